What follows belongs to an exercise in optimizing a design on an open flow for small area, a short achievable clock period and few clock cycles per item; a production flow would make more cautious choices. Only simulation tests tie the RTL to the original design; equivalence was not proved. Order is by start time. A run may have started before the one above it ended, and the first run may already hold edits. The series may have gaps, and a smaller design here may also do less where the tests do not look. No activity file was given, so power comes from the tool's default toggle rates.

==> flow/design.v <==
package rdc_pkg;
  localparam int unsigned VALUE_BITS_DEF = 63;
  localparam int unsigned MAX_DIGITS_DEF = 64;
  localparam int unsigned BASE_W  = 9;
  localparam int unsigned DIGIT_W = 8;
  localparam logic [BASE_W-1:0] BASE_RESET = 9'd10;
  localparam logic [BASE_W-1:0] BASE_MIN   = 9'd2;
  localparam logic [BASE_W-1:0] BASE_MAX   = 9'd256;
  localparam int unsigned RADIX_BITS = 4;
  localparam int unsigned QUEUE_DEPTH = 4;
  localparam int unsigned QPTR_W      = $clog2(QUEUE_DEPTH);
  typedef struct packed {
    logic [DIGIT_W-1:0] digit;
    logic               msd;     
  } digit_beat_t;
  typedef enum logic [1:0] {
    FS_IDLE,
    FS_DIV,
    FS_PUSH
  } front_state_e;
  typedef enum logic [1:0] {
    BS_FILL,
    BS_RD,
    BS_OUT
  } back_state_e;
endpackage
module rdc_queue (
  input  logic        clk_i,
  input  logic        rst_ni,
  input  logic        push_valid_i,
  output logic        push_ready_o,
  input  rdc_pkg::digit_beat_t push_beat_i,
  output logic        pop_valid_o,
  input  logic        pop_ready_i,
  output rdc_pkg::digit_beat_t pop_beat_o
);
  logic [rdc_pkg::DIGIT_W:0]    entry_q [rdc_pkg::QUEUE_DEPTH];   
  logic [rdc_pkg::QPTR_W-1:0]   wr_ptr_q, wr_ptr_d;
  logic [rdc_pkg::QPTR_W-1:0]   rd_ptr_q, rd_ptr_d;
  logic [rdc_pkg::QPTR_W:0]     fill_q, fill_d;
  logic                push, pop;
  assign push_ready_o = (fill_q != (rdc_pkg::QPTR_W + 1)'(rdc_pkg::QUEUE_DEPTH));
  assign pop_valid_o  = (fill_q != '0);
  assign pop_beat_o   = entry_q[rd_ptr_q];
  assign push = push_valid_i && push_ready_o;
  assign pop  = pop_valid_o && pop_ready_i;
  always_comb begin
    wr_ptr_d = wr_ptr_q;
    rd_ptr_d = rd_ptr_q;
    fill_d   = fill_q;
    if (push) begin
      wr_ptr_d = (wr_ptr_q == rdc_pkg::QPTR_W'(rdc_pkg::QUEUE_DEPTH - 1)) ? '0 : rdc_pkg::QPTR_W'(wr_ptr_q + 1'b1);
    end
    if (pop) begin
      rd_ptr_d = (rd_ptr_q == rdc_pkg::QPTR_W'(rdc_pkg::QUEUE_DEPTH - 1)) ? '0 : rdc_pkg::QPTR_W'(rd_ptr_q + 1'b1);
    end
    if (push && !pop) begin
      fill_d = (rdc_pkg::QPTR_W + 1)'(fill_q + 1'b1);
    end else if (pop && !push) begin
      fill_d = (rdc_pkg::QPTR_W + 1)'(fill_q - 1'b1);
    end
  end
  always_ff @(posedge clk_i or negedge rst_ni) begin
    if (!rst_ni) begin
      wr_ptr_q <= '0;
      rd_ptr_q <= '0;
      fill_q   <= '0;
    end else begin
      wr_ptr_q <= wr_ptr_d;
      rd_ptr_q <= rd_ptr_d;
      fill_q   <= fill_d;
    end
  end
  always_ff @(posedge clk_i) begin
    if (push) begin
      entry_q[wr_ptr_q] <= push_beat_i;
    end
  end
endmodule
module rdc_front #(
  parameter int unsigned VALUE_BITS = rdc_pkg::VALUE_BITS_DEF,
  parameter int unsigned MAX_DIGITS = rdc_pkg::MAX_DIGITS_DEF
) (
  input  logic                  clk_i,
  input  logic                  rst_ni,
  input  logic                  in_valid_i,
  output logic                  in_ready_o,
  input  logic [VALUE_BITS-1:0] value_i,
  input  logic [rdc_pkg::BASE_W-1:0]     base_i,
  output logic                  q_valid_o,
  input  logic                  q_ready_i,
  output rdc_pkg::digit_beat_t           q_beat_o
);
  localparam int unsigned STEPS  = (VALUE_BITS + rdc_pkg::RADIX_BITS - 1) / rdc_pkg::RADIX_BITS;
  localparam int unsigned PAD_W  = STEPS * rdc_pkg::RADIX_BITS;
  localparam int unsigned STEP_W = $clog2(STEPS);
  localparam int unsigned CNT_W  = $clog2(MAX_DIGITS);
  rdc_pkg::front_state_e       state_q, state_d;
  logic [PAD_W-1:0]   quo_q, quo_d;
  logic [rdc_pkg::DIGIT_W-1:0] rem_q, rem_d;
  logic [rdc_pkg::BASE_W-1:0]  base_q, base_d;
  logic [STEP_W-1:0]  step_q, step_d;
  logic [CNT_W-1:0]   cnt_q, cnt_d;
  logic               msd_q, msd_d;
  logic [PAD_W-1:0]   div_quo;
  logic [rdc_pkg::DIGIT_W-1:0] div_rem;
  always_comb begin
    logic [rdc_pkg::BASE_W-1:0] trial;
    div_rem = rem_q;
    div_quo = quo_q;
    trial   = '0;
    for (int j = 0; j < rdc_pkg::RADIX_BITS; j++) begin
      trial   = {div_rem, div_quo[PAD_W-1]};
      div_quo = {div_quo[PAD_W-2:0], 1'b0};
      if (trial >= base_q) begin
        trial      = trial - base_q;
        div_quo[0] = 1'b1;
      end
      div_rem = trial[rdc_pkg::DIGIT_W-1:0];
    end
  end
  always_comb begin
    state_d    = state_q;
    quo_d      = quo_q;
    rem_d      = rem_q;
    base_d     = base_q;
    step_d     = step_q;
    cnt_d      = cnt_q;
    msd_d      = msd_q;
    in_ready_o = 1'b0;
    q_valid_o  = 1'b0;
    case (state_q)
      rdc_pkg::FS_IDLE: begin
        in_ready_o = 1'b1;
        if (in_valid_i) begin
          quo_d   = PAD_W'(value_i);
          rem_d   = '0;
          base_d  = base_i;
          step_d  = '0;
          cnt_d   = '0;
          state_d = rdc_pkg::FS_DIV;
        end
      end
      rdc_pkg::FS_DIV: begin
        quo_d  = div_quo;
        rem_d  = div_rem;
        step_d = STEP_W'(step_q + 1'b1);
        if (step_q == STEP_W'(STEPS - 1)) begin
          msd_d   = (div_quo == '0) || (cnt_q == CNT_W'(MAX_DIGITS - 1));
          state_d = rdc_pkg::FS_PUSH;
        end
      end
      rdc_pkg::FS_PUSH: begin
        q_valid_o = 1'b1;
        if (q_ready_i) begin
          if (msd_q) begin
            state_d = rdc_pkg::FS_IDLE;
          end else begin
            cnt_d   = CNT_W'(cnt_q + 1'b1);
            rem_d   = '0;
            step_d  = '0;
            state_d = rdc_pkg::FS_DIV;
          end
        end
      end
      default: begin
        state_d = rdc_pkg::FS_IDLE;
      end
    endcase
  end
  assign q_beat_o.digit = rem_q;
  assign q_beat_o.msd   = msd_q;
  always_ff @(posedge clk_i or negedge rst_ni) begin
    if (!rst_ni) begin
      state_q <= rdc_pkg::FS_IDLE;
    end else begin
      state_q <= state_d;
    end
  end
  always_ff @(posedge clk_i) begin
    quo_q  <= quo_d;
    rem_q  <= rem_d;
    base_q <= base_d;
    step_q <= step_d;
    cnt_q  <= cnt_d;
    msd_q  <= msd_d;
  end
endmodule
module rdc_back #(
  parameter int unsigned MAX_DIGITS = rdc_pkg::MAX_DIGITS_DEF
) (
  input  logic               clk_i,
  input  logic               rst_ni,
  input  logic               q_valid_i,
  output logic               q_ready_o,
  input  rdc_pkg::digit_beat_t        q_beat_i,
  output logic               out_valid_o,
  input  logic               out_ready_i,
  output logic [rdc_pkg::DIGIT_W-1:0] digit_o,
  output logic               last_digit_o
);
  localparam int unsigned AW = $clog2(MAX_DIGITS);
  rdc_pkg::back_state_e        state_q, state_d;
  logic [AW-1:0]      wr_ptr_q, wr_ptr_d;
  logic [AW-1:0]      rd_idx_q, rd_idx_d;
  logic               out_valid_q, out_valid_d;
  logic [rdc_pkg::DIGIT_W-1:0] digit_q, digit_d;
  logic               last_q, last_d;
  logic [rdc_pkg::DIGIT_W-1:0] stack_mem [MAX_DIGITS];
  logic [rdc_pkg::DIGIT_W-1:0] rd_data_q;
  logic               wr_en;
  assign q_ready_o = (state_q == rdc_pkg::BS_FILL);
  assign wr_en     = (state_q == rdc_pkg::BS_FILL) && q_valid_i;
  always_ff @(posedge clk_i) begin
    if (wr_en) begin
      stack_mem[wr_ptr_q] <= q_beat_i.digit;
    end
    rd_data_q <= stack_mem[rd_idx_q];
  end
  always_comb begin
    state_d     = state_q;
    wr_ptr_d    = wr_ptr_q;
    rd_idx_d    = rd_idx_q;
    digit_d     = digit_q;
    last_d      = last_q;
    out_valid_d = out_valid_q && !out_ready_i;
    case (state_q)
      rdc_pkg::BS_FILL: begin
        if (q_valid_i) begin
          if (q_beat_i.msd) begin
            rd_idx_d = wr_ptr_q;
            wr_ptr_d = '0;
            state_d  = rdc_pkg::BS_RD;
          end else begin
            wr_ptr_d = AW'(wr_ptr_q + 1'b1);
          end
        end
      end
      rdc_pkg::BS_RD: begin
        state_d = rdc_pkg::BS_OUT;
      end
      rdc_pkg::BS_OUT: begin
        if (!out_valid_q || out_ready_i) begin
          out_valid_d = 1'b1;
          digit_d     = rd_data_q;
          last_d      = (rd_idx_q == '0);
          if (rd_idx_q == '0) begin
            state_d = rdc_pkg::BS_FILL;
          end else begin
            rd_idx_d = AW'(rd_idx_q - 1'b1);
            state_d  = rdc_pkg::BS_RD;
          end
        end
      end
      default: begin
        state_d = rdc_pkg::BS_FILL;
      end
    endcase
  end
  always_ff @(posedge clk_i or negedge rst_ni) begin
    if (!rst_ni) begin
      state_q     <= rdc_pkg::BS_FILL;
      wr_ptr_q    <= '0;
      rd_idx_q    <= '0;
      out_valid_q <= 1'b0;
    end else begin
      state_q     <= state_d;
      wr_ptr_q    <= wr_ptr_d;
      rd_idx_q    <= rd_idx_d;
      out_valid_q <= out_valid_d;
    end
  end
  always_ff @(posedge clk_i) begin
    digit_q <= digit_d;
    last_q  <= last_d;
  end
  assign out_valid_o  = out_valid_q;
  assign digit_o      = digit_q;
  assign last_digit_o = last_q;
endmodule
module radix_digit_converter_core #(
  parameter int unsigned VALUE_BITS = rdc_pkg::VALUE_BITS_DEF,
  parameter int unsigned MAX_DIGITS = rdc_pkg::MAX_DIGITS_DEF
) (
  input  logic                  clk_i,
  input  logic                  rst_ni,
  input  logic                  cfg_we_i,
  input  logic [rdc_pkg::BASE_W-1:0]     cfg_wdata_i,
  input  logic                  in_valid_i,
  output logic                  in_ready_o,
  input  logic [VALUE_BITS-1:0] value_i,
  output logic                  out_valid_o,
  input  logic                  out_ready_i,
  output logic [rdc_pkg::DIGIT_W-1:0]    digit_o,
  output logic                  last_digit_o
);
  logic [rdc_pkg::BASE_W-1:0] digit_base_q, digit_base_d;
  logic [rdc_pkg::BASE_W-1:0] base_eff;
  logic        fq_valid, fq_ready;
  rdc_pkg::digit_beat_t fq_beat;
  logic        qb_valid, qb_ready;
  rdc_pkg::digit_beat_t qb_beat;
  assign digit_base_d = cfg_we_i ? cfg_wdata_i : digit_base_q;
  always_comb begin
    base_eff = digit_base_q;
    if (digit_base_q < rdc_pkg::BASE_MIN) begin
      base_eff = rdc_pkg::BASE_MIN;
    end else if (digit_base_q > rdc_pkg::BASE_MAX) begin
      base_eff = rdc_pkg::BASE_MAX;
    end
  end
  always_ff @(posedge clk_i or negedge rst_ni) begin
    if (!rst_ni) begin
      digit_base_q <= rdc_pkg::BASE_RESET;
    end else begin
      digit_base_q <= digit_base_d;
    end
  end
  rdc_front #(
    .VALUE_BITS (VALUE_BITS),
    .MAX_DIGITS (MAX_DIGITS)
  ) u_front (
    .clk_i      (clk_i),
    .rst_ni     (rst_ni),
    .in_valid_i (in_valid_i),
    .in_ready_o (in_ready_o),
    .value_i    (value_i),
    .base_i     (base_eff),
    .q_valid_o  (fq_valid),
    .q_ready_i  (fq_ready),
    .q_beat_o   (fq_beat)
  );
  rdc_queue u_queue (
    .clk_i        (clk_i),
    .rst_ni       (rst_ni),
    .push_valid_i (fq_valid),
    .push_ready_o (fq_ready),
    .push_beat_i  (fq_beat),
    .pop_valid_o  (qb_valid),
    .pop_ready_i  (qb_ready),
    .pop_beat_o   (qb_beat)
  );
  rdc_back #(
    .MAX_DIGITS (MAX_DIGITS)
  ) u_back (
    .clk_i        (clk_i),
    .rst_ni       (rst_ni),
    .q_valid_i    (qb_valid),
    .q_ready_o    (qb_ready),
    .q_beat_i     (qb_beat),
    .out_valid_o  (out_valid_o),
    .out_ready_i  (out_ready_i),
    .digit_o      (digit_o),
    .last_digit_o (last_digit_o)
  );
endmodule
==> flow/run.sh <==
#!/bin/bash
# synth_recipe.tcl (not shown) runs the flow's synth.tcl, then flattens the netlist and writes it again
# the make line also repeats each setting of config.mk as NAME=value (left out here)
make -C /OpenROAD-flow-scripts/flow DESIGN_CONFIG=/design/flow/config.mk WORK_HOME=/design/flow/orfs CLKGATE_MAP_FILE= SYNTH_SCRIPT=/design/flow/synth_recipe.tcl finish
==> flow/config.mk <==
export PLATFORM = sky130hd
export DESIGN_NAME = radix_digit_converter_core
export DESIGN_NICKNAME = radix_digit_converter_core
export VERILOG_FILES = /design/flow/design.v
export SDC_FILE = /design/flow/constraint.sdc
export NUM_CORES = 4
export LEC_CHECK = 0
export CAP_MARGIN = 20
export CORE_MARGIN = 2
export CORE_UTILIZATION = 40
export SLEW_MARGIN = 20
==> flow/constraint.sdc <==
create_clock -name core_clock -period 9.0 [get_ports {clk_i}]
set_input_delay 1.8000 -clock core_clock [delete_from_list [all_inputs] [get_ports {clk_i}]]
set_output_delay 1.8000 -clock core_clock [all_outputs]
set_load 0.01 [all_outputs]
==> out/qor.csv, run 1 <==
stage;metric;value;unit
hold_path;hold path cells;0;
sta;relative slew slack;28.9;%
global_route;vias in the first global route;16500;
sta;final worst path period share;90.4;%
cts;clk buf depth;3;
global_route;Congestion Overflow GR;0;
route;drt wl/cell;22.5;µm
route;DR vias/cell;5.50;
route;routed via count;16500;
finish;Area Overhead vs Synth;14.6;%
critical_path;CP arrival;8.58;ns
logic_synthesis;FF+latch count, synth;690;
route;final WL;67600;µm
route;drt first pass iters;5;
sta;worst-margin pin slew;1.07;ns
cts;TritonCTS Buffers;73;
finish;antenna cells;0;
die;full die area;75200;µm²
critical_path;FF-to-FF path depth;25;
placed_design;placed instance count;2868;
critical_path;critical path peak fanout;15;
logic_synthesis;syn_nets;2026;
cts;CTS tree;done;
sta;post-route setup TNS;0;ns
route;# DRC;0;
die;Core Footprint;72600;µm²
logic_synthesis;post-synthesis cell type count;64;
logic_synthesis;Synth Cell Area;29200;µm²
sta;Final Hold Viols;0;
placed_design;post-DP HPWL;42700;µm
die;chip height;274;µm
hold_path;Worst Hold Class;flop to flop;
cts;# hold bufs at CTS;0;
logic_synthesis;Mean Syn Cell Area;15.4;µm²
finish;Final #Nets;2113;
die;Site Rows;99;
route;Routed Antenna Nets;0;
sta;Setup WS post-layout;0.862;ns
cts;Root Driver;clkbuf_16;
die;Initial Utilization;40.2;%
sta;RSZ-0062 raised after global routing;no;
cts;post-CTS sizing;0;
global_route;first-pass GRT wire length;101000;µm
global_route;GRT Overall Usage;18.0;%
critical_path;Startpoint Class;flop;
global_route;pin count of the biggest net entering global routing;94;
critical_path;setup slack, reg-to-reg;0.86;ns
global_route;initial antenna violation count;1;
placed_design;Placer Congestion;0.853;
cts;Worst-Skew Late Latency;0.62;ns
critical_path;crit end category;flop;
sta;Hold WS;0.406;ns
placed_design;# port buffers;87;
cts;# H-tree levels;3;
die;I/O pin count;88;
placed_design;post-place setup slack;0.949;ns
finish;non-filler instance count after layout;3002;
logic_synthesis;Synth Flop Type;edfxtp_1;
logic_synthesis;Post-synth EDFFs;649;
die;Die X;274;µm
logic_synthesis;Post-Synthesis Cells;1897;
logic_synthesis;Async S/R FF share, synth;4.78;%
cts;clock slew at reported path FFs;0.06;ns
logic_synthesis;Yosys Warn Count;4;
flow_run;max_cap viols;0;
route;DR iter-0 viols;1436;
sta;Final setup viols;0;
logic_synthesis;sequential area share after synthesis;70.1;%
cts;setup bufs post-CTS;0;
sta;Slew Limit Fails;0;
cts;CTS Sinks;690;
sta;post-route minimum period;8.14;ns
critical_path;Setup Crit Path Kind;flop to flop;
sta;clk_skew;0.0271;ns
finish;share of cells above drive strength 1;13.6;%
run_status;status;no timing/DRC/antenna violations;
critical_path;CP required;9.44;ns
sta;Achievable Freq;0.123;GHz
## synth_stat cells (4+ instances only)
library cell	count	area share, %
xor2_1	16	0.48
o22ai_1	17	0.36
nand3_1	20	0.34
mux4_2	73	5.6
inv_1	33	0.42
dfrtp_1	31	2.7
o21a_1	10	0.26
nand2_1	216	2.8
nor2_1	127	1.6
buf_4	4	0.10
xnor2_1	13	0.39
a21oi_1	91	1.6
nand2b_1	14	0.30
a32o_1	8	0.27
nor2b_1	16	0.34
nor4_1	19	0.41
mux2_2	45	1.7
o21ai_1	4	0.069
mux2i_1	103	3.5
dfxtp_1	8	0.55
fa_1	5	0.34
nand3b_1	4	0.10
buf_2	25	0.43
o221ai_1	49	1.5
and2_1	8	0.17
o21ai_0	78	1.3
o21bai_1	5	0.13
edfxtp_1	649	67
mux2_4	4	0.21
a211oi_1	5	0.13
nor3_1	18	0.31
buf_1	11	0.14
clkbuf_1	53	0.68
or2_2	6	0.13
a31o_2	4	0.12
a21o_1	11	0.28
ha_1	47	2.0
nand4_1	9	0.19
## critical path, cell delays in order, from the launching register on
cell and delay, ns:
edfxtp_1 0.48, ha_1 0.45, nand4_1 0.15, a211o_1 0.32
a21oi_4 0.35, mux2i_1 0.47, inv_1 0.09, ha_1 0.38
a211oi_1 0.10, o21bai_1 0.24, a211oi_2 0.12, nor2_2 0.55
mux2_4 0.37, ha_1 0.21, nor4_1 0.36, o21ai_0 0.26
o211ai_2 0.68, o21ai_0 0.36, ha_1 0.40, nor2b_1 0.15
o31a_1 0.26, or2_2 0.32, o21ai_1 0.35, nand2_1 0.19
o21a_1 0.23, a41oi_1 0.15
## registers in the layout (all words and copies together), names as in the netlist, 2 cells and up
register          count
digit_base_q          9
u_back.digit_q        8
u_back.rd_data_q      8
u_back.rd_idx_q       6
u_back.stack_mem    512
u_back.state_q        2
u_back.wr_ptr_q       6
u_front.base_q        9
u_front.cnt_q         6
u_front.quo_q        64
u_front.rem_q         8
u_front.state_q       2
u_front.step_q        4
u_queue.entry_q      36
u_queue.fill_q        3
u_queue.rd_ptr_q      2
u_queue.wr_ptr_q      2
## layout by cell type (no fill, tap or decap), types with 19 or more instances in the layout
master,n
a21oi_1,91
nand3_1,20
clkbuf_16,75
o21ai_0,78
ha_1,47
dfrtp_1,28
nand2_1,216
edfxtp_1,649
mux4_2,73
o221ai_1,49
nor2_1,125
nor4_1,19
mux2i_1,103
mux2_2,45
inv_1,33
clkdlybuf4s50_1,86
## per-layer routing
layer | GRT usage, % | wire length (µm) | up-vias
met4 | 6.51 | 2240 | 2
met3 | 3.28 | 4030 | 142
met1 | 24.7 | 29300 | 8262
met5 | 0 | 13 | -
met2 | 28.8 | 32100 | 573
li1 | - | - | 7524
## cells by family (layout without fill, tap and decap cells)
logic type	count (synthesis)	count (layout)	synth area share, %
adder cells (fa/ha/maj)	52	52	2.36
multiplexers	225	225	11.1
flip-flops	690	690	70.1
XOR/XNOR	29	29	0.869
AO/OA/AOI/OAI	303	303	6.68
buffers and inverters	126	272	1.78
AND/OR/NAND/NOR	472	472	7.12
## stage by stage
step / instance area, µm² / utilization, %
final: 33500 / 46.1
after global routing: 33500 / 46.1
after CTS: 33500 / 46.1
after detailed placement: 31100 / 42.8
after global placement: 31100 / 42.8
after floorplan: 29200 / -
## final timing paths
path / start / end
min: u_back.rd_data_q[3] / u_back.digit_q[3]
min in group asynchronous: rst_ni / digit_base_q[7]
max in group asynchronous: rst_ni / u_back.rd_idx_q[0]
min reg2reg: u_back.rd_data_q[3] / u_back.digit_q[3]
max reg2reg: u_front.rem_q[3] / u_front.rem_q[4]
max: u_front.rem_q[3] / u_front.rem_q[4]
## layout make-up
type / count / area, µm²
inverters: 33 / 124
well taps: 959 / 1200
clock buffers: 94 / 1990
fillers: 6371 / 39100
flip-flops and latches: 690 / 20500
repair buffers: 105 / 1010
clock inverters: 40 / 433
multi-input cells: 1081 / 8230
Testbench counts, summed over its fixed seeds: cycles 70,080, digits 4,076.
Power of run 1 is not shown: the default activity estimate is doubtful for this run.
==> run 2: changes to the inputs <==
==> flow/design.v (replaced) <==
package rdc_pkg;
  localparam int unsigned VALUE_BITS_DEF = 63;
  localparam int unsigned MAX_DIGITS_DEF = 64;
  localparam int unsigned BASE_W  = 9;
  localparam int unsigned DIGIT_W = 8;
  localparam logic [BASE_W-1:0] BASE_RESET = 9'd10;
endpackage
module radix_digit_converter_core #(
  parameter int unsigned VALUE_BITS = rdc_pkg::VALUE_BITS_DEF,
  parameter int unsigned MAX_DIGITS = rdc_pkg::MAX_DIGITS_DEF
) (
  input  logic                  clk_i,
  input  logic                  rst_ni,
  input  logic                  cfg_we_i,
  input  logic [rdc_pkg::BASE_W-1:0]     cfg_wdata_i,
  input  logic                  in_valid_i,
  output logic                  in_ready_o,
  input  logic [VALUE_BITS-1:0] value_i,
  output logic                  out_valid_o,
  input  logic                  out_ready_i,
  output logic [rdc_pkg::DIGIT_W-1:0]    digit_o,
  output logic                  last_digit_o
);
  localparam int NST = 4;    
  localparam logic [2:0] ST_IDLE = 3'd0;
  localparam logic [2:0] ST_P2   = 3'd1;   
  localparam logic [2:0] ST_DD   = 3'd2;   
  localparam logic [2:0] ST_DIV  = 3'd3;   
  localparam logic [2:0] ST_SOUT = 3'd4;   
  logic [8:0] cfg_q;
  logic [8:0] beff;
  always_ff @(posedge clk_i or negedge rst_ni) begin
    if (!rst_ni) begin
      cfg_q <= rdc_pkg::BASE_RESET;
    end else if (cfg_we_i) begin
      cfg_q <= cfg_wdata_i;
    end
  end
  always_comb begin
    beff = cfg_q;
    if (cfg_q < 9'd2) begin
      beff = 9'd2;
    end else if (cfg_q > 9'd256) begin
      beff = 9'd256;
    end
  end
  logic [2:0]  state_q, state_d;
  logic [62:0] v_q, v_d;           
  logic [63:0] w_q, w_d;           
  logic [79:0] s_q, s_d;           
  logic [8:0]  b_q, b_d;
  logic [1:0]  pw_q, pw_d;         
  logic        byte_q, byte_d;     
  logic [5:0]  pp_q, pp_d;         
  logic        lead_q, lead_d;     
  logic [3:0]  cp_q, cp_d;         
  logic        first_q, first_d;   
  logic [3:0]  vtop_q, vtop_d;     
  logic [5:0]  ntop_q, ntop_d;     
  logic [5:0]  k_q, k_d;           
  logic [5:0]  remd_q, remd_d;     
  logic        pass1_q, pass1_d;
  logic [4:0]  rp_q, rp_d;         
  logic [4:0]  pops_q, pops_d;     
  logic        ov_q, ov_d;
  logic [7:0]  dig_q, dig_d;
  logic        last_q, last_d;
  logic       sv_q [NST];          
  logic       sf_q [NST];          
  logic [5:0] sp_q [NST];          
  logic [7:0] sr_q [NST];          
  logic       sz_q [NST];          
  logic       sb_q [NST];          
  logic       sv_d [NST];
  logic       sf_d [NST];
  logic [5:0] sp_d [NST];
  logic [7:0] sr_d [NST];
  logic       sz_d [NST];
  logic       sb_d [NST];
  logic adv;
  assign adv = !ov_q || out_ready_i;
  assign in_ready_o   = (state_q == ST_IDLE);
  assign out_valid_o  = ov_q;
  assign digit_o      = dig_q;
  assign last_digit_o = last_q;
  logic [3:0] in_top;      
  always_comb begin
    in_top = '0;
    for (int c = 0; c < 16; c++) begin
      if (((64'(value_i) >> (4 * c)) & 64'hf) != 64'd0) in_top = 4'(c);
    end
  end
  logic [5:0] oct_start;
  always_comb begin
    logic [5:0] t;
    t = {in_top, 2'b11};
    oct_start = 6'd0;
    for (int i = 0; i < 21; i++) begin
      if (6'(3 * i) <= t) oct_start = 6'(3 * i);
    end
  end
  logic [7:0] w_win;       
  logic [3:0] ptr_c;
  assign ptr_c = (state_q == ST_P2) ? pp_q[5:2] : cp_q;
  assign w_win = 8'(w_q >> {ptr_c, 2'b00});
  logic       w_bit;       
  assign w_bit = w_q[sp_q[0]];
  logic [3:0] s_hi, s_lo;
  logic [4:0] s_ptr;
  logic [4:0] s_top;
  always_comb begin
    s_top = '0;
    for (int i = 0; i < 20; i++) begin
      if (s_q[4*i +: 4] != 4'd0) s_top = 5'(i);
    end
  end
  assign s_ptr = (first_q && !byte_q && b_q == 9'd10) ? s_top : rp_q;
  assign s_hi  = 4'(s_q >> {s_ptr, 2'b00});
  assign s_lo  = 4'(s_q >> {s_ptr[4:1], 3'b000});
  function automatic logic [3:0] dd_corr(input logic [3:0] d);
    dd_corr = (d >= 4'd5) ? 4'(d + 4'd3) : d;
  endfunction
  logic [79:0] dd_next;
  always_comb begin
    logic [79:0] t;
    dd_next = first_q ? 80'd0 : s_q;
    for (int j = 3; j >= 0; j--) begin
      for (int i = 0; i < 20; i++) t[4*i +: 4] = dd_corr(dd_next[4*i +: 4]);
      dd_next = {t[78:0], w_win[j]};
    end
  end
  logic       st_q    [NST];       
  logic [7:0] st_r    [NST];       
  logic       st_z    [NST];       
  logic       st_zin  [NST];       
  always_comb begin
    for (int s = 0; s < NST; s++) begin
      logic [8:0] t, d;
      logic       n;
      logic [7:0] rin;
      rin       = sf_q[s] ? 8'd0 : sr_q[s];
      st_zin[s] = sf_q[s] ? 1'b0 : sz_q[s];
      t = {rin, (s == 0) ? w_bit : sb_q[s]};
      {n, d} = {1'b0, t} - {1'b0, b_q};
      st_q[s] = !n;
      st_r[s] = n ? t[7:0] : d[7:0];
      st_z[s] = st_zin[s] | !n;
    end
  end
  logic       fin;
  logic [7:0] fin_dig;
  logic       fin_zero;      
  logic       fin_lastst;    
  always_comb begin
    fin        = 1'b0;
    fin_dig    = '0;
    fin_zero   = 1'b0;
    fin_lastst = 1'b0;
    for (int s = 0; s < NST; s++) begin
      if (sv_q[s] && sp_q[s] == 6'd0) begin
        fin        = 1'b1;
        fin_dig    = st_r[s];
        fin_zero   = !st_z[s];
        fin_lastst = (s == NST - 1);
      end
    end
  end
  always_comb begin
    logic [5:0] kn;
    logic [5:0] cap;
    state_d = state_q;
    v_d     = v_q;
    w_d     = w_q;
    s_d     = s_q;
    b_d     = b_q;
    pw_d    = pw_q;
    byte_d  = byte_q;
    pp_d    = pp_q;
    lead_d  = lead_q;
    cp_d    = cp_q;
    first_d = first_q;
    vtop_d  = vtop_q;
    ntop_d  = ntop_q;
    k_d     = k_q;
    remd_d  = remd_q;
    pass1_d = pass1_q;
    rp_d    = rp_q;
    pops_d  = pops_q;
    ov_d    = ov_q && !out_ready_i;
    dig_d   = dig_q;
    last_d  = last_q;
    kn  = k_q + 6'd1;
    cap = byte_q ? 6'd10 : 6'd20;
    for (int s = 0; s < NST; s++) begin
      sr_d[s] = sr_q[s];
      sz_d[s] = sz_q[s];
      if (sv_q[s]) begin
        sr_d[s] = st_r[s];
        sz_d[s] = st_z[s];
      end
    end
    sv_d[0] = sv_q[0] && (sp_q[0] != 6'd0);
    sf_d[0] = 1'b0;
    sp_d[0] = sp_q[0] - 6'd1;
    sb_d[0] = 1'b0;
    for (int s = 1; s < NST; s++) begin
      sv_d[s] = sv_q[s-1] && (state_q == ST_DIV);
      sf_d[s] = sf_q[s-1];
      sp_d[s] = sp_q[s-1];
      sb_d[s] = st_q[s-1];
    end
    if (state_q != ST_DIV) sv_d[0] = 1'b0;
    if (sv_q[NST-1]) begin
      w_d[sp_q[NST-1]] = st_q[NST-1];
      if (st_q[NST-1] && !st_zin[NST-1]) ntop_d = sp_q[NST-1];
    end
    case (state_q)
      ST_IDLE: begin
        v_d     = value_i;
        w_d     = 64'(value_i);
        b_d     = beff;
        byte_d  = (beff > 9'd16);
        vtop_d  = in_top;
        cp_d    = in_top;
        first_d = 1'b1;
        lead_d  = 1'b1;
        k_d     = '0;
        pass1_d = 1'b1;
        if (beff == 9'd2) begin
          pw_d = 2'd0;
          pp_d = {in_top, 2'b11};
        end else if (beff == 9'd8) begin
          pw_d = 2'd1;
          pp_d = oct_start;
        end else begin
          pw_d = 2'd2;
          pp_d = {in_top, 2'b00};
        end
        if (in_valid_i) begin
          if (beff == 9'd2 || beff == 9'd8 || beff == 9'd16) begin
            state_d = ST_P2;
          end else if (beff == 9'd10) begin
            state_d = ST_DD;
          end else begin
            state_d = ST_DIV;
            sv_d[0] = 1'b1;
            sf_d[0] = 1'b1;
            sp_d[0] = {in_top, 2'b11};
          end
        end
      end
      ST_P2: begin
        logic [3:0] dg;
        logic [5:0] step;
        case (pw_q)
          2'd0:    dg = {3'd0, w_win[pp_q[1:0]]};
          2'd1:    dg = {1'b0, 3'(w_win >> pp_q[1:0])};
          default: dg = w_win[3:0];
        endcase
        case (pw_q)
          2'd0:    step = 6'd1;
          2'd1:    step = 6'd3;
          default: step = 6'd4;
        endcase
        if (lead_q && dg == 4'd0 && pp_q != 6'd0) begin
          pp_d = pp_q - step;
        end else if (adv) begin
          ov_d   = 1'b1;
          dig_d  = {4'd0, dg};
          last_d = (pp_q == 6'd0);
          lead_d = 1'b0;
          pp_d   = pp_q - step;
          if (pp_q == 6'd0) state_d = ST_IDLE;
        end
      end
      ST_DD: begin
        s_d     = dd_next;
        first_d = 1'b0;
        cp_d    = cp_q - 4'd1;
        if (cp_q == 4'd0) begin
          first_d = 1'b1;
          state_d = ST_SOUT;
        end
      end
      ST_DIV: begin
        if (fin) begin
          k_d = kn;
          if (byte_q) s_d = {fin_dig, s_q[79:8]};
          else        s_d = {fin_dig[3:0], s_q[79:4]};
          if ((pass1_q && fin_zero) || (!pass1_q && kn == remd_q)) begin
            if (pass1_q) remd_d = kn;
            rp_d    = 5'd19;
            pops_d  = 5'((kn > cap) ? cap : kn);
            first_d = 1'b0;
            state_d = ST_SOUT;
          end else if (fin_lastst) begin
            sv_d[0] = 1'b1;
            sf_d[0] = 1'b1;
            sp_d[0] = st_zin[NST-1] ? ntop_q : 6'd0;
          end
        end
      end
      ST_SOUT: begin
        if (adv) begin
          ov_d    = 1'b1;
          first_d = 1'b0;
          if (b_q == 9'd10) begin
            dig_d  = {4'd0, s_hi};
            last_d = (s_ptr == 5'd0);
            rp_d   = s_ptr - 5'd1;
            if (s_ptr == 5'd0) state_d = ST_IDLE;
          end else begin
            dig_d  = byte_q ? {s_hi, s_lo} : {4'd0, s_hi};
            last_d = (remd_q == 6'd1);
            remd_d = remd_q - 6'd1;
            pops_d = pops_q - 5'd1;
            rp_d   = byte_q ? (rp_q - 5'd2) : (rp_q - 5'd1);
            if (remd_q == 6'd1) begin
              state_d = ST_IDLE;
            end else if (pops_q == 5'd1) begin
              w_d     = 64'(v_q);
              k_d     = '0;
              pass1_d = 1'b0;
              state_d = ST_DIV;
              sv_d[0] = 1'b1;
              sf_d[0] = 1'b1;
              sp_d[0] = {vtop_q, 2'b11};
            end
          end
        end
      end
      default: state_d = ST_IDLE;
    endcase
  end
  always_ff @(posedge clk_i or negedge rst_ni) begin
    if (!rst_ni) begin
      state_q <= ST_IDLE;
      ov_q    <= 1'b0;
      for (int s = 0; s < NST; s++) sv_q[s] <= 1'b0;
    end else begin
      state_q <= state_d;
      ov_q    <= ov_d;
      for (int s = 0; s < NST; s++) sv_q[s] <= sv_d[s];
    end
  end
  always_ff @(posedge clk_i) begin
    v_q     <= v_d;
    w_q     <= w_d;
    s_q     <= s_d;
    b_q     <= b_d;
    pw_q    <= pw_d;
    byte_q  <= byte_d;
    pp_q    <= pp_d;
    lead_q  <= lead_d;
    cp_q    <= cp_d;
    first_q <= first_d;
    vtop_q  <= vtop_d;
    ntop_q  <= ntop_d;
    k_q     <= k_d;
    remd_q  <= remd_d;
    pass1_q <= pass1_d;
    rp_q    <= rp_d;
    pops_q  <= pops_d;
    dig_q   <= dig_d;
    last_q  <= last_d;
    for (int s = 0; s < NST; s++) begin
      sf_q[s] <= sf_d[s];
      sp_q[s] <= sp_d[s];
      sr_q[s] <= sr_d[s];
      sz_q[s] <= sz_d[s];
      sb_q[s] <= sb_d[s];
    end
  end
endmodule
==> run 2 against run 1 <==
Against the previous run: via count rose by 59%; synthesized area rose by 4.4%; sequential cell count fell by 333.
==> out/qor.csv, run 2 <==
stage;metric;value;unit
finish;Area Overhead vs Synth;10.8;%
sta;relative slew slack;25.4;%
critical_path;Slowest cell on crit path;nor3b_4;
critical_path;critical path peak fanout;17;
logic_synthesis;top-count cell post-synth;nand2_1;
sta;post-route minimum period;6.92;ns
logic_synthesis;compound-cell area share of the yosys netlist;19.8;%
die;Site Rows;101;
finish;FILL cells;7263;
route;M1 WL;41600;µm
logic_synthesis;Yosys Warn Count;17;
finish;max reg flops;80;
route;met3 wire len;5790;µm
flow_run;max_cap viols;0;
global_route;initial antenna violation count;2;
route;drt wl/cell;20.2;µm
logic_synthesis;Mean Syn Cell Area;8.83;µm²
logic_synthesis;syn_nets;3755;
cts;Worst-Skew Late Latency;0.59;ns
critical_path;Startpoint Class;flop;
cts;Root Driver;clkbuf_16;
cts;CTS Sinks;357;
logic_synthesis;top cell type's share of synthesized area;24.1;%
global_route;first-pass GRT wire length;140000;µm
logic_synthesis;cell accounting for the most synthesized area;edfxtp_1;
critical_path;CP arrival;7.33;ns
cts;TritonCTS Buffers;43;
cts;post-CTS sizing;0;
finish;share of cells above drive strength 1;8.47;%
route;routed via count;26300;
route;met2 wire length;39900;µm
critical_path;crit end category;flop;
logic_synthesis;XOR/XNOR Fraction of Synth Area;3.93;%
finish;register with the highest flop count;s_q;
logic_synthesis;Post-synth EDFFs;245;
critical_path;setup slack, reg-to-reg;2.08;ns
route;DR iter-0 viols;2188;
cts;clk buf depth;3;
sta;Achievable Freq;0.144;GHz
placed_design;placed instance count;4380;
global_route;vias in the first global route;24500;
finish;most common cell after layout, fill and taps aside;nand2_1;
cts;clock slew at reported path FFs;0.06;ns
die;chip height;280;µm
cts;# hold bufs at CTS;0;
sta;Final setup viols;0;
route;DR vias/cell;5.89;
cts;CTS tree;done;
run_status;status;no timing/DRC/antenna violations;
logic_synthesis;Post-Synthesis Cells;3454;
logic_synthesis;post-synthesis simple-gate area fraction;17.0;%
logic_synthesis;sequential area share after synthesis;31.7;%
logic_synthesis;Post-synth top cells;nand2_1, a21oi_1, edfxtp_1, nor2_1, inv_1;
sta;Slew Limit Fails;0;
route;# DRC;0;
die;I/O pin count;88;
route;drt first pass iters;6;
placed_design;# port buffers;87;
route;DR top layer;met4;
critical_path;cell family with most CP delay;simple AND/OR/NAND/NOR gates;
logic_synthesis;Synth Flop Type;edfxtp_1;
global_route;GRT Overall Usage;22.4;%
die;Core Footprint;75700;µm²
placed_design;post-DP HPWL;66900;µm
logic_synthesis;main combinational cell family by area after synthesis;compound AO/OA/AOI/OAI gates;
cts;setup bufs post-CTS;0;
sta;RSZ-0062 raised after global routing;no;
critical_path;CP dominant cell by count;ha_1;
logic_synthesis;adder-cell share of the synthesized area;9.31;%
critical_path;CP required;9.41;ns
logic_synthesis;post-synthesis cell type count;94;
global_route;pin count of the biggest net entering global routing;105;
placed_design;Placer Congestion;1.00;
finish;Top Registers;s_q: 80 flops, w_q: 64 flops, v_q: 63 flops;
critical_path;chain of cells forming the critical path;nor3b_4 -> inv_2 -> a21oi_2 -> nand2_1 -> a311oi_1 -> nor3_1 -> nor2_1 -> inv_1 -> ha_1 -> nand2b_1 -> a21oi_1 -> or4_1 -> nand4_1 -> inv_1 -> ha_1 -> nor2b_1 -> o21a_1 -> o22ai_1 -> o31ai_2 -> ha_1 -> nor2b_1 -> o21ai_0 -> mux2_2 -> o21ai_1;
logic_synthesis;Synth Cell Area;30500;µm²
route;final WL;90200;µm
critical_path;Setup Crit Path Kind;flop to flop;
hold_path;Worst Hold Class;flop to flop;
die;Die X;280;µm
logic_synthesis;Async S/R FF share, synth;4.76;%
die;full die area;78500;µm²
logic_synthesis;mux cell area share after synthesis;13.0;%
critical_path;max incr delay on CP;0.65;ns
sta;final worst path period share;76.9;%
finish;antenna cells;0;
global_route;Congestion Overflow GR;0;
finish;Final #Nets;3749;
logic_synthesis;synth top area cells;edfxtp_1, ha_1, mux2i_1, dfxtp_1, a21oi_1;
critical_path;crit path buf inv count;3;
finish;non-filler instance count after layout;4461;
sta;Hold WS;0.348;ns
sta;post-route setup TNS;0;ns
cts;# H-tree levels;2;
sta;clk_skew;0.0343;ns
logic_synthesis;FF+latch count, synth;357;
finish;Final Util;44.7;%
route;Routed Antenna Nets;0;
finish;most frequent cells in the layout;nand2_1, a21oi_1, edfxtp_1;
die;Initial Utilization;40.3;%
sta;Final Hold Viols;0;
sta;worst-margin pin slew;1.12;ns
==> run 2: final timing paths <==
path	startpoint	endpoint	cells after the start
worst max-delay path	state_q[0]	s_q[6]	24
worst min-delay path	sp_q[2][2]	sp_q[3][2]	0
worst max register to register	state_q[0]	s_q[6]	24
worst min register to register	sp_q[2][2]	sp_q[3][2]	0
max in group asynchronous	rst_ni	state_q[2]	1
min in group asynchronous	rst_ni	state_q[1]	1
==> run 2: logic make-up (layout without fill, tap and decap cells) <==
logic type / count (synthesis) / count (layout)
AOI/OAI and AO/OA: 937 / 937
xor gates and xnor gates: 137 / 137
adders and majority gates: 224 / 224
buffers and inverters: 405 / 434
DFF: 357 / 357
muxes: 342 / 342
and+or+nand+nor: 1052 / 1052
==> run 2: metal layers <==
metal	GRT usage [%]	up-vias
met3	2.79	183
met1	31.7	12600
li1	-	12700
met5	0	-
met2	35.1	875
met4	7.54	0
==> run 2: layout make-up <==
type	instances	area, µm²	area share (%)
Clock inverter	16	248	0.733
Sequential cell	357	9690	28.6
Tap cell	978	1220	3.62
Timing Repair Buffer	126	1190	3.51
Clock buffer	64	1310	3.87
Multi-Input combinational cell	2692	19300	57.1
Inverter	228	858	2.54
==> run 2: through the flow <==
step                setup WS (ns)  cell area [µm²]
CTS                          2.21            33800
floorplan                    2.82            30500
global route                 1.60            33800
detailed placement           2.26            32200
finish                       2.08            33800
global placement             2.42            32200
Testbench counts for the RTL of run 2, summed over its fixed seeds: cycles 10,776, digits 4,076.
Power of run 2 is left out: the tool's default activity adds up to more than one toggle a clock period on the data nets, which glitch-free logic cannot reach.
==> run 3: changes to the inputs <==
--- a/flow/design.v
+++ b/flow/design.v
@@ -53,7 +53,7 @@
   logic        byte_q, byte_d;     
   logic [5:0]  pp_q, pp_d;         
   logic        lead_q, lead_d;     
-  logic [3:0]  cp_q, cp_d;         
+  logic [4:0]  cp_q, cp_d;         
   logic        first_q, first_d;   
   logic [3:0]  vtop_q, vtop_d;     
   logic [5:0]  ntop_q, ntop_d;     
@@ -101,7 +101,7 @@
   end
   logic [7:0] w_win;       
   logic [3:0] ptr_c;
-  assign ptr_c = (state_q == ST_P2) ? pp_q[5:2] : cp_q;
+  assign ptr_c = (state_q == ST_P2) ? pp_q[5:2] : cp_q[4:1];
   assign w_win = 8'(w_q >> {ptr_c, 2'b00});
   logic       w_bit;       
   assign w_bit = w_q[sp_q[0]];
@@ -123,10 +123,12 @@
   logic [79:0] dd_next;
   always_comb begin
     logic [79:0] t;
-    dd_next = first_q ? 80'd0 : s_q;
-    for (int j = 3; j >= 0; j--) begin
+    logic [1:0] g;
+    g = cp_q[0] ? w_win[3:2] : w_win[1:0];
+    dd_next = s_q;
+    for (int j = 1; j >= 0; j--) begin
       for (int i = 0; i < 20; i++) t[4*i +: 4] = dd_corr(dd_next[4*i +: 4]);
-      dd_next = {t[78:0], w_win[j]};
+      dd_next = {t[78:0], g[j]};
     end
   end
   logic       st_q    [NST];       
@@ -221,7 +223,8 @@
         b_d     = beff;
         byte_d  = (beff > 9'd16);
         vtop_d  = in_top;
-        cp_d    = in_top;
+        cp_d    = {in_top, 1'b1};
+        s_d     = '0;
         first_d = 1'b1;
         lead_d  = 1'b1;
         k_d     = '0;
@@ -276,8 +279,8 @@
       ST_DD: begin
         s_d     = dd_next;
         first_d = 1'b0;
-        cp_d    = cp_q - 4'd1;
-        if (cp_q == 4'd0) begin
+        cp_d    = cp_q - 5'd1;
+        if (cp_q == 5'd0) begin
           first_d = 1'b1;
           state_d = ST_SOUT;
         end
==> run 3 against run 2 <==
Against the previous run: first-iteration DRC count grew 2.9%; utilization grew 0.38 points; synthesized cell count shrank 25%; critical path type unchanged; largest cell class unchanged.
==> out/qor.csv, run 3 <==
stage;metric;value;unit
cts;CTS tree;done;
sta;Hold WS;0.346;ns
global_route;pin count of the biggest net entering global routing;87;
finish;antenna cells;0;
finish;Final #Nets;2838;
sta;Final Hold Viols;0;
logic_synthesis;top-count cell post-synth;edfxtp_1;
logic_synthesis;synth top area cells;edfxtp_1, dfxtp_1, ha_1, mux2i_1, o21ai_0;
finish;register with the highest flop count;s_q;
cts;TritonCTS Buffers;42;
cts;Root Driver;clkbuf_16;
route;Routed Antenna Nets;0;
logic_synthesis;Async S/R FF share, synth;4.75;%
sta;Achievable Freq;0.164;GHz
critical_path;Startpoint Class;flop;
logic_synthesis;sequential area share after synthesis;38.5;%
route;DR vias/cell;6.06;
sta;post-route minimum period;6.11;ns
sta;RSZ-0062 raised after global routing;no;
sta;worst-margin pin slew;1.12;ns
cts;post-CTS sizing;0;
die;full die area;65100;µm²
critical_path;CP required;9.21;ns
die;chip height;255;µm
global_route;initial antenna violation count;1;
cts;clk buf depth;3;
global_route;GRT Overall Usage;23.8;%
die;Initial Utilization;40.2;%
finish;Finished Cell Area;28300;µm²
route;routed via count;21100;
global_route;vias in the first global route;20200;
finish;max reg flops;80;
logic_synthesis;FF+latch count, synth;358;
route;final WL;78400;µm
critical_path;critical path peak fanout;19;
route;# DRC;0;
cts;Worst-Skew Late Latency;0.59;ns
finish;Top Registers;s_q: 80 flops, w_q: 64 flops, v_q: 63 flops;
sta;Slew Limit Fails;0;
placed_design;post-DP HPWL;57200;µm
route;drt wl/cell;22.5;µm
sta;relative slew slack;25.5;%
critical_path;Setup Crit Path Kind;flop to flop;
sta;Final setup viols;0;
cts;# hold bufs at CTS;0;
global_route;Congestion Overflow GR;0;
finish;share of cells above drive strength 1;8.83;%
placed_design;Placer Congestion;0.959;
logic_synthesis;Mean Syn Cell Area;9.78;µm²
sta;final worst path period share;67.9;%
sta;clk_skew;0.0327;ns
global_route;met3 capacity usage during global routing;3.07;%
logic_synthesis;post-synthesis cell type count;88;
cts;# H-tree levels;2;
die;Site Rows;92;
logic_synthesis;Post-synth top cells;edfxtp_1, o21ai_0, mux2i_1, inv_1, a21oi_1;
route;drt first pass iters;8;
finish;non-filler instance count after layout;3486;
logic_synthesis;top cell type's share of synthesized area;29.3;%
logic_synthesis;cell accounting for the most synthesized area;edfxtp_1;
logic_synthesis;Synth Cell Area;25200;µm²
placed_design;# port buffers;87;
global_route;layer with the highest usage;met2;
critical_path;CP arrival;6.32;ns
logic_synthesis;syn_nets;2811;
placed_design;Placed Area;26800;µm²
run_status;status;no timing/DRC/antenna violations;
logic_synthesis;Yosys Warn Count;17;
global_route;GR Util met2;38.9;%
die;Core Footprint;62700;µm²
global_route;first-pass GRT wire length;120000;µm
finish;Area Overhead vs Synth;12.1;%
die;Die X;255;µm
finish;most common cell after layout, fill and taps aside;edfxtp_1;
finish;most frequent cells in the layout;edfxtp_1, o21ai_0, mux2i_1;
logic_synthesis;Post-synth EDFFs;246;
cts;clock slew at reported path FFs;0.06;ns
die;I/O pin count;88;
flow_run;max_cap viols;0;
route;DR iter-0 viols;2251;
hold_path;Worst Hold Class;flop to flop;
cts;CTS Sinks;358;
global_route;GRT met1 Usage;32.7;%
placed_design;placed instance count;3408;
logic_synthesis;Post-Synthesis Cells;2579;
logic_synthesis;Synth Flop Type;edfxtp_1;
critical_path;crit end category;flop;
sta;post-route setup TNS;0;ns
cts;setup bufs post-CTS;0;
## run 3: cell count changes after synthesis, sizes merged, moves of 57 or more
cell,delta
inv,-57
a211oi,-67
ha,-69
nor2,-104
nand2,-172
a21oi,-101
## run 3: metrics by stage
| step | utilization [%] | setup slack, ns |
|---|---|---|
| after floorplan | - | 2.71 |
| after global placement | 42.8 | 3.00 |
| after detailed placement | 42.8 | 2.89 |
| after CTS | 45.1 | 2.86 |
| after global routing | 45.1 | 2.59 |
| final | 45.1 | 2.89 |
## run 3: metal layers
metal | up-vias | wire length, µm | part of all wire [%]
met4 | 2 | 2410 | 3.1
met2 | 870 | 36300 | 46
li1 | 9754 | - | -
met5 | - | 2 | 0.0026
met3 | 134 | 5150 | 6.6
met1 | 10400 | 34500 | 44
## run 3: final timing paths
kind,endpoint,from,depth (start not counted),slack (ns)
worst min register to register,sp_q[3][3],sp_q[2][3],0,0.35
worst max-delay path,rp_q[3],sp_q[0][1],15,2.89
worst min-delay path,sp_q[3][3],sp_q[2][3],0,0.35
worst max register to register,rp_q[3],sp_q[0][1],15,2.89
max in group asynchronous,state_q[2],rst_ni,1,6.71
min in group asynchronous,cfg_q[0],rst_ni,1,1.73
## run 3: logic make-up (layout without fill, tap and decap cells)
kind of cell / count (synthesis) / after routing / share of synthesized area (%)
xor+xnor: 106 / 106 / 3.68
mux: 280 / 280 / 13.4
fa+ha+maj: 156 / 156 / 7.88
flops: 358 / 358 / 38.5
compound gates: 711 / 711 / 17.8
buf+inv: 298 / 359 / 4.60
simple gates: 670 / 670 / 14.0
## run 3: critical path, cell delays in order (launching register included)
cell and delay [ns]:
dfxtp_1 0.91, mux4_2 0.59, mux4_2 0.46, mux2_2 0.28, o21ai_0 0.46, ha_1 0.29, nor2b_1 0.05, o21a_1 0.17
o21ai_0 0.29, a211oi_1 0.21, or2_2 0.45, a2111oi_0 0.49, o31a_1 0.19, o31ai_1 0.06, buf_4 0.22, a211oi_1 0.58
## run 3: final cells by class
type                            count  area [µm²]
Fill cell                        5819       34500
Multi-Input combinational cell   1923       14400
Sequential cell                   358        9720
Clock buffer                       59        1230
Timing Repair Buffer              113        1070
Tap cell                          846        1060
Inverter                          168         631
Clock inverter                     19         194
Testbench counts for the RTL of run 3, summed over its fixed seeds: cycles 11,975, digits 4,076.
Power of run 3 is not shown: the default activity estimate is doubtful for this run.
==> run 4: changes to the inputs <==
--- a/flow/config.mk
+++ b/flow/config.mk
@@ -5,6 +5,7 @@
 export SDC_FILE = /design/flow/constraint.sdc
 export NUM_CORES = 4
 export LEC_CHECK = 0
+export ABC_AREA = 1
 export CAP_MARGIN = 20
 export CORE_MARGIN = 2
 export CORE_UTILIZATION = 40
==> run 4 against run 3 <==
Against the previous run: highest routed layer is now met4; global-route usage grew 0.59 points; first-iteration DRC count grew 7.8%; wire length grew 5.1%; final cell count grew 23%; clock skew shrank 0.0032 ns; via count grew 13%; utilization grew 0.056 points; non-clock buffer count shrank 5; sequential cell count is the same; register-to-register slack gained 0.76 ns.
==> out/qor.csv, run 4 <==
stage;metric;value;unit
critical_path;CP dominant cell by count;nand3_1;
sta;post-route setup TNS;0;ns
global_route;Congestion Overflow GR;0;
run_status;status;no timing/DRC/antenna violations;
sta;Slew Limit Fails;0;
cts;Worst-Skew Late Latency;0.61;ns
logic_synthesis;Synth Cell Area;25600;µm²
sta;clk_skew;0.0295;ns
cts;clk buf depth;3;
die;Die X;257;µm
critical_path;Startpoint Class;flop;
finish;Final Util;45.1;%
global_route;GRT Overall Usage;24.4;%
placed_design;Placer Congestion;0.980;
die;Core Footprint;63200;µm²
global_route;initial antenna violation count;0;
global_route;first-pass GRT wire length;127000;µm
finish;most frequent cells in the layout;nand2_1, o21ai_0, inv_1;
logic_synthesis;Mean Syn Cell Area;7.54;µm²
finish;FILL cells;6388;
cts;CTS Sinks;358;
finish;area of the multi-input gates;13600;µm²
logic_synthesis;Post-Synthesis Cells;3392;
route;final WL;82400;µm
logic_synthesis;Post-synth top cells;nand2_1, o21ai_0, inv_1, nor2_1, edfxtp_1;
finish;Area Overhead vs Synth;11.4;%
finish;share of cells above drive strength 1;4.27;%
cts;TritonCTS Buffers;43;
logic_synthesis;synth top area cells;edfxtp_1, o21ai_0, nand2_1, dfxtp_1, ha_1;
sta;RSZ-0062 raised after global routing;no;
cts;Root Driver;clkbuf_16;
global_route;pin count of the biggest net entering global routing;99;
cts;CTS tree;done;
placed_design;# port buffers;87;
cts;# H-tree levels;2;
route;drt first pass iters;8;
logic_synthesis;sequential area share after synthesis;38.0;%
route;# DRC;0;
logic_synthesis;Synth Flop Type;edfxtp_1;
cts;setup bufs post-CTS;0;
critical_path;Setup Crit Path Kind;flop to flop;
flow_run;max_cap viols;0;
sta;Achievable Freq;0.187;GHz
die;Initial Utilization;40.5;%
logic_synthesis;syn_nets;3624;
finish;antenna cells;0;
route;DR vias/cell;5.56;
finish;max reg flops;80;
critical_path;critical path peak fanout;37;
sta;Final Hold Viols;0;
sta;Hold WS;0.340;ns
critical_path;setup slack, reg-to-reg;3.65;ns
hold_path;hold path cells;0;
route;DR iter-0 viols;2427;
cts;# hold bufs at CTS;0;
logic_synthesis;Yosys Warn Count;17;
critical_path;CP arrival;5.62;ns
logic_synthesis;post-synthesis cell type count;66;
critical_path;r2r endpoint;remd_q[2];
logic_synthesis;top cell type's share of synthesized area;28.9;%
critical_path;max incr delay on CP;0.72;ns
finish;register area;9720;µm²
logic_synthesis;Post-synth EDFFs;246;
finish;most common cell after layout, fill and taps aside;nand2_1;
route;drt wl/cell;19.2;µm
critical_path;FF-to-FF path depth;26;
logic_synthesis;FF+latch count, synth;358;
route;Routed Antenna Nets;0;
hold_path;Worst Hold Class;flop to flop;
sta;Final setup viols;0;
finish;register with the highest flop count;s_q;
die;full die area;66000;µm²
critical_path;CP required;9.27;ns
logic_synthesis;cell accounting for the most synthesized area;edfxtp_1;
die;I/O pin count;88;
finish;Final #Nets;3642;
placed_design;post-DP HPWL;60600;µm
critical_path;crit end category;flop;
finish;Top Registers;s_q: 80 flops, w_q: 64 flops, v_q: 63 flops;
critical_path;Slowest cell on crit path;dfxtp_2;
sta;worst-margin pin slew;1.15;ns
sta;post-route minimum period;5.35;ns
die;chip height;257;µm
die;Site Rows;92;
logic_synthesis;Async S/R FF share, synth;4.75;%
global_route;vias in the first global route;22100;
logic_synthesis;top-count cell post-synth;nand2_1;
hold_path;hold path startpoint;sp_q[2][3];
critical_path;Worst R2R Start;sp_q[0][0];
route;routed via count;23800;
cts;post-CTS sizing;0;
hold_path;Worst Hold End;sp_q[3][3];
sta;relative slew slack;22.4;%
cts;clock slew at reported path FFs;0.07;ns
sta;final worst path period share;59.5;%
==> run 4: cell count changes after synthesis, sizes merged, moves of 41 or more <==
| cell | change |
|---|---|
| inv | +285 |
| mux2 | -55 |
| mux2i | -183 |
| mux4 | -41 |
| nand2 | +503 |
| nand2b | -47 |
| nand3 | +124 |
| nor2 | +133 |
| nor2b | -67 |
| nor3b | -48 |
| o211ai | +60 |
| o21ai | +353 |
| xnor2 | -63 |
| xor2 | +41 |
==> run 4: logic make-up after synthesis <==
logic type / after synthesis / synth area share [%]
AO/OA/AOI/OAI: 1036 / 23.5
XOR/XNOR: 84 / 2.88
adder cells (fa/ha/maj): 155 / 7.73
buffers and inverters: 593 / 8.96
flip-flops: 358 / 38.0
multiplexers: 1 / 0.0391
AND/OR/NAND/NOR: 1165 / 19.0
==> run 4: worst max-delay path by stage <==
stage | startpoint | endpoint | slack [ns] | depth (start not counted)
after global routing | sp_q[0][0] | remd_q[2] | 3.07 | 26
after CTS | sp_q[0][0] | remd_q[1] | 3.19 | 26
after floorplan | sp_q[0][0] | s_q[0] | 2.88 | 12
after detailed placement | sp_q[0][0] | remd_q[3] | 3.22 | 26
final | sp_q[0][0] | remd_q[2] | 3.65 | 26
after global placement | sp_q[0][0] | remd_q[2] | 3.34 | 26
==> run 4: per-layer routing <==
| metal | vias up | wire (µm) | track usage [%] |
|---|---|---|---|
| li1 | 11800 | - | - |
| met1 | 11100 | 38000 | 34.5 |
| met2 | 819 | 36700 | 38.4 |
| met3 | 140 | 5000 | 2.90 |
| met4 | 0 | 2680 | 8.54 |
| met5 | - | 0 | 0 |
==> run 4: through the flow <==
step	setup WS, ns	instance area [µm²]	std cells
after global placement	3.34	27100	4211
after detailed placement	3.22	27100	4211
after CTS	3.19	28500	4289
after floorplan	2.88	25600	3392
final	3.65	28500	4289
after global routing	3.07	28500	4289
==> run 4: area by class of cell <==
cell class	instances	share of cell area, %
clock inverters	27	0.851
multi-input cells	2441	47.7
well taps	846	3.71
flip-flops and latches	358	34.1
repair buffers	108	3.61
clock buffers	51	3.95
inverters	458	6.04
==> run 4: critical path, delay by kind of cell (launching register included) <==
kind | cells | cell delay [ns]
adder cells (fa/ha/maj) | 1 | 0.13
AND/OR/NAND/NOR | 12 | 1.55
flip-flops | 1 | 0.72
AO/OA/AOI/OAI | 8 | 1.31
buffers and inverters | 5 | 1.27
Power of run 4 is not shown: the default activity estimate is doubtful for this run.
==> run 5: changes to the inputs <==
--- a/flow/design.v
+++ b/flow/design.v
@@ -65,6 +65,12 @@
   logic        ov_q, ov_d;
   logic [7:0]  dig_q, dig_d;
   logic        last_q, last_d;
+  logic       rv_q, rv_d;          
+  logic       rf_q, rf_d;          
+  logic [5:0] rpos_q, rpos_d;      
+  logic       lz_q, lz_d;          
+  logic       iss_q, iss_d;        
+  logic       done_q, done_d;      
   logic       sv_q [NST];          
   logic       sf_q [NST];          
   logic [5:0] sp_q [NST];          
@@ -104,7 +110,7 @@
   assign ptr_c = (state_q == ST_P2) ? pp_q[5:2] : cp_q[4:1];
   assign w_win = 8'(w_q >> {ptr_c, 2'b00});
   logic       w_bit;       
-  assign w_bit = w_q[sp_q[0]];
+  assign w_bit = w_q[rpos_q];
   logic [3:0] s_hi, s_lo;
   logic [4:0] s_ptr;
   logic [4:0] s_top;
@@ -142,7 +148,7 @@
       logic [7:0] rin;
       rin       = sf_q[s] ? 8'd0 : sr_q[s];
       st_zin[s] = sf_q[s] ? 1'b0 : sz_q[s];
-      t = {rin, (s == 0) ? w_bit : sb_q[s]};
+      t = {rin, sb_q[s]};
       {n, d} = {1'b0, t} - {1'b0, b_q};
       st_q[s] = !n;
       st_r[s] = n ? t[7:0] : d[7:0];
@@ -201,20 +207,28 @@
         sz_d[s] = st_z[s];
       end
     end
-    sv_d[0] = sv_q[0] && (sp_q[0] != 6'd0);
-    sf_d[0] = 1'b0;
-    sp_d[0] = sp_q[0] - 6'd1;
-    sb_d[0] = 1'b0;
+    rv_d    = rv_q && (rpos_q != 6'd0) && (state_q == ST_DIV);
+    rf_d    = 1'b0;
+    rpos_d  = rpos_q - 6'd1;
+    lz_d    = lz_q;
+    iss_d   = iss_q;
+    done_d  = done_q;
+    sv_d[0] = rv_q && (state_q == ST_DIV);
+    sf_d[0] = rf_q;
+    sp_d[0] = rpos_q;
+    sb_d[0] = w_bit;
     for (int s = 1; s < NST; s++) begin
       sv_d[s] = sv_q[s-1] && (state_q == ST_DIV);
       sf_d[s] = sf_q[s-1];
       sp_d[s] = sp_q[s-1];
       sb_d[s] = st_q[s-1];
     end
-    if (state_q != ST_DIV) sv_d[0] = 1'b0;
     if (sv_q[NST-1]) begin
       w_d[sp_q[NST-1]] = st_q[NST-1];
-      if (st_q[NST-1] && !st_zin[NST-1]) ntop_d = sp_q[NST-1];
+      if (st_q[NST-1] && !st_zin[NST-1]) begin
+        ntop_d = sp_q[NST-1];
+        lz_d   = 1'b1;
+      end
     end
     case (state_q)
       ST_IDLE: begin
@@ -227,6 +241,9 @@
         s_d     = '0;
         first_d = 1'b1;
         lead_d  = 1'b1;
+        lz_d    = 1'b0;
+        iss_d   = 1'b0;
+        done_d  = 1'b0;
         k_d     = '0;
         pass1_d = 1'b1;
         if (beff == 9'd2) begin
@@ -246,9 +263,9 @@
             state_d = ST_DD;
           end else begin
             state_d = ST_DIV;
-            sv_d[0] = 1'b1;
-            sf_d[0] = 1'b1;
-            sp_d[0] = {in_top, 2'b11};
+            rv_d    = 1'b1;
+            rf_d    = 1'b1;
+            rpos_d  = {in_top, 2'b11};
           end
         end
       end
@@ -286,20 +303,37 @@
         end
       end
       ST_DIV: begin
-        if (fin) begin
-          k_d = kn;
-          if (byte_q) s_d = {fin_dig, s_q[79:8]};
-          else        s_d = {fin_dig[3:0], s_q[79:4]};
-          if ((pass1_q && fin_zero) || (!pass1_q && kn == remd_q)) begin
-            if (pass1_q) remd_d = kn;
-            rp_d    = 5'd19;
-            pops_d  = 5'((kn > cap) ? cap : kn);
-            first_d = 1'b0;
-            state_d = ST_SOUT;
-          end else if (fin_lastst) begin
-            sv_d[0] = 1'b1;
-            sf_d[0] = 1'b1;
-            sp_d[0] = st_zin[NST-1] ? ntop_q : 6'd0;
+        if (done_q) begin
+          if (pass1_q) remd_d = k_q;
+          rp_d    = 5'd19;
+          pops_d  = 5'((k_q > cap) ? cap : k_q);
+          first_d = 1'b0;
+          done_d  = 1'b0;
+          rv_d    = 1'b0;
+          state_d = ST_SOUT;
+        end else begin
+          if (fin) begin
+            k_d = kn;
+            if (byte_q) s_d = {fin_dig, s_q[79:8]};
+            else        s_d = {fin_dig[3:0], s_q[79:4]};
+            if ((pass1_q && fin_zero) || (!pass1_q && kn == remd_q)) begin
+              done_d = 1'b1;
+            end else if (fin_lastst) begin
+              iss_d = 1'b0;
+              if (!iss_q) begin
+                rv_d   = 1'b1;
+                rf_d   = 1'b1;
+                rpos_d = st_zin[NST-1] ? ntop_q : 6'd0;
+                lz_d   = 1'b0;
+              end
+            end
+          end
+          if (lz_q && !iss_q && !rv_q && pass1_q) begin
+            rv_d   = 1'b1;
+            rf_d   = 1'b1;
+            rpos_d = ntop_q;
+            lz_d   = 1'b0;
+            iss_d  = 1'b1;
           end
         end
       end
@@ -325,9 +359,11 @@
               k_d     = '0;
               pass1_d = 1'b0;
               state_d = ST_DIV;
-              sv_d[0] = 1'b1;
-              sf_d[0] = 1'b1;
-              sp_d[0] = {vtop_q, 2'b11};
+              rv_d    = 1'b1;
+              rf_d    = 1'b1;
+              rpos_d  = {vtop_q, 2'b11};
+              lz_d    = 1'b0;
+              iss_d   = 1'b0;
             end
           end
         end
@@ -339,10 +375,12 @@
     if (!rst_ni) begin
       state_q <= ST_IDLE;
       ov_q    <= 1'b0;
+      rv_q    <= 1'b0;
       for (int s = 0; s < NST; s++) sv_q[s] <= 1'b0;
     end else begin
       state_q <= state_d;
       ov_q    <= ov_d;
+      rv_q    <= rv_d;
       for (int s = 0; s < NST; s++) sv_q[s] <= sv_d[s];
     end
   end
@@ -366,6 +404,11 @@
     pops_q  <= pops_d;
     dig_q   <= dig_d;
     last_q  <= last_d;
+    rf_q    <= rf_d;
+    rpos_q  <= rpos_d;
+    lz_q    <= lz_d;
+    iss_q   <= iss_d;
+    done_q  <= done_d;
     for (int s = 0; s < NST; s++) begin
       sf_q[s] <= sf_d[s];
       sp_q[s] <= sp_d[s];
==> run 5 against run 4 <==
Against the previous run: register-to-register slack better by 0.77 ns; clock-buffer cell count grew 13; first-iteration DRC count shrank 17%; sequential cell count increased by 12; critical endpoint is now dig_q[4]; final area increased by 2.4%; sequential share of layout area rose by 0.11 points; wire length is essentially flat.
==> out/qor.csv, run 5 <==
stage;metric;value;unit
run_status;status;no timing/DRC/antenna violations;
sta;RSZ-0062 raised after global routing;no;
logic_synthesis;Post-synth top cells;nand2_1, o21ai_0, inv_1, nor2_1, edfxtp_1;
finish;most common cell after layout, fill and taps aside;nand2_1;
finish;Final #Nets;3704;
global_route;initial antenna violation count;0;
critical_path;Crit. Startpoint;state_q[0];
finish;share of cells above drive strength 1;4.99;%
finish;register area;9980;µm²
cts;CTS tree;done;
critical_path;Setup Crit Path Kind;flop to flop;
finish;Top Registers;s_q: 80 flops, w_q: 64 flops, v_q: 63 flops;
finish;max reg flops;80;
finish;register with the highest flop count;s_q;
global_route;vias in the first global route;22800;
sta;Final Hold Viols;0;
cts;clock slew at reported path FFs;0.06;ns
cts;setup bufs post-CTS;0;
logic_synthesis;Post-Synthesis Cells;3445;
logic_synthesis;Yosys Warn Count;17;
die;chip height;259;µm
logic_synthesis;top-count cell post-synth;nand2_1;
global_route;pin count of the biggest net entering global routing;80;
cts;# H-tree levels;2;
placed_design;post-DP HPWL;61100;µm
cts;clk buf depth;3;
finish;Area Overhead vs Synth;11.8;%
cts;Root Driver;clkbuf_16;
placed_design;Placer Congestion;0.978;
sta;clk_skew;0.0471;ns
logic_synthesis;Async S/R FF share, synth;4.86;%
critical_path;crit end category;flop;
die;Die X;259;µm
sta;Final setup viols;0;
hold_path;hold path startpoint;sp_q[1][1];
logic_synthesis;sequential area share after synthesis;38.2;%
global_route;Congestion Overflow GR;0;
route;final WL;82400;µm
die;Initial Utilization;40.5;%
logic_synthesis;Synth Cell Area;26100;µm²
global_route;first-pass GRT wire length;129000;µm
route;drt wl/cell;18.9;µm
sta;worst-margin pin slew;1.04;ns
logic_synthesis;syn_nets;3678;
logic_synthesis;top cell type's share of synthesized area;28.5;%
finish;antenna cells;0;
cts;Worst-Skew Late Latency;0.62;ns
critical_path;CP required;9.22;ns
route;Routed Antenna Nets;0;
sta;Achievable Freq;0.218;GHz
finish;FILL cells;6510;
placed_design;# port buffers;87;
finish;area of the multi-input gates;13800;µm²
finish;non-filler instance count after layout;4362;
cts;CTS Sinks;370;
sta;relative slew slack;31.0;%
die;I/O pin count;88;
sta;post-route setup TNS;0;ns
logic_synthesis;post-synthesis cell type count;70;
cts;post-CTS sizing;0;
die;Core Footprint;64500;µm²
route;DR vias/cell;5.49;
logic_synthesis;Post-synth EDFFs;248;
sta;final worst path period share;50.9;%
sta;post-route minimum period;4.58;ns
flow_run;max_cap viols;0;
hold_path;Worst Hold Class;flop to flop;
route;routed via count;24000;
critical_path;critical path peak fanout;50;
critical_path;Startpoint Class;flop;
critical_path;Worst R2R Start;state_q[0];
critical_path;CP arrival;4.80;ns
finish;most frequent cells in the layout;nand2_1, o21ai_0, inv_1;
die;full die area;67300;µm²
cts;TritonCTS Buffers;46;
die;Site Rows;93;
logic_synthesis;cell accounting for the most synthesized area;edfxtp_1;
logic_synthesis;synth top area cells;edfxtp_1, o21ai_0, nand2_1, dfxtp_1, ha_1;
global_route;GRT Overall Usage;24.3;%
logic_synthesis;Synth Flop Type;edfxtp_1;
route;# DRC;0;
route;drt first pass iters;6;
sta;Slew Limit Fails;0;
logic_synthesis;FF+latch count, synth;370;
placed_design;placed instance count;4278;
route;DR iter-0 viols;2015;
cts;# hold bufs at CTS;0;
logic_synthesis;Mean Syn Cell Area;7.58;µm²
[run 5: kinds of logic (layout without fill, tap and decap cells)]
group,count (synthesis),after routing,share of synthesized area (%)
muxes,1,1,0.0431
xor gates and xnor gates,87,87,2.95
DFF,370,370,38.2
buffers and inverters,595,657,9.00
adders and majority gates,156,156,7.62
AOI/OAI and AO/OA,1041,1041,23.0
and+or+nand+nor,1195,1195,19.1
[run 5: layer usage]
layer	up-vias	wire [µm]	share of wire [%]	global-route usage, %
met2	762	36300	44	38.4
met4	0	4030	4.9	11.4
met1	11100	37200	45	32.7
met5	-	0	0	0
met3	177	4870	5.9	3.61
li1	11900	-	-	-
[run 5: through the flow]
stage / setup WS, ns / cell area (µm²) / hold slack [ns] / util [%]
after global placement: 4.05 / 27700 / 0.338 / 42.9
after CTS: 4.48 / 29200 / 0.347 / 45.3
final: 4.42 / 29200 / 0.346 / 45.3
after floorplan: 3.77 / 26100 / 0.310 / -
after global routing: 3.94 / 29200 / 0.348 / 45.3
after detailed placement: 4.03 / 27700 / 0.338 / 42.9
[run 5: worst max-delay path, stage by stage, from the launching register on]
cell and delay (ns):
dfrtp_1 0.56, nand2_2 0.29, o21ai_4 0.19, buf_4 0.43
inv_4 0.28, o21ai_0 0.24, a21oi_1 0.06, o311ai_0 0.36
nand2_1 0.23, inv_1 0.12, o21ai_1 0.08, nand2_1 0.08
a21oi_1 0.06, a21oi_1 0.17, nor2_1 0.07, nand2_1 0.11
nand2_1 0.09, a21oi_1 0.74
[run 5: area by class of cell]
cell class	count	area share, %
clock buffers	64	4.53
clock inverters	20	0.729
repair buffers	117	3.76
inverters	456	5.88
flip-flops and latches	370	34.2
multi-input cells	2480	47.2
well taps	855	3.67
[run 5: path summary, 6_finish.rpt]
| path | endpoint | slack [ns] | cells after the start |
|---|---|---|---|
| min in group asynchronous | cfg_q[0] | 1.69 | 1 |
| setup reg to reg | dig_q[4] | 4.42 | 17 |
| hold reg to reg | sp_q[2][1] | 0.35 | 0 |
| setup / recovery | dig_q[4] | 4.42 | 17 |
| hold / removal | sp_q[2][1] | 0.35 | 0 |
| max in group asynchronous | state_q[0] | 6.73 | 1 |
Testbench counts for the RTL of run 5, summed over its fixed seeds: cycles 12,058, digits 4,076.
Power of run 5 is not shown: the default activity estimate is doubtful for this run.
==> run 6: changes to the inputs <==
--- a/flow/config.mk
+++ b/flow/config.mk
@@ -9,4 +9,6 @@
 export CAP_MARGIN = 20
 export CORE_MARGIN = 2
 export CORE_UTILIZATION = 40
+export SETUP_SLACK_MARGIN = 4.5
 export SLEW_MARGIN = 20
+export TNS_END_PERCENT = 100
==> run 6 against run 5 <==
Against the previous run: still clean on timing, DRC and antenna; first-iteration DRC count up 9.9%; sequential cell count did not move; global-route usage down 0.15 points; die area is the same; final area hardly changed; via count grew 0.65%; largest cell class unchanged.
==> out/qor.csv, run 6 <==
stage;metric;value;unit
run_status;status;no timing/DRC/antenna violations;
route;drt first pass iters;8;
finish;most frequent cells in the layout;nand2_1, o21ai_0, inv_1;
critical_path;max incr delay on CP;0.69;ns
critical_path;Startpoint Class;flop;
cts;TritonCTS Buffers;46;
die;Core Footprint;64500;µm²
global_route;pin count of the biggest net entering global routing;84;
sta;Final Hold Viols;0;
cts;CTS tree;done;
die;Site Rows;93;
logic_synthesis;post-synthesis cell type count;70;
placed_design;post-DP HPWL;60400;µm
critical_path;CP required;7.20;ns
logic_synthesis;top-count cell post-synth;nand2_1;
flow_run;max_cap viols;0;
critical_path;crit path buf inv count;2;
global_route;GRT Overall Usage;24.2;%
cts;setup bufs post-CTS;0;
hold_path;Worst Hold Class;flop to flop;
sta;clk_skew;0.0298;ns
logic_synthesis;Synth Flop Type;edfxtp_1;
sta;worst-margin pin slew;1.00;ns
sta;post-route minimum period;4.31;ns
cts;# H-tree levels;2;
finish;Final #Nets;3701;
die;full die area;67300;µm²
critical_path;cell family with most CP delay;buffers and inverters;
finish;max reg flops;80;
finish;Final Util;45.3;%
sta;Slew Limit Fails;0;
sta;Setup WS post-layout;4.69;ns
finish;share of cells above drive strength 1;5.02;%
sta;post-route setup TNS;0;ns
cts;# hold bufs at CTS;0;
global_route;first-pass GRT wire length;129000;µm
logic_synthesis;Post-synth EDFFs;248;
route;final WL;82400;µm
cts;clock slew at reported path FFs;0.06;ns
logic_synthesis;top cell type's share of synthesized area;28.5;%
logic_synthesis;Post-Synthesis Cells;3445;
die;chip height;259;µm
logic_synthesis;syn_nets;3678;
finish;antenna cells;0;
route;DR vias/cell;5.53;
sta;relative slew slack;33.1;%
logic_synthesis;cell accounting for the most synthesized area;edfxtp_1;
critical_path;critical path peak fanout;15;
cts;CTS Sinks;370;
logic_synthesis;synth top area cells;edfxtp_1, o21ai_0, nand2_1, dfxtp_1, ha_1;
die;I/O pin count;88;
sta;Hold WS;0.340;ns
finish;FILL cells;6554;
route;DR iter-0 viols;2214;
sta;RSZ-0062 raised after global routing;yes;
logic_synthesis;Mean Syn Cell Area;7.58;µm²
route;drt wl/cell;18.9;µm
cts;Worst-Skew Late Latency;0.61;ns
placed_design;# port buffers;87;
critical_path;chain of cells forming the critical path;nor2_2 -> inv_1 -> nor2_4 -> clkdlybuf4s50_1;
route;routed via count;24100;
sta;final worst path period share;47.9;%
finish;Area Overhead vs Synth;11.9;%
die;Die X;259;µm
logic_synthesis;Synth Cell Area;26100;µm²
global_route;vias in the first global route;22700;
critical_path;CP arrival;2.51;ns
placed_design;Placer Congestion;0.981;
global_route;Congestion Overflow GR;0;
route;# DRC;0;
cts;clk buf depth;3;
sta;Final setup viols;0;
route;Routed Antenna Nets;0;
finish;Top Registers;s_q: 80 flops, w_q: 64 flops, v_q: 63 flops;
logic_synthesis;Yosys Warn Count;17;
logic_synthesis;Post-synth top cells;nand2_1, o21ai_0, inv_1, nor2_1, edfxtp_1;
finish;most common cell after layout, fill and taps aside;nand2_1;
die;Initial Utilization;40.5;%
sta;Achievable Freq;0.232;GHz
critical_path;Slowest cell on crit path;clkdlybuf4s50_1;
logic_synthesis;FF+latch count, synth;370;
critical_path;Setup Crit Path Kind;flop to primary output;
finish;register with the highest flop count;s_q;
cts;Root Driver;clkbuf_16;
placed_design;post-place setup slack;4.04;ns
logic_synthesis;Async S/R FF share, synth;4.86;%
logic_synthesis;sequential area share after synthesis;38.2;%
critical_path;crit end category;primary output;
global_route;initial antenna violation count;0;
==> run 6: cell families after synthesis <==
family / count (synthesis) / synth area share (%)
xor+xnor: 87 / 2.95
compound gates: 1041 / 23.0
fa+ha+maj: 156 / 7.62
simple gates: 1195 / 19.1
mux: 1 / 0.0431
flops: 370 / 38.2
buf+inv: 595 / 9.00
==> run 6: timing repair <==
item                                    in CTS  in global routing
cloned                                       0                  1
resized for setup                            3                  7
endpoints found under the setup margin      10                 25
pin swaps                                    0                  1
==> run 6: layer usage <==
layer	track usage (%)	routed length (µm)
met5	0	0
met4	8.96	3090
met3	3.09	4880
met2	38.9	37200
met1	33.2	37300
==> run 6: area by class of cell <==
| cell class | instances | area [µm²] | share of cell area (%) |
|---|---|---|---|
| Clock buffer | 58 | 1250 | 4.27 |
| Tap cell | 855 | 1070 | 3.66 |
| Multi-Input combinational cell | 2481 | 13800 | 47.3 |
| Inverter | 456 | 1720 | 5.89 |
| Timing Repair Buffer | 113 | 1070 | 3.66 |
| Sequential cell | 370 | 9980 | 34.2 |
| Clock inverter | 28 | 293 | 1.00 |
==> run 6: worst paths after layout <==
check	startpoint	to	slack (ns)	cells past startpoint
max in group asynchronous	rst_ni	ov_q	6.72	1
setup / recovery	state_q[1]	in_ready_o	4.69	4
setup reg to reg	state_q[0]	remd_q[5]	4.90	10
min in group asynchronous	rst_ni	cfg_q[7]	1.71	1
hold / removal	sp_q[1][0]	sp_q[2][0]	0.34	0
hold reg to reg	sp_q[1][0]	sp_q[2][0]	0.34	0
==> run 6: per-stage QoR <==
step,area [µm²],instances
after detailed placement,27600,4274
after CTS,29200,4360
final,29200,4361
after global placement,27600,4274
after global routing,29200,4361
after floorplan,26100,3445
Power of run 6 is not shown: the default activity estimate is doubtful for this run.
==> run 7: changes to the inputs <==
--- a/flow/design.v
+++ b/flow/design.v
@@ -56,7 +56,8 @@
   logic [4:0]  cp_q, cp_d;         
   logic        first_q, first_d;   
   logic [3:0]  vtop_q, vtop_d;     
-  logic [5:0]  ntop_q, ntop_d;     
+  logic [4:0]  ntop_q, ntop_d;     
+  logic [10:0] b3_q, b3_d;         
   logic [5:0]  k_q, k_d;           
   logic [5:0]  remd_q, remd_d;     
   logic        pass1_q, pass1_d;
@@ -67,22 +68,22 @@
   logic        last_q, last_d;
   logic       rv_q, rv_d;          
   logic       rf_q, rf_d;          
-  logic [5:0] rpos_q, rpos_d;      
+  logic [4:0] rpos_q, rpos_d;      
   logic       lz_q, lz_d;          
   logic       iss_q, iss_d;        
   logic       done_q, done_d;      
   logic       sv_q [NST];          
   logic       sf_q [NST];          
-  logic [5:0] sp_q [NST];          
+  logic [4:0] sp_q [NST];          
   logic [7:0] sr_q [NST];          
   logic       sz_q [NST];          
-  logic       sb_q [NST];          
+  logic [1:0] sb_q [NST];          
   logic       sv_d [NST];
   logic       sf_d [NST];
-  logic [5:0] sp_d [NST];
+  logic [4:0] sp_d [NST];
   logic [7:0] sr_d [NST];
   logic       sz_d [NST];
-  logic       sb_d [NST];
+  logic [1:0] sb_d [NST];
   logic adv;
   assign adv = !ov_q || out_ready_i;
   assign in_ready_o   = (state_q == ST_IDLE);
@@ -109,8 +110,8 @@
   logic [3:0] ptr_c;
   assign ptr_c = (state_q == ST_P2) ? pp_q[5:2] : cp_q[4:1];
   assign w_win = 8'(w_q >> {ptr_c, 2'b00});
-  logic       w_bit;       
-  assign w_bit = w_q[rpos_q];
+  logic [1:0] w_pair;      
+  assign w_pair = 2'(w_q >> {rpos_q, 1'b0});
   logic [3:0] s_hi, s_lo;
   logic [4:0] s_ptr;
   logic [4:0] s_top;
@@ -137,22 +138,36 @@
       dd_next = {t[78:0], g[j]};
     end
   end
-  logic       st_q    [NST];       
+  logic [1:0] st_q    [NST];       
   logic [7:0] st_r    [NST];       
   logic       st_z    [NST];       
   logic       st_zin  [NST];       
   always_comb begin
     for (int s = 0; s < NST; s++) begin
-      logic [8:0] t, d;
-      logic       n;
-      logic [7:0] rin;
+      logic [9:0]  t;
+      logic [10:0] d1, d2, d3;
+      logic        n1, n2, n3;
+      logic [7:0]  rin;
       rin       = sf_q[s] ? 8'd0 : sr_q[s];
       st_zin[s] = sf_q[s] ? 1'b0 : sz_q[s];
       t = {rin, sb_q[s]};
-      {n, d} = {1'b0, t} - {1'b0, b_q};
-      st_q[s] = !n;
-      st_r[s] = n ? t[7:0] : d[7:0];
-      st_z[s] = st_zin[s] | !n;
+      {n1, d1} = {2'b00, t} - {3'b000, b_q};
+      {n2, d2} = {2'b00, t} - {2'b00, b_q, 1'b0};
+      {n3, d3} = {2'b00, t} - {1'b0, b3_q};
+      if (!n3) begin
+        st_q[s] = 2'd3;
+        st_r[s] = d3[7:0];
+      end else if (!n2) begin
+        st_q[s] = 2'd2;
+        st_r[s] = d2[7:0];
+      end else if (!n1) begin
+        st_q[s] = 2'd1;
+        st_r[s] = d1[7:0];
+      end else begin
+        st_q[s] = 2'd0;
+        st_r[s] = t[7:0];
+      end
+      st_z[s] = st_zin[s] | !n1;
     end
   end
   logic       fin;
@@ -165,7 +180,7 @@
     fin_zero   = 1'b0;
     fin_lastst = 1'b0;
     for (int s = 0; s < NST; s++) begin
-      if (sv_q[s] && sp_q[s] == 6'd0) begin
+      if (sv_q[s] && sp_q[s] == 5'd0) begin
         fin        = 1'b1;
         fin_dig    = st_r[s];
         fin_zero   = !st_z[s];
@@ -181,6 +196,7 @@
     w_d     = w_q;
     s_d     = s_q;
     b_d     = b_q;
+    b3_d    = b3_q;
     pw_d    = pw_q;
     byte_d  = byte_q;
     pp_d    = pp_q;
@@ -207,16 +223,16 @@
         sz_d[s] = st_z[s];
       end
     end
-    rv_d    = rv_q && (rpos_q != 6'd0) && (state_q == ST_DIV);
+    rv_d    = rv_q && (rpos_q != 5'd0) && (state_q == ST_DIV);
     rf_d    = 1'b0;
-    rpos_d  = rpos_q - 6'd1;
+    rpos_d  = rpos_q - 5'd1;
     lz_d    = lz_q;
     iss_d   = iss_q;
     done_d  = done_q;
     sv_d[0] = rv_q && (state_q == ST_DIV);
     sf_d[0] = rf_q;
     sp_d[0] = rpos_q;
-    sb_d[0] = w_bit;
+    sb_d[0] = w_pair;
     for (int s = 1; s < NST; s++) begin
       sv_d[s] = sv_q[s-1] && (state_q == ST_DIV);
       sf_d[s] = sf_q[s-1];
@@ -224,8 +240,8 @@
       sb_d[s] = st_q[s-1];
     end
     if (sv_q[NST-1]) begin
-      w_d[sp_q[NST-1]] = st_q[NST-1];
-      if (st_q[NST-1] && !st_zin[NST-1]) begin
+      w_d[{sp_q[NST-1], 1'b0} +: 2] = st_q[NST-1];
+      if (st_q[NST-1] != 2'd0 && !st_zin[NST-1]) begin
         ntop_d = sp_q[NST-1];
         lz_d   = 1'b1;
       end
@@ -235,6 +251,7 @@
         v_d     = value_i;
         w_d     = 64'(value_i);
         b_d     = beff;
+        b3_d    = 11'(beff) + {1'b0, beff, 1'b0};
         byte_d  = (beff > 9'd16);
         vtop_d  = in_top;
         cp_d    = {in_top, 1'b1};
@@ -265,7 +282,7 @@
             state_d = ST_DIV;
             rv_d    = 1'b1;
             rf_d    = 1'b1;
-            rpos_d  = {in_top, 2'b11};
+            rpos_d  = {in_top, 1'b1};
           end
         end
       end
@@ -323,7 +340,7 @@
               if (!iss_q) begin
                 rv_d   = 1'b1;
                 rf_d   = 1'b1;
-                rpos_d = st_zin[NST-1] ? ntop_q : 6'd0;
+                rpos_d = st_zin[NST-1] ? ntop_q : 5'd0;
                 lz_d   = 1'b0;
               end
             end
@@ -361,7 +378,7 @@
               state_d = ST_DIV;
               rv_d    = 1'b1;
               rf_d    = 1'b1;
-              rpos_d  = {vtop_q, 2'b11};
+              rpos_d  = {vtop_q, 1'b1};
               lz_d    = 1'b0;
               iss_d   = 1'b0;
             end
@@ -389,6 +406,7 @@
     w_q     <= w_d;
     s_q     <= s_d;
     b_q     <= b_d;
+    b3_q    <= b3_d;
     pw_q    <= pw_d;
     byte_q  <= byte_d;
     pp_q    <= pp_d;
==> run 7 against run 6 <==
Against the previous run: final cell count up 12%; final area up 12%; clock skew about the same; critical path depth unchanged; worst setup slack gained 0.0078 ns; first-iteration DRC count up 15%; sequential cell count rose by 8; utilization is 0.25 points lower; global-route usage is 0.39 points lower; hold slack worse by 0.015 ns; critical endpoint unchanged.
==> out/qor.csv, run 7 <==
stage;metric;value;unit
critical_path;FF-to-FF path depth;17;
die;Core Footprint;72800;µm²
sta;relative slew slack;30.2;%
route;final WL;91300;µm
sta;final worst path period share;47.8;%
logic_synthesis;Mean Syn Cell Area;7.63;µm²
global_route;pin count of the biggest net entering global routing;157;
logic_synthesis;Synth Flop Type;edfxtp_1;
cts;CTS tree;done;
global_route;Congestion Overflow GR;0;
finish;most frequent cells in the layout;nand2_1, inv_1, o21ai_0;
critical_path;Worst R2R Start;b_q[5];
route;DR iter-0 viols;2543;
logic_synthesis;top cell type's share of synthesized area;26.2;%
die;Die X;275;µm
flow_run;max_cap viols;0;
sta;Final Hold Viols;0;
logic_synthesis;syn_nets;4181;
sta;clk_skew;0.0294;ns
finish;antenna cells;0;
cts;# hold bufs at CTS;0;
global_route;initial antenna violation count;0;
critical_path;CP required;7.20;ns
die;full die area;75700;µm²
logic_synthesis;Synth Cell Area;29400;µm²
placed_design;# port buffers;87;
logic_synthesis;Post-synth EDFFs;257;
logic_synthesis;sequential area share after synthesis;34.8;%
critical_path;Setup Crit Path Kind;flop to primary output;
route;met2 wire length;40600;µm
hold_path;Worst Hold Class;flop to flop;
cts;TritonCTS Buffers;45;
logic_synthesis;synth top area cells;edfxtp_1, ha_1, o21ai_0, nand2_1, dfxtp_1;
global_route;first-pass GRT wire length;142000;µm
sta;Achievable Freq;0.232;GHz
critical_path;setup slack, reg-to-reg;4.83;ns
sta;worst-margin pin slew;1.04;ns
hold_path;hold path startpoint;rf_q;
route;met3 wire len;5580;µm
sta;RSZ-0062 raised after global routing;no;
route;routed via count;27000;
critical_path;crit end category;primary output;
placed_design;post-DP HPWL;66600;µm
logic_synthesis;Post-Synthesis Cells;3852;
hold_path;Worst Hold End;sf_q[0];
logic_synthesis;cell accounting for the most synthesized area;edfxtp_1;
finish;Top Registers;s_q: 80 flops, w_q: 64 flops, v_q: 63 flops;
cts;Root Driver;clkbuf_16;
placed_design;Placer Congestion;0.938;
sta;Slew Limit Fails;0;
route;DR vias/cell;5.51;
finish;most common cell after layout, fill and taps aside;nand2_1;
logic_synthesis;FF+latch count, synth;378;
finish;Final Util;45.1;%
cts;Worst-Skew Late Latency;0.61;ns
finish;share of cells above drive strength 1;5.52;%
logic_synthesis;top-count cell post-synth;nand2_1;
finish;Area Overhead vs Synth;11.6;%
critical_path;CP arrival;2.51;ns
finish;max reg flops;80;
route;Routed Antenna Nets;0;
logic_synthesis;Async S/R FF share, synth;4.76;%
route;drt wl/cell;18.7;µm
sta;Hold WS;0.324;ns
logic_synthesis;post-synthesis cell type count;76;
global_route;GRT Overall Usage;23.8;%
die;Site Rows;99;
logic_synthesis;Yosys Warn Count;17;
sta;post-route setup TNS;0;ns
route;drt first pass iters;6;
placed_design;placed instance count;4796;
finish;register with the highest flop count;s_q;
finish;non-filler instance count after layout;4892;
die;I/O pin count;88;
cts;clk buf depth;3;
sta;Final setup viols;0;
global_route;vias in the first global route;25000;
critical_path;Startpoint Class;flop;
cts;clock slew at reported path FFs;0.06;ns
logic_synthesis;Post-synth top cells;nand2_1, inv_1, o21ai_0, a21oi_1, nor2_1;
die;Initial Utilization;40.4;%
run_status;status;no timing/DRC/antenna violations;
route;# DRC;0;
route;M1 WL;42900;µm
finish;Final #Nets;4225;
sta;post-route minimum period;4.31;ns
critical_path;r2r endpoint;dig_q[0];
cts;CTS Sinks;378;
cts;# H-tree levels;2;
critical_path;critical path peak fanout;7;
route;DR top layer;met4;
die;chip height;275;µm
hold_path;hold path cells;0;
run 7: what timing repair did:
| action | CTS | global route |
|---|---|---|
| setup endpoints to repair | 0 | 46 |
| hold endpoints to repair | 0 | 0 |
| gates resized for setup | 0 | 7 |
| setup buffers | 0 | 10 |
run 7: critical path: stages, from the launching register on:
cell and delay [ns]:
dfrtp_1 0.45, nor2_1 0.32, inv_1 0.26, nor2_4 0.28, clkdlybuf4s50_1 0.60
run 7: cell families (layout without fill, tap and decap cells):
logic type	after synthesis	count (layout)	synth area share, %
AOI/OAI and AO/OA	1182	1183	23.6
muxes	4	4	0.145
buffers and inverters	678	758	9.12
xor gates and xnor gates	127	127	3.78
adders and majority gates	252	252	11.1
and+or+nand+nor	1231	1231	17.5
DFF	378	378	34.8
run 7: metal layers:
metal  up-vias  global-route usage, %
met5         -                      0
met4         0                   6.10
met3       124                   2.64
met2       853                   37.9
met1     12600                   34.2
li1      13400                      -
run 7: through the flow:
step,cell area [µm²],setup slack (ns)
final,32800,4.69
after detailed placement,31100,4.15
after floorplan,29400,4.59
after global routing,32800,4.51
after CTS,32700,4.52
after global placement,31100,4.19
run 7: how the worst max path moves through the flow:
stage                      from         end  slack (ns)  cells past startpoint
floorplan            state_q[0]  in_ready_o        4.59                      5
global placement    value_i[38]     pp_q[0]        4.19                     13
detailed placement  value_i[37]     pp_q[0]        4.15                     13
CTS                  state_q[2]    dig_q[7]        4.52                     15
global route        value_i[37]     pp_q[0]        4.51                     13
finish               state_q[0]  in_ready_o        4.69                      4
run 7: final cells by class:
class	instances	area, µm²
multi-input cells	2797	16600
clock buffers	63	1300
repair buffers	119	1140
fillers	7394	40000
repair inverters	1	7.51
inverters	554	2090
clock inverters	21	282
flip-flops and latches	378	10200
well taps	959	1200
Testbench counts for the RTL of run 7, summed over its fixed seeds: cycles 9,769, digits 4,076.
Power of run 7 is not shown: the default activity estimate is doubtful for this run.
==> run 8: changes to the inputs <==
--- a/flow/design.v
+++ b/flow/design.v
@@ -21,7 +21,7 @@
   output logic [rdc_pkg::DIGIT_W-1:0]    digit_o,
   output logic                  last_digit_o
 );
-  localparam int NST = 4;    
+  localparam int NST = 2;    
   localparam logic [2:0] ST_IDLE = 3'd0;
   localparam logic [2:0] ST_P2   = 3'd1;   
   localparam logic [2:0] ST_DD   = 3'd2;   
==> run 8 against run 7 <==
Against the previous run: synthesized cell count down 11%; critical endpoint is now iss_q; sequential cell count down 36; hold slack better by 0.00062 ns; largest cell class unchanged; still clean on timing, DRC and antenna; via count down 12%.
==> out/qor.csv, run 8 <==
stage;metric;value;unit
run_status;status;no timing/DRC/antenna violations;
hold_path;Worst Hold Class;flop to flop;
logic_synthesis;Synth Cell Area;25900;µm²
critical_path;crit path buf inv count;5;
cts;TritonCTS Buffers;43;
logic_synthesis;Post-Synthesis Cells;3447;
sta;final worst path period share;47.7;%
logic_synthesis;top-count cell post-synth;nand2_1;
logic_synthesis;top cell type's share of synthesized area;27.7;%
critical_path;cell family with most CP delay;buffers and inverters;
cts;clock slew at reported path FFs;0.06;ns
critical_path;CP dominant cell by count;nand2_1;
route;# DRC;0;
finish;FILL cells;6565;
placed_design;post-DP HPWL;59100;µm
finish;most frequent cells in the layout;nand2_1, inv_1, o21ai_0;
critical_path;Startpoint Class;input pin;
finish;Top Registers;s_q: 80 flops, w_q: 64 flops, v_q: 63 flops;
die;Core Footprint;64200;µm²
route;Routed Antenna Nets;0;
route;routed via count;23700;
route;DR iter-0 viols;1761;
sta;Achievable Freq;0.233;GHz
finish;antenna cells;0;
global_route;GRT Overall Usage;23.5;%
logic_synthesis;Async S/R FF share, synth;4.68;%
global_route;initial antenna violation count;0;
die;Site Rows;93;
sta;relative slew slack;32.0;%
die;Initial Utilization;40.3;%
critical_path;chain of cells forming the critical path;clkdlybuf4s50_1 -> nor2_1 -> nor3_2 -> inv_2 -> nand2_2 -> clkinvlp_4 -> buf_12 -> nand2_1 -> nand2_1 -> inv_1 -> nand2_1 -> a21oi_4 -> nand2_1 -> o21ai_0;
finish;most common cell after layout, fill and taps aside;nand2_1;
critical_path;CP required;9.29;ns
route;drt first pass iters;5;
logic_synthesis;syn_nets;3717;
logic_synthesis;Mean Syn Cell Area;7.52;µm²
die;full die area;66800;µm²
finish;register area;9320;µm²
die;Die X;259;µm
route;DR vias/cell;5.41;
cts;# H-tree levels;2;
finish;Final #Nets;3756;
cts;Worst-Skew Late Latency;0.61;ns
critical_path;max incr delay on CP;0.58;ns
logic_synthesis;Post-synth EDFFs;239;
sta;Final Hold Viols;0;
logic_synthesis;Post-synth top cells;nand2_1, inv_1, o21ai_0, nor2_1, edfxtp_1;
route;drt wl/cell;18.2;µm
critical_path;Slowest cell on crit path;clkdlybuf4s50_1;
finish;register with the highest flop count;s_q;
logic_synthesis;post-synthesis cell type count;75;
die;I/O pin count;88;
cts;clk buf depth;3;
sta;post-route minimum period;4.29;ns
sta;post-route setup TNS;0;ns
sta;Final setup viols;0;
cts;CTS tree;done;
global_route;vias in the first global route;22000;
global_route;pin count of the biggest net entering global routing;85;
cts;Root Driver;clkbuf_16;
logic_synthesis;cell accounting for the most synthesized area;edfxtp_1;
finish;share of cells above drive strength 1;5.37;%
critical_path;setup slack, reg-to-reg;4.89;ns
logic_synthesis;synth top area cells;edfxtp_1, nand2_1, ha_1, o21ai_0, inv_1;
critical_path;Setup Crit Path Kind;input pin to flop;
finish;max reg flops;80;
logic_synthesis;Yosys Warn Count;17;
global_route;Congestion Overflow GR;0;
placed_design;Placer Congestion;0.925;
critical_path;crit end category;flop;
sta;clk_skew;0.0400;ns
sta;RSZ-0062 raised after global routing;no;
critical_path;critical path peak fanout;21;
route;final WL;79700;µm
logic_synthesis;FF+latch count, synth;342;
finish;area of the multi-input gates;14300;µm²
sta;worst-margin pin slew;1.02;ns
finish;Area Overhead vs Synth;12.3;%
global_route;first-pass GRT wire length;125000;µm
cts;CTS Sinks;342;
flow_run;max_cap viols;0;
logic_synthesis;sequential area share after synthesis;36.0;%
sta;Slew Limit Fails;0;
logic_synthesis;Synth Flop Type;edfxtp_1;
die;chip height;259;µm
cts;# hold bufs at CTS;0;
placed_design;# port buffers;87;
critical_path;CP arrival;4.58;ns
## run 8: changes by cell type in the layout (fill, tap and decap cells not counted), moves of 24 or more
cell / delta
nand2_1: +59
nor2_1: -37
a21oi_1: -68
inv_1: -49
o21ai_0: -44
o211ai_1: -51
a22oi_1: -30
a32o_1: +38
o22ai_1: -24
ha_1: -53
## run 8: kinds of logic after synthesis
| group | Yosys count | synth area share (%) |
|---|---|---|
| AOI/OAI and AO/OA | 966 | 22.0 |
| adders and majority gates | 193 | 9.55 |
| xor gates and xnor gates | 101 | 3.41 |
| DFF | 342 | 36.0 |
| buffers and inverters | 619 | 9.35 |
| and+or+nand+nor | 1225 | 19.7 |
| muxes | 1 | 0.0435 |
## run 8: layout make-up
class,instances,area share (%)
multi-input cells,2486,49.0
flip-flops and latches,342,32.0
inverters,501,6.53
clock buffers,50,3.97
repair buffers,112,3.72
well taps,855,3.68
clock inverters,30,1.07
## run 8: repair_timing
action | in CTS | in global routing
endpoints found under the setup margin | 32 | 49
gates resized for setup | 5 | 18
setup buffers | 0 | 2
## run 8: stage by stage
stage	hold slack [ns]	util (%)	std cells	setup slack, ns	cell area (µm²)
final	0.325	45.3	4376	4.71	29100
after global routing	0.338	45.3	4376	4.54	29100
after CTS	0.327	45.1	4374	4.44	29000
after detailed placement	0.313	42.8	4294	3.44	27500
after global placement	0.310	42.8	4294	3.50	27500
after floorplan	0.310	-	3447	4.64	25900
## run 8: final timing paths
path	from	to	cells after the start
max	out_ready_i	iss_q	14
min	rf_q	sf_q[0]	0
max reg2reg	sf_q[1]	w_q[30]	16
min reg2reg	rf_q	sf_q[0]	0
max in group asynchronous	rst_ni	rv_q	1
min in group asynchronous	rst_ni	cfg_q[6]	1
## run 8: metal layers
| metal | GRT usage [%] | wire length [µm] | vias to the layer above |
|---|---|---|---|
| met2 | 38.7 | 36500 | 665 |
| met5 | 0 | 0 | - |
| met1 | 32.6 | 37000 | 11000 |
| li1 | - | - | 11900 |
| met4 | 6.94 | 2220 | 0 |
| met3 | 2.41 | 4020 | 109 |
Testbench counts for the RTL of run 8, summed over its fixed seeds: cycles 11,130, digits 4,076.
Power of run 8 is not shown: the default activity estimate is doubtful for this run.
==> run 9: changes to the inputs <==
--- a/flow/design.v
+++ b/flow/design.v
@@ -21,7 +21,7 @@
   output logic [rdc_pkg::DIGIT_W-1:0]    digit_o,
   output logic                  last_digit_o
 );
-  localparam int NST = 2;    
+  localparam int NST = 4;    
   localparam logic [2:0] ST_IDLE = 3'd0;
   localparam logic [2:0] ST_P2   = 3'd1;   
   localparam logic [2:0] ST_DD   = 3'd2;   
@@ -53,7 +53,11 @@
   logic        byte_q, byte_d;     
   logic [5:0]  pp_q, pp_d;         
   logic        lead_q, lead_d;     
-  logic [4:0]  cp_q, cp_d;         
+  logic        rdy_q, rdy_d;       
+  logic        pend_q, pend_d;     
+  logic [2:0]  nst_q, nst_d;       
+  logic        o10_q, o10_d;       
+  logic        obyte_q, obyte_d;   
   logic        first_q, first_d;   
   logic [3:0]  vtop_q, vtop_d;     
   logic [4:0]  ntop_q, ntop_d;     
@@ -86,7 +90,7 @@
   logic [1:0] sb_d [NST];
   logic adv;
   assign adv = !ov_q || out_ready_i;
-  assign in_ready_o   = (state_q == ST_IDLE);
+  assign in_ready_o   = rdy_q;
   assign out_valid_o  = ov_q;
   assign digit_o      = dig_q;
   assign last_digit_o = last_q;
@@ -99,17 +103,13 @@
   end
   logic [5:0] oct_start;
   always_comb begin
-    logic [5:0] t;
-    t = {in_top, 2'b11};
     oct_start = 6'd0;
     for (int i = 0; i < 21; i++) begin
-      if (6'(3 * i) <= t) oct_start = 6'(3 * i);
+      if (((64'(value_i) >> (3 * i)) & 64'h7) != 64'd0) oct_start = 6'(3 * i);
     end
   end
   logic [7:0] w_win;       
-  logic [3:0] ptr_c;
-  assign ptr_c = (state_q == ST_P2) ? pp_q[5:2] : cp_q[4:1];
-  assign w_win = 8'(w_q >> {ptr_c, 2'b00});
+  assign w_win = 8'(w_q >> {pp_q[5:2], 2'b00});
   logic [1:0] w_pair;      
   assign w_pair = 2'(w_q >> {rpos_q, 1'b0});
   logic [3:0] s_hi, s_lo;
@@ -121,7 +121,7 @@
       if (s_q[4*i +: 4] != 4'd0) s_top = 5'(i);
     end
   end
-  assign s_ptr = (first_q && !byte_q && b_q == 9'd10) ? s_top : rp_q;
+  assign s_ptr = (first_q && o10_q) ? s_top : rp_q;
   assign s_hi  = 4'(s_q >> {s_ptr, 2'b00});
   assign s_lo  = 4'(s_q >> {s_ptr[4:1], 3'b000});
   function automatic logic [3:0] dd_corr(input logic [3:0] d);
@@ -131,7 +131,7 @@
   always_comb begin
     logic [79:0] t;
     logic [1:0] g;
-    g = cp_q[0] ? w_win[3:2] : w_win[1:0];
+    g = pp_q[1] ? w_win[3:2] : w_win[1:0];
     dd_next = s_q;
     for (int j = 1; j >= 0; j--) begin
       for (int i = 0; i < 20; i++) t[4*i +: 4] = dd_corr(dd_next[4*i +: 4]);
@@ -188,6 +188,14 @@
       end
     end
   end
+  assign rdy_d = (state_d == ST_IDLE) ||
+                 (state_d == ST_SOUT && !pend_d && (o10_d || remd_d == 6'(pops_d)));
+  logic [2:0] nst_in;
+  always_comb begin
+    if (beff == 9'd2 || beff == 9'd8 || beff == 9'd16) nst_in = ST_P2;
+    else if (beff == 9'd10)                              nst_in = ST_DD;
+    else                                                 nst_in = ST_DIV;
+  end
   always_comb begin
     logic [5:0] kn;
     logic [5:0] cap;
@@ -201,7 +209,6 @@
     byte_d  = byte_q;
     pp_d    = pp_q;
     lead_d  = lead_q;
-    cp_d    = cp_q;
     first_d = first_q;
     vtop_d  = vtop_q;
     ntop_d  = ntop_q;
@@ -211,6 +218,10 @@
     rp_d    = rp_q;
     pops_d  = pops_q;
     ov_d    = ov_q && !out_ready_i;
+    pend_d  = pend_q;
+    nst_d   = nst_q;
+    o10_d   = o10_q;
+    obyte_d = obyte_q;
     dig_d   = dig_q;
     last_d  = last_q;
     kn  = k_q + 6'd1;
@@ -246,17 +257,13 @@
         lz_d   = 1'b1;
       end
     end
-    case (state_q)
-      ST_IDLE: begin
+    if (rdy_q) begin
         v_d     = value_i;
         w_d     = 64'(value_i);
         b_d     = beff;
         b3_d    = 11'(beff) + {1'b0, beff, 1'b0};
         byte_d  = (beff > 9'd16);
         vtop_d  = in_top;
-        cp_d    = {in_top, 1'b1};
-        s_d     = '0;
-        first_d = 1'b1;
         lead_d  = 1'b1;
         lz_d    = 1'b0;
         iss_d   = 1'b0;
@@ -269,21 +276,23 @@
         end else if (beff == 9'd8) begin
           pw_d = 2'd1;
           pp_d = oct_start;
-        end else begin
+        end else if (beff == 9'd16) begin
           pw_d = 2'd2;
           pp_d = {in_top, 2'b00};
+        end else begin
+          pw_d = 2'd2;
+          pp_d = {in_top, 2'b10};
         end
+        nst_d = nst_in;
+    end
+    case (state_q)
+      ST_IDLE: begin
         if (in_valid_i) begin
-          if (beff == 9'd2 || beff == 9'd8 || beff == 9'd16) begin
-            state_d = ST_P2;
-          end else if (beff == 9'd10) begin
-            state_d = ST_DD;
-          end else begin
-            state_d = ST_DIV;
-            rv_d    = 1'b1;
-            rf_d    = 1'b1;
-            rpos_d  = {in_top, 1'b1};
-          end
+          state_d = nst_in;
+          s_d     = '0;
+          rv_d    = (nst_in == ST_DIV);
+          rf_d    = 1'b1;
+          rpos_d  = {in_top, 1'b1};
         end
       end
       ST_P2: begin
@@ -313,9 +322,10 @@
       ST_DD: begin
         s_d     = dd_next;
         first_d = 1'b0;
-        cp_d    = cp_q - 5'd1;
-        if (cp_q == 5'd0) begin
+        pp_d    = pp_q - 6'd2;
+        if (pp_q[5:1] == 5'd0) begin
           first_d = 1'b1;
+          o10_d   = 1'b1;
           state_d = ST_SOUT;
         end
       end
@@ -327,6 +337,8 @@
           first_d = 1'b0;
           done_d  = 1'b0;
           rv_d    = 1'b0;
+          o10_d   = 1'b0;
+          obyte_d = byte_q;
           state_d = ST_SOUT;
         end else begin
           if (fin) begin
@@ -355,22 +367,25 @@
         end
       end
       ST_SOUT: begin
+        logic fin_out;
+        fin_out = 1'b0;
+        if (rdy_q && in_valid_i) pend_d = 1'b1;
         if (adv) begin
           ov_d    = 1'b1;
           first_d = 1'b0;
-          if (b_q == 9'd10) begin
-            dig_d  = {4'd0, s_hi};
-            last_d = (s_ptr == 5'd0);
-            rp_d   = s_ptr - 5'd1;
-            if (s_ptr == 5'd0) state_d = ST_IDLE;
+          if (o10_q) begin
+            dig_d   = {4'd0, s_hi};
+            last_d  = (s_ptr == 5'd0);
+            rp_d    = s_ptr - 5'd1;
+            fin_out = (s_ptr == 5'd0);
           end else begin
-            dig_d  = byte_q ? {s_hi, s_lo} : {4'd0, s_hi};
+            dig_d  = obyte_q ? {s_hi, s_lo} : {4'd0, s_hi};
             last_d = (remd_q == 6'd1);
             remd_d = remd_q - 6'd1;
             pops_d = pops_q - 5'd1;
-            rp_d   = byte_q ? (rp_q - 5'd2) : (rp_q - 5'd1);
+            rp_d   = obyte_q ? (rp_q - 5'd2) : (rp_q - 5'd1);
             if (remd_q == 6'd1) begin
-              state_d = ST_IDLE;
+              fin_out = 1'b1;
             end else if (pops_q == 5'd1) begin
               w_d     = 64'(v_q);
               k_d     = '0;
@@ -384,6 +399,18 @@
             end
           end
         end
+        if (fin_out) begin
+          if (pend_d) begin
+            state_d = pend_q ? nst_q : nst_in;
+            pend_d  = 1'b0;
+            s_d     = '0;
+            rv_d    = ((pend_q ? nst_q : nst_in) == ST_DIV);
+            rf_d    = 1'b1;
+            rpos_d  = pend_q ? {vtop_q, 1'b1} : {in_top, 1'b1};
+          end else begin
+            state_d = ST_IDLE;
+          end
+        end
       end
       default: state_d = ST_IDLE;
     endcase
@@ -392,11 +419,15 @@
     if (!rst_ni) begin
       state_q <= ST_IDLE;
       ov_q    <= 1'b0;
+      rdy_q   <= 1'b1;
+      pend_q  <= 1'b0;
       rv_q    <= 1'b0;
       for (int s = 0; s < NST; s++) sv_q[s] <= 1'b0;
     end else begin
       state_q <= state_d;
       ov_q    <= ov_d;
+      rdy_q   <= rdy_d;
+      pend_q  <= pend_d;
       rv_q    <= rv_d;
       for (int s = 0; s < NST; s++) sv_q[s] <= sv_d[s];
     end
@@ -411,7 +442,6 @@
     byte_q  <= byte_d;
     pp_q    <= pp_d;
     lead_q  <= lead_d;
-    cp_q    <= cp_d;
     first_q <= first_d;
     vtop_q  <= vtop_d;
     ntop_q  <= ntop_d;
@@ -427,6 +457,9 @@
     lz_q    <= lz_d;
     iss_q   <= iss_d;
     done_q  <= done_d;
+    nst_q   <= nst_d;
+    o10_q   <= o10_d;
+    obyte_q <= obyte_d;
     for (int s = 0; s < NST; s++) begin
       sf_q[s] <= sf_d[s];
       sp_q[s] <= sp_d[s];
--- a/flow/config.mk
+++ b/flow/config.mk
@@ -9,6 +9,6 @@
 export CAP_MARGIN = 20
 export CORE_MARGIN = 2
 export CORE_UTILIZATION = 40
-export SETUP_SLACK_MARGIN = 4.5
+export SETUP_SLACK_MARGIN = 5
 export SLEW_MARGIN = 20
 export TNS_END_PERCENT = 100
==> run 9 against run 8 <==
Against the previous run: synthesized area increased by 16%; sequential cell count grew 37; first-iteration DRC count up 44%; critical path depth decreased by 13; die area increased by 16%; clock-buffer cell count rose by 7; hold slack improved by 0.025 ns; via count increased by 20%; global-route usage barely moved; synthesized cell count is 19% higher; maximum frequency increased by 10%.
==> out/qor.csv, run 9 <==
stage;metric;value;unit
run_status;status;no timing/DRC/antenna violations;
die;Site Rows;100;
die;Core Footprint;74400;µm²
global_route;first-pass GRT wire length;146000;µm
critical_path;CP required;7.20;ns
sta;relative slew slack;27.9;%
placed_design;Placer Congestion;0.926;
route;DR vias/cell;5.47;
cts;CTS Sinks;379;
logic_synthesis;Mean Syn Cell Area;7.32;µm²
sta;Hold WS;0.350;ns
global_route;Congestion Overflow GR;0;
route;drt wl/cell;18.3;µm
critical_path;CP arrival;2.08;ns
route;DR iter-0 viols;2543;
logic_synthesis;Synth Flop Type;edfxtp_1;
logic_synthesis;Post-Synthesis Cells;4114;
logic_synthesis;post-synthesis cell type count;82;
cts;CTS tree;done;
finish;Area Overhead vs Synth;14.1;%
finish;most frequent cells in the layout;nand2_1, inv_1, o21ai_0;
logic_synthesis;post-synthesis simple-gate area fraction;19.9;%
die;full die area;77500;µm²
finish;max reg flops;80;
cts;# H-tree levels;2;
hold_path;Worst Hold Class;flop to flop;
global_route;vias in the first global route;26300;
finish;antenna cells;0;
route;final WL;95200;µm
critical_path;Setup Crit Path Kind;flop to primary output;
sta;final worst path period share;43.2;%
cts;# hold bufs at CTS;0;
logic_synthesis;cell accounting for the most synthesized area;edfxtp_1;
finish;Final #Nets;4530;
cts;TritonCTS Buffers;44;
global_route;initial antenna violation count;0;
logic_synthesis;Post-synth EDFFs;229;
sta;clk_skew;0.0393;ns
finish;most common cell after layout, fill and taps aside;nand2_1;
cts;clk buf depth;3;
sta;RSZ-0062 raised after global routing;yes;
logic_synthesis;main combinational cell family by area after synthesis;compound AO/OA/AOI/OAI gates;
sta;worst-margin pin slew;1.08;ns
die;I/O pin count;88;
global_route;pin count of the biggest net entering global routing;90;
route;routed via count;28500;
cts;Worst-Skew Late Latency;0.62;ns
logic_synthesis;XOR/XNOR Fraction of Synth Area;3.55;%
sta;post-route minimum period;3.88;ns
critical_path;crit end category;primary output;
sta;Final setup viols;0;
die;chip height;278;µm
placed_design;# port buffers;87;
logic_synthesis;Synth Cell Area;30100;µm²
logic_synthesis;Async S/R FF share, synth;5.28;%
logic_synthesis;FF+latch count, synth;379;
logic_synthesis;sequential area share after synthesis;33.1;%
sta;Achievable Freq;0.257;GHz
route;# DRC;0;
critical_path;crit path buf inv count;1;
logic_synthesis;Yosys Warn Count;17;
logic_synthesis;syn_nets;4444;
critical_path;critical path peak fanout;27;
critical_path;Startpoint Class;flop;
cts;clock slew at reported path FFs;0.06;ns
critical_path;cell family with most CP delay;flip-flops;
critical_path;max incr delay on CP;0.86;ns
die;Die X;278;µm
flow_run;max_cap viols;0;
logic_synthesis;Post-synth top cells;nand2_1, inv_1, o21ai_0, nor2_1, a21oi_1;
die;Initial Utilization;40.5;%
cts;Root Driver;clkbuf_16;
logic_synthesis;top-count cell post-synth;nand2_1;
sta;post-route setup TNS;0;ns
logic_synthesis;top cell type's share of synthesized area;22.8;%
logic_synthesis;compound-cell area share of the yosys netlist;23.0;%
logic_synthesis;adder-cell share of the synthesized area;10.9;%
critical_path;chain of cells forming the critical path;clkdlybuf4s50_1;
finish;share of cells above drive strength 1;7.91;%
sta;Final Hold Viols;0;
placed_design;post-DP HPWL;68000;µm
finish;Top Registers;s_q: 80 flops, w_q: 64 flops, v_q: 63 flops;
critical_path;Slowest cell on crit path;dfstp_4;
route;drt first pass iters;6;
logic_synthesis;synth top area cells;edfxtp_1, nand2_1, ha_1, dfxtp_1, o21ai_0;
global_route;GRT Overall Usage;23.5;%
sta;Slew Limit Fails;0;
logic_synthesis;mux cell area share after synthesis;0.0706;%
finish;register with the highest flop count;s_q;
route;Routed Antenna Nets;0;
## run 9: cell count changes after synthesis, moves of 16 or more
cell,change
dfxtp_1,+43
nor2_1,+102
o221ai_1,-16
nand2_1,+91
inv_1,+63
a22oi_1,-23
o21ai_0,+24
a31oi_1,+66
ha_1,+54
o211ai_1,+37
a21oi_1,+104
buf_2,+16
inv_2,+26
## run 9: area by class of cell
cell class,instances,area (µm²)
timing repair buffer,172,1790
inverter,591,2250
clock buffer,57,1240
fill,7468,40100
multi-input combinational,3010,17500
tap,969,1210
timing repair inverter,2,15.0
sequential,379,9990
clock inverter,25,298
## run 9: logic make-up (layout without fill, tap and decap cells)
group	after synthesis	in the layout
flip-flops	379	379
multiplexers	2	2
XOR/XNOR	122	122
AO/OA/AOI/OAI	1190	1190
AND/OR/NAND/NOR	1442	1443
buffers and inverters	726	847
adder cells (fa/ha/maj)	253	253
## run 9: final timing paths
kind                             from    endpoint  slack, ns  depth (start not counted)
max                             rdy_q  in_ready_o       5.12                          1
min                        sp_q[0][0]  sp_q[1][0]       0.35                          0
max reg2reg                    s_q[8]     s_q[10]       5.15                         33
min reg2reg                sp_q[0][0]  sp_q[1][0]       0.35                          0
max in group asynchronous      rst_ni  state_q[1]       7.41                          1
min in group asynchronous      rst_ni    cfg_q[5]       1.19                          1
## run 9: per-stage QoR
| step | instances | util [%] | area, µm² | worst slack [ns] |
|---|---|---|---|---|
| finish | 5205 | 46.1 | 34400 | 5.12 |
| CTS | 5149 | 45.1 | 33600 | 5.00 |
| global placement | 5062 | 42.8 | 31900 | 3.74 |
| floorplan | 4114 | - | 30200 | 3.58 |
| detailed placement | 5062 | 42.8 | 31900 | 3.61 |
| global route | 5205 | 46.1 | 34400 | 4.77 |
## run 9: repair_timing
item | in CTS | in global routing
setup endpoints to repair | 102 | 145
setup buffers | 2 | 48
pin swaps | 0 | 8
cloned | 3 | 8
gates resized for setup | 24 | 62
## run 9: metal layers
layer  track usage [%]  wire (µm)
met1              33.1      43700
met4              6.36       2460
met3              2.97       6260
met2              37.9      42800
met5                 0          0
Testbench counts for the RTL of run 9, summed over its fixed seeds: cycles 9,513, digits 4,076.
Power of run 9 is not shown: the default activity estimate is doubtful for this run.
==> run 10: changes to the inputs <==
==> flow/design.v (replaced) <==
package rdc_pkg;
  localparam int unsigned VALUE_BITS_DEF = 63;
  localparam int unsigned MAX_DIGITS_DEF = 64;
  localparam int unsigned BASE_W  = 9;
  localparam int unsigned DIGIT_W = 8;
  localparam logic [BASE_W-1:0] BASE_RESET = 9'd10;
endpackage
module radix_digit_converter_core #(
  parameter int unsigned VALUE_BITS = rdc_pkg::VALUE_BITS_DEF,
  parameter int unsigned MAX_DIGITS = rdc_pkg::MAX_DIGITS_DEF
) (
  input  logic                  clk_i,
  input  logic                  rst_ni,
  input  logic                  cfg_we_i,
  input  logic [rdc_pkg::BASE_W-1:0]     cfg_wdata_i,
  input  logic                  in_valid_i,
  output logic                  in_ready_o,
  input  logic [VALUE_BITS-1:0] value_i,
  output logic                  out_valid_o,
  input  logic                  out_ready_i,
  output logic [rdc_pkg::DIGIT_W-1:0]    digit_o,
  output logic                  last_digit_o
);
  localparam int NST = 4;    
  localparam logic [1:0] PS_IDLE = 2'd0;
  localparam logic [1:0] PS_DD   = 2'd1;   
  localparam logic [1:0] PS_DIV  = 2'd2;   
  localparam logic [1:0] PS_XFER = 2'd3;   
  localparam logic [1:0] OM_P2  = 2'd0;
  localparam logic [1:0] OM_BCD = 2'd1;
  localparam logic [1:0] OM_DIV = 2'd2;
  logic [8:0] cfg_q;
  logic [8:0] beff;
  always_ff @(posedge clk_i or negedge rst_ni) begin
    if (!rst_ni) begin
      cfg_q <= rdc_pkg::BASE_RESET;
    end else if (cfg_we_i) begin
      cfg_q <= cfg_wdata_i;
    end
  end
  always_comb begin
    beff = cfg_q;
    if (cfg_q < 9'd2) begin
      beff = 9'd2;
    end else if (cfg_q > 9'd256) begin
      beff = 9'd256;
    end
  end
  logic [1:0]  ps_q, ps_d;
  logic        rdy_q, rdy_d;       
  logic        p2_q, p2_d;         
  logic [62:0] v_q, v_d;           
  logic [63:0] w_q, w_d;           
  logic [79:0] s_q, s_d;           
  logic [8:0]  b_q, b_d;
  logic [10:0] b3_q, b3_d;         
  logic [1:0]  pw_q, pw_d;         
  logic        byte_q, byte_d;     
  logic [5:0]  pp_q, pp_d;         
  logic [3:0]  vtop_q, vtop_d;     
  logic [4:0]  ntop_q, ntop_d;     
  logic [5:0]  k_q, k_d;           
  logic [5:0]  remd_q, remd_d;     
  logic        pass1_q, pass1_d;
  logic       rv_q, rv_d;          
  logic       rf_q, rf_d;          
  logic [4:0] rpos_q, rpos_d;      
  logic       lz_q, lz_d;          
  logic       iss_q, iss_d;        
  logic       done_q, done_d;      
  logic       sv_q [NST];          
  logic       sf_q [NST];          
  logic [4:0] sp_q [NST];          
  logic [7:0] sr_q [NST];          
  logic       sz_q [NST];          
  logic [1:0] sb_q [NST];          
  logic       sv_d [NST];
  logic       sf_d [NST];
  logic [4:0] sp_d [NST];
  logic [7:0] sr_d [NST];
  logic       sz_d [NST];
  logic [1:0] sb_d [NST];
  logic        oact_q, oact_d;     
  logic [1:0]  om_q, om_d;
  logic [79:0] o_q, o_d;           
  logic [5:0]  op_q, op_d;         
  logic [1:0]  opw_q, opw_d;
  logic        olead_q, olead_d;   
  logic        ofirst_q, ofirst_d; 
  logic [4:0]  orp_q, orp_d;       
  logic [4:0]  ocnt_q, ocnt_d;     
  logic        ofinal_q, ofinal_d; 
  logic        obyte_q, obyte_d;
  logic        ov_q, ov_d;
  logic [7:0]  dig_q, dig_d;
  logic        last_q, last_d;
  logic adv;
  assign adv = !ov_q || out_ready_i;
  assign in_ready_o   = rdy_q;
  assign out_valid_o  = ov_q;
  assign digit_o      = dig_q;
  assign last_digit_o = last_q;
  logic [3:0] in_top;      
  always_comb begin
    in_top = '0;
    for (int c = 0; c < 16; c++) begin
      if (((64'(value_i) >> (4 * c)) & 64'hf) != 64'd0) in_top = 4'(c);
    end
  end
  logic [5:0] oct_start;
  always_comb begin
    oct_start = 6'd0;
    for (int i = 0; i < 21; i++) begin
      if (((64'(value_i) >> (3 * i)) & 64'h7) != 64'd0) oct_start = 6'(3 * i);
    end
  end
  logic [1:0] w_grp;       
  assign w_grp = 2'(w_q >> {pp_q[5:1], 1'b0});
  logic [1:0] w_pair;      
  assign w_pair = 2'(w_q >> {rpos_q, 1'b0});
  logic [7:0] o_win;       
  assign o_win = 8'(o_q >> {op_q[5:2], 2'b00});
  logic [3:0] o_hi, o_lo;
  logic [4:0] o_ptr;
  logic [4:0] o_top;
  always_comb begin
    o_top = '0;
    for (int i = 0; i < 20; i++) begin
      if (o_q[4*i +: 4] != 4'd0) o_top = 5'(i);
    end
  end
  assign o_ptr = ofirst_q ? o_top : orp_q;
  assign o_hi  = 4'(o_q >> {o_ptr, 2'b00});
  assign o_lo  = 4'(o_q >> {o_ptr[4:1], 3'b000});
  function automatic logic [3:0] dd_corr(input logic [3:0] d);
    dd_corr = (d >= 4'd5) ? 4'(d + 4'd3) : d;
  endfunction
  logic [79:0] dd_next;
  always_comb begin
    logic [79:0] t;
    dd_next = s_q;
    for (int j = 1; j >= 0; j--) begin
      for (int i = 0; i < 20; i++) t[4*i +: 4] = dd_corr(dd_next[4*i +: 4]);
      dd_next = {t[78:0], w_grp[j]};
    end
  end
  logic [1:0] st_q    [NST];       
  logic [7:0] st_r    [NST];       
  logic       st_z    [NST];       
  logic       st_zin  [NST];       
  always_comb begin
    for (int s = 0; s < NST; s++) begin
      logic [9:0]  t;
      logic [10:0] d1, d2, d3;
      logic        n1, n2, n3;
      logic [7:0]  rin;
      rin       = sf_q[s] ? 8'd0 : sr_q[s];
      st_zin[s] = sf_q[s] ? 1'b0 : sz_q[s];
      t = {rin, sb_q[s]};
      {n1, d1} = {2'b00, t} - {3'b000, b_q};
      {n2, d2} = {2'b00, t} - {2'b00, b_q, 1'b0};
      {n3, d3} = {2'b00, t} - {1'b0, b3_q};
      if (!n3) begin
        st_q[s] = 2'd3;
        st_r[s] = d3[7:0];
      end else if (!n2) begin
        st_q[s] = 2'd2;
        st_r[s] = d2[7:0];
      end else if (!n1) begin
        st_q[s] = 2'd1;
        st_r[s] = d1[7:0];
      end else begin
        st_q[s] = 2'd0;
        st_r[s] = t[7:0];
      end
      st_z[s] = st_zin[s] | !n1;
    end
  end
  logic       fin;
  logic [7:0] fin_dig;
  logic       fin_zero;      
  logic       fin_lastst;    
  always_comb begin
    fin        = 1'b0;
    fin_dig    = '0;
    fin_zero   = 1'b0;
    fin_lastst = 1'b0;
    for (int s = 0; s < NST; s++) begin
      if (sv_q[s] && sp_q[s] == 5'd0) begin
        fin        = 1'b1;
        fin_dig    = st_r[s];
        fin_zero   = !st_z[s];
        fin_lastst = (s == NST - 1);
      end
    end
  end
  logic ofin;                
  always_comb begin
    logic [3:0] dg;
    logic [5:0] step;
    oact_d   = oact_q;
    om_d     = om_q;
    o_d      = o_q;
    op_d     = op_q;
    opw_d    = opw_q;
    olead_d  = olead_q;
    ofirst_d = ofirst_q;
    orp_d    = orp_q;
    ocnt_d   = ocnt_q;
    ofinal_d = ofinal_q;
    obyte_d  = obyte_q;
    ov_d     = ov_q && !out_ready_i;
    dig_d    = dig_q;
    last_d   = last_q;
    ofin     = 1'b0;
    case (opw_q)
      2'd0:    dg = {3'd0, o_win[op_q[1:0]]};
      2'd1:    dg = {1'b0, 3'(o_win >> op_q[1:0])};
      default: dg = o_win[3:0];
    endcase
    case (opw_q)
      2'd0:    step = 6'd1;
      2'd1:    step = 6'd3;
      default: step = 6'd4;
    endcase
    if (oact_q) begin
      case (om_q)
        OM_P2: begin
          if (olead_q && dg == 4'd0 && op_q != 6'd0) begin
            op_d = op_q - step;
          end else if (adv) begin
            ov_d    = 1'b1;
            dig_d   = {4'd0, dg};
            last_d  = (op_q == 6'd0);
            olead_d = 1'b0;
            op_d    = op_q - step;
            ofin    = (op_q == 6'd0);
          end
        end
        OM_BCD: begin
          if (adv) begin
            ov_d     = 1'b1;
            ofirst_d = 1'b0;
            dig_d    = {4'd0, o_hi};
            last_d   = (o_ptr == 5'd0);
            orp_d    = o_ptr - 5'd1;
            ofin     = (o_ptr == 5'd0);
          end
        end
        default: begin
          if (adv) begin
            ov_d   = 1'b1;
            dig_d  = obyte_q ? {o_hi, o_lo} : {4'd0, o_hi};
            last_d = ofinal_q && (ocnt_q == 5'd1);
            ocnt_d = ocnt_q - 5'd1;
            orp_d  = obyte_q ? (orp_q - 5'd2) : (orp_q - 5'd1);
            ofin   = (ocnt_q == 5'd1);
          end
        end
      endcase
      if (ofin) oact_d = 1'b0;
    end
  end
  logic ofree;               
  assign ofree = !oact_q || ofin;
  assign rdy_d = (ps_d == PS_IDLE);
  always_comb begin
    logic [5:0] kn;
    logic [5:0] cap;
    logic [5:0] kept;
    ps_d    = ps_q;
    p2_d    = p2_q;
    v_d     = v_q;
    w_d     = w_q;
    s_d     = s_q;
    b_d     = b_q;
    b3_d    = b3_q;
    pw_d    = pw_q;
    byte_d  = byte_q;
    pp_d    = pp_q;
    vtop_d  = vtop_q;
    ntop_d  = ntop_q;
    k_d     = k_q;
    remd_d  = remd_q;
    pass1_d = pass1_q;
    kn   = k_q + 6'd1;
    cap  = byte_q ? 6'd10 : 6'd20;
    kept = (k_q > cap) ? cap : k_q;
    for (int s = 0; s < NST; s++) begin
      sr_d[s] = sr_q[s];
      sz_d[s] = sz_q[s];
      if (sv_q[s]) begin
        sr_d[s] = st_r[s];
        sz_d[s] = st_z[s];
      end
    end
    rv_d    = rv_q && (rpos_q != 5'd0) && (ps_q == PS_DIV);
    rf_d    = 1'b0;
    rpos_d  = rpos_q - 5'd1;
    lz_d    = lz_q;
    iss_d   = iss_q;
    done_d  = done_q;
    sv_d[0] = rv_q && (ps_q == PS_DIV);
    sf_d[0] = rf_q;
    sp_d[0] = rpos_q;
    sb_d[0] = w_pair;
    for (int s = 1; s < NST; s++) begin
      sv_d[s] = sv_q[s-1] && (ps_q == PS_DIV);
      sf_d[s] = sf_q[s-1];
      sp_d[s] = sp_q[s-1];
      sb_d[s] = st_q[s-1];
    end
    if (sv_q[NST-1]) begin
      w_d[{sp_q[NST-1], 1'b0} +: 2] = st_q[NST-1];
      if (st_q[NST-1] != 2'd0 && !st_zin[NST-1]) begin
        ntop_d = sp_q[NST-1];
        lz_d   = 1'b1;
      end
    end
    if (rdy_q) begin
      v_d     = value_i;
      w_d     = 64'(value_i);
      b_d     = beff;
      b3_d    = 11'(beff) + {1'b0, beff, 1'b0};
      byte_d  = (beff > 9'd16);
      p2_d    = (beff == 9'd2 || beff == 9'd8 || beff == 9'd16);
      vtop_d  = in_top;
      s_d     = '0;
      lz_d    = 1'b0;
      iss_d   = 1'b0;
      done_d  = 1'b0;
      k_d     = '0;
      pass1_d = 1'b1;
      rf_d    = 1'b1;
      rpos_d  = {in_top, 1'b1};
      if (beff == 9'd2) begin
        pw_d = 2'd0;
        pp_d = {in_top, 2'b11};
      end else if (beff == 9'd8) begin
        pw_d = 2'd1;
        pp_d = oct_start;
      end else if (beff == 9'd16) begin
        pw_d = 2'd2;
        pp_d = {in_top, 2'b00};
      end else begin
        pw_d = 2'd2;
        pp_d = {in_top, 2'b10};
      end
    end
    case (ps_q)
      PS_IDLE: begin
        if (in_valid_i) begin
          if (beff == 9'd2 || beff == 9'd8 || beff == 9'd16) begin
            ps_d = PS_XFER;
          end else if (beff == 9'd10) begin
            ps_d = PS_DD;
          end else begin
            ps_d = PS_DIV;
            rv_d = 1'b1;
          end
        end
      end
      PS_DD: begin
        s_d  = dd_next;
        pp_d = pp_q - 6'd2;
        if (pp_q[5:1] == 5'd0) ps_d = PS_XFER;
      end
      PS_DIV: begin
        if (done_q) begin
          if (pass1_q) remd_d = k_q;
          done_d = 1'b0;
          rv_d   = 1'b0;
          ps_d   = PS_XFER;
        end else begin
          if (fin) begin
            k_d = kn;
            if (byte_q) s_d = {fin_dig, s_q[79:8]};
            else        s_d = {fin_dig[3:0], s_q[79:4]};
            if ((pass1_q && fin_zero) || (!pass1_q && kn == remd_q)) begin
              done_d = 1'b1;
            end else if (fin_lastst) begin
              iss_d = 1'b0;
              if (!iss_q) begin
                rv_d   = 1'b1;
                rf_d   = 1'b1;
                rpos_d = st_zin[NST-1] ? ntop_q : 5'd0;
                lz_d   = 1'b0;
              end
            end
          end
          if (lz_q && !iss_q && !rv_q && pass1_q) begin
            rv_d   = 1'b1;
            rf_d   = 1'b1;
            rpos_d = ntop_q;
            lz_d   = 1'b0;
            iss_d  = 1'b1;
          end
        end
      end
      default: begin   
      end
    endcase
    if (ps_q == PS_XFER && ofree) begin
      if (!p2_q && pw_q == 2'd2 && b_q != 9'd10) begin
        remd_d = remd_q - kept;
        if (remd_q != kept) begin
          w_d     = 64'(v_q);
          k_d     = '0;
          pass1_d = 1'b0;
          ps_d    = PS_DIV;
          rv_d    = 1'b1;
          rf_d    = 1'b1;
          rpos_d  = {vtop_q, 1'b1};
          lz_d    = 1'b0;
          iss_d   = 1'b0;
        end else begin
          ps_d = PS_IDLE;
        end
      end else begin
        ps_d = PS_IDLE;
      end
    end
  end
  logic                xfer;
  logic [1:0]          xfer_om;
  always_comb begin
    xfer    = (ps_q == PS_XFER) && ofree;
    xfer_om = p2_q ? OM_P2 : ((b_q == 9'd10) ? OM_BCD : OM_DIV);
  end
  logic [79:0] o_n;
  logic [1:0]  om_n;
  logic [5:0]  op_n;
  logic [1:0]  opw_n;
  logic        olead_n, ofirst_n, oact_n, ofinal_n, obyte_n;
  logic [4:0]  orp_n, ocnt_n;
  always_comb begin
    logic [5:0] kept;
    kept     = (k_q > (byte_q ? 6'd10 : 6'd20)) ? (byte_q ? 6'd10 : 6'd20) : k_q;
    o_n      = o_d;
    om_n     = om_d;
    op_n     = op_d;
    opw_n    = opw_d;
    olead_n  = olead_d;
    ofirst_n = ofirst_d;
    orp_n    = orp_d;
    ocnt_n   = ocnt_d;
    ofinal_n = ofinal_d;
    obyte_n  = obyte_d;
    oact_n   = oact_d;
    if (xfer) begin
      oact_n   = 1'b1;
      om_n     = xfer_om;
      o_n      = p2_q ? 80'(w_q) : s_q;
      op_n     = pp_q;
      opw_n    = pw_q;
      olead_n  = 1'b1;
      ofirst_n = (xfer_om == OM_BCD);
      orp_n    = 5'd19;
      ocnt_n   = 5'(kept);
      ofinal_n = (remd_q == kept);
      obyte_n  = byte_q;
    end
  end
  always_ff @(posedge clk_i or negedge rst_ni) begin
    if (!rst_ni) begin
      ps_q   <= PS_IDLE;
      rdy_q  <= 1'b1;
      rv_q   <= 1'b0;
      oact_q <= 1'b0;
      ov_q   <= 1'b0;
      for (int s = 0; s < NST; s++) sv_q[s] <= 1'b0;
    end else begin
      ps_q   <= ps_d;
      rdy_q  <= rdy_d;
      rv_q   <= rv_d;
      oact_q <= oact_n;
      ov_q   <= ov_d;
      for (int s = 0; s < NST; s++) sv_q[s] <= sv_d[s];
    end
  end
  always_ff @(posedge clk_i) begin
    p2_q     <= p2_d;
    v_q      <= v_d;
    w_q      <= w_d;
    s_q      <= s_d;
    b_q      <= b_d;
    b3_q     <= b3_d;
    pw_q     <= pw_d;
    byte_q   <= byte_d;
    pp_q     <= pp_d;
    vtop_q   <= vtop_d;
    ntop_q   <= ntop_d;
    k_q      <= k_d;
    remd_q   <= remd_d;
    pass1_q  <= pass1_d;
    rf_q     <= rf_d;
    rpos_q   <= rpos_d;
    lz_q     <= lz_d;
    iss_q    <= iss_d;
    done_q   <= done_d;
    om_q     <= om_n;
    o_q      <= o_n;
    op_q     <= op_n;
    opw_q    <= opw_n;
    olead_q  <= olead_n;
    ofirst_q <= ofirst_n;
    orp_q    <= orp_n;
    ocnt_q   <= ocnt_n;
    ofinal_q <= ofinal_n;
    obyte_q  <= obyte_n;
    dig_q    <= dig_d;
    last_q   <= last_d;
    for (int s = 0; s < NST; s++) begin
      sf_q[s] <= sf_d[s];
      sp_q[s] <= sp_d[s];
      sr_q[s] <= sr_d[s];
      sz_q[s] <= sz_d[s];
      sb_q[s] <= sb_d[s];
    end
  end
endmodule
==> run 10 against run 9 <==
Against the previous run: still clean on timing, DRC and antenna; first-iteration DRC count rose by 39%; final cell count rose by 15%; register-to-register slack got worse by 0.02 ns; wire length rose by 29%; final area rose by 15%; synthesized area rose by 15%; clock skew rose by 0.026 ns; non-clock buffer count fell by 6; die area rose by 14%; worst setup slack got worse by 0.029 ns; critical path depth rose by 17; critical path type is now input pin to flop.
==> out/qor.csv, run 10 <==
stage;metric;value;unit
placed_design;post-DP HPWL;87300;µm
logic_synthesis;Post-synth EDFFs;244;
logic_synthesis;Yosys Warn Count;17;
cts;TritonCTS Buffers;56;
power;sequential power share;26.2;%
cts;CTS tree;done;
placed_design;Placer Congestion;0.933;
route;# DRC;0;
finish;Final Util;46.1;%
logic_synthesis;Mean Syn Cell Area;7.22;µm²
cts;Worst-Skew Late Latency;0.66;ns
critical_path;FF-to-FF path depth;36;
route;routed via count;34000;
placed_design;# port buffers;87;
hold_path;Worst Hold Class;flop to flop;
finish;share of cells above drive strength 1;6.41;%
power;static leakage;16.5;nW
sta;Final setup viols;0;
critical_path;Setup Crit Path Kind;input pin to flop;
sta;Slew Limit Fails;0;
critical_path;Startpoint Class;input pin;
die;Initial Utilization;40.4;%
power;Comb pwr share;57.0;%
logic_synthesis;top cell type's share of synthesized area;21.2;%
route;Routed Antenna Nets;0;
cts;# hold bufs at CTS;0;
global_route;first-pass GRT wire length;185000;µm
finish;most frequent cells in the layout;nand2_1, inv_1, o21ai_0;
finish;Top Registers;o_q: 80 flops, s_q: 80 flops, w_q: 64 flops;
sta;final worst path period share;43.5;%
cts;# H-tree levels;2;
die;full die area;88600;µm²
sta;post-route setup TNS;0;ns
logic_synthesis;post-synthesis cell type count;67;
power;Int Power;7.16;mW
logic_synthesis;Synth Cell Area;34500;µm²
critical_path;crit end category;flop;
sta;worst-margin pin slew;1.14;ns
logic_synthesis;compound-cell area share of the yosys netlist;23.8;%
logic_synthesis;Post-Synthesis Cells;4775;
route;drt first pass iters;6;
logic_synthesis;mux cell area share after synthesis;0.149;%
die;Site Rows;107;
logic_synthesis;sequential area share after synthesis;34.5;%
logic_synthesis;adder-cell share of the synthesized area;9.43;%
sta;Final Hold Viols;0;
power;switch share;49.9;%
logic_synthesis;syn_nets;5103;
die;I/O pin count;88;
flow_run;max_cap viols;0;
die;Core Footprint;85300;µm²
logic_synthesis;Async S/R FF share, synth;4.07;%
sta;Setup WS post-layout;5.09;ns
cts;clk buf depth;3;
sta;Hold WS;0.335;ns
finish;Final #Nets;5135;
logic_synthesis;top-count cell post-synth;nand2_1;
finish;most common cell after layout, fill and taps aside;nand2_1;
global_route;vias in the first global route;31300;
critical_path;CP required;9.39;ns
run_status;status;no timing/DRC/antenna violations;
logic_synthesis;synth top area cells;edfxtp_1, dfxtp_1, nand2_1, ha_1, o21ai_0;
sta;Achievable Freq;0.256;GHz
sta;RSZ-0062 raised after global routing;yes;
placed_design;placed instance count;5848;
die;chip height;298;µm
route;DR vias/cell;5.67;
route;drt wl/cell;20.4;µm
finish;non-filler instance count after layout;6000;
cts;clock slew at reported path FFs;0.07;ns
critical_path;critical path peak fanout;4;
finish;Area Overhead vs Synth;14.0;%
logic_synthesis;post-synthesis simple-gate area fraction;20.2;%
logic_synthesis;FF+latch count, synth;467;
sta;post-route minimum period;3.91;ns
logic_synthesis;XOR/XNOR Fraction of Synth Area;3.02;%
sta;relative slew slack;24.0;%
global_route;initial antenna violation count;2;
global_route;pin count of the biggest net entering global routing;106;
cts;CTS Sinks;467;
critical_path;CP arrival;4.31;ns
route;DR iter-0 viols;3547;
global_route;GRT Overall Usage;26.4;%
global_route;Congestion Overflow GR;0;
logic_synthesis;main combinational cell family by area after synthesis;compound AO/OA/AOI/OAI gates;
route;final WL;122000;µm
power;switching power;7.14;mW
logic_synthesis;cell accounting for the most synthesized area;edfxtp_1;
die;Die X;298;µm
logic_synthesis;Synth Flop Type;edfxtp_1;
power;power per cell area;364;nW/µm²
cts;Root Driver;clkbuf_16;
placed_design;post-place setup slack;3.18;ns
power;share of power burned in the clock network;16.8;%
power;Max VDD drop;0.000237;V
hold_path;hold path cells;0;
logic_synthesis;Post-synth top cells;nand2_1, inv_1, o21ai_0, a21oi_1, nor2_1;
sta;clk_skew;0.0652;ns
==> run 10: cell families (layout without fill, tap and decap cells) <==
family	after synthesis	in the layout
AOI/OAI and AO/OA	1434	1434
xor gates and xnor gates	119	119
adders and majority gates	251	251
buffers and inverters	806	883
DFF	467	467
muxes	5	5
other	0	1
and+or+nand+nor	1693	1696
==> run 10: path summary, 6_finish.rpt <==
path	slack (ns)	startpoint	endpoint
max	5.09	value_i[10]	pp_q[2]
min	0.34	rf_q	sf_q[0]
max reg2reg	5.13	o_q[9]	w_q[56]
min reg2reg	0.34	rf_q	sf_q[0]
max in group asynchronous	7.17	rst_ni	rdy_q
min in group asynchronous	1.51	rst_ni	cfg_q[8]
==> run 10: area by class of cell <==
cell class	count	area [µm²]
clock inverters	40	439
inverters	608	2360
fillers	8711	45900
diodes	1	2.50
clock buffers	66	1500
well taps	1144	1430
flip-flops and latches	467	11900
multi-input cells	3505	19900
repair buffers	166	1790
repair inverters	3	27.5
==> run 10: critical path, cell delays in order <==
cell,delay (ns)
clkdlybuf4s50_1,0.56
nor3_1,0.08
inv_1,0.13
nor2_1,0.09
o41ai_2,0.06
a31oi_1,0.15
o21ai_0,0.22
nand2_1,0.12
nand2_1,0.08
nand2_1,0.09
nand2_1,0.08
nand2_1,0.06
o21ai_0,0.17
nand2_1,0.09
nand3_1,0.07
nand2_1,0.11
o221ai_2,0.24
o21ai_0,0.12
==> run 10: metrics by stage <==
step                      total power, mW  instance area (µm²)
after floorplan                      9.25                34500
after global placement               11.4                36300
after detailed placement             11.5                36300
after CTS                            14.0                38800
after global routing                 15.5                39300
final                                14.3                39300
==> run 10: power by group through the flow <==
stage | Sequential [mW] | Combinational (mW) | Clock [mW]
after floorplan | 3.43 | 5.82 | 0
after global placement | 3.77 | 7.67 | 0
after detailed placement | 3.77 | 7.74 | 0
after CTS | 3.72 | 7.88 | 2.42
after global routing | 3.79 | 9.21 | 2.50
final | 3.75 | 8.15 | 2.40
==> run 10: what timing repair did <==
action,4_1_cts,5_1_grt
endpoints found under the hold margin,0,0
pin swaps,3,3
resized for setup,53,81
setup buffers,15,13
endpoints found under the setup margin,268,217
cloned,7,9
==> run 10: layer usage <==
| metal | global-route usage (%) | wire length, µm |
|---|---|---|
| met1 | 36.9 | 54300 |
| met2 | 41.2 | 53400 |
| met3 | 2.87 | 8620 |
| met4 | 11.9 | 6090 |
| met5 | 0 | 11 |
Testbench counts for the RTL of run 10, summed over its fixed seeds: cycles 7,920, digits 4,076.
==> run 11: changes to the inputs <==
--- a/flow/design.v
+++ b/flow/design.v
@@ -325,7 +325,7 @@
       byte_d  = (beff > 9'd16);
       p2_d    = (beff == 9'd2 || beff == 9'd8 || beff == 9'd16);
       vtop_d  = in_top;
-      s_d     = '0;
+      s_d     = (beff == 9'd2 || beff == 9'd8 || beff == 9'd16) ? 80'(value_i) : 80'd0;
       lz_d    = 1'b0;
       iss_d   = 1'b0;
       done_d  = 1'b0;
@@ -450,7 +450,7 @@
     if (xfer) begin
       oact_n   = 1'b1;
       om_n     = xfer_om;
-      o_n      = p2_q ? 80'(w_q) : s_q;
+      o_n      = s_q;
       op_n     = pp_q;
       opw_n    = pw_q;
       olead_n  = 1'b1;
==> run 11 against run 10 <==
Against the previous run: critical path type unchanged; worst setup slack got worse by 0.098 ns; largest power group unchanged; sequential cell count unchanged; synthesized area decreased by 2.2%; clock power about the same; hold slack got worse by 0.0055 ns; critical path depth decreased by 5; still clean on timing, DRC and antenna.
==> out/qor.csv, run 11 <==
stage;metric;value;unit
run_status;status;no timing/DRC/antenna violations;
critical_path;setup slack, reg-to-reg;5.15;ns
route;DR vias/cell;5.72;
logic_synthesis;synth top area cells;edfxtp_1, dfxtp_1, nand2_1, ha_1, o21ai_0;
route;Routed Antenna Nets;0;
die;full die area;86700;µm²
route;routed via count;32900;
flow_run;max_cap viols;0;
logic_synthesis;Synth Cell Area;33700;µm²
hold_path;Worst Hold Class;flop to flop;
logic_synthesis;Mean Syn Cell Area;7.36;µm²
die;I/O pin count;88;
power;Max VDD drop;0.000175;V
critical_path;CP arrival;4.52;ns
critical_path;critical path peak fanout;3;
logic_synthesis;sequential area share after synthesis;35.2;%
global_route;Congestion Overflow GR;0;
cts;Root Driver;clkbuf_16;
placed_design;Placer Congestion;0.970;
logic_synthesis;Post-synth EDFFs;244;
placed_design;# port buffers;87;
sta;worst-margin pin slew;1.08;ns
die;Die X;294;µm
sta;RSZ-0062 raised after global routing;yes;
finish;share of cells above drive strength 1;6.00;%
logic_synthesis;Synth Flop Type;edfxtp_1;
cts;CTS Sinks;467;
sta;post-route minimum period;4.01;ns
critical_path;crit end category;flop;
die;chip height;294;µm
critical_path;FF-to-FF path depth;14;
cts;# H-tree levels;2;
sta;Final setup viols;0;
finish;Area Overhead vs Synth;13.6;%
route;final WL;118000;µm
die;Initial Utilization;40.4;%
route;# DRC;0;
logic_synthesis;Post-Synthesis Cells;4585;
cts;TritonCTS Buffers;54;
sta;Slew Limit Fails;0;
critical_path;Startpoint Class;input pin;
logic_synthesis;cell accounting for the most synthesized area;edfxtp_1;
critical_path;Crit. Startpoint;value_i[24];
critical_path;chain of cells forming the critical path;clkdlybuf4s50_1 -> nor3_1 -> nand2_1 -> a311oi_2 -> o21ai_0 -> nand2_1 -> nand2_1 -> o21ai_0 -> o21ai_0 -> o21ai_0 -> nand3_1 -> nand3_1 -> nand2_1;
route;drt wl/cell;20.5;µm
logic_synthesis;post-synthesis cell type count;70;
cts;clock slew at reported path FFs;0.07;ns
critical_path;Slowest cell on crit path;clkdlybuf4s50_1;
global_route;initial antenna violation count;3;
finish;most frequent cells in the layout;nand2_1, inv_1, o21ai_0;
logic_synthesis;Yosys Warn Count;17;
logic_synthesis;syn_nets;4913;
cts;Worst-Skew Late Latency;0.62;ns
logic_synthesis;Post-synth top cells;nand2_1, inv_1, o21ai_0, nor2_1, a21oi_1;
cts;CTS tree;done;
logic_synthesis;top-count cell post-synth;nand2_1;
global_route;vias in the first global route;29300;
route;DR top layer;met4;
power;power per cell area;307;nW/µm²
route;met2 wire length;49100;µm
critical_path;r2r endpoint;dig_q[1];
finish;Final Util;45.9;%
route;DR iter-0 viols;3865;
power;static leakage;16.0;nW
finish;Top Registers;o_q: 80 flops, s_q: 80 flops, w_q: 64 flops;
route;met3 wire len;10500;µm
sta;Achievable Freq;0.249;GHz
critical_path;Setup Crit Path Kind;input pin to flop;
critical_path;CP Capture Point;rpos_q[2];
critical_path;CP required;9.51;ns
die;Site Rows;106;
logic_synthesis;top cell type's share of synthesized area;21.7;%
sta;Final Hold Viols;0;
critical_path;Worst R2R Start;o_q[53];
route;M1 WL;54900;µm
placed_design;post-DP HPWL;85500;µm
sta;final worst path period share;44.6;%
critical_path;max incr delay on CP;0.46;ns
cts;clk buf depth;3;
finish;most common cell after layout, fill and taps aside;nand2_1;
cts;# hold bufs at CTS;0;
finish;Final #Nets;4951;
sta;post-route setup TNS;0;ns
die;Core Footprint;83600;µm²
global_route;first-pass GRT wire length;176000;µm
global_route;GRT Overall Usage;26.2;%
route;drt first pass iters;7;
sta;clk_skew;0.0351;ns
sta;relative slew slack;27.6;%
global_route;pin count of the biggest net entering global routing;74;
logic_synthesis;FF+latch count, synth;467;
logic_synthesis;Async S/R FF share, synth;4.07;%
-- run 11: cell count changes after synthesis, sizes merged, moves of 19 or more --
cell,delta
nand3,-46
a21oi,-102
clkbuf,-24
nor2,-83
a2bb2oi,+63
o22ai,+19
o211ai,-133
o21ai,+62
-- run 11: worst max-delay path: cells and delay by family --
kind	cells	cell delay, ns
and+or+nand+nor	7	1.13
AOI/OAI and AO/OA	5	1.12
buffers and inverters	1	0.46
-- run 11: cells by family after synthesis --
kind of cell / synth area share [%]
flip-flops: 35.2
AO/OA/AOI/OAI: 23.6
multiplexers: 0.182
AND/OR/NAND/NOR: 19.3
XOR/XNOR: 3.14
adder cells (fa/ha/maj): 9.64
buffers and inverters: 8.90
-- run 11: what timing repair did --
action	in CTS	in global routing
setup buffers	11	33
endpoints found under the hold margin	0	0
pin swaps	2	4
gates cloned	3	6
endpoints found under the setup margin	264	266
gates resized for setup	42	67
-- run 11: worst min-delay path by stage --
stage / startpoint / to / depth (start not counted)
2_1_floorplan: rf_q / sf_q[0] / 0
3_3_place_gp: rf_q / sf_q[0] / 0
3_5_place_dp: rf_q / sf_q[0] / 0
4_1_cts: rf_q / sf_q[0] / 0
5_1_grt: rf_q / sf_q[0] / 0
6_report: rf_q / sf_q[0] / 0
-- run 11: final cells by class --
cell class / count / area (µm²)
diodes: 3 / 7.51
clock buffers: 70 / 1530
clock inverters: 30 / 374
fillers: 8422 / 45200
inverters: 595 / 2310
multi-input cells: 3343 / 19200
flip-flops and latches: 467 / 11900
well taps: 1080 / 1350
repair buffers: 161 / 1670
repair inverters: 1 / 5.00
-- run 11: through the flow --
step / setup WS, ns / instances / hold slack [ns] / cell area [µm²] / power [mW]
2_1_floorplan: 5.27 / 4585 / 0.310 / 33700 / 7.23
5_1_grt: 4.78 / 5749 / 0.328 / 38300 / 12.5
4_1_cts: 5.00 / 5708 / 0.330 / 37700 / 11.5
6_report: 4.99 / 5750 / 0.330 / 38300 / 11.8
3_5_place_dp: 3.65 / 5594 / 0.317 / 35400 / 9.01
3_3_place_gp: 3.72 / 5594 / 0.320 / 35400 / 8.97
-- run 11: report_power, final --
group	switching [mW]	internal (mW)	leakage [nW]
Clock	0.944	1.43	0.927
Sequential	0.483	2.90	4.17
Combinational	4.08	1.95	10.9
-- run 11: per-layer routing --
layer	vias to the layer above	GRT usage, %
met3	222	3.27
met2	1390	38.4
met4	0	8.21
met1	15500	39.5
li1	15800	-
met5	-	0
Testbench counts for the RTL of run 11, summed over its fixed seeds: cycles 7,920, digits 4,076.
==> run 12: changes to the inputs <==
--- a/flow/config.mk
+++ b/flow/config.mk
@@ -9,6 +9,6 @@
 export CAP_MARGIN = 20
 export CORE_MARGIN = 2
 export CORE_UTILIZATION = 40
-export SETUP_SLACK_MARGIN = 5
+export SETUP_SLACK_MARGIN = 3.5
 export SLEW_MARGIN = 20
 export TNS_END_PERCENT = 100
==> run 12 against run 11 <==
Against the previous run: clock power shrank 2%; non-clock buffer count shrank 43; still clean on timing, DRC and antenna; via count shrank 1.6%; worst setup slack lost 0.92 ns.
==> out/qor.csv, run 12 <==
stage;metric;value;unit
logic_synthesis;main combinational cell family by area after synthesis;compound AO/OA/AOI/OAI gates;
run_status;status;no timing/DRC/antenna violations;
sta;post-route setup TNS;0;ns
die;I/O pin count;88;
cts;clk buf depth;3;
logic_synthesis;Synth Cell Area;33700;µm²
finish;share of cells above drive strength 1;3.87;%
route;drt first pass iters;8;
critical_path;Setup Crit Path Kind;flop to flop;
sta;worst-margin pin slew;1.07;ns
sta;RSZ-0062 raised after global routing;no;
die;Site Rows;106;
sta;Hold WS;0.332;ns
power;static leakage;15.6;nW
critical_path;CP required;9.56;ns
logic_synthesis;Post-synth EDFFs;244;
power;Comb pwr share;50.3;%
finish;Top Registers;o_q: 80 flops, s_q: 80 flops, w_q: 64 flops;
logic_synthesis;FF+latch count, synth;467;
logic_synthesis;Yosys Warn Count;17;
logic_synthesis;syn_nets;4913;
critical_path;critical path peak fanout;72;
finish;Finished Cell Area;37300;µm²
critical_path;crit end category;flop;
cts;# H-tree levels;2;
power;share of power burned in the clock network;20.2;%
power;Tot Pwr;11.5;mW
route;drt wl/cell;19.9;µm
placed_design;Placer Congestion;0.955;
sta;relative slew slack;28.7;%
power;switch share;47.3;%
route;DR vias/cell;5.68;
logic_synthesis;Synth Flop Type;edfxtp_1;
critical_path;Startpoint Class;flop;
cts;# hold bufs at CTS;0;
finish;Area Overhead vs Synth;10.6;%
sta;clk_skew;0.0495;ns
die;Core Footprint;83600;µm²
placed_design;Placed Area;35400;µm²
cts;Worst-Skew Late Latency;0.65;ns
route;# DRC;0;
logic_synthesis;adder-cell share of the synthesized area;9.64;%
global_route;first-pass GRT wire length;174000;µm
critical_path;Slowest cell on crit path;buf_4;
placed_design;# port buffers;87;
sta;post-route minimum period;4.93;ns
global_route;initial antenna violation count;2;
global_route;GRT Overall Usage;25.7;%
sta;final worst path period share;54.8;%
cts;TritonCTS Buffers;54;
sta;Final setup viols;0;
logic_synthesis;Post-Synthesis Cells;4585;
cts;post-CTS sizing;0;
power;power per cell area;308;nW/µm²
critical_path;CP dominant cell by count;nand2_1;
sta;Final Hold Viols;0;
critical_path;CP arrival;5.49;ns
die;chip height;294;µm
hold_path;Worst Hold Class;flop to flop;
route;final WL;114000;µm
finish;Final Util;44.6;%
logic_synthesis;XOR/XNOR Fraction of Synth Area;3.14;%
cts;clock slew at reported path FFs;0.07;ns
global_route;pin count of the biggest net entering global routing;109;
route;Routed Antenna Nets;0;
logic_synthesis;Post-synth top cells;nand2_1, inv_1, o21ai_0, nor2_1, a21oi_1;
flow_run;max_cap viols;0;
cts;CTS Sinks;467;
power;switching power;5.43;mW
global_route;Congestion Overflow GR;0;
placed_design;placed instance count;5599;
critical_path;FF-to-FF path depth;33;
power;Int Power;6.05;mW
hold_path;hold path cells;0;
sta;Slew Limit Fails;0;
placed_design;post-DP HPWL;85700;µm
logic_synthesis;post-synthesis cell type count;70;
logic_synthesis;mux cell area share after synthesis;0.182;%
logic_synthesis;cell accounting for the most synthesized area;edfxtp_1;
logic_synthesis;top-count cell post-synth;nand2_1;
global_route;vias in the first global route;28900;
cts;Root Driver;clkbuf_16;
placed_design;post-place setup slack;3.98;ns
power;sequential power share;29.5;%
logic_synthesis;Async S/R FF share, synth;4.07;%
finish;antenna cells;0;
sta;Setup WS post-layout;4.07;ns
route;DR iter-0 viols;3518;
logic_synthesis;compound-cell area share of the yosys netlist;23.6;%
logic_synthesis;sequential area share after synthesis;35.2;%
critical_path;max incr delay on CP;0.65;ns
cts;setup bufs post-CTS;0;
power;Max VDD drop;0.000171;V
finish;most common cell after layout, fill and taps aside;nand2_1;
finish;most frequent cells in the layout;nand2_1, inv_1, o21ai_0;
finish;Final #Nets;4903;
die;Die X;294;µm
route;routed via count;32400;
sta;Achievable Freq;0.203;GHz
cts;CTS tree;done;
die;Initial Utilization;40.4;%
logic_synthesis;top cell type's share of synthesized area;21.7;%
logic_synthesis;Mean Syn Cell Area;7.36;µm²
logic_synthesis;synth top area cells;edfxtp_1, dfxtp_1, nand2_1, ha_1, o21ai_0;
die;full die area;86700;µm²
finish;non-filler instance count after layout;5700;
logic_synthesis;post-synthesis simple-gate area fraction;19.3;%
run 12: critical path: cells and delay by family (launching register included):
family | cells | cell delay [ns]
AOI/OAI and AO/OA | 3 | 0.47
adders and majority gates | 1 | 0.28
buffers and inverters | 2 | 0.74
DFF | 1 | 0.43
and+or+nand+nor | 27 | 2.87
run 12: worst paths after layout:
check / startpoint / end / slack (ns)
max in group asynchronous: rst_ni / rdy_q / 7.08
worst min register to register: rf_q / sf_q[0] / 0.33
min in group asynchronous: rst_ni / rv_q / 1.57
worst min-delay path: rf_q / sf_q[0] / 0.33
worst max register to register: o_q[8] / w_q[14] / 4.07
worst max-delay path: o_q[8] / w_q[14] / 4.07
run 12: per-layer routing:
layer  part of all wire [%]  vias up  GRT usage, %
li1                       -    15700             -
met1                     48    15100          38.9
met2                     41     1345          37.8
met3                    8.0      159          3.66
met4                    2.8        0          6.98
met5                      0        -             0
run 12: cell families after synthesis:
| logic type | count (synthesis) |
|---|---|
| simple gates | 1585 |
| compound gates | 1376 |
| buf+inv | 779 |
| flops | 467 |
| fa+ha+maj | 251 |
| xor+xnor | 121 |
| mux | 6 |
run 12: power by group through the flow:
stage | clock network [mW] | logic, mW | registers (mW)
after floorplan | 0 | 4.01 | 3.22
after global placement | 0 | 5.56 | 3.41
after detailed placement | 0 | 5.61 | 3.40
after CTS | 2.35 | 5.64 | 3.37
after global routing | 2.43 | 6.41 | 3.43
final | 2.32 | 5.78 | 3.38
run 12: layout make-up:
class,count,area (µm²)
Fill cell,8476,46200
Inverter,595,2240
Sequential cell,467,11900
Tap cell,1080,1350
Clock buffer,70,1560
Timing Repair Buffer,118,1100
Multi-Input combinational cell,3339,18900
Clock inverter,31,303
==> run 13: changes to the inputs <==
--- a/flow/config.mk
+++ b/flow/config.mk
@@ -8,7 +8,7 @@
 export ABC_AREA = 1
 export CAP_MARGIN = 20
 export CORE_MARGIN = 2
-export CORE_UTILIZATION = 40
-export SETUP_SLACK_MARGIN = 3.5
+export CORE_UTILIZATION = 55
+export SETUP_SLACK_MARGIN = 5
 export SLEW_MARGIN = 20
 export TNS_END_PERCENT = 100
==> run 13 against run 12 <==
Against the previous run: still clean; critical path depth decreased by 19; global-route usage increased by 9.6 points; final area increased by 1.2%; synthesized area unchanged; first-iteration DRC count decreased by 0.82%; maximum frequency increased by 25%; hold slack improved by 0.015 ns; critical path type is now input pin to flop.
==> out/qor.csv, run 13 <==
stage;metric;value;unit
die;full die area;63300;µm²
cts;TritonCTS Buffers;53;
global_route;Congestion Overflow GR;0;
cts;Root Driver;clkbuf_16;
sta;relative slew slack;30.9;%
sta;clk_skew;0.0331;ns
route;# DRC;0;
logic_synthesis;Post-synth EDFFs;244;
critical_path;CP required;9.54;ns
sta;Achievable Freq;0.254;GHz
power;power per cell area;307;nW/µm²
die;chip height;252;µm
route;DR iter-0 viols;3489;
logic_synthesis;sequential area share after synthesis;35.2;%
global_route;initial antenna violation count;1;
logic_synthesis;top-count cell post-synth;nand2_1;
logic_synthesis;syn_nets;4913;
route;routed via count;32700;
finish;Final Util;62.4;%
global_route;pin count of the biggest net entering global routing;99;
global_route;first-pass GRT wire length;174000;µm
logic_synthesis;synth top area cells;edfxtp_1, dfxtp_1, nand2_1, ha_1, o21ai_0;
logic_synthesis;post-synthesis cell type count;70;
logic_synthesis;Post-synth top cells;nand2_1, inv_1, o21ai_0, nor2_1, a21oi_1;
die;Core Footprint;60500;µm²
sta;Hold WS;0.347;ns
sta;Slew Limit Fails;0;
finish;share of cells above drive strength 1;5.94;%
critical_path;Setup Crit Path Kind;input pin to flop;
flow_run;max_cap viols;0;
logic_synthesis;Mean Syn Cell Area;7.36;µm²
logic_synthesis;cell accounting for the most synthesized area;edfxtp_1;
global_route;vias in the first global route;29600;
route;drt wl/cell;21.2;µm
cts;Worst-Skew Late Latency;0.65;ns
sta;final worst path period share;43.7;%
critical_path;CP arrival;4.47;ns
logic_synthesis;Synth Flop Type;edfxtp_1;
logic_synthesis;Synth Cell Area;33700;µm²
cts;# H-tree levels;2;
power;Max VDD drop;0.000197;V
hold_path;Worst Hold Class;flop to flop;
hold_path;hold path startpoint;sp_q[0][3];
sta;Final Hold Viols;0;
cts;clock slew at reported path FFs;0.06;ns
sta;Final setup viols;0;
placed_design;# port buffers;87;
sta;RSZ-0062 raised after global routing;yes;
die;Site Rows;90;
power;static leakage;15.9;nW
finish;Top Registers;o_q: 80 flops, s_q: 80 flops, w_q: 64 flops;
logic_synthesis;Yosys Warn Count;17;
global_route;GRT Overall Usage;35.3;%
sta;post-route minimum period;3.93;ns
cts;clk buf depth;3;
critical_path;critical path peak fanout;4;
finish;antenna cells;0;
route;Routed Antenna Nets;0;
route;DR vias/cell;6.00;
critical_path;crit end category;flop;
logic_synthesis;FF+latch count, synth;467;
die;Initial Utilization;55.8;%
critical_path;Worst R2R Start;pp_q[2];
sta;post-route setup TNS;0;ns
finish;Area Overhead vs Synth;11.9;%
logic_synthesis;Async S/R FF share, synth;4.07;%
critical_path;Startpoint Class;input pin;
route;drt first pass iters;6;
logic_synthesis;Post-Synthesis Cells;4585;
finish;most common cell after layout, fill and taps aside;nand2_1;
cts;CTS Sinks;467;
finish;most frequent cells in the layout;nand2_1, inv_1, o21ai_0;
logic_synthesis;top cell type's share of synthesized area;21.7;%
finish;Final #Nets;4950;
placed_design;Placer Congestion;0.971;
die;Die X;252;µm
cts;# hold bufs at CTS;0;
sta;worst-margin pin slew;1.04;ns
die;I/O pin count;88;
cts;CTS tree;done;
run_status;status;no timing/DRC/antenna violations;
critical_path;Crit. Startpoint;value_i[9];
route;final WL;115000;µm
placed_design;post-DP HPWL;83400;µm
run 13: cell counts after synthesis:
No cell type changed its count.
run 13: repair_timing:
item                       CTS  global route
setup buffers                6            34
setup endpoints to repair  146           252
gates cloned                 2             7
pin swaps                    2             3
gates resized for setup     28            71
run 13: final timing paths:
path / endpoint / slack (ns) / cells after the start
setup / recovery: rpos_q[2] / 5.07 / 14
hold / removal: sp_q[1][3] / 0.35 / 0
setup reg to reg: s_q[2] / 5.10 / 16
hold reg to reg: sp_q[1][3] / 0.35 / 0
max in group asynchronous: rdy_q / 7.15 / 2
min in group asynchronous: cfg_q[0] / 1.53 / 2
run 13: final cells by class:
cell class | count | area (µm²)
Fill cell | 5627 | 22700
Clock inverter | 40 | 425
Multi-Input combinational cell | 3342 | 19100
Sequential cell | 467 | 11900
Clock buffer | 60 | 1380
Timing Repair Buffer | 161 | 1640
Tap cell | 782 | 978
Timing Repair inverter | 2 | 10.0
Inverter | 595 | 2290
run 13: per-layer routing:
| metal | routed length, µm | track usage (%) |
|---|---|---|
| met2 | 51000 | 56.2 |
| met5 | 0 | 0 |
| met4 | 5260 | 14.1 |
| met3 | 9660 | 4.75 |
| met1 | 49400 | 48.6 |
run 13: per-stage QoR:
stage               instances  setup WS, ns  area, µm²  total power [mW]
floorplan                4585          5.27      33700              7.23
global placement         5300          4.17      35100              8.89
detailed placement       5300          4.10      35100              8.95
CTS                      5408          5.02      37100              11.3
global route             5449          4.89      37800              12.4
finish                   5449          5.07      37800              11.6
run 13: power breakdown:
part / switching, mW / total [mW] / leakage (nW) / internal [mW]
Clock: 0.979 / 2.27 / 0.862 / 1.29
Combinational: 3.99 / 5.94 / 10.9 / 1.95
Sequential: 0.495 / 3.39 / 4.17 / 2.90
Total: 5.46 / 11.6 / 15.9 / 6.14
run 13: cell families after synthesis:
family,count (synthesis),share of synthesized area (%)
XOR/XNOR,121,3.14
multiplexers,6,0.182
AO/OA/AOI/OAI,1376,23.6
buffers and inverters,779,8.90
AND/OR/NAND/NOR,1585,19.3
flip-flops,467,35.2
adder cells (fa/ha/maj),251,9.64
run 13: critical path, cell delays in order:
cell             delay [ns]
clkdlybuf4s50_1        0.47
or3_4                  0.44
nor2_1                 0.17
nand3_1                0.13
a311oi_1               0.29
o21ai_0                0.19
nand2_1                0.09
nand2_1                0.11
o21ai_1                0.26
o21ai_0                0.11
o21ai_0                0.16
nand3_1                0.09
nand3_1                0.11
nand2_1                0.05
==> run 14: changes to the inputs <==
--- a/flow/config.mk
+++ b/flow/config.mk
@@ -8,7 +8,7 @@
 export ABC_AREA = 1
 export CAP_MARGIN = 20
 export CORE_MARGIN = 2
-export CORE_UTILIZATION = 55
+export CORE_UTILIZATION = 70
 export SETUP_SLACK_MARGIN = 5
 export SLEW_MARGIN = 20
 export TNS_END_PERCENT = 100
==> run 14 against run 13 <==
Against the previous run: final area shrank 1.2%; largest power group unchanged; maximum frequency decreased by 2.6%; hold slack worse by 0.0096 ns; power fell by 0.77%; first-iteration DRC count up 40%; non-clock buffer count down 18; clock-buffer cell count grew 3; synthesized cell count did not move; die area shrank 21%; sequential power rose by 1%.
==> out/qor.csv, run 14 <==
stage;metric;value;unit
run_status;status;no timing/DRC/antenna violations;
critical_path;max incr delay on CP;0.45;ns
logic_synthesis;top-count cell post-synth;nand2_1;
finish;share of cells above drive strength 1;5.26;%
finish;FILL cells;3516;
sta;RSZ-0062 raised after global routing;yes;
logic_synthesis;synth top area cells;edfxtp_1, dfxtp_1, nand2_1, ha_1, o21ai_0;
die;I/O pin count;88;
critical_path;cell family with most CP delay;simple AND/OR/NAND/NOR gates;
route;final WL;112000;µm
critical_path;crit path buf inv count;1;
route;DR vias/cell;6.48;
placed_design;Placer Congestion;1.03;
route;DR iter-0 viols;4896;
placed_design;# port buffers;87;
die;full die area;50000;µm²
flow_run;max_cap viols;0;
sta;relative slew slack;24.4;%
cts;clock slew at reported path FFs;0.06;ns
cts;Root Driver;clkbuf_16;
placed_design;placed instance count;5129;
sta;final worst path period share;44.9;%
logic_synthesis;Post-synth top cells;nand2_1, inv_1, o21ai_0, nor2_1, a21oi_1;
finish;Top Registers;o_q: 80 flops, s_q: 80 flops, w_q: 64 flops;
sta;post-route minimum period;4.04;ns
sta;clk_skew;0.0216;ns
route;drt first pass iters;9;
cts;TritonCTS Buffers;50;
global_route;initial antenna violation count;0;
sta;Setup WS post-layout;4.96;ns
sta;Slew Limit Fails;0;
critical_path;CP required;9.53;ns
logic_synthesis;Yosys Warn Count;17;
route;drt wl/cell;21.4;µm
sta;worst-margin pin slew;1.13;ns
finish;Final #Nets;4929;
global_route;Congestion Overflow GR;0;
die;Die X;224;µm
critical_path;Slowest cell on crit path;clkdlybuf4s50_1;
finish;Area Overhead vs Synth;10.6;%
sta;Final setup viols;0;
cts;CTS tree;done;
critical_path;Startpoint Class;input pin;
global_route;first-pass GRT wire length;169000;µm
die;Site Rows;80;
logic_synthesis;Post-synth EDFFs;244;
sta;Achievable Freq;0.248;GHz
global_route;pin count of the biggest net entering global routing;110;
route;# DRC;0;
critical_path;setup slack, reg-to-reg;4.99;ns
critical_path;CP arrival;4.57;ns
logic_synthesis;Mean Syn Cell Area;7.36;µm²
power;power per cell area;309;nW/µm²
route;Routed Antenna Nets;0;
cts;Worst-Skew Late Latency;0.64;ns
global_route;vias in the first global route;30700;
logic_synthesis;FF+latch count, synth;467;
logic_synthesis;Async S/R FF share, synth;4.07;%
global_route;GRT Overall Usage;43.1;%
sta;post-route setup TNS;0;ns
critical_path;chain of cells forming the critical path;clkdlybuf4s50_1 -> or3_1 -> nor2_1 -> nand3_1 -> a311oi_2 -> o21ai_0 -> nand2_1 -> nand2_1 -> o21ai_2 -> o21ai_0 -> o21ai_0 -> nand3_1 -> nand3_1 -> nand2_1;
placed_design;post-place setup slack;4.13;ns
cts;# H-tree levels;2;
logic_synthesis;Post-Synthesis Cells;4585;
cts;clk buf depth;3;
cts;# hold bufs at CTS;0;
logic_synthesis;cell accounting for the most synthesized area;edfxtp_1;
die;Core Footprint;47600;µm²
finish;non-filler instance count after layout;5259;
critical_path;crit end category;flop;
finish;register area;11900;µm²
logic_synthesis;Synth Cell Area;33700;µm²
die;Initial Utilization;70.8;%
logic_synthesis;top cell type's share of synthesized area;21.7;%
finish;area of the multi-input gates;19100;µm²
sta;Hold WS;0.338;ns
finish;most common cell after layout, fill and taps aside;nand2_1;
hold_path;Worst Hold Class;flop to flop;
logic_synthesis;Synth Flop Type;edfxtp_1;
cts;CTS Sinks;467;
finish;most frequent cells in the layout;nand2_1, inv_1, o21ai_0;
placed_design;post-DP HPWL;79300;µm
sta;Final Hold Viols;0;
power;static leakage;15.8;nW
route;routed via count;34100;
power;Max VDD drop;0.000233;V
critical_path;critical path peak fanout;4;
die;chip height;224;µm
logic_synthesis;syn_nets;4913;
logic_synthesis;post-synthesis cell type count;70;
critical_path;Setup Crit Path Kind;input pin to flop;
logic_synthesis;sequential area share after synthesis;35.2;%
[run 14: cell counts after synthesis]
No cell type changed its count.
[run 14: path summary, 6_finish.rpt]
kind / startpoint / endpoint / cells past startpoint
setup / recovery: value_i[9] / rpos_q[2] / 14
hold / removal: rf_q / sf_q[0] / 0
setup reg to reg: b3_q[0] / rpos_q[2] / 18
hold reg to reg: rf_q / sf_q[0] / 0
max in group asynchronous: rst_ni / rdy_q / 2
min in group asynchronous: rst_ni / cfg_q[4] / 2
[run 14: what timing repair did]
item,CTS,global route
resized for setup,20,61
pin swaps,2,1
gates cloned,2,7
setup buffers,7,19
endpoints found under the setup margin,192,238
[run 14: final cells by class]
cell class | instances | area share, %
repair inverters | 2 | 0.0436
multi-input cells | 3342 | 51.2
flip-flops and latches | 467 | 31.9
inverters | 595 | 6.17
diodes | 1 | 0.00671
well taps | 615 | 2.06
clock inverters | 31 | 1.13
repair buffers | 143 | 3.94
clock buffers | 63 | 3.57
[run 14: kinds of logic after synthesis]
family | synth area share [%]
simple gates | 19.3
mux | 0.182
fa+ha+maj | 9.64
compound gates | 23.6
xor+xnor | 3.14
flops | 35.2
buf+inv | 8.90
[run 14: per-layer routing]
metal  track usage (%)  routed length (µm)  up-vias
met1              56.0               42300    15500
li1                  -                   -    15800
met3              8.97               13800      453
met4              26.4                8180        0
met2              66.4               48100     2280
met5                 0                   0        -
[run 14: through the flow]
step / area [µm²] / power (mW) / util [%]
floorplan: 33700 / 7.23 / -
global placement: 34800 / 8.72 / 73.1
detailed placement: 34800 / 8.86 / 73.1
CTS: 36800 / 11.1 / 77.2
global route: 37300 / 12.1 / 78.3
finish: 37300 / 11.5 / 78.3
[run 14: power by group]
group / total [mW] / switching (mW) / leakage [nW] / internal, mW
clock network: 2.25 / 0.953 / 0.843 / 1.29
registers: 3.43 / 0.532 / 4.17 / 2.90
logic: 5.84 / 3.95 / 10.8 / 1.89
[run 14: worst reg2reg max path, cell delays in order (launching register included)]
cell,delay (ns)
edfxtp_1,0.67
ha_1,0.38
fa_1,0.42
inv_1,0.11
nand3_1,0.10
nand3_2,0.22
inv_1,0.17
nand2_1,0.15
o22ai_1,0.08
nand2_1,0.06
o21ai_0,0.16
o21ai_0,0.22
nand2_1,0.21
nor2_1,0.24
inv_1,0.17
o21ai_0,0.24
nand3_1,0.13
nand3_1,0.13
nand2_1,0.07
==> run 15: changes to the inputs <==
--- a/flow/design.v
+++ b/flow/design.v
@@ -62,6 +62,7 @@
   logic [5:0]  k_q, k_d;           
   logic [5:0]  remd_q, remd_d;     
   logic        pass1_q, pass1_d;
+  logic        kgt_q, kgt_d;       
   logic       rv_q, rv_d;          
   logic       rf_q, rf_d;          
   logic [4:0] rpos_q, rpos_d;      
@@ -74,6 +75,8 @@
   logic [7:0] sr_q [NST];          
   logic       sz_q [NST];          
   logic [1:0] sb_q [NST];          
+  logic       sl_q [NST];          
+  logic       sl_d [NST];
   logic       sv_d [NST];
   logic       sf_d [NST];
   logic [4:0] sp_d [NST];
@@ -124,10 +127,22 @@
   logic [4:0] o_ptr;
   logic [4:0] o_top;
   always_comb begin
-    o_top = '0;
-    for (int i = 0; i < 20; i++) begin
-      if (o_q[4*i +: 4] != 4'd0) o_top = 5'(i);
-    end
+    logic [31:0] nz;
+    logic [15:0] y16;
+    logic [7:0]  y8;
+    logic [3:0]  y4;
+    logic [1:0]  y2;
+    nz = '0;
+    for (int i = 0; i < 20; i++) nz[i] = (o_q[4*i +: 4] != 4'd0);
+    o_top[4] = |nz[31:16];
+    y16      = o_top[4] ? nz[31:16] : nz[15:0];
+    o_top[3] = |y16[15:8];
+    y8       = o_top[3] ? y16[15:8] : y16[7:0];
+    o_top[2] = |y8[7:4];
+    y4       = o_top[2] ? y8[7:4] : y8[3:0];
+    o_top[1] = |y4[3:2];
+    y2       = o_top[1] ? y4[3:2] : y4[1:0];
+    o_top[0] = y2[1];
   end
   assign o_ptr = ofirst_q ? o_top : orp_q;
   assign o_hi  = 4'(o_q >> {o_ptr, 2'b00});
@@ -186,7 +201,7 @@
     fin_zero   = 1'b0;
     fin_lastst = 1'b0;
     for (int s = 0; s < NST; s++) begin
-      if (sv_q[s] && sp_q[s] == 5'd0) begin
+      if (sv_q[s] && sl_q[s]) begin
         fin        = 1'b1;
         fin_dig    = st_r[s];
         fin_zero   = !st_z[s];
@@ -244,7 +259,7 @@
             dig_d    = {4'd0, o_hi};
             last_d   = (o_ptr == 5'd0);
             orp_d    = o_ptr - 5'd1;
-            ofin     = (o_ptr == 5'd0);
+            ofin     = ofirst_q ? (o_q[79:4] == 76'd0) : (orp_q == 5'd0);
           end
         end
         default: begin
@@ -264,6 +279,14 @@
   logic ofree;               
   assign ofree = !oact_q || ofin;
   assign rdy_d = (ps_d == PS_IDLE);
+  logic       xfer;
+  logic [1:0] xfer_om;
+  logic [5:0] remd_x;      
+  always_comb begin
+    xfer    = ofree && (ps_q == PS_XFER || (ps_q == PS_DIV && done_q));
+    xfer_om = p2_q ? OM_P2 : ((b_q == 9'd10) ? OM_BCD : OM_DIV);
+    remd_x  = (ps_q == PS_DIV && pass1_q) ? k_q : remd_q;
+  end
   always_comb begin
     logic [5:0] kn;
     logic [5:0] cap;
@@ -283,9 +306,10 @@
     k_d     = k_q;
     remd_d  = remd_q;
     pass1_d = pass1_q;
+    kgt_d   = kgt_q;
     kn   = k_q + 6'd1;
     cap  = byte_q ? 6'd10 : 6'd20;
-    kept = (k_q > cap) ? cap : k_q;
+    kept = kgt_q ? cap : k_q;
     for (int s = 0; s < NST; s++) begin
       sr_d[s] = sr_q[s];
       sz_d[s] = sz_q[s];
@@ -300,15 +324,17 @@
     lz_d    = lz_q;
     iss_d   = iss_q;
     done_d  = done_q;
-    sv_d[0] = rv_q && (ps_q == PS_DIV);
+    sv_d[0] = rv_q && (ps_q == PS_DIV) && !done_q;
     sf_d[0] = rf_q;
     sp_d[0] = rpos_q;
     sb_d[0] = w_pair;
+    sl_d[0] = (rpos_q == 5'd0);
     for (int s = 1; s < NST; s++) begin
-      sv_d[s] = sv_q[s-1] && (ps_q == PS_DIV);
+      sv_d[s] = sv_q[s-1] && (ps_q == PS_DIV) && !done_q;
       sf_d[s] = sf_q[s-1];
       sp_d[s] = sp_q[s-1];
       sb_d[s] = st_q[s-1];
+      sl_d[s] = sl_q[s-1];
     end
     if (sv_q[NST-1]) begin
       w_d[{sp_q[NST-1], 1'b0} +: 2] = st_q[NST-1];
@@ -330,6 +356,7 @@
       iss_d   = 1'b0;
       done_d  = 1'b0;
       k_d     = '0;
+      kgt_d   = 1'b0;
       pass1_d = 1'b1;
       rf_d    = 1'b1;
       rpos_d  = {in_top, 1'b1};
@@ -373,7 +400,8 @@
           ps_d   = PS_XFER;
         end else begin
           if (fin) begin
-            k_d = kn;
+            k_d   = kn;
+            kgt_d = (kn > cap);
             if (byte_q) s_d = {fin_dig, s_q[79:8]};
             else        s_d = {fin_dig[3:0], s_q[79:4]};
             if ((pass1_q && fin_zero) || (!pass1_q && kn == remd_q)) begin
@@ -400,12 +428,13 @@
       default: begin   
       end
     endcase
-    if (ps_q == PS_XFER && ofree) begin
-      if (!p2_q && pw_q == 2'd2 && b_q != 9'd10) begin
-        remd_d = remd_q - kept;
-        if (remd_q != kept) begin
+    if (xfer) begin
+      if (!p2_q && b_q != 9'd10) begin
+        remd_d = remd_x - kept;
+        if (kgt_q) begin
           w_d     = 64'(v_q);
           k_d     = '0;
+          kgt_d   = 1'b0;
           pass1_d = 1'b0;
           ps_d    = PS_DIV;
           rv_d    = 1'b1;
@@ -421,12 +450,6 @@
       end
     end
   end
-  logic                xfer;
-  logic [1:0]          xfer_om;
-  always_comb begin
-    xfer    = (ps_q == PS_XFER) && ofree;
-    xfer_om = p2_q ? OM_P2 : ((b_q == 9'd10) ? OM_BCD : OM_DIV);
-  end
   logic [79:0] o_n;
   logic [1:0]  om_n;
   logic [5:0]  op_n;
@@ -435,7 +458,7 @@
   logic [4:0]  orp_n, ocnt_n;
   always_comb begin
     logic [5:0] kept;
-    kept     = (k_q > (byte_q ? 6'd10 : 6'd20)) ? (byte_q ? 6'd10 : 6'd20) : k_q;
+    kept     = kgt_q ? (byte_q ? 6'd10 : 6'd20) : k_q;
     o_n      = o_d;
     om_n     = om_d;
     op_n     = op_d;
@@ -457,7 +480,7 @@
       ofirst_n = (xfer_om == OM_BCD);
       orp_n    = 5'd19;
       ocnt_n   = 5'(kept);
-      ofinal_n = (remd_q == kept);
+      ofinal_n = !kgt_q;
       obyte_n  = byte_q;
     end
   end
@@ -493,6 +516,7 @@
     k_q      <= k_d;
     remd_q   <= remd_d;
     pass1_q  <= pass1_d;
+    kgt_q    <= kgt_d;
     rf_q     <= rf_d;
     rpos_q   <= rpos_d;
     lz_q     <= lz_d;
@@ -516,6 +540,7 @@
       sr_q[s] <= sr_d[s];
       sz_q[s] <= sz_d[s];
       sb_q[s] <= sb_d[s];
+      sl_q[s] <= sl_d[s];
     end
   end
 endmodule
--- a/flow/config.mk
+++ b/flow/config.mk
@@ -8,7 +8,7 @@
 export ABC_AREA = 1
 export CAP_MARGIN = 20
 export CORE_MARGIN = 2
-export CORE_UTILIZATION = 70
+export CORE_UTILIZATION = 40
 export SETUP_SLACK_MARGIN = 5
 export SLEW_MARGIN = 20
 export TNS_END_PERCENT = 100
==> run 15 against run 14 <==
Against the previous run: still clean on timing, DRC and antenna; utilization decreased by 33 points; clock skew increased by 0.024 ns; final cell count increased by 13%; worst setup slack improved by 0.15 ns; clock power increased by 6%; critical path type is now flop to primary output; largest cell class unchanged; largest power group unchanged.
==> out/qor.csv, run 15 <==
stage;metric;value;unit
critical_path;Slowest cell on crit path;dfstp_4;
finish;Area Overhead vs Synth;12.0;%
power;switch share;49.1;%
critical_path;FF-to-FF path depth;9;
route;DR vias/cell;5.53;
placed_design;Placed Area;36200;µm²
critical_path;CP required;7.20;ns
placed_design;post-DP HPWL;89700;µm
flow_run;max_cap viols;0;
critical_path;Setup Crit Path Kind;flop to primary output;
die;Die X;297;µm
critical_path;r2r endpoint;s_q[6];
sta;Slew Limit Fails;0;
power;static leakage;16.5;nW
critical_path;crit path buf inv count;1;
placed_design;Placer Congestion;0.959;
placed_design;# port buffers;87;
sta;post-route minimum period;3.88;ns
sta;RSZ-0062 raised after global routing;yes;
finish;Top Registers;o_q: 80 flops, s_q: 80 flops, w_q: 64 flops;
logic_synthesis;Mean Syn Cell Area;7.22;µm²
critical_path;chain of cells forming the critical path;clkdlybuf4s50_1;
route;drt first pass iters;6;
logic_synthesis;FF+latch count, synth;472;
logic_synthesis;top-count cell post-synth;nand2_1;
logic_synthesis;sequential area share after synthesis;34.9;%
route;drt wl/cell;20.1;µm
global_route;pin count of the biggest net entering global routing;112;
cts;TritonCTS Buffers;55;
route;final WL;120000;µm
global_route;Congestion Overflow GR;0;
cts;Worst-Skew Late Latency;0.65;ns
route;DR iter-0 viols;3619;
critical_path;crit end category;primary output;
cts;clock slew at reported path FFs;0.06;ns
global_route;first-pass GRT wire length;182000;µm
power;sequential power share;27.3;%
sta;Hold WS;0.325;ns
power;Max VDD drop;0.000207;V
hold_path;Worst Hold End;sp_q[2][1];
run_status;status;no timing/DRC/antenna violations;
finish;Finished Cell Area;38400;µm²
global_route;GRT Overall Usage;26.2;%
cts;# H-tree levels;2;
sta;worst-margin pin slew;1.09;ns
die;Initial Utilization;40.3;%
power;Int Power;6.94;mW
power;power per cell area;355;nW/µm²
cts;clk buf depth;3;
critical_path;Crit. Startpoint;rdy_q;
finish;share of cells above drive strength 1;5.06;%
power;share of power burned in the clock network;17.4;%
critical_path;setup slack, reg-to-reg;5.22;ns
sta;post-route setup TNS;0;ns
power;switching power;6.69;mW
placed_design;placed instance count;5849;
route;routed via count;33000;
cts;# hold bufs at CTS;0;
logic_synthesis;Post-Synthesis Cells;4752;
cts;CTS tree;done;
critical_path;CP arrival;2.08;ns
critical_path;Startpoint Class;flop;
critical_path;Worst R2R Start;sv_q[1];
logic_synthesis;post-synthesis cell type count;65;
die;Site Rows;107;
die;full die area;88100;µm²
route;Routed Antenna Nets;0;
critical_path;max incr delay on CP;0.82;ns
logic_synthesis;Post-synth EDFFs;244;
logic_synthesis;Yosys Warn Count;19;
critical_path;critical path peak fanout;18;
finish;most common cell after layout, fill and taps aside;nand2_1;
sta;Final Hold Viols;0;
sta;Final setup viols;0;
finish;Final Util;45.1;%
hold_path;Worst Hold Class;flop to flop;
logic_synthesis;Synth Cell Area;34300;µm²
die;I/O pin count;88;
global_route;initial antenna violation count;1;
hold_path;hold path startpoint;sp_q[1][1];
route;# DRC;0;
cts;Root Driver;clkbuf_16;
critical_path;cell family with most CP delay;flip-flops;
hold_path;hold path cells;0;
sta;clk_skew;0.0460;ns
logic_synthesis;syn_nets;5082;
logic_synthesis;cell accounting for the most synthesized area;edfxtp_1;
logic_synthesis;top cell type's share of synthesized area;21.4;%
cts;CTS Sinks;472;
sta;Achievable Freq;0.257;GHz
logic_synthesis;Post-synth top cells;nand2_1, inv_1, o21ai_0, a21oi_1, nor2_1;
logic_synthesis;synth top area cells;edfxtp_1, dfxtp_1, nand2_1, ha_1, o21ai_0;
finish;non-filler instance count after layout;5962;
logic_synthesis;Synth Flop Type;edfxtp_1;
logic_synthesis;Async S/R FF share, synth;4.03;%
finish;most frequent cells in the layout;nand2_1, inv_1, o21ai_0;
die;Core Footprint;85100;µm²
power;Comb pwr share;55.2;%
die;chip height;297;µm
sta;relative slew slack;27.3;%
finish;Final #Nets;5103;
sta;final worst path period share;43.2;%
finish;antenna cells;0;
global_route;vias in the first global route;29900;
## run 15: final cells by class
type                            count  area (µm²)
Sequential cell                   472       12000
Clock buffer                       73        1540
Timing Repair inverter              1        7.51
Fill cell                        8785       46700
Timing Repair Buffer              140        1340
Inverter                          648        2450
Multi-Input combinational cell   3455       19300
Clock inverter                     29         355
Tap cell                         1144        1430
## run 15: per-layer routing
metal / track usage (%) / vias to the layer above / wire length [µm]
li1: - / 16200 / -
met1: 38.3 / 15300 / 55900
met2: 40.1 / 1282 / 51400
met3: 3.54 / 195 / 8970
met4: 7.71 / 0 / 3790
met5: 0 / - / 0
## run 15: how the worst max path moves through the flow
stage / end / slack (ns) / cells past startpoint
floorplan: ocnt_q[0] / 5.08 / 8
global placement: rpos_q[3] / 4.46 / 12
detailed placement: rpos_q[3] / 4.39 / 12
CTS: rpos_q[3] / 5.05 / 12
global route: w_q[19] / 4.96 / 17
finish: in_ready_o / 5.12 / 1
## run 15: repair_timing
item                       in CTS  in global routing
setup buffers                   4                  5
setup endpoints to repair      74                220
gates cloned                    0                  1
resized for setup               9                 39
pin swaps                       0                  1
## run 15: cell families after synthesis
family | synth area share, %
buffers and inverters | 9.20
flip-flops | 34.9
adder cells (fa/ha/maj) | 9.55
XOR/XNOR | 2.91
AO/OA/AOI/OAI | 21.8
multiplexers | 0.146
AND/OR/NAND/NOR | 21.5
## run 15: power by group through the flow
stage	registers, mW	clock network (mW)	logic (mW)
2_1_floorplan	3.54	0	5.15
3_3_place_gp	3.76	0	7.13
3_5_place_dp	3.77	0	7.17
4_1_cts	3.71	2.42	7.27
5_1_grt	3.79	2.50	8.37
6_report	3.73	2.38	7.53
## run 15: stage by stage
step | power [mW] | setup WS, ns
final | 13.6 | 5.12
after global routing | 14.7 | 4.96
after floorplan | 8.68 | 5.08
after detailed placement | 10.9 | 4.39
after CTS | 13.4 | 5.05
after global placement | 10.9 | 4.46
Testbench counts for the RTL of run 15, summed over its fixed seeds: cycles 7,830, digits 4,076.
==> run 16: changes to the inputs <==
--- a/flow/design.v
+++ b/flow/design.v
@@ -63,6 +63,7 @@
   logic [5:0]  remd_q, remd_d;     
   logic        pass1_q, pass1_d;
   logic        kgt_q, kgt_d;       
+  logic        rec_q, rec_d;       
   logic       rv_q, rv_d;          
   logic       rf_q, rf_d;          
   logic [4:0] rpos_q, rpos_d;      
@@ -103,19 +104,33 @@
   assign out_valid_o  = ov_q;
   assign digit_o      = dig_q;
   assign last_digit_o = last_q;
+  function automatic logic [4:0] top_bit(input logic [31:0] x);
+    logic [15:0] y16;
+    logic [7:0]  y8;
+    logic [3:0]  y4;
+    logic [1:0]  y2;
+    top_bit[4] = |x[31:16];
+    y16        = top_bit[4] ? x[31:16] : x[15:0];
+    top_bit[3] = |y16[15:8];
+    y8         = top_bit[3] ? y16[15:8] : y16[7:0];
+    top_bit[2] = |y8[7:4];
+    y4         = top_bit[2] ? y8[7:4] : y8[3:0];
+    top_bit[1] = |y4[3:2];
+    y2         = top_bit[1] ? y4[3:2] : y4[1:0];
+    top_bit[0] = y2[1];
+  endfunction
   logic [3:0] in_top;      
+  logic [5:0] oct_start;   
   always_comb begin
-    in_top = '0;
-    for (int c = 0; c < 16; c++) begin
-      if (((64'(value_i) >> (4 * c)) & 64'hf) != 64'd0) in_top = 4'(c);
-    end
-  end
-  logic [5:0] oct_start;
-  always_comb begin
-    oct_start = 6'd0;
-    for (int i = 0; i < 21; i++) begin
-      if (((64'(value_i) >> (3 * i)) & 64'h7) != 64'd0) oct_start = 6'(3 * i);
-    end
+    logic [31:0] cnz, onz;
+    logic [4:0]  oi;
+    cnz = '0;
+    onz = '0;
+    for (int c = 0; c < 16; c++) cnz[c] = (((64'(value_i) >> (4 * c)) & 64'hf) != 64'd0);
+    for (int i = 0; i < 21; i++) onz[i] = (((64'(value_i) >> (3 * i)) & 64'h7) != 64'd0);
+    in_top    = 4'(top_bit(cnz));
+    oi        = top_bit(onz);
+    oct_start = 6'(oi) + {oi, 1'b0};
   end
   logic [1:0] w_grp;       
   assign w_grp = 2'(w_q >> {pp_q[5:1], 1'b0});
@@ -128,21 +143,9 @@
   logic [4:0] o_top;
   always_comb begin
     logic [31:0] nz;
-    logic [15:0] y16;
-    logic [7:0]  y8;
-    logic [3:0]  y4;
-    logic [1:0]  y2;
     nz = '0;
     for (int i = 0; i < 20; i++) nz[i] = (o_q[4*i +: 4] != 4'd0);
-    o_top[4] = |nz[31:16];
-    y16      = o_top[4] ? nz[31:16] : nz[15:0];
-    o_top[3] = |y16[15:8];
-    y8       = o_top[3] ? y16[15:8] : y16[7:0];
-    o_top[2] = |y8[7:4];
-    y4       = o_top[2] ? y8[7:4] : y8[3:0];
-    o_top[1] = |y4[3:2];
-    y2       = o_top[1] ? y4[3:2] : y4[1:0];
-    o_top[0] = y2[1];
+    o_top = top_bit(nz);
   end
   assign o_ptr = ofirst_q ? o_top : orp_q;
   assign o_hi  = 4'(o_q >> {o_ptr, 2'b00});
@@ -241,6 +244,7 @@
     if (oact_q) begin
       case (om_q)
         OM_P2: begin
+          ofin = adv && (op_q == 6'd0);
           if (olead_q && dg == 4'd0 && op_q != 6'd0) begin
             op_d = op_q - step;
           end else if (adv) begin
@@ -249,7 +253,6 @@
             last_d  = (op_q == 6'd0);
             olead_d = 1'b0;
             op_d    = op_q - step;
-            ofin    = (op_q == 6'd0);
           end
         end
         OM_BCD: begin
@@ -307,6 +310,7 @@
     remd_d  = remd_q;
     pass1_d = pass1_q;
     kgt_d   = kgt_q;
+    rec_d   = 1'b0;
     kn   = k_q + 6'd1;
     cap  = byte_q ? 6'd10 : 6'd20;
     kept = kgt_q ? cap : k_q;
@@ -393,7 +397,17 @@
         if (pp_q[5:1] == 5'd0) ps_d = PS_XFER;
       end
       PS_DIV: begin
-        if (done_q) begin
+        if (rec_q) begin
+          w_d     = 64'(v_q);
+          k_d     = '0;
+          kgt_d   = 1'b0;
+          pass1_d = 1'b0;
+          rv_d    = 1'b1;
+          rf_d    = 1'b1;
+          rpos_d  = {vtop_q, 1'b1};
+          lz_d    = 1'b0;
+          iss_d   = 1'b0;
+        end else if (done_q) begin
           if (pass1_q) remd_d = k_q;
           done_d = 1'b0;
           rv_d   = 1'b0;
@@ -432,16 +446,8 @@
       if (!p2_q && b_q != 9'd10) begin
         remd_d = remd_x - kept;
         if (kgt_q) begin
-          w_d     = 64'(v_q);
-          k_d     = '0;
-          kgt_d   = 1'b0;
-          pass1_d = 1'b0;
+          rec_d   = 1'b1;
           ps_d    = PS_DIV;
-          rv_d    = 1'b1;
-          rf_d    = 1'b1;
-          rpos_d  = {vtop_q, 1'b1};
-          lz_d    = 1'b0;
-          iss_d   = 1'b0;
         end else begin
           ps_d = PS_IDLE;
         end
@@ -517,6 +523,7 @@
     remd_q   <= remd_d;
     pass1_q  <= pass1_d;
     kgt_q    <= kgt_d;
+    rec_q    <= rec_d;
     rf_q     <= rf_d;
     rpos_q   <= rpos_d;
     lz_q     <= lz_d;
==> run 16 against run 15 <==
Against the previous run: register-to-register slack worse by 0.08 ns; critical path depth is 14 higher; synthesized cell count hardly changed; die area is 0.45% higher; highest routed layer is now met5; critical endpoint is now pp_q[5]; maximum frequency is 0.46% lower; global-route usage is 0.74 points higher; synthesized area is 0.46% higher; clock skew is 0.0058 ns lower; worst setup slack worse by 0.018 ns; sequential cell count is 1 higher; sequential share of layout area is 0.28 points lower; still clean on timing, DRC and antenna.
==> out/qor.csv, run 16 <==
stage;metric;value;unit
global_route;initial antenna violation count;3;
critical_path;crit end category;flop;
route;drt first pass iters;6;
sta;final worst path period share;43.4;%
finish;FILL cells;8709;
flow_run;max_cap viols;0;
cts;clk buf depth;3;
cts;TritonCTS Buffers;54;
cts;CTS tree;done;
route;met3 wire len;8380;µm
finish;Top Registers;o_q: 80 flops, s_q: 80 flops, w_q: 64 flops;
power;switch share;49.1;%
logic_synthesis;post-synthesis cell type count;66;
route;drt wl/cell;20.8;µm
logic_synthesis;FF+latch count, synth;473;
route;DR iter-0 viols;3408;
hold_path;hold path startpoint;sp_q[1][3];
global_route;GRT Overall Usage;27.0;%
power;share of power burned in the clock network;17.5;%
route;# DRC;0;
power;Max VDD drop;0.000274;V
route;M1 WL;54300;µm
logic_synthesis;Mean Syn Cell Area;7.25;µm²
hold_path;Worst Hold End;sp_q[2][3];
logic_synthesis;Post-synth top cells;nand2_1, inv_1, o21ai_0, nor2_1, a21oi_1;
sta;Slew Limit Fails;0;
logic_synthesis;Yosys Warn Count;19;
power;sequential power share;27.5;%
critical_path;CP arrival;4.29;ns
logic_synthesis;Synth Cell Area;34500;µm²
cts;Root Driver;clkbuf_16;
cts;clock slew at reported path FFs;0.06;ns
sta;RSZ-0062 raised after global routing;yes;
die;Die X;298;µm
route;Routed Antenna Nets;0;
critical_path;CP required;9.39;ns
critical_path;setup slack, reg-to-reg;5.14;ns
logic_synthesis;Post-synth EDFFs;244;
finish;antenna cells;0;
die;chip height;298;µm
sta;Achievable Freq;0.256;GHz
power;Int Power;6.96;mW
sta;Final setup viols;0;
sta;clk_skew;0.0402;ns
hold_path;hold path cells;0;
sta;relative slew slack;32.6;%
critical_path;Startpoint Class;input pin;
logic_synthesis;Async S/R FF share, synth;4.02;%
route;met2 wire length;55000;µm
critical_path;Setup Crit Path Kind;input pin to flop;
logic_synthesis;Post-Synthesis Cells;4753;
power;power per cell area;352;nW/µm²
logic_synthesis;cell accounting for the most synthesized area;edfxtp_1;
logic_synthesis;synth top area cells;edfxtp_1, dfxtp_1, nand2_1, ha_1, o21ai_0;
finish;Area Overhead vs Synth;12.8;%
finish;register area;12000;µm²
route;DR top layer;met5;
cts;CTS Sinks;473;
logic_synthesis;top cell type's share of synthesized area;21.3;%
critical_path;Worst R2R Start;rdy_q;
power;static leakage;17.1;nW
finish;most common cell after layout, fill and taps aside;nand2_1;
route;final WL;124000;µm
logic_synthesis;top-count cell post-synth;nand2_1;
logic_synthesis;syn_nets;5087;
critical_path;critical path peak fanout;5;
power;switching power;6.71;mW
finish;Final #Nets;5111;
die;Core Footprint;85300;µm²
finish;Final Util;45.6;%
power;Tot Pwr;13.7;mW
logic_synthesis;sequential area share after synthesis;34.8;%
run_status;status;no timing/DRC/antenna violations;
power;Comb pwr share;55.0;%
cts;# H-tree levels;2;
die;Initial Utilization;40.4;%
die;I/O pin count;88;
sta;post-route setup TNS;0;ns
sta;Final Hold Viols;0;
global_route;vias in the first global route;30600;
finish;share of cells above drive strength 1;6.37;%
global_route;Congestion Overflow GR;0;
route;routed via count;33400;
cts;# hold bufs at CTS;0;
critical_path;FF-to-FF path depth;6;
hold_path;Worst Hold Class;flop to flop;
cts;Worst-Skew Late Latency;0.65;ns
sta;post-route minimum period;3.90;ns
placed_design;Placer Congestion;0.963;
route;DR vias/cell;5.60;
finish;most frequent cells in the layout;nand2_1, inv_1, o21ai_0;
die;Site Rows;107;
placed_design;post-DP HPWL;94300;µm
logic_synthesis;Synth Flop Type;edfxtp_1;
critical_path;r2r endpoint;s_q[9];
sta;worst-margin pin slew;1.01;ns
finish;area of the multi-input gates;19800;µm²
global_route;first-pass GRT wire length;185000;µm
die;full die area;88500;µm²
global_route;pin count of the biggest net entering global routing;89;
placed_design;# port buffers;87;
[run 16: cell count changes after synthesis, sizes merged, moves of 15 or more]
cell,before,now
o21ai,588,525
nand3,288,253
a21oi,416,369
nor2,407,430
a22o,0,47
a31oi,36,82
o31ai,17,2
o211ai,71,89
a2bb2oi,54,2
o22ai,49,81
nand2,920,962
[run 16: what timing repair did]
action	CTS	global route
gates resized for setup	57	96
setup buffers	13	16
endpoints found under the setup margin	173	197
pin swaps	17	25
[run 16: how the worst max path moves through the flow]
stage / startpoint / end / slack (ns) / cells past startpoint
after floorplan: value_i[57] / pp_q[2] / 4.88 / 15
after global placement: value_i[59] / pp_q[2] / 3.76 / 16
after detailed placement: value_i[59] / pp_q[2] / 3.71 / 16
after CTS: value_i[23] / pp_q[2] / 4.95 / 16
after global routing: cfg_q[4] / s_q[38] / 4.90 / 19
final: value_i[61] / pp_q[5] / 5.10 / 15
[run 16: layout make-up]
class                   instances  area share, %
multi-input cells            3477           50.9
clock inverters                34           1.18
clock buffers                  68           3.74
flip-flops and latches        473           30.9
inverters                     626           6.11
well taps                    1144           3.68
repair buffers                145           3.51
[run 16: stage by stage]
stage / std cells / hold slack (ns) / area, µm² / setup WS, ns
detailed placement: 5836 / 0.312 / 36300 / 3.71
floorplan: 4753 / 0.310 / 34500 / 4.88
global placement: 5836 / 0.310 / 36300 / 3.76
global route: 5967 / 0.331 / 38900 / 4.90
finish: 5967 / 0.325 / 38900 / 5.10
CTS: 5951 / 0.326 / 38500 / 4.95
[run 16: cells by family after synthesis]
group	Yosys count	synth area share, %
AOI/OAI and AO/OA	1314	22.1
xor gates and xnor gates	120	3.05
adders and majority gates	257	9.68
buffers and inverters	803	8.92
DFF	473	34.8
muxes	4	0.116
and+or+nand+nor	1782	21.3
[run 16: layer usage]
metal / track usage (%) / vias to the layer above
met4: 12.4 / 2
li1: - / 16300
met1: 36.8 / 15600
met2: 42.7 / 1292
met3: 3.01 / 244
met5: 0 / -
[run 16: power groups by stage]
| stage | clock network (mW) | registers [mW] | logic (mW) |
|---|---|---|---|
| final | 2.39 | 3.76 | 7.52 |
| after global routing | 2.50 | 3.81 | 8.34 |
| after CTS | 2.43 | 3.74 | 7.29 |
| after detailed placement | 0 | 3.78 | 7.24 |
| after global placement | 0 | 3.79 | 7.18 |
| after floorplan | 0 | 3.53 | 5.25 |
[run 16: worst max-delay path, stage by stage]
cell	delay, ns
clkdlybuf4s50_1	0.49
nor3_4	0.25
nand3_4	0.14
inv_4	0.11
nand2_4	0.07
a21oi_2	0.14
nand2_2	0.11
o21ai_4	0.23
nor2_4	0.07
buf_6	0.11
fa_2	0.39
o21ai_2	0.14
xor2_1	0.08
o21ai_1	0.11
nand2_1	0.06
Testbench counts for the RTL of run 16, summed over its fixed seeds: cycles 7,833, digits 4,076.
==> run 17: changes to the inputs <==
--- a/flow/config.mk
+++ b/flow/config.mk
@@ -5,7 +5,7 @@
 export SDC_FILE = /design/flow/constraint.sdc
 export NUM_CORES = 4
 export LEC_CHECK = 0
-export ABC_AREA = 1
+export ABC_AREA = 0
 export CAP_MARGIN = 20
 export CORE_MARGIN = 2
 export CORE_UTILIZATION = 40
==> run 17 against run 16 <==
Against the previous run: combinational power decreased by 12%; still clean; synthesized area decreased by 0.97%; non-clock buffer count increased by 28; largest cell class unchanged; final area increased by 0.74%; wire length decreased by 8.3%; sequential share of layout area decreased by 0.22 points; final cell count decreased by 15%; maximum frequency decreased by 10%; highest routed layer is now met4; global-route usage decreased by 1.6 points; critical path depth increased by 1.
==> out/qor.csv, run 17 <==
stage;metric;value;unit
run_status;status;no timing/DRC/antenna violations;
route;routed via count;29600;
sta;Final Hold Viols;0;
hold_path;hold path cells;0;
critical_path;Startpoint Class;input pin;
logic_synthesis;synth top area cells;edfxtp_1, dfxtp_1, ha_1, a21oi_1, mux2i_1;
global_route;pin count of the biggest net entering global routing;205;
hold_path;Worst Hold Class;flop to flop;
sta;clk_skew;0.0446;ns
logic_synthesis;Yosys Warn Count;19;
critical_path;critical path peak fanout;4;
power;Max VDD drop;0.000277;V
logic_synthesis;sequential area share after synthesis;35.2;%
finish;register area;12000;µm²
route;DR vias/cell;5.85;
die;Die X;296;µm
logic_synthesis;top cell type's share of synthesized area;21.5;%
global_route;first-pass GRT wire length;169000;µm
global_route;Congestion Overflow GR;0;
global_route;GRT Overall Usage;25.3;%
sta;post-route minimum period;4.35;ns
sta;post-route setup TNS;0;ns
sta;relative slew slack;24.9;%
cts;CTS tree;done;
logic_synthesis;Post-Synthesis Cells;3806;
finish;Final Util;46.1;%
critical_path;r2r endpoint;s_q[79];
critical_path;max incr delay on CP;0.54;ns
cts;Worst-Skew Late Latency;0.65;ns
route;final WL;114000;µm
logic_synthesis;Mean Syn Cell Area;8.97;µm²
finish;Area Overhead vs Synth;14.7;%
critical_path;Worst R2R Start;b_q[7];
finish;Top Registers;o_q: 80 flops, s_q: 80 flops, w_q: 64 flops;
finish;FILL cells;8270;
cts;CTS Sinks;473;
logic_synthesis;syn_nets;4140;
placed_design;post-DP HPWL;82700;µm
cts;clk buf depth;3;
power;power per cell area;323;nW/µm²
sta;worst-margin pin slew;1.13;ns
die;chip height;296;µm
cts;clock slew at reported path FFs;0.06;ns
critical_path;chain of cells forming the critical path;buf_8 -> or4_4 -> or2_4 -> or3_4 -> a21oi_4 -> o211ai_4 -> o32a_4 -> o211ai_4 -> inv_2 -> fa_2 -> nor2b_1 -> o21ai_1 -> nand2b_1 -> nand3_1 -> o21ai_1 -> o21ai_1;
global_route;vias in the first global route;27500;
logic_synthesis;top-count cell post-synth;a21oi_1;
placed_design;# port buffers;87;
cts;TritonCTS Buffers;56;
hold_path;hold path startpoint;sp_q[0][0];
route;# DRC;0;
sta;Final setup viols;0;
critical_path;FF-to-FF path depth;12;
logic_synthesis;post-synthesis cell type count;96;
placed_design;Placer Congestion;0.927;
logic_synthesis;Synth Flop Type;edfxtp_1;
finish;most common cell after layout, fill and taps aside;a21oi_1;
critical_path;CP required;9.36;ns
critical_path;crit end category;flop;
logic_synthesis;Post-synth top cells;a21oi_1, nand2_1, nor2_1, o21ai_0, edfxtp_1;
finish;most frequent cells in the layout;a21oi_1, nand2_1, nor2_1;
hold_path;Worst Hold End;sp_q[1][0];
flow_run;max_cap viols;0;
critical_path;CP arrival;4.71;ns
die;I/O pin count;88;
finish;share of cells above drive strength 1;12.0;%
sta;RSZ-0062 raised after global routing;yes;
route;DR iter-0 viols;2661;
logic_synthesis;FF+latch count, synth;473;
logic_synthesis;cell accounting for the most synthesized area;edfxtp_1;
logic_synthesis;Post-synth EDFFs;244;
sta;Achievable Freq;0.230;GHz
cts;# H-tree levels;2;
cts;Root Driver;clkbuf_16;
global_route;initial antenna violation count;2;
power;static leakage;15.5;nW
die;Initial Utilization;40.2;%
route;drt wl/cell;22.5;µm
logic_synthesis;Synth Cell Area;34100;µm²
route;drt first pass iters;6;
die;Site Rows;107;
sta;Slew Limit Fails;0;
critical_path;Setup Crit Path Kind;input pin to flop;
logic_synthesis;Async S/R FF share, synth;4.02;%
die;Core Footprint;84900;µm²
finish;Final #Nets;4196;
sta;final worst path period share;48.3;%
critical_path;CP dominant cell by count;o21ai_1;
die;full die area;87700;µm²
critical_path;setup slack, reg-to-reg;5.07;ns
critical_path;Slowest cell on crit path;or4_4;
route;Routed Antenna Nets;0;
finish;area of the multi-input gates;21400;µm²
[run 17: worst max-delay path, delay by kind of cell]
| kind | cells | cell delay (ns) |
|---|---|---|
| simple gates | 6 | 1.48 |
| compound gates | 7 | 0.92 |
| buf+inv | 2 | 0.16 |
| fa+ha+maj | 1 | 0.35 |
[run 17: logic make-up after synthesis]
logic type                 Yosys count  synth area share, %
AOI/OAI and AO/OA                 1051                 18.3
xor gates and xnor gates           124                 3.18
adders and majority gates          257                 9.77
buffers and inverters              369                 4.19
DFF                                473                 35.2
muxes                              323                 12.3
and+or+nand+nor                   1209                 17.0
[run 17: cell type report]
class,count,share of cell area (%)
Timing Repair inverter,1,0.0128
Sequential cell,473,30.7
Inverter,193,1.89
Antenna cell,2,0.0128
Tap cell,1144,3.66
Clock buffer,74,3.86
Timing Repair Buffer,173,3.92
Multi-Input combinational cell,2964,54.6
Clock inverter,32,1.37
[run 17: worst max path at each step]
stage / from / endpoint / slack (ns) / cells past startpoint
2_1_floorplan: value_i[57] / pp_q[5] / 4.21 / 15
3_3_place_gp: value_i[55] / pp_q[5] / 2.89 / 16
3_5_place_dp: value_i[55] / pp_q[5] / 2.91 / 16
4_1_cts: value_i[58] / pp_q[5] / 4.64 / 16
5_1_grt: value_i[20] / pp_q[5] / 4.57 / 16
6_report: value_i[59] / pp_q[5] / 4.65 / 16
[run 17: repair_timing]
action                                  in CTS  in global routing
hold buffers                                 0                  0
gates resized for setup                    144                 88
pin swaps                                   22                 26
endpoints found under the setup margin     165                156
cloned                                       1                  0
setup buffers                               28                 16
[run 17: routing by layer]
layer	share of wire, %	track usage, %	vias up
met4	4.9	11.5	0
met1	43	33.4	14200
met2	46	41.2	1122
met5	0	0	-
met3	6.6	3.54	237
li1	-	-	14000
[run 17: through the flow]
stage / worst slack, ns / cell area (µm²) / power [mW] / hold WS (ns) / std cells
2_1_floorplan: 4.21 / 34200 / 7.89 / 0.310 / 3806
4_1_cts: 4.64 / 38700 / 12.4 / 0.326 / 5037
5_1_grt: 4.57 / 39100 / 13.4 / 0.332 / 5054
3_3_place_gp: 2.89 / 36100 / 9.72 / 0.310 / 4902
3_5_place_dp: 2.91 / 36100 / 9.78 / 0.312 / 4902
6_report: 4.65 / 39200 / 12.7 / 0.323 / 5056
[run 17: report_power, final]
| group | total, mW | switching (mW) | internal (mW) |
|---|---|---|---|
| Clock | 2.55 | 0.990 | 1.56 |
| Combinational | 6.60 | 4.00 | 2.60 |
| Sequential | 3.50 | 0.525 | 2.98 |
| Total | 12.7 | 5.52 | 7.14 |
==> run 18: changes to the inputs <==
--- a/flow/config.mk
+++ b/flow/config.mk
@@ -5,10 +5,11 @@
 export SDC_FILE = /design/flow/constraint.sdc
 export NUM_CORES = 4
 export LEC_CHECK = 0
-export ABC_AREA = 0
+export ABC_AREA = 1
 export CAP_MARGIN = 20
 export CORE_MARGIN = 2
 export CORE_UTILIZATION = 40
+export GPL_TIMING_DRIVEN = 1
 export SETUP_SLACK_MARGIN = 5
 export SLEW_MARGIN = 20
 export TNS_END_PERCENT = 100
==> run 18 against run 17 <==
Against the previous run: clock-buffer cell count is 6 lower; register-to-register slack better by 0.07 ns; clock skew is 0.0044 ns lower; synthesized cell count is 25% higher; combinational power is 14% higher; synthesized area is 0.98% higher; first-iteration DRC count is 28% higher; critical path type unchanged; critical endpoint unchanged; highest routed layer is now met5.
==> out/qor.csv, run 18 <==
stage;metric;value;unit
cts;CTS Sinks;473;
run_status;status;no timing/DRC/antenna violations;
logic_synthesis;Async S/R FF share, synth;4.02;%
placed_design;Placer Congestion;0.963;
logic_synthesis;Post-Synthesis Cells;4753;
cts;clk buf depth;3;
sta;Final setup viols;0;
critical_path;CP required;9.39;ns
global_route;initial antenna violation count;3;
sta;clk_skew;0.0402;ns
die;full die area;88500;µm²
sta;post-route setup TNS;0;ns
sta;relative slew slack;32.6;%
logic_synthesis;sequential area share after synthesis;34.8;%
critical_path;Startpoint Class;input pin;
finish;share of cells above drive strength 1;6.37;%
logic_synthesis;synth top area cells;edfxtp_1, dfxtp_1, nand2_1, ha_1, o21ai_0;
logic_synthesis;Synth Flop Type;edfxtp_1;
logic_synthesis;syn_nets;5087;
finish;area of the multi-input gates;19800;µm²
finish;Final #Nets;5111;
cts;TritonCTS Buffers;54;
die;Core Footprint;85300;µm²
finish;register area;12000;µm²
die;I/O pin count;88;
cts;Root Driver;clkbuf_16;
logic_synthesis;Post-synth EDFFs;244;
finish;Area Overhead vs Synth;12.8;%
sta;worst-margin pin slew;1.01;ns
route;Routed Antenna Nets;0;
placed_design;Placed Area;36300;µm²
route;DR iter-0 viols;3408;
die;Initial Utilization;40.4;%
finish;FILL cells;8709;
sta;Achievable Freq;0.256;GHz
route;DR vias/cell;5.60;
route;drt wl/cell;20.8;µm
power;static leakage;17.1;nW
sta;Final Hold Viols;0;
finish;most frequent cells in the layout;nand2_1, inv_1, o21ai_0;
logic_synthesis;Yosys Warn Count;19;
sta;RSZ-0062 raised after global routing;yes;
critical_path;CP arrival;4.29;ns
logic_synthesis;Mean Syn Cell Area;7.25;µm²
logic_synthesis;Post-synth top cells;nand2_1, inv_1, o21ai_0, nor2_1, a21oi_1;
global_route;Congestion Overflow GR;0;
critical_path;crit end category;flop;
cts;CTS tree;done;
cts;# H-tree levels;2;
placed_design;# port buffers;87;
cts;Worst-Skew Late Latency;0.65;ns
placed_design;post-DP HPWL;94300;µm
logic_synthesis;top-count cell post-synth;nand2_1;
global_route;vias in the first global route;30600;
hold_path;Worst Hold Class;flop to flop;
power;power per cell area;352;nW/µm²
logic_synthesis;top cell type's share of synthesized area;21.3;%
sta;final worst path period share;43.4;%
global_route;GRT Overall Usage;27.0;%
route;drt first pass iters;6;
route;routed via count;33400;
finish;most common cell after layout, fill and taps aside;nand2_1;
logic_synthesis;Synth Cell Area;34500;µm²
die;Site Rows;107;
power;Tot Pwr;13.7;mW
die;Die X;298;µm
power;Max VDD drop;0.000274;V
cts;clock slew at reported path FFs;0.06;ns
finish;Finished Cell Area;38900;µm²
global_route;pin count of the biggest net entering global routing;89;
critical_path;Setup Crit Path Kind;input pin to flop;
global_route;first-pass GRT wire length;185000;µm
logic_synthesis;FF+latch count, synth;473;
finish;Top Registers;o_q: 80 flops, s_q: 80 flops, w_q: 64 flops;
flow_run;max_cap viols;0;
critical_path;critical path peak fanout;5;
sta;Slew Limit Fails;0;
route;# DRC;0;
route;final WL;124000;µm
finish;antenna cells;0;
sta;post-route minimum period;3.90;ns
die;chip height;298;µm
logic_synthesis;post-synthesis cell type count;66;
logic_synthesis;cell accounting for the most synthesized area;edfxtp_1;
[run 18: cell types whose count changed after synthesis, moves of 88 or more]
cell / before / now
nand3_1: 73 / 251
o21ai_0: 291 / 516
nor2_1: 324 / 421
inv_1: 190 / 602
nor2b_1: 89 / 1
nand2_1: 373 / 959
mux2i_1: 195 / 4
[run 18: through the flow]
stage / utilization [%] / instances / hold slack (ns) / setup WS (ns)
after floorplan: - / 4753 / 0.310 / 4.88
after global placement: 42.6 / 5836 / 0.310 / 3.76
after CTS: 45.1 / 5951 / 0.326 / 4.95
after detailed placement: 42.6 / 5836 / 0.312 / 3.71
after global routing: 45.6 / 5967 / 0.331 / 4.90
final: 45.6 / 5967 / 0.325 / 5.10
[run 18: metal layers]
| metal | wire length (µm) | track usage [%] | vias to the layer above |
|---|---|---|---|
| li1 | - | - | 16300 |
| met2 | 55000 | 42.7 | 1292 |
| met1 | 54300 | 36.8 | 15600 |
| met5 | 12 | 0 | - |
| met3 | 8380 | 3.01 | 244 |
| met4 | 6240 | 12.4 | 2 |
[run 18: worst paths after layout]
check	from	endpoint	slack [ns]	cells past startpoint
min in group asynchronous	rst_ni	cfg_q[4]	1.54	2
worst min register to register	sp_q[1][3]	sp_q[2][3]	0.32	0
worst min-delay path	sp_q[1][3]	sp_q[2][3]	0.32	0
max in group asynchronous	rst_ni	rdy_q	7.13	2
worst max register to register	rdy_q	s_q[9]	5.14	6
worst max-delay path	value_i[61]	pp_q[5]	5.10	15
[run 18: final cells by class]
type,instances,area share (%)
clock buffers,68,3.74
clock inverters,34,1.18
inverters,626,6.11
multi-input cells,3477,50.9
flip-flops and latches,473,30.9
well taps,1144,3.68
repair buffers,145,3.51
[run 18: where the power goes]
group          total [mW]  switching (mW)  internal, mW
Clock                2.39           0.981          1.41
Sequential           3.76           0.607          3.15
Combinational        7.52            5.12          2.40
Total                13.7            6.71          6.96
[run 18: timing repair]
action,CTS,global route
setup buffers,13,16
gates resized for setup,57,96
hold buffers,0,0
hold endpoints to repair,0,0
pin swaps,17,25
endpoints found under the setup margin,173,197
[run 18: logic make-up (layout without fill, tap and decap cells)]
family | after synthesis | in the layout | synth area share, %
muxes | 4 | 4 | 0.116
buffers and inverters | 803 | 873 | 8.92
AOI/OAI and AO/OA | 1314 | 1314 | 22.1
xor gates and xnor gates | 120 | 120 | 3.05
DFF | 473 | 473 | 34.8
adders and majority gates | 257 | 257 | 9.68
and+or+nand+nor | 1782 | 1782 | 21.3
[run 18: critical path: stages]
cell	delay, ns
clkdlybuf4s50_1	0.49
nor3_4	0.25
nand3_4	0.14
inv_4	0.11
nand2_4	0.07
a21oi_2	0.14
nand2_2	0.11
o21ai_4	0.23
nor2_4	0.07
buf_6	0.11
fa_2	0.39
o21ai_2	0.14
xor2_1	0.08
o21ai_1	0.11
nand2_1	0.06
==> run 19: changes to the inputs <==
==> flow/design.v: back to that of run 15 <==
==> flow/flow/run.sh (new file) <==
#!/bin/bash
export SETUP_SLACK_MARGIN=6
bash standard.sh > standard.log 2>&1
==> flow/standard.sh (new file) <==
#!/bin/bash
# synth_recipe.tcl (not shown) runs the flow's synth.tcl, then flattens the netlist and writes it again
# the make line also repeats each setting of config.mk as NAME=value (left out here)
make -C /OpenROAD-flow-scripts/flow DESIGN_CONFIG=/design/flow/config.mk WORK_HOME=/design/flow/orfs CLKGATE_MAP_FILE= SYNTH_SCRIPT=/design/flow/synth_recipe.tcl "${@:-finish}"
--- a/flow/config.mk
+++ b/flow/config.mk
@@ -9,7 +9,5 @@
 export CAP_MARGIN = 20
 export CORE_MARGIN = 2
 export CORE_UTILIZATION = 40
-export GPL_TIMING_DRIVEN = 1
-export SETUP_SLACK_MARGIN = 5
 export SLEW_MARGIN = 20
 export TNS_END_PERCENT = 100
removed: flow/run.sh
==> run 19 against run 18 <==
Against the previous run: still clean; clock skew is 0.014 ns higher; register-to-register slack improved by 0.55 ns; via count increased by 8.4%; global-route usage increased by 0.90 points; hold slack worse by 0.0045 ns; critical path depth rose by 6; clock power down 9.2%; first-iteration DRC count rose by 27%; final cell count up 5.4%; non-clock buffer count up 310; critical endpoint is now s_q[78]; largest cell class unchanged.
==> out/qor.csv, run 19 <==
stage;metric;value;unit
run_status;status;no timing/DRC/antenna violations;
global_route;GRT Overall Usage;27.9;%
die;I/O pin count;88;
logic_synthesis;synth top area cells;edfxtp_1, dfxtp_1, nand2_1, ha_1, o21ai_0;
placed_design;# port buffers;87;
cts;CTS Sinks;472;
finish;non-filler instance count after layout;6291;
route;Routed Antenna Nets;0;
critical_path;Slowest cell on crit path;edfxtp_1;
route;final WL;134000;µm
power;Int Power;8.24;mW
finish;Final Util;53.1;%
logic_synthesis;Yosys Warn Count;19;
placed_design;placed instance count;5841;
sta;clk_skew;0.0538;ns
cts;Worst-Skew Late Latency;0.66;ns
global_route;vias in the first global route;31800;
hold_path;hold path cells;0;
placed_design;post-DP HPWL;89600;µm
logic_synthesis;Post-synth top cells;nand2_1, inv_1, o21ai_0, a21oi_1, nor2_1;
placed_design;Placed Area;36300;µm²
sta;final worst path period share;36.8;%
flow_run;max_cap viols;0;
sta;Final setup viols;0;
finish;register area;12000;µm²
sta;Achievable Freq;0.302;GHz
die;chip height;297;µm
critical_path;CP required;9.55;ns
route;DR vias/cell;5.75;
critical_path;chain of cells forming the critical path;clkinvlp_4 -> buf_6 -> buf_6 -> buf_6 -> ha_4 -> a21oi_2 -> nand2_2 -> a21oi_4 -> nor2_4 -> a31oi_4 -> clkinv_4 -> buf_12 -> a21oi_1 -> o21ai_0 -> o21ai_1 -> a21oi_1 -> nand3_2 -> nand2_2 -> nand2_2 -> nand2_1 -> a21oi_1;
power;switching power;7.89;mW
power;power per cell area;357;nW/µm²
route;drt wl/cell;21.3;µm
power;sequential power share;23.4;%
finish;Area Overhead vs Synth;31.9;%
logic_synthesis;Synth Cell Area;34300;µm²
logic_synthesis;post-synthesis cell type count;65;
die;Site Rows;107;
logic_synthesis;top cell type's share of synthesized area;21.4;%
logic_synthesis;top-count cell post-synth;nand2_1;
cts;clk buf depth;3;
finish;Finished Cell Area;45200;µm²
critical_path;crit path buf inv count;6;
die;Die X;297;µm
logic_synthesis;sequential area share after synthesis;34.9;%
critical_path;Setup Crit Path Kind;flop to flop;
global_route;Congestion Overflow GR;0;
finish;most frequent cells in the layout;nand2_1, inv_1, o21ai_0;
placed_design;Placer Congestion;0.960;
route;# DRC;0;
logic_synthesis;Async S/R FF share, synth;4.03;%
cts;TritonCTS Buffers;53;
sta;post-route minimum period;3.31;ns
power;Comb pwr share;63.1;%
finish;Final #Nets;5425;
cts;# hold bufs at CTS;0;
sta;Slew Limit Fails;0;
critical_path;CP arrival;3.86;ns
logic_synthesis;Mean Syn Cell Area;7.22;µm²
finish;most common cell after layout, fill and taps aside;nand2_1;
power;static leakage;19.2;nW
sta;post-route setup TNS;0;ns
die;Initial Utilization;40.3;%
cts;CTS tree;done;
global_route;first-pass GRT wire length;193000;µm
global_route;pin count of the biggest net entering global routing;86;
power;switch share;48.9;%
sta;Final Hold Viols;0;
sta;worst-margin pin slew;1.14;ns
cts;# H-tree levels;2;
critical_path;FF-to-FF path depth;21;
finish;area of the multi-input gates;22600;µm²
logic_synthesis;Post-Synthesis Cells;4752;
die;full die area;88100;µm²
logic_synthesis;cell accounting for the most synthesized area;edfxtp_1;
power;share of power burned in the clock network;13.4;%
sta;relative slew slack;24.0;%
hold_path;Worst Hold Class;flop to flop;
critical_path;critical path peak fanout;6;
route;routed via count;36200;
cts;Root Driver;clkbuf_16;
route;DR iter-0 viols;4323;
logic_synthesis;syn_nets;5082;
logic_synthesis;FF+latch count, synth;472;
critical_path;cell family with most CP delay;compound AO/OA/AOI/OAI gates;
sta;Hold WS;0.320;ns
finish;FILL cells;7961;
logic_synthesis;Post-synth EDFFs;244;
finish;Top Registers;o_q: 80 flops, s_q: 80 flops, w_q: 64 flops;
critical_path;max incr delay on CP;0.37;ns
die;Core Footprint;85100;µm²
sta;RSZ-0062 raised after global routing;yes;
critical_path;Startpoint Class;flop;
power;Max VDD drop;0.000237;V
global_route;initial antenna violation count;9;
route;drt first pass iters;6;
critical_path;crit end category;flop;
logic_synthesis;Synth Flop Type;edfxtp_1;
cts;clock slew at reported path FFs;0.06;ns
finish;share of cells above drive strength 1;23.1;%
critical_path;Crit path depth;21;
## run 19: changes by cell type in the layout (fill, tap and decap cells not counted), moves of 46 or more
| cell | delta |
|---|---|
| o21ai_2 | +54 |
| nor2_1 | -84 |
| nand2_1 | -148 |
| buf_6 | +72 |
| o22ai_1 | -46 |
| a22o_1 | -47 |
| a31oi_1 | -51 |
| o21ai_0 | -129 |
| a2bb2oi_2 | +48 |
| o21ai_1 | +129 |
| buf_4 | +166 |
| nand2_2 | +89 |
## run 19: layout make-up
type                       count  share of cell area, %
clock buffer                  73                   3.23
sequential                   472                   26.6
timing repair buffer         455                   10.8
multi-input combinational   3462                   49.9
tap                         1144                   3.16
clock inverter                26                  0.528
antenna                        8                 0.0442
inverter                     648                   5.79
timing repair inverter         3                 0.0608
## run 19: stage by stage
| step | setup slack, ns | power [mW] |
|---|---|---|
| finish | 5.69 | 16.1 |
| global route | 5.62 | 17.1 |
| global placement | 4.15 | 10.8 |
| detailed placement | 4.02 | 10.9 |
| CTS | 5.73 | 14.4 |
| floorplan | 5.56 | 8.69 |
## run 19: final timing paths
| kind | slack (ns) | start | endpoint |
|---|---|---|---|
| worst max-delay path | 5.69 | b3_q[2] | s_q[78] |
| worst min-delay path | 0.32 | sp_q[1][3] | sp_q[2][3] |
| worst max register to register | 5.69 | b3_q[2] | s_q[78] |
| worst min register to register | 0.32 | sp_q[1][3] | sp_q[2][3] |
| max in group asynchronous | 7.09 | rst_ni | rdy_q |
| min in group asynchronous | 1.54 | rst_ni | cfg_q[7] |
## run 19: cell families (layout without fill, tap and decap cells)
family	Yosys count	in the layout	share of synthesized area, %
muxes	5	5	0.146
DFF	472	472	34.9
and+or+nand+nor	1761	1768	21.5
buffers and inverters	825	1205	9.20
adders and majority gates	253	253	9.55
other	0	8	0
AOI/OAI and AO/OA	1322	1322	21.8
xor gates and xnor gates	114	114	2.91
## run 19: power by group through the flow
stage                     combinational, mW  clock, mW  sequential, mW
after CTS                              8.45       2.19            3.73
final                                  10.2       2.17            3.78
after global routing                   11.0       2.27            3.83
after global placement                 7.06          0            3.76
after floorplan                        5.16          0            3.53
after detailed placement               7.12          0            3.77
## run 19: what timing repair did
action / CTS / global route
endpoints found under the setup margin: 369 / 293
pin swaps: 127 / 287
resized for setup: 603 / 688
gates cloned: 19 / 19
setup buffers: 175 / 130
## run 19: per-layer routing
| layer | part of all wire [%] | GRT usage (%) | vias to the layer above |
|---|---|---|---|
| li1 | - | - | 16900 |
| met1 | 43 | 40.4 | 17100 |
| met2 | 42 | 41.6 | 1869 |
| met3 | 9.5 | 4.49 | 368 |
| met4 | 4.7 | 9.97 | 0 |
| met5 | 0 | 0 | - |
Testbench counts for the RTL of run 19, summed over its fixed seeds: cycles 7,830, digits 4,076.
==> run 20: changes to the inputs <==
--- a/flow/design.v
+++ b/flow/design.v
@@ -117,8 +117,8 @@
       if (((64'(value_i) >> (3 * i)) & 64'h7) != 64'd0) oct_start = 6'(3 * i);
     end
   end
-  logic [1:0] w_grp;       
-  assign w_grp = 2'(w_q >> {pp_q[5:1], 1'b0});
+  logic [2:0] w_grp;       
+  assign w_grp = 3'(w_q >> pp_q);
   logic [1:0] w_pair;      
   assign w_pair = 2'(w_q >> {rpos_q, 1'b0});
   logic [7:0] o_win;       
@@ -154,7 +154,7 @@
   always_comb begin
     logic [79:0] t;
     dd_next = s_q;
-    for (int j = 1; j >= 0; j--) begin
+    for (int j = 2; j >= 0; j--) begin
       for (int i = 0; i < 20; i++) t[4*i +: 4] = dd_corr(dd_next[4*i +: 4]);
       dd_next = {t[78:0], w_grp[j]};
     end
@@ -371,7 +371,7 @@
         pp_d = {in_top, 2'b00};
       end else begin
         pw_d = 2'd2;
-        pp_d = {in_top, 2'b10};
+        pp_d = oct_start;
       end
     end
     case (ps_q)
@@ -389,8 +389,8 @@
       end
       PS_DD: begin
         s_d  = dd_next;
-        pp_d = pp_q - 6'd2;
-        if (pp_q[5:1] == 5'd0) ps_d = PS_XFER;
+        pp_d = pp_q - 6'd3;
+        if (pp_q == 6'd0) ps_d = PS_XFER;
       end
       PS_DIV: begin
         if (done_q) begin
==> flow/run.sh (new file) <==
#!/bin/bash
# synth_recipe.tcl (not shown) runs the flow's synth.tcl, then flattens the netlist and writes it again
# the make line also repeats each setting of config.mk as NAME=value (left out here)
make -C /OpenROAD-flow-scripts/flow DESIGN_CONFIG=/design/flow/config.mk WORK_HOME=/design/flow/orfs CLKGATE_MAP_FILE= SYNTH_SCRIPT=/design/flow/synth_recipe.tcl finish
--- a/flow/config.mk
+++ b/flow/config.mk
@@ -9,5 +9,6 @@
 export CAP_MARGIN = 20
 export CORE_MARGIN = 2
 export CORE_UTILIZATION = 40
+export SETUP_SLACK_MARGIN = 5
 export SLEW_MARGIN = 20
 export TNS_END_PERCENT = 100
removed: flow/flow/run.sh
removed: flow/standard.sh
==> run 20 against run 19 <==
Against the previous run: still clean; final cell count up 5.8%; utilization decreased by 7.8 points; synthesized cell count grew 13%; via count rose by 3.6%; die area up 9.7%; highest routed layer is now met5.
==> out/qor.csv, run 20 <==
stage;metric;value;unit
run_status;status;no timing/DRC/antenna violations;
sta;post-route setup TNS;0;ns
route;M1 WL;59000;µm
logic_synthesis;sequential area share after synthesis;31.8;%
logic_synthesis;Post-synth top cells;nand2_1, inv_1, o21ai_0, nor2_1, a21oi_1;
logic_synthesis;top-count cell post-synth;nand2_1;
logic_synthesis;synth top area cells;edfxtp_1, dfxtp_1, nand2_1, ha_1, o21ai_0;
critical_path;chain of cells forming the critical path;clkdlybuf4s50_1 -> nor2_1 -> nand2_1 -> nor4_1 -> o21ai_0 -> o21ai_0 -> nand2_1 -> nand3_1 -> nand3_1 -> nand3_1 -> nand2_1;
logic_synthesis;syn_nets;5717;
route;# DRC;0;
sta;Final Hold Viols;0;
logic_synthesis;Async S/R FF share, synth;4.03;%
critical_path;Crit. Startpoint;value_i[16];
global_route;initial antenna violation count;2;
logic_synthesis;Synth Flop Type;edfxtp_1;
critical_path;r2r endpoint;rf_q;
critical_path;FF-to-FF path depth;22;
sta;clk_skew;0.0388;ns
critical_path;cell family with most CP delay;simple AND/OR/NAND/NOR gates;
route;DR iter-0 viols;4308;
sta;relative slew slack;15.1;%
cts;CTS tree;done;
cts;# H-tree levels;2;
finish;Area Overhead vs Synth;12.3;%
logic_synthesis;Post-synth EDFFs;244;
cts;Worst-Skew Late Latency;0.65;ns
critical_path;CP Capture Point;rpos_q[3];
route;met2 wire length;59100;µm
cts;Root Driver;clkbuf_16;
route;drt wl/cell;20.5;µm
cts;TritonCTS Buffers;56;
finish;Top Registers;o_q: 80 flops, s_q: 80 flops, w_q: 64 flops;
logic_synthesis;FF+latch count, synth;472;
finish;most frequent cells in the layout;nand2_1, inv_1, o21ai_0;
sta;worst-margin pin slew;1.27;ns
logic_synthesis;Mean Syn Cell Area;7.05;µm²
route;Routed Antenna Nets;0;
placed_design;Placer Congestion;0.993;
critical_path;crit end category;flop;
logic_synthesis;post-synthesis simple-gate area fraction;21.6;%
logic_synthesis;Post-Synthesis Cells;5347;
global_route;first-pass GRT wire length;205000;µm
sta;Final setup viols;0;
global_route;pin count of the biggest net entering global routing;150;
die;I/O pin count;88;
critical_path;setup slack, reg-to-reg;5.16;ns
cts;CTS Sinks;472;
die;chip height;311;µm
critical_path;Startpoint Class;input pin;
die;Site Rows;112;
logic_synthesis;mux cell area share after synthesis;0.163;%
sta;RSZ-0062 raised after global routing;no;
placed_design;Placed Area;39500;µm²
critical_path;max incr delay on CP;0.53;ns
logic_synthesis;main combinational cell family by area after synthesis;compound AO/OA/AOI/OAI gates;
route;DR top layer;met5;
critical_path;crit path buf inv count;1;
finish;Final Util;45.3;%
hold_path;Worst Hold Class;flop to flop;
route;met3 wire len;10400;µm
placed_design;# port buffers;87;
logic_synthesis;XOR/XNOR Fraction of Synth Area;3.19;%
cts;clock slew at reported path FFs;0.06;ns
die;Core Footprint;93300;µm²
logic_synthesis;Yosys Warn Count;19;
finish;most common cell after layout, fill and taps aside;nand2_1;
logic_synthesis;top cell type's share of synthesized area;19.4;%
cts;clk buf depth;3;
die;Die X;311;µm
sta;post-route minimum period;3.99;ns
placed_design;post-DP HPWL;101000;µm
global_route;GRT Overall Usage;27.0;%
logic_synthesis;adder-cell share of the synthesized area;10.0;%
finish;Final #Nets;5724;
flow_run;max_cap viols;0;
route;drt first pass iters;6;
logic_synthesis;cell accounting for the most synthesized area;edfxtp_1;
critical_path;Slowest cell on crit path;clkdlybuf4s50_1;
global_route;Congestion Overflow GR;0;
critical_path;Crit path depth;11;
route;DR vias/cell;5.63;
global_route;vias in the first global route;34400;
route;routed via count;37500;
critical_path;critical path peak fanout;3;
critical_path;Worst R2R Start;b_q[1];
finish;share of cells above drive strength 1;6.15;%
die;Initial Utilization;40.4;%
sta;final worst path period share;44.3;%
sta;Slew Limit Fails;0;
sta;Achievable Freq;0.251;GHz
finish;Finished Cell Area;42300;µm²
cts;# hold bufs at CTS;0;
logic_synthesis;post-synthesis cell type count;67;
critical_path;CP required;9.52;ns
critical_path;CP arrival;4.51;ns
critical_path;Setup Crit Path Kind;input pin to flop;
logic_synthesis;Synth Cell Area;37700;µm²
die;full die area;96700;µm²
route;final WL;137000;µm
logic_synthesis;compound-cell area share of the yosys netlist;22.9;%
==> run 20: cell type report <==
cell class	instances	area, µm²
fillers	9538	51000
multi-input cells	3863	22100
flip-flops and latches	472	12000
inverters	798	3060
repair buffers	161	1610
well taps	1254	1570
clock buffers	71	1540
clock inverters	33	428
repair inverters	2	12.5
diodes	2	5.00
==> run 20: worst min-delay path by stage <==
| stage | startpoint | endpoint | slack [ns] | cells after the start |
|---|---|---|---|---|
| floorplan | rf_q | sf_q[0] | 0.31 | 0 |
| global placement | sp_q[0][1] | sp_q[1][1] | 0.31 | 0 |
| detailed placement | sp_q[2][4] | sp_q[3][4] | 0.31 | 0 |
| CTS | rf_q | sf_q[0] | 0.33 | 0 |
| global route | sp_q[1][0] | sp_q[2][0] | 0.33 | 0 |
| finish | sp_q[1][0] | sp_q[2][0] | 0.33 | 0 |
==> run 20: layer usage <==
metal  GRT usage, %  vias to the layer above
met4           14.6                        2
met5              0                        -
met2           41.9                     1598
li1               -                    18200
met1           36.6                    17400
met3           3.47                      325
==> run 20: kinds of logic (layout without fill, tap and decap cells) <==
| group | count (synthesis) | count (layout) |
|---|---|---|
| DFF | 472 | 472 |
| buffers and inverters | 1013 | 1065 |
| muxes | 6 | 6 |
| other | 0 | 2 |
| adders and majority gates | 293 | 293 |
| xor gates and xnor gates | 137 | 137 |
| AOI/OAI and AO/OA | 1502 | 1502 |
| and+or+nand+nor | 1924 | 1925 |
==> run 20: stage by stage <==
stage / setup slack [ns] / instances / hold slack (ns)
after floorplan: 5.05 / 5347 / 0.310
after global placement: 4.13 / 6505 / 0.310
after detailed placement: 4.07 / 6505 / 0.312
after CTS: 5.00 / 6624 / 0.326
after global routing: 4.96 / 6654 / 0.331
final: 5.01 / 6656 / 0.325
==> run 20: timing repair <==
action | CTS | global route
cloned | 3 | 3
pin swaps | 0 | 11
resized for setup | 32 | 77
endpoints found under the setup margin | 176 | 170
setup buffers | 12 | 27
==> run 20: worst reg2reg max path: stages, from the launching register on <==
cell,delay (ns)
edfxtp_1,0.47
clkinvlp_4,0.20
buf_4,0.25
fa_1,0.48
nand3_1,0.11
nand2_1,0.09
a21oi_1,0.18
o21bai_1,0.12
nand2_1,0.12
nand2_4,0.11
clkinvlp_4,0.18
nand3_1,0.09
o21ai_1,0.10
nand2_1,0.06
o211ai_1,0.09
nand2_1,0.08
nand2_1,0.19
nor2_1,0.10
nand2_1,0.19
nand2_1,0.06
inv_1,0.12
o211ai_1,0.14
buf_4,0.19
Testbench counts for the RTL of run 20, summed over its fixed seeds: cycles 7,121, digits 4,076.
Power of run 20 is not shown: the default activity estimate is doubtful for this run.
==> run 21: changes to the inputs <==
--- a/flow/design.v
+++ b/flow/design.v
@@ -53,7 +53,6 @@
   logic [63:0] w_q, w_d;           
   logic [79:0] s_q, s_d;           
   logic [8:0]  b_q, b_d;
-  logic [10:0] b3_q, b3_d;         
   logic [1:0]  pw_q, pw_d;         
   logic        byte_q, byte_d;     
   logic [5:0]  pp_q, pp_d;         
@@ -117,8 +116,8 @@
       if (((64'(value_i) >> (3 * i)) & 64'h7) != 64'd0) oct_start = 6'(3 * i);
     end
   end
-  logic [2:0] w_grp;       
-  assign w_grp = 3'(w_q >> pp_q);
+  logic [1:0] w_grp;       
+  assign w_grp = 2'(w_q >> {pp_q[5:1], 1'b0});
   logic [1:0] w_pair;      
   assign w_pair = 2'(w_q >> {rpos_q, 1'b0});
   logic [7:0] o_win;       
@@ -154,7 +153,7 @@
   always_comb begin
     logic [79:0] t;
     dd_next = s_q;
-    for (int j = 2; j >= 0; j--) begin
+    for (int j = 1; j >= 0; j--) begin
       for (int i = 0; i < 20; i++) t[4*i +: 4] = dd_corr(dd_next[4*i +: 4]);
       dd_next = {t[78:0], w_grp[j]};
     end
@@ -165,30 +164,19 @@
   logic       st_zin  [NST];       
   always_comb begin
     for (int s = 0; s < NST; s++) begin
-      logic [9:0]  t;
-      logic [10:0] d1, d2, d3;
-      logic        n1, n2, n3;
-      logic [7:0]  rin;
-      rin       = sf_q[s] ? 8'd0 : sr_q[s];
+      logic [8:0] t, d;
+      logic       n;
+      logic [7:0] r;
+      r         = sf_q[s] ? 8'd0 : sr_q[s];
       st_zin[s] = sf_q[s] ? 1'b0 : sz_q[s];
-      t = {rin, sb_q[s]};
-      {n1, d1} = {2'b00, t} - {3'b000, b_q};
-      {n2, d2} = {2'b00, t} - {2'b00, b_q, 1'b0};
-      {n3, d3} = {2'b00, t} - {1'b0, b3_q};
-      if (!n3) begin
-        st_q[s] = 2'd3;
-        st_r[s] = d3[7:0];
-      end else if (!n2) begin
-        st_q[s] = 2'd2;
-        st_r[s] = d2[7:0];
-      end else if (!n1) begin
-        st_q[s] = 2'd1;
-        st_r[s] = d1[7:0];
-      end else begin
-        st_q[s] = 2'd0;
-        st_r[s] = t[7:0];
+      for (int j = 1; j >= 0; j--) begin
+        t = {r, sb_q[s][j]};
+        {n, d} = {1'b0, t} - {1'b0, b_q};
+        st_q[s][j] = !n;
+        r = n ? t[7:0] : d[7:0];
       end
-      st_z[s] = st_zin[s] | !n1;
+      st_r[s] = r;
+      st_z[s] = st_zin[s] | (st_q[s] != 2'd0);
     end
   end
   logic       fin;
@@ -297,7 +285,6 @@
     w_d     = w_q;
     s_d     = s_q;
     b_d     = b_q;
-    b3_d    = b3_q;
     pw_d    = pw_q;
     byte_d  = byte_q;
     pp_d    = pp_q;
@@ -347,7 +334,6 @@
       v_d     = value_i;
       w_d     = 64'(value_i);
       b_d     = beff;
-      b3_d    = 11'(beff) + {1'b0, beff, 1'b0};
       byte_d  = (beff > 9'd16);
       p2_d    = (beff == 9'd2 || beff == 9'd8 || beff == 9'd16);
       vtop_d  = in_top;
@@ -371,7 +357,7 @@
         pp_d = {in_top, 2'b00};
       end else begin
         pw_d = 2'd2;
-        pp_d = oct_start;
+        pp_d = {in_top, 2'b10};
       end
     end
     case (ps_q)
@@ -389,8 +375,8 @@
       end
       PS_DD: begin
         s_d  = dd_next;
-        pp_d = pp_q - 6'd3;
-        if (pp_q == 6'd0) ps_d = PS_XFER;
+        pp_d = pp_q - 6'd2;
+        if (pp_q[5:1] == 5'd0) ps_d = PS_XFER;
       end
       PS_DIV: begin
         if (done_q) begin
@@ -507,7 +493,6 @@
     w_q      <= w_d;
     s_q      <= s_d;
     b_q      <= b_d;
-    b3_q     <= b3_d;
     pw_q     <= pw_d;
     byte_q   <= byte_d;
     pp_q     <= pp_d;
==> run 21 against run 20 <==
Against the previous run: still clean; hold slack got worse by 0.011 ns; clock-buffer cell count fell by 4; non-clock buffer count rose by 84; sequential cell count fell by 10; global-route usage rose by 0.44 points; die area fell by 14%; critical endpoint is now s_q[74].
==> out/qor.csv, run 21 <==
stage;metric;value;unit
global_route;GRT Overall Usage;27.5;%
global_route;pin count of the biggest net entering global routing;178;
hold_path;Worst Hold Class;flop to flop;
run_status;status;no timing/DRC/antenna violations;
hold_path;hold path startpoint;sp_q[1][0];
finish;Final Util;48.0;%
route;routed via count;32400;
finish;FILL cells;8037;
critical_path;critical path peak fanout;7;
finish;most common cell after layout, fill and taps aside;nand2_1;
finish;most frequent cells in the layout;nand2_1, inv_1, o21ai_0;
cts;# hold bufs at CTS;0;
critical_path;CP required;9.57;ns
sta;Slew Limit Fails;0;
logic_synthesis;sequential area share after synthesis;36.2;%
cts;CTS tree;done;
critical_path;CP arrival;4.88;ns
logic_synthesis;Yosys Warn Count;19;
sta;Final setup viols;0;
critical_path;r2r endpoint;s_q[74];
logic_synthesis;post-synthesis cell type count;63;
die;Core Footprint;80200;µm²
route;DR vias/cell;5.70;
critical_path;setup slack, reg-to-reg;4.70;ns
logic_synthesis;Post-synth top cells;nand2_1, inv_1, o21ai_0, nor2_1, a21oi_1;
finish;Final #Nets;4846;
die;I/O pin count;88;
logic_synthesis;synth top area cells;edfxtp_1, dfxtp_1, nand2_1, o21ai_0, ha_1;
die;Die X;288;µm
finish;antenna cells;0;
cts;TritonCTS Buffers;54;
route;final WL;118000;µm
logic_synthesis;Synth Cell Area;32300;µm²
hold_path;Worst Hold End;sp_q[2][0];
flow_run;max_cap viols;0;
critical_path;FF-to-FF path depth;30;
logic_synthesis;Synth Flop Type;edfxtp_1;
logic_synthesis;FF+latch count, synth;462;
cts;Root Driver;clkbuf_16;
sta;final worst path period share;47.8;%
cts;clk buf depth;3;
sta;relative slew slack;24.7;%
sta;worst-margin pin slew;1.13;ns
die;full die area;82900;µm²
die;chip height;288;µm
critical_path;max incr delay on CP;0.39;ns
sta;post-route minimum period;4.30;ns
logic_synthesis;top-count cell post-synth;nand2_1;
critical_path;Slowest cell on crit path;edfxtp_1;
logic_synthesis;Post-Synthesis Cells;4469;
die;Site Rows;104;
logic_synthesis;Post-synth EDFFs;234;
cts;clock slew at reported path FFs;0.07;ns
cts;Worst-Skew Late Latency;0.64;ns
placed_design;Placed Area;34000;µm²
finish;share of cells above drive strength 1;11.5;%
route;# DRC;0;
logic_synthesis;top cell type's share of synthesized area;21.8;%
route;DR iter-0 viols;3120;
logic_synthesis;cell accounting for the most synthesized area;edfxtp_1;
finish;Finished Cell Area;38500;µm²
critical_path;Setup Crit Path Kind;flop to flop;
sta;RSZ-0062 raised after global routing;yes;
placed_design;Placer Congestion;0.957;
global_route;Congestion Overflow GR;0;
hold_path;hold path cells;0;
global_route;vias in the first global route;29400;
critical_path;crit end category;flop;
sta;Final Hold Viols;0;
die;Initial Utilization;40.2;%
route;drt first pass iters;6;
global_route;first-pass GRT wire length;177000;µm
cts;CTS Sinks;462;
placed_design;# port buffers;87;
global_route;initial antenna violation count;0;
logic_synthesis;Async S/R FF share, synth;4.11;%
critical_path;Worst R2R Start;b_q[1];
critical_path;Startpoint Class;flop;
route;drt wl/cell;20.7;µm
sta;post-route setup TNS;0;ns
sta;clk_skew;0.0403;ns
cts;# H-tree levels;2;
finish;Area Overhead vs Synth;19.4;%
finish;Top Registers;o_q: 80 flops, s_q: 80 flops, w_q: 64 flops;
route;Routed Antenna Nets;0;
sta;Achievable Freq;0.232;GHz
sta;Hold WS;0.314;ns
logic_synthesis;Mean Syn Cell Area;7.22;µm²
logic_synthesis;syn_nets;4740;
placed_design;post-DP HPWL;83500;µm
-- run 21: cell count changes in the layout (fill, tap and decap cells not counted), sizes merged, moves of 58 or more --
cell | previous run | this run
inv | 780 | 577
buf | 72 | 156
o21ai | 658 | 533
o221ai | 76 | 18
ha | 278 | 184
nand3 | 310 | 237
nand2 | 962 | 796
-- run 21: what timing repair did --
item / 4_1_cts / 5_1_grt
setup buffers: 80 / 44
cloned: 4 / 3
resized for setup: 201 / 172
setup endpoints to repair: 179 / 153
pin swaps: 67 / 85
-- run 21: layout make-up --
cell class                 instances  area [µm²]  share of cell area (%)
clock inverter                    35         444                    1.15
multi-input combinational       3218       18900                    49.1
inverter                         592        2310                    6.00
tap                             1060        1330                    3.44
clock buffer                      67        1480                    3.85
timing repair buffer             245        2320                    6.03
timing repair inverter             2        12.5                  0.0325
sequential                       462       11700                    30.4
-- run 21: kinds of logic (layout without fill, tap and decap cells) --
| kind of cell | after synthesis | count (layout) | synth area share, % |
|---|---|---|---|
| flops | 462 | 462 | 36.2 |
| fa+ha+maj | 194 | 194 | 7.76 |
| xor+xnor | 98 | 98 | 2.66 |
| compound gates | 1330 | 1330 | 23.4 |
| mux | 3 | 3 | 0.0931 |
| simple gates | 1592 | 1593 | 20.5 |
| buf+inv | 790 | 941 | 9.33 |
-- run 21: worst max-delay path, delay by kind of cell, from the launching register on --
kind | cells | cell delay, ns
compound gates | 8 | 1.25
fa+ha+maj | 2 | 0.55
buf+inv | 4 | 0.52
flops | 1 | 0.39
simple gates | 16 | 1.52
-- run 21: worst max-delay path by stage --
stage            from  cells after the start  endpoint
5_1_grt        b_q[4]                     27   s_q[74]
3_5_place_dp   b_q[1]                     24   s_q[78]
2_1_floorplan  b_q[1]                     32   s_q[73]
6_report       b_q[1]                     30   s_q[74]
3_3_place_gp   b_q[1]                     24   s_q[78]
4_1_cts        b_q[4]                     28   s_q[78]
-- run 21: per-stage QoR --
| step | worst slack [ns] | cells |
|---|---|---|
| final | 4.70 | 5681 |
| after CTS | 4.91 | 5634 |
| after floorplan | 4.87 | 4469 |
| after global routing | 4.54 | 5681 |
| after detailed placement | 3.16 | 5448 |
| after global placement | 3.21 | 5448 |
-- run 21: per-layer routing --
layer | GRT usage, % | vias up | routed length (µm) | part of all wire, %
li1 | - | 15600 | - | -
met1 | 38.2 | 15200 | 51300 | 44
met2 | 41.8 | 1380 | 51400 | 44
met3 | 3.72 | 250 | 8960 | 7.6
met4 | 13.5 | 0 | 6190 | 5.3
met5 | 0 | - | 0 | 0
Testbench counts for the RTL of run 21, summed over its fixed seeds: cycles 7,830, digits 4,076.
Power of run 21 is not shown: the default activity estimate is doubtful for this run.

==> afterwards: timing with drivers on the ports <==
How much do the figures lean on ideal ports? The routed layouts below were timed once more, with nothing changed but the port constraints.
Step 1 assumes that a clkbuf_16 drives the clock port and a buf_2 every other input.
Step 2 adds t to the input delays and takes it off the output delays; t is the mean of the earliest and latest rising clock arrival at the registers after step 1. Input paths then give back, and output paths get back, about the clock's delay inside the block.
a / b / c = ideal / step 1 / step 2; a / b = the first two.
run | shift t [ns] | slack for setup (ns) | worst data-port slew with drivers (ns) | cell pins on the clock port's net
run 1 | 0.669 | 0.862 / 0.862 / 0.862 | 0.09 | 1
run 2 | 0.635 | 2.076 / 2.076 / 2.076 | 0.04 | 1
run 3 | 0.639 | 2.889 / 2.889 / 2.889 | 0.08 | 1
run 4 | 0.655 | 3.646 / 3.646 / 3.646 | 0.04 | 1
run 5 | 0.658 | 4.420 / 4.420 / 4.021 | 0.05 | 1
run 6 | 0.647 | 4.687 / 4.631 / 4.247 | 0.05 | 1
run 7 | 0.659 | 4.694 / 4.630 / 4.079 | 0.05 | 1
run 8 | 0.657 | 4.710 / 4.746 / 4.089 | 0.07 | 1
run 9 | 0.661 | 5.116 / 5.053 / 4.527 | 0.04 | 1
run 10 | 0.695 | 5.088 / 5.051 / 4.438 | 0.05 | 1
run 11 | 0.672 | 4.990 / 5.007 / 4.363 | 0.10 | 1
run 12 | 0.687 | 4.065 / 4.065 / 3.931 | 0.10 | 1
run 13 | 0.695 | 5.067 / 5.102 / 4.415 | 0.04 | 1
run 14 | 0.692 | 4.962 / 4.978 / 4.310 | 0.05 | 1
run 15 | 0.705 | 5.116 / 5.040 / 4.522 | 0.11 | 1
run 16 | 0.696 | 5.098 / 5.131 / 4.435 | 0.15 | 1
run 17 | 0.697 | 4.654 / 4.681 / 3.985 | 0.12 | 1
run 18 | 0.696 | 5.098 / 5.131 / 4.435 | 0.15 | 1
run 19 | 0.701 | 5.691 / 5.673 / 5.081 | 0.14 | 1
run 20 | 0.704 | 5.012 / 5.054 / 4.351 | 0.14 | 1
run 21 | 0.682 | 4.696 / 4.696 / 4.369 | 0.05 | 1
After both steps every run listed still meets setup and hold. For run 17, which loses most, drivers alone change the setup slack by +0.027 ns; drivers and shift together by -0.669 ns.
